Background: an optimization exercise with open tools, aiming at small area, a short achievable clock period and few clock cycles per item. Do not read the settings as production practice. The RTL was checked by simulation tests, not by an equivalence proof against the original design. The runs stand in the order in which they began. Some may have run side by side, so a run need not build on the results above it, and the first need not be the original design. Not every run is shown, and edits may drop behaviour that the tests do not exercise. Power is estimated from default activity; no workload was simulated.

==> design/flow/config.mk <==
export PLATFORM = sky130hd
export DESIGN_NAME = m_calc_engine
export DESIGN_NICKNAME = m_calc_engine
export VERILOG_FILES = /design/flow/design.v
export SDC_FILE = /design/flow/constraint.sdc
export NUM_CORES = 4
export LEC_CHECK = 0
export CAP_MARGIN = 20
export CORE_MARGIN = 2
export CORE_UTILIZATION = 55
export PLACE_DENSITY = 0.7
export SETUP_SLACK_MARGIN = 3.0
export SLEW_MARGIN = 20
==> design/flow/constraint.sdc <==
create_clock -name core_clock -period 9.0 [get_ports {clk}]
set_input_delay 1.8000 -clock core_clock [delete_from_list [all_inputs] [get_ports {clk}]]
set_output_delay 1.8000 -clock core_clock [all_outputs]
set_load 0.01 [all_outputs]
==> design/flow/run.sh <==
#!/bin/bash
# synth_recipe.tcl (not shown) runs the flow's synth.tcl, then flattens the netlist and writes it again
# the make line also repeats each setting of config.mk as NAME=value (left out here)
make -C /OpenROAD-flow-scripts/flow DESIGN_CONFIG=/design/flow/config.mk WORK_HOME=/design/flow/orfs CLKGATE_MAP_FILE= SYNTH_SCRIPT=/design/flow/synth_recipe.tcl finish
==> design/flow/design.v <==
module m_calc_engine #(
  parameter int CGES = 7,
  parameter int DW   = 16,
  localparam int AW  = $clog2(CGES),
  localparam int RW  = 2*DW + AW
) (
  input  logic                 clk,
  input  logic                 reset_n,
  input  logic                 cal,
  input  logic                 din_valid,
  input  logic signed [DW-1:0] din,
  input  logic                 coef_wr,
  input  logic [AW-1:0]        coef_addr,
  input  logic signed [DW-1:0] coef_data,
  output logic                 fin,
  output logic signed [RW-1:0] result,
  output logic                 result_valid,
  output logic                 busy
);
  localparam int NT = 7;
  logic [NT-1:0][15:0] s_r, c_r, s_nx, c_nx;
  logic [NT-1:0] sv_r, cv_r, sv_nx, cv_nx, cw;
  logic wr_ok, shift, wrote;
  assign wr_ok = !busy;
  assign shift = wr_ok && din_valid;
  always_comb begin
    for (int i = 0; i < NT; i++) begin
      cw[i]    = wr_ok && coef_wr && (coef_addr == 3'(i));
      c_nx[i]  = cw[i] ? coef_data : c_r[i];
      cv_nx[i] = cv_r[i] || cw[i];
    end
    s_nx[0] = shift ? din : s_r[0];
    for (int i = 1; i < NT; i++) s_nx[i] = shift ? s_r[i-1] : s_r[i];
    sv_nx = shift ? {sv_r[NT-2:0], 1'b1} : sv_r;
    if (reset_n) begin
      sv_nx = '0;
      cv_nx = '0;
    end
  end
  assign wrote = shift || (|cw);
  always_ff @(posedge clk) begin
    s_r <= s_nx;
    c_r <= c_nx;
    sv_r <= sv_nx;
    cv_r <= cv_nx;
  end
  typedef enum logic [1:0] {IDLE, HOLD, SLOWA, SLOWB} state_t;
  typedef enum logic [1:0] {MA, MB, MSA, MSB} mode_t;
  state_t st_r, st_nx;
  mode_t  md_r, md_nx;
  logic   fin_r, busy_r, rv_r;
  logic   start, fast, done;
  assign start = (st_r == IDLE) && cal;
  assign fast  = start && (md_r == MB) && din_valid && !(|cw);
  assign done  = fast || ((st_r == SLOWB) && cal);
  always_comb begin
    st_nx = st_r;
    case (st_r)
      IDLE:    if (cal) st_nx = fast ? HOLD : SLOWA;
      HOLD:    if (!cal) st_nx = IDLE;
      SLOWA:   st_nx = cal ? SLOWB : IDLE;
      SLOWB:   st_nx = cal ? HOLD : IDLE;
      default: st_nx = IDLE;
    endcase
    if (reset_n)                       md_nx = MA;
    else if (st_nx == SLOWA)           md_nx = MSA;
    else if (st_nx == SLOWB)           md_nx = MSB;
    else if (wrote || start || (st_r != IDLE && st_r != HOLD))
                                       md_nx = MA;
    else                               md_nx = MB;
  end
  always_ff @(posedge clk) begin
    if (reset_n) begin
      st_r   <= IDLE;
      fin_r  <= 1'b0;
      busy_r <= 1'b0;
      rv_r   <= 1'b0;
    end else begin
      st_r   <= st_nx;
      fin_r  <= done;
      busy_r <= (st_nx == SLOWA) || (st_nx == SLOWB);
      if (done) rv_r <= 1'b1;
      else if (start) rv_r <= 1'b0;
    end
  end
  always_ff @(posedge clk) md_r <= md_nx;
  logic [5:0][8:0] win;
  logic [5:0] tv;
  logic [5:0][3:0] dg_neg, dg_one, dg_two;
  logic [16:0] win8;
  logic tv8;
  logic [7:0] dx_neg, dx_one, dx_two;
  always_comb begin
    for (int j = 0; j < 6; j++) begin
      case (md_nx)
        MA:      begin win[j] = c_nx[j+1][15:7];         tv[j] = sv_nx[j] && cv_nx[j+1]; end
        MB:      begin win[j] = {c_nx[j+1][7:0], 1'b0};  tv[j] = sv_nx[j] && cv_nx[j+1]; end
        MSA:     begin win[j] = c_nx[j][15:7];           tv[j] = sv_nx[j] && cv_nx[j];   end
        default: begin win[j] = {c_nx[j][7:0], 1'b0};    tv[j] = sv_nx[j] && cv_nx[j];   end
      endcase
    end
    if (md_nx == MSB) begin
      win8 = {c_nx[6], 1'b0};
      tv8  = sv_nx[6] && cv_nx[6];
    end else begin
      win8 = {c_nx[0], 1'b0};
      tv8  = cv_nx[0] && (md_nx == MB);
    end
  end
  always_ff @(posedge clk) begin
    for (int j = 0; j < 6; j++)
      for (int g = 0; g < 4; g++) begin
        dg_neg[j][g] <= tv[j] &&  win[j][2*g+2];
        dg_one[j][g] <= tv[j] && (win[j][2*g+1] ^ win[j][2*g]);
        dg_two[j][g] <= tv[j] && (win[j][2*g+2] ? (!win[j][2*g+1] && !win[j][2*g])
                                                : ( win[j][2*g+1] &&  win[j][2*g]));
      end
    for (int g = 0; g < 8; g++) begin
      dx_neg[g] <= tv8 &&  win8[2*g+2];
      dx_one[g] <= tv8 && (win8[2*g+1] ^ win8[2*g]);
      dx_two[g] <= tv8 && (win8[2*g+2] ? (!win8[2*g+1] && !win8[2*g])
                                       : ( win8[2*g+1] &&  win8[2*g]));
    end
  end
  logic [15:0] m8;
  assign m8 = (md_r == MSB) ? s_r[6] : din;
  logic [16:0] pp0_0;
  wire neg0_0 = dg_neg[0][0];
  assign pp0_0 = (({17{dg_one[0][0]}} & {s_r[0][15], s_r[0]}) |
                  ({17{dg_two[0][0]}} & {s_r[0], 1'b0})) ^ {17{dg_neg[0][0]}};
  wire npp0_0 = ~pp0_0[16];
  logic [16:0] pp0_1;
  wire neg0_1 = dg_neg[0][1];
  assign pp0_1 = (({17{dg_one[0][1]}} & {s_r[0][15], s_r[0]}) |
                  ({17{dg_two[0][1]}} & {s_r[0], 1'b0})) ^ {17{dg_neg[0][1]}};
  wire npp0_1 = ~pp0_1[16];
  logic [16:0] pp0_2;
  wire neg0_2 = dg_neg[0][2];
  assign pp0_2 = (({17{dg_one[0][2]}} & {s_r[0][15], s_r[0]}) |
                  ({17{dg_two[0][2]}} & {s_r[0], 1'b0})) ^ {17{dg_neg[0][2]}};
  wire npp0_2 = ~pp0_2[16];
  logic [16:0] pp0_3;
  wire neg0_3 = dg_neg[0][3];
  assign pp0_3 = (({17{dg_one[0][3]}} & {s_r[0][15], s_r[0]}) |
                  ({17{dg_two[0][3]}} & {s_r[0], 1'b0})) ^ {17{dg_neg[0][3]}};
  wire npp0_3 = ~pp0_3[16];
  logic [16:0] pp1_0;
  wire neg1_0 = dg_neg[1][0];
  assign pp1_0 = (({17{dg_one[1][0]}} & {s_r[1][15], s_r[1]}) |
                  ({17{dg_two[1][0]}} & {s_r[1], 1'b0})) ^ {17{dg_neg[1][0]}};
  wire npp1_0 = ~pp1_0[16];
  logic [16:0] pp1_1;
  wire neg1_1 = dg_neg[1][1];
  assign pp1_1 = (({17{dg_one[1][1]}} & {s_r[1][15], s_r[1]}) |
                  ({17{dg_two[1][1]}} & {s_r[1], 1'b0})) ^ {17{dg_neg[1][1]}};
  wire npp1_1 = ~pp1_1[16];
  logic [16:0] pp1_2;
  wire neg1_2 = dg_neg[1][2];
  assign pp1_2 = (({17{dg_one[1][2]}} & {s_r[1][15], s_r[1]}) |
                  ({17{dg_two[1][2]}} & {s_r[1], 1'b0})) ^ {17{dg_neg[1][2]}};
  wire npp1_2 = ~pp1_2[16];
  logic [16:0] pp1_3;
  wire neg1_3 = dg_neg[1][3];
  assign pp1_3 = (({17{dg_one[1][3]}} & {s_r[1][15], s_r[1]}) |
                  ({17{dg_two[1][3]}} & {s_r[1], 1'b0})) ^ {17{dg_neg[1][3]}};
  wire npp1_3 = ~pp1_3[16];
  logic [16:0] pp2_0;
  wire neg2_0 = dg_neg[2][0];
  assign pp2_0 = (({17{dg_one[2][0]}} & {s_r[2][15], s_r[2]}) |
                  ({17{dg_two[2][0]}} & {s_r[2], 1'b0})) ^ {17{dg_neg[2][0]}};
  wire npp2_0 = ~pp2_0[16];
  logic [16:0] pp2_1;
  wire neg2_1 = dg_neg[2][1];
  assign pp2_1 = (({17{dg_one[2][1]}} & {s_r[2][15], s_r[2]}) |
                  ({17{dg_two[2][1]}} & {s_r[2], 1'b0})) ^ {17{dg_neg[2][1]}};
  wire npp2_1 = ~pp2_1[16];
  logic [16:0] pp2_2;
  wire neg2_2 = dg_neg[2][2];
  assign pp2_2 = (({17{dg_one[2][2]}} & {s_r[2][15], s_r[2]}) |
                  ({17{dg_two[2][2]}} & {s_r[2], 1'b0})) ^ {17{dg_neg[2][2]}};
  wire npp2_2 = ~pp2_2[16];
  logic [16:0] pp2_3;
  wire neg2_3 = dg_neg[2][3];
  assign pp2_3 = (({17{dg_one[2][3]}} & {s_r[2][15], s_r[2]}) |
                  ({17{dg_two[2][3]}} & {s_r[2], 1'b0})) ^ {17{dg_neg[2][3]}};
  wire npp2_3 = ~pp2_3[16];
  logic [16:0] pp3_0;
  wire neg3_0 = dg_neg[3][0];
  assign pp3_0 = (({17{dg_one[3][0]}} & {s_r[3][15], s_r[3]}) |
                  ({17{dg_two[3][0]}} & {s_r[3], 1'b0})) ^ {17{dg_neg[3][0]}};
  wire npp3_0 = ~pp3_0[16];
  logic [16:0] pp3_1;
  wire neg3_1 = dg_neg[3][1];
  assign pp3_1 = (({17{dg_one[3][1]}} & {s_r[3][15], s_r[3]}) |
                  ({17{dg_two[3][1]}} & {s_r[3], 1'b0})) ^ {17{dg_neg[3][1]}};
  wire npp3_1 = ~pp3_1[16];
  logic [16:0] pp3_2;
  wire neg3_2 = dg_neg[3][2];
  assign pp3_2 = (({17{dg_one[3][2]}} & {s_r[3][15], s_r[3]}) |
                  ({17{dg_two[3][2]}} & {s_r[3], 1'b0})) ^ {17{dg_neg[3][2]}};
  wire npp3_2 = ~pp3_2[16];
  logic [16:0] pp3_3;
  wire neg3_3 = dg_neg[3][3];
  assign pp3_3 = (({17{dg_one[3][3]}} & {s_r[3][15], s_r[3]}) |
                  ({17{dg_two[3][3]}} & {s_r[3], 1'b0})) ^ {17{dg_neg[3][3]}};
  wire npp3_3 = ~pp3_3[16];
  logic [16:0] pp4_0;
  wire neg4_0 = dg_neg[4][0];
  assign pp4_0 = (({17{dg_one[4][0]}} & {s_r[4][15], s_r[4]}) |
                  ({17{dg_two[4][0]}} & {s_r[4], 1'b0})) ^ {17{dg_neg[4][0]}};
  wire npp4_0 = ~pp4_0[16];
  logic [16:0] pp4_1;
  wire neg4_1 = dg_neg[4][1];
  assign pp4_1 = (({17{dg_one[4][1]}} & {s_r[4][15], s_r[4]}) |
                  ({17{dg_two[4][1]}} & {s_r[4], 1'b0})) ^ {17{dg_neg[4][1]}};
  wire npp4_1 = ~pp4_1[16];
  logic [16:0] pp4_2;
  wire neg4_2 = dg_neg[4][2];
  assign pp4_2 = (({17{dg_one[4][2]}} & {s_r[4][15], s_r[4]}) |
                  ({17{dg_two[4][2]}} & {s_r[4], 1'b0})) ^ {17{dg_neg[4][2]}};
  wire npp4_2 = ~pp4_2[16];
  logic [16:0] pp4_3;
  wire neg4_3 = dg_neg[4][3];
  assign pp4_3 = (({17{dg_one[4][3]}} & {s_r[4][15], s_r[4]}) |
                  ({17{dg_two[4][3]}} & {s_r[4], 1'b0})) ^ {17{dg_neg[4][3]}};
  wire npp4_3 = ~pp4_3[16];
  logic [16:0] pp5_0;
  wire neg5_0 = dg_neg[5][0];
  assign pp5_0 = (({17{dg_one[5][0]}} & {s_r[5][15], s_r[5]}) |
                  ({17{dg_two[5][0]}} & {s_r[5], 1'b0})) ^ {17{dg_neg[5][0]}};
  wire npp5_0 = ~pp5_0[16];
  logic [16:0] pp5_1;
  wire neg5_1 = dg_neg[5][1];
  assign pp5_1 = (({17{dg_one[5][1]}} & {s_r[5][15], s_r[5]}) |
                  ({17{dg_two[5][1]}} & {s_r[5], 1'b0})) ^ {17{dg_neg[5][1]}};
  wire npp5_1 = ~pp5_1[16];
  logic [16:0] pp5_2;
  wire neg5_2 = dg_neg[5][2];
  assign pp5_2 = (({17{dg_one[5][2]}} & {s_r[5][15], s_r[5]}) |
                  ({17{dg_two[5][2]}} & {s_r[5], 1'b0})) ^ {17{dg_neg[5][2]}};
  wire npp5_2 = ~pp5_2[16];
  logic [16:0] pp5_3;
  wire neg5_3 = dg_neg[5][3];
  assign pp5_3 = (({17{dg_one[5][3]}} & {s_r[5][15], s_r[5]}) |
                  ({17{dg_two[5][3]}} & {s_r[5], 1'b0})) ^ {17{dg_neg[5][3]}};
  wire npp5_3 = ~pp5_3[16];
  logic [16:0] ppx_0;
  wire negx_0 = dx_neg[0];
  assign ppx_0 = (({17{dx_one[0]}} & {m8[15], m8}) |
                  ({17{dx_two[0]}} & {m8, 1'b0})) ^ {17{dx_neg[0]}};
  wire nppx_0 = ~ppx_0[16];
  logic [16:0] ppx_1;
  wire negx_1 = dx_neg[1];
  assign ppx_1 = (({17{dx_one[1]}} & {m8[15], m8}) |
                  ({17{dx_two[1]}} & {m8, 1'b0})) ^ {17{dx_neg[1]}};
  wire nppx_1 = ~ppx_1[16];
  logic [16:0] ppx_2;
  wire negx_2 = dx_neg[2];
  assign ppx_2 = (({17{dx_one[2]}} & {m8[15], m8}) |
                  ({17{dx_two[2]}} & {m8, 1'b0})) ^ {17{dx_neg[2]}};
  wire nppx_2 = ~ppx_2[16];
  logic [16:0] ppx_3;
  wire negx_3 = dx_neg[3];
  assign ppx_3 = (({17{dx_one[3]}} & {m8[15], m8}) |
                  ({17{dx_two[3]}} & {m8, 1'b0})) ^ {17{dx_neg[3]}};
  wire nppx_3 = ~ppx_3[16];
  logic [16:0] ppx_4;
  wire negx_4 = dx_neg[4];
  assign ppx_4 = (({17{dx_one[4]}} & {m8[15], m8}) |
                  ({17{dx_two[4]}} & {m8, 1'b0})) ^ {17{dx_neg[4]}};
  wire nppx_4 = ~ppx_4[16];
  logic [16:0] ppx_5;
  wire negx_5 = dx_neg[5];
  assign ppx_5 = (({17{dx_one[5]}} & {m8[15], m8}) |
                  ({17{dx_two[5]}} & {m8, 1'b0})) ^ {17{dx_neg[5]}};
  wire nppx_5 = ~ppx_5[16];
  logic [16:0] ppx_6;
  wire negx_6 = dx_neg[6];
  assign ppx_6 = (({17{dx_one[6]}} & {m8[15], m8}) |
                  ({17{dx_two[6]}} & {m8, 1'b0})) ^ {17{dx_neg[6]}};
  wire nppx_6 = ~ppx_6[16];
  logic [16:0] ppx_7;
  wire negx_7 = dx_neg[7];
  assign ppx_7 = (({17{dx_one[7]}} & {m8[15], m8}) |
                  ({17{dx_two[7]}} & {m8, 1'b0})) ^ {17{dx_neg[7]}};
  wire nppx_7 = ~ppx_7[16];
  logic [34:0] p_s, p_c, r_s, r_c, ai_s, ai_c, nx_s, nx_c;
  logic use_p;
  assign use_p = (md_r == MB) || (md_r == MSB);
  assign ai_s = use_p ? {p_s[26:0], 8'b0} : 35'd5614848;
  assign ai_c = use_p ? {p_c[26:0], 8'b0} : 35'd0;
  wire fs0, fc0;
  assign {fc0, fs0} = ai_s[0] + ai_c[0] + neg0_0;
  wire fs1, fc1;
  assign {fc1, fs1} = neg1_0 + neg2_0 + neg3_0;
  wire fs2, fc2;
  assign {fc2, fs2} = neg4_0 + neg5_0 + negx_0;
  wire fs3, fc3;
  assign {fc3, fs3} = fs0 + fs1 + fs2;
  wire fs4, fc4;
  assign {fc4, fs4} = pp0_0[0] + pp1_0[0] + pp2_0[0];
  wire fs5, fc5;
  assign {fc5, fs5} = pp3_0[0] + pp4_0[0] + pp5_0[0];
  wire fs6, fc6;
  assign {fc6, fs6} = fs3 + fs4 + fs5;
  wire fs7, fc7;
  assign {fc7, fs7} = ai_s[1] + ai_c[1] + fc0;
  wire fs8, fc8;
  assign {fc8, fs8} = fc1 + fc2 + pp0_0[1];
  wire fs9, fc9;
  assign {fc9, fs9} = pp1_0[1] + pp2_0[1] + pp3_0[1];
  wire fs10, fc10;
  assign {fc10, fs10} = pp4_0[1] + pp5_0[1] + fs7;
  wire fs11, fc11;
  assign {fc11, fs11} = fc3 + fs8 + fc4;
  wire fs12, fc12;
  assign {fc12, fs12} = fc5 + fs9 + fs10;
  wire fs13, fc13;
  assign {fc13, fs13} = ppx_0[1] + fs11 + fc6;
  wire fs14, fc14;
  assign {fc14, fs14} = ai_s[2] + ai_c[2] + neg0_1;
  wire fs15, fc15;
  assign {fc15, fs15} = neg1_1 + neg2_1 + neg3_1;
  wire fs16, fc16;
  assign {fc16, fs16} = neg4_1 + neg5_1 + negx_1;
  wire fs17, fc17;
  assign {fc17, fs17} = fs14 + fs15 + fs16;
  wire fs18, fc18;
  assign {fc18, fs18} = pp0_0[2] + pp0_1[0] + pp1_0[2];
  wire fs19, fc19;
  assign {fc19, fs19} = pp1_1[0] + pp2_0[2] + pp2_1[0];
  wire fs20, fc20;
  assign {fc20, fs20} = pp3_0[2] + pp3_1[0] + pp4_0[2];
  wire fs21, fc21;
  assign {fc21, fs21} = pp4_1[0] + pp5_0[2] + pp5_1[0];
  wire fs22, fc22;
  assign {fc22, fs22} = fc7 + fc8 + fs17;
  wire fs23, fc23;
  assign {fc23, fs23} = fc9 + fs18 + fs19;
  wire fs24, fc24;
  assign {fc24, fs24} = fs20 + fs21 + fc10;
  wire fs25, fc25;
  assign {fc25, fs25} = ppx_0[2] + ppx_1[0] + fc11;
  wire fs26, fc26;
  assign {fc26, fs26} = fs22 + fs23 + fc12;
  wire fs27, fc27;
  assign {fc27, fs27} = fs24 + fs25 + fc13;
  wire fs28, fc28;
  assign {fc28, fs28} = ai_s[3] + ai_c[3] + fc14;
  wire fs29, fc29;
  assign {fc29, fs29} = fc15 + fc16 + pp0_0[3];
  wire fs30, fc30;
  assign {fc30, fs30} = pp0_1[1] + pp1_0[3] + pp1_1[1];
  wire fs31, fc31;
  assign {fc31, fs31} = pp2_0[3] + pp2_1[1] + pp3_0[3];
  wire fs32, fc32;
  assign {fc32, fs32} = pp3_1[1] + pp4_0[3] + pp4_1[1];
  wire fs33, fc33;
  assign {fc33, fs33} = pp5_0[3] + pp5_1[1] + fs28;
  wire fs34, fc34;
  assign {fc34, fs34} = fc17 + fs29 + fc18;
  wire fs35, fc35;
  assign {fc35, fs35} = fc19 + fc20 + fc21;
  wire fs36, fc36;
  assign {fc36, fs36} = fs30 + fs31 + fs32;
  wire fs37, fc37;
  assign {fc37, fs37} = fs33 + ppx_0[3] + ppx_1[1];
  wire fs38, fc38;
  assign {fc38, fs38} = fc22 + fs34 + fc23;
  wire fs39, fc39;
  assign {fc39, fs39} = fs35 + fs36 + fc24;
  wire fs40, fc40;
  assign {fc40, fs40} = fc25 + fs37 + fs38;
  wire fs41, fc41;
  assign {fc41, fs41} = fc26 + fs39 + fc27;
  wire fs42, fc42;
  assign {fc42, fs42} = ai_s[4] + ai_c[4] + neg0_2;
  wire fs43, fc43;
  assign {fc43, fs43} = neg1_2 + neg2_2 + neg3_2;
  wire fs44, fc44;
  assign {fc44, fs44} = neg4_2 + neg5_2 + negx_2;
  wire fs45, fc45;
  assign {fc45, fs45} = fs42 + fs43 + fs44;
  wire fs46, fc46;
  assign {fc46, fs46} = pp0_0[4] + pp0_1[2] + pp0_2[0];
  wire fs47, fc47;
  assign {fc47, fs47} = pp1_0[4] + pp1_1[2] + pp1_2[0];
  wire fs48, fc48;
  assign {fc48, fs48} = pp2_0[4] + pp2_1[2] + pp2_2[0];
  wire fs49, fc49;
  assign {fc49, fs49} = pp3_0[4] + pp3_1[2] + pp3_2[0];
  wire fs50, fc50;
  assign {fc50, fs50} = pp4_0[4] + pp4_1[2] + pp4_2[0];
  wire fs51, fc51;
  assign {fc51, fs51} = pp5_0[4] + pp5_1[2] + pp5_2[0];
  wire fs52, fc52;
  assign {fc52, fs52} = fc28 + fc29 + fs45;
  wire fs53, fc53;
  assign {fc53, fs53} = fc30 + fc31 + fc32;
  wire fs54, fc54;
  assign {fc54, fs54} = fs46 + fs47 + fs48;
  wire fs55, fc55;
  assign {fc55, fs55} = fs49 + fs50 + fs51;
  wire fs56, fc56;
  assign {fc56, fs56} = fc33 + ppx_0[4] + ppx_1[2];
  wire fs57, fc57;
  assign {fc57, fs57} = ppx_2[0] + fc34 + fs52;
  wire fs58, fc58;
  assign {fc58, fs58} = fc35 + fc36 + fs53;
  wire fs59, fc59;
  assign {fc59, fs59} = fs54 + fs55 + fc37;
  wire fs60, fc60;
  assign {fc60, fs60} = fs56 + fc38 + fs57;
  wire fs61, fc61;
  assign {fc61, fs61} = fs58 + fc39 + fs59;
  wire fs62, fc62;
  assign {fc62, fs62} = fc40 + fs60 + fs61;
  wire fs63, fc63;
  assign {fc63, fs63} = ai_s[5] + ai_c[5] + fc42;
  wire fs64, fc64;
  assign {fc64, fs64} = fc43 + fc44 + pp0_0[5];
  wire fs65, fc65;
  assign {fc65, fs65} = pp0_1[3] + pp0_2[1] + pp1_0[5];
  wire fs66, fc66;
  assign {fc66, fs66} = pp1_1[3] + pp1_2[1] + pp2_0[5];
  wire fs67, fc67;
  assign {fc67, fs67} = pp2_1[3] + pp2_2[1] + pp3_0[5];
  wire fs68, fc68;
  assign {fc68, fs68} = pp3_1[3] + pp3_2[1] + pp4_0[5];
  wire fs69, fc69;
  assign {fc69, fs69} = pp4_1[3] + pp4_2[1] + pp5_0[5];
  wire fs70, fc70;
  assign {fc70, fs70} = pp5_1[3] + pp5_2[1] + fs63;
  wire fs71, fc71;
  assign {fc71, fs71} = fc45 + fs64 + fc46;
  wire fs72, fc72;
  assign {fc72, fs72} = fc47 + fc48 + fc49;
  wire fs73, fc73;
  assign {fc73, fs73} = fc50 + fc51 + fs65;
  wire fs74, fc74;
  assign {fc74, fs74} = fs66 + fs67 + fs68;
  wire fs75, fc75;
  assign {fc75, fs75} = fs69 + fs70 + ppx_0[5];
  wire fs76, fc76;
  assign {fc76, fs76} = ppx_1[3] + ppx_2[1] + fc52;
  wire fs77, fc77;
  assign {fc77, fs77} = fs71 + fc53 + fc54;
  wire fs78, fc78;
  assign {fc78, fs78} = fc55 + fs72 + fs73;
  wire fs79, fc79;
  assign {fc79, fs79} = fs74 + fs75 + fc56;
  wire fs80, fc80;
  assign {fc80, fs80} = fs76 + fc57 + fc58;
  wire fs81, fc81;
  assign {fc81, fs81} = fs77 + fs78 + fc59;
  wire fs82, fc82;
  assign {fc82, fs82} = fs79 + fc60 + fs80;
  wire fs83, fc83;
  assign {fc83, fs83} = fc61 + fs81 + fs82;
  wire fs84, fc84;
  assign {fc84, fs84} = ai_s[6] + ai_c[6] + neg0_3;
  wire fs85, fc85;
  assign {fc85, fs85} = neg1_3 + neg2_3 + neg3_3;
  wire fs86, fc86;
  assign {fc86, fs86} = neg4_3 + neg5_3 + negx_3;
  wire fs87, fc87;
  assign {fc87, fs87} = fs84 + fs85 + fs86;
  wire fs88, fc88;
  assign {fc88, fs88} = pp0_0[6] + pp0_1[4] + pp0_2[2];
  wire fs89, fc89;
  assign {fc89, fs89} = pp0_3[0] + pp1_0[6] + pp1_1[4];
  wire fs90, fc90;
  assign {fc90, fs90} = pp1_2[2] + pp1_3[0] + pp2_0[6];
  wire fs91, fc91;
  assign {fc91, fs91} = pp2_1[4] + pp2_2[2] + pp2_3[0];
  wire fs92, fc92;
  assign {fc92, fs92} = pp3_0[6] + pp3_1[4] + pp3_2[2];
  wire fs93, fc93;
  assign {fc93, fs93} = pp3_3[0] + pp4_0[6] + pp4_1[4];
  wire fs94, fc94;
  assign {fc94, fs94} = pp4_2[2] + pp4_3[0] + pp5_0[6];
  wire fs95, fc95;
  assign {fc95, fs95} = pp5_1[4] + pp5_2[2] + pp5_3[0];
  wire fs96, fc96;
  assign {fc96, fs96} = fc63 + fc64 + fs87;
  wire fs97, fc97;
  assign {fc97, fs97} = fc65 + fc66 + fc67;
  wire fs98, fc98;
  assign {fc98, fs98} = fc68 + fc69 + fs88;
  wire fs99, fc99;
  assign {fc99, fs99} = fs89 + fs90 + fs91;
  wire fs100, fc100;
  assign {fc100, fs100} = fs92 + fs93 + fs94;
  wire fs101, fc101;
  assign {fc101, fs101} = fs95 + fc70 + ppx_0[6];
  wire fs102, fc102;
  assign {fc102, fs102} = ppx_1[4] + ppx_2[2] + ppx_3[0];
  wire fs103, fc103;
  assign {fc103, fs103} = fc71 + fs96 + fc72;
  wire fs104, fc104;
  assign {fc104, fs104} = fc73 + fc74 + fs97;
  wire fs105, fc105;
  assign {fc105, fs105} = fs98 + fs99 + fs100;
  wire fs106, fc106;
  assign {fc106, fs106} = fc75 + fs101 + fc76;
  wire fs107, fc107;
  assign {fc107, fs107} = fs102 + fs103 + fc77;
  wire fs108, fc108;
  assign {fc108, fs108} = fc78 + fs104 + fs105;
  wire fs109, fc109;
  assign {fc109, fs109} = fc79 + fs106 + fc80;
  wire fs110, fc110;
  assign {fc110, fs110} = fs107 + fs108 + fc81;
  wire fs111, fc111;
  assign {fc111, fs111} = fs109 + fc82 + fs110;
  wire fs112, fc112;
  assign {fc112, fs112} = ai_s[7] + ai_c[7] + fc84;
  wire fs113, fc113;
  assign {fc113, fs113} = fc85 + fc86 + pp0_0[7];
  wire fs114, fc114;
  assign {fc114, fs114} = pp0_1[5] + pp0_2[3] + pp0_3[1];
  wire fs115, fc115;
  assign {fc115, fs115} = pp1_0[7] + pp1_1[5] + pp1_2[3];
  wire fs116, fc116;
  assign {fc116, fs116} = pp1_3[1] + pp2_0[7] + pp2_1[5];
  wire fs117, fc117;
  assign {fc117, fs117} = pp2_2[3] + pp2_3[1] + pp3_0[7];
  wire fs118, fc118;
  assign {fc118, fs118} = pp3_1[5] + pp3_2[3] + pp3_3[1];
  wire fs119, fc119;
  assign {fc119, fs119} = pp4_0[7] + pp4_1[5] + pp4_2[3];
  wire fs120, fc120;
  assign {fc120, fs120} = pp4_3[1] + pp5_0[7] + pp5_1[5];
  wire fs121, fc121;
  assign {fc121, fs121} = pp5_2[3] + pp5_3[1] + fs112;
  wire fs122, fc122;
  assign {fc122, fs122} = fc87 + fs113 + fc88;
  wire fs123, fc123;
  assign {fc123, fs123} = fc89 + fc90 + fc91;
  wire fs124, fc124;
  assign {fc124, fs124} = fc92 + fc93 + fc94;
  wire fs125, fc125;
  assign {fc125, fs125} = fc95 + fs114 + fs115;
  wire fs126, fc126;
  assign {fc126, fs126} = fs116 + fs117 + fs118;
  wire fs127, fc127;
  assign {fc127, fs127} = fs119 + fs120 + fs121;
  wire fs128, fc128;
  assign {fc128, fs128} = ppx_0[7] + ppx_1[5] + ppx_2[3];
  wire fs129, fc129;
  assign {fc129, fs129} = ppx_3[1] + fc96 + fs122;
  wire fs130, fc130;
  assign {fc130, fs130} = fc97 + fc98 + fc99;
  wire fs131, fc131;
  assign {fc131, fs131} = fc100 + fs123 + fs124;
  wire fs132, fc132;
  assign {fc132, fs132} = fs125 + fs126 + fs127;
  wire fs133, fc133;
  assign {fc133, fs133} = fc101 + fc102 + fs128;
  wire fs134, fc134;
  assign {fc134, fs134} = fc103 + fs129 + fc104;
  wire fs135, fc135;
  assign {fc135, fs135} = fc105 + fs130 + fs131;
  wire fs136, fc136;
  assign {fc136, fs136} = fs132 + fc106 + fs133;
  wire fs137, fc137;
  assign {fc137, fs137} = fc107 + fs134 + fc108;
  wire fs138, fc138;
  assign {fc138, fs138} = fs135 + fc109 + fs136;
  wire fs139, fc139;
  assign {fc139, fs139} = fs137 + fc110 + fs138;
  wire fs140, fc140;
  assign {fc140, fs140} = ai_s[8] + ai_c[8] + negx_4;
  wire fs141, fc141;
  assign {fc141, fs141} = fs140 + pp0_0[8] + pp0_1[6];
  wire fs142, fc142;
  assign {fc142, fs142} = pp0_2[4] + pp0_3[2] + pp1_0[8];
  wire fs143, fc143;
  assign {fc143, fs143} = pp1_1[6] + pp1_2[4] + pp1_3[2];
  wire fs144, fc144;
  assign {fc144, fs144} = pp2_0[8] + pp2_1[6] + pp2_2[4];
  wire fs145, fc145;
  assign {fc145, fs145} = pp2_3[2] + pp3_0[8] + pp3_1[6];
  wire fs146, fc146;
  assign {fc146, fs146} = pp3_2[4] + pp3_3[2] + pp4_0[8];
  wire fs147, fc147;
  assign {fc147, fs147} = pp4_1[6] + pp4_2[4] + pp4_3[2];
  wire fs148, fc148;
  assign {fc148, fs148} = pp5_0[8] + pp5_1[6] + pp5_2[4];
  wire fs149, fc149;
  assign {fc149, fs149} = pp5_3[2] + fc112 + fc113;
  wire fs150, fc150;
  assign {fc150, fs150} = fc114 + fc115 + fc116;
  wire fs151, fc151;
  assign {fc151, fs151} = fc117 + fc118 + fc119;
  wire fs152, fc152;
  assign {fc152, fs152} = fc120 + fs141 + fs142;
  wire fs153, fc153;
  assign {fc153, fs153} = fs143 + fs144 + fs145;
  wire fs154, fc154;
  assign {fc154, fs154} = fs146 + fs147 + fs148;
  wire fs155, fc155;
  assign {fc155, fs155} = fc121 + fs149 + ppx_0[8];
  wire fs156, fc156;
  assign {fc156, fs156} = ppx_1[6] + ppx_2[4] + ppx_3[2];
  wire fs157, fc157;
  assign {fc157, fs157} = ppx_4[0] + fc122 + fc123;
  wire fs158, fc158;
  assign {fc158, fs158} = fc124 + fc125 + fc126;
  wire fs159, fc159;
  assign {fc159, fs159} = fs150 + fs151 + fs152;
  wire fs160, fc160;
  assign {fc160, fs160} = fs153 + fs154 + fc127;
  wire fs161, fc161;
  assign {fc161, fs161} = fs155 + fc128 + fs156;
  wire fs162, fc162;
  assign {fc162, fs162} = fc129 + fs157 + fc130;
  wire fs163, fc163;
  assign {fc163, fs163} = fc131 + fs158 + fs159;
  wire fs164, fc164;
  assign {fc164, fs164} = fc132 + fs160 + fc133;
  wire fs165, fc165;
  assign {fc165, fs165} = fs161 + fc134 + fs162;
  wire fs166, fc166;
  assign {fc166, fs166} = fc135 + fs163 + fc136;
  wire fs167, fc167;
  assign {fc167, fs167} = fs164 + fc137 + fs165;
  wire fs168, fc168;
  assign {fc168, fs168} = fs166 + fc138 + fs167;
  wire fs169, fc169;
  assign {fc169, fs169} = ai_s[9] + ai_c[9] + fc140;
  wire fs170, fc170;
  assign {fc170, fs170} = pp0_0[9] + pp0_1[7] + pp0_2[5];
  wire fs171, fc171;
  assign {fc171, fs171} = pp0_3[3] + pp1_0[9] + pp1_1[7];
  wire fs172, fc172;
  assign {fc172, fs172} = pp1_2[5] + pp1_3[3] + pp2_0[9];
  wire fs173, fc173;
  assign {fc173, fs173} = pp2_1[7] + pp2_2[5] + pp2_3[3];
  wire fs174, fc174;
  assign {fc174, fs174} = pp3_0[9] + pp3_1[7] + pp3_2[5];
  wire fs175, fc175;
  assign {fc175, fs175} = pp3_3[3] + pp4_0[9] + pp4_1[7];
  wire fs176, fc176;
  assign {fc176, fs176} = pp4_2[5] + pp4_3[3] + pp5_0[9];
  wire fs177, fc177;
  assign {fc177, fs177} = pp5_1[7] + pp5_2[5] + pp5_3[3];
  wire fs178, fc178;
  assign {fc178, fs178} = fs169 + fc141 + fc142;
  wire fs179, fc179;
  assign {fc179, fs179} = fc143 + fc144 + fc145;
  wire fs180, fc180;
  assign {fc180, fs180} = fc146 + fc147 + fc148;
  wire fs181, fc181;
  assign {fc181, fs181} = fs170 + fs171 + fs172;
  wire fs182, fc182;
  assign {fc182, fs182} = fs173 + fs174 + fs175;
  wire fs183, fc183;
  assign {fc183, fs183} = fs176 + fs177 + fc149;
  wire fs184, fc184;
  assign {fc184, fs184} = ppx_0[9] + ppx_1[7] + ppx_2[5];
  wire fs185, fc185;
  assign {fc185, fs185} = ppx_3[3] + ppx_4[1] + fc150;
  wire fs186, fc186;
  assign {fc186, fs186} = fc151 + fc152 + fc153;
  wire fs187, fc187;
  assign {fc187, fs187} = fc154 + fs178 + fs179;
  wire fs188, fc188;
  assign {fc188, fs188} = fs180 + fs181 + fs182;
  wire fs189, fc189;
  assign {fc189, fs189} = fs183 + fc155 + fc156;
  wire fs190, fc190;
  assign {fc190, fs190} = fs184 + fs185 + fc157;
  wire fs191, fc191;
  assign {fc191, fs191} = fc158 + fc159 + fs186;
  wire fs192, fc192;
  assign {fc192, fs192} = fs187 + fs188 + fc160;
  wire fs193, fc193;
  assign {fc193, fs193} = fs189 + fc161 + fs190;
  wire fs194, fc194;
  assign {fc194, fs194} = fc162 + fc163 + fs191;
  wire fs195, fc195;
  assign {fc195, fs195} = fs192 + fc164 + fs193;
  wire fs196, fc196;
  assign {fc196, fs196} = fc165 + fs194 + fc166;
  wire fs197, fc197;
  assign {fc197, fs197} = fs195 + fc167 + fs196;
  wire fs198, fc198;
  assign {fc198, fs198} = ai_s[10] + ai_c[10] + negx_5;
  wire fs199, fc199;
  assign {fc199, fs199} = fs198 + pp0_0[10] + pp0_1[8];
  wire fs200, fc200;
  assign {fc200, fs200} = pp0_2[6] + pp0_3[4] + pp1_0[10];
  wire fs201, fc201;
  assign {fc201, fs201} = pp1_1[8] + pp1_2[6] + pp1_3[4];
  wire fs202, fc202;
  assign {fc202, fs202} = pp2_0[10] + pp2_1[8] + pp2_2[6];
  wire fs203, fc203;
  assign {fc203, fs203} = pp2_3[4] + pp3_0[10] + pp3_1[8];
  wire fs204, fc204;
  assign {fc204, fs204} = pp3_2[6] + pp3_3[4] + pp4_0[10];
  wire fs205, fc205;
  assign {fc205, fs205} = pp4_1[8] + pp4_2[6] + pp4_3[4];
  wire fs206, fc206;
  assign {fc206, fs206} = pp5_0[10] + pp5_1[8] + pp5_2[6];
  wire fs207, fc207;
  assign {fc207, fs207} = pp5_3[4] + fc169 + fc170;
  wire fs208, fc208;
  assign {fc208, fs208} = fc171 + fc172 + fc173;
  wire fs209, fc209;
  assign {fc209, fs209} = fc174 + fc175 + fc176;
  wire fs210, fc210;
  assign {fc210, fs210} = fc177 + fs199 + fs200;
  wire fs211, fc211;
  assign {fc211, fs211} = fs201 + fs202 + fs203;
  wire fs212, fc212;
  assign {fc212, fs212} = fs204 + fs205 + fs206;
  wire fs213, fc213;
  assign {fc213, fs213} = ppx_0[10] + ppx_1[8] + ppx_2[6];
  wire fs214, fc214;
  assign {fc214, fs214} = ppx_3[4] + ppx_4[2] + ppx_5[0];
  wire fs215, fc215;
  assign {fc215, fs215} = fs207 + fc178 + fc179;
  wire fs216, fc216;
  assign {fc216, fs216} = fc180 + fc181 + fc182;
  wire fs217, fc217;
  assign {fc217, fs217} = fs208 + fs209 + fs210;
  wire fs218, fc218;
  assign {fc218, fs218} = fs211 + fs212 + fc183;
  wire fs219, fc219;
  assign {fc219, fs219} = fc184 + fc185 + fs213;
  wire fs220, fc220;
  assign {fc220, fs220} = fs214 + fc186 + fc187;
  wire fs221, fc221;
  assign {fc221, fs221} = fc188 + fs215 + fs216;
  wire fs222, fc222;
  assign {fc222, fs222} = fs217 + fs218 + fc189;
  wire fs223, fc223;
  assign {fc223, fs223} = fs219 + fc190 + fc191;
  wire fs224, fc224;
  assign {fc224, fs224} = fs220 + fs221 + fc192;
  wire fs225, fc225;
  assign {fc225, fs225} = fs222 + fc193 + fs223;
  wire fs226, fc226;
  assign {fc226, fs226} = fc194 + fs224 + fc195;
  wire fs227, fc227;
  assign {fc227, fs227} = fs225 + fc196 + fs226;
  wire fs228, fc228;
  assign {fc228, fs228} = ai_s[11] + ai_c[11] + fc198;
  wire fs229, fc229;
  assign {fc229, fs229} = pp0_0[11] + pp0_1[9] + pp0_2[7];
  wire fs230, fc230;
  assign {fc230, fs230} = pp0_3[5] + pp1_0[11] + pp1_1[9];
  wire fs231, fc231;
  assign {fc231, fs231} = pp1_2[7] + pp1_3[5] + pp2_0[11];
  wire fs232, fc232;
  assign {fc232, fs232} = pp2_1[9] + pp2_2[7] + pp2_3[5];
  wire fs233, fc233;
  assign {fc233, fs233} = pp3_0[11] + pp3_1[9] + pp3_2[7];
  wire fs234, fc234;
  assign {fc234, fs234} = pp3_3[5] + pp4_0[11] + pp4_1[9];
  wire fs235, fc235;
  assign {fc235, fs235} = pp4_2[7] + pp4_3[5] + pp5_0[11];
  wire fs236, fc236;
  assign {fc236, fs236} = pp5_1[9] + pp5_2[7] + pp5_3[5];
  wire fs237, fc237;
  assign {fc237, fs237} = fs228 + fc199 + fc200;
  wire fs238, fc238;
  assign {fc238, fs238} = fc201 + fc202 + fc203;
  wire fs239, fc239;
  assign {fc239, fs239} = fc204 + fc205 + fc206;
  wire fs240, fc240;
  assign {fc240, fs240} = fs229 + fs230 + fs231;
  wire fs241, fc241;
  assign {fc241, fs241} = fs232 + fs233 + fs234;
  wire fs242, fc242;
  assign {fc242, fs242} = fs235 + fs236 + fc207;
  wire fs243, fc243;
  assign {fc243, fs243} = ppx_0[11] + ppx_1[9] + ppx_2[7];
  wire fs244, fc244;
  assign {fc244, fs244} = ppx_3[5] + ppx_4[3] + ppx_5[1];
  wire fs245, fc245;
  assign {fc245, fs245} = fc208 + fc209 + fc210;
  wire fs246, fc246;
  assign {fc246, fs246} = fc211 + fc212 + fs237;
  wire fs247, fc247;
  assign {fc247, fs247} = fs238 + fs239 + fs240;
  wire fs248, fc248;
  assign {fc248, fs248} = fs241 + fs242 + fc213;
  wire fs249, fc249;
  assign {fc249, fs249} = fc214 + fs243 + fs244;
  wire fs250, fc250;
  assign {fc250, fs250} = fc215 + fc216 + fc217;
  wire fs251, fc251;
  assign {fc251, fs251} = fs245 + fs246 + fs247;
  wire fs252, fc252;
  assign {fc252, fs252} = fc218 + fs248 + fc219;
  wire fs253, fc253;
  assign {fc253, fs253} = fs249 + fc220 + fc221;
  wire fs254, fc254;
  assign {fc254, fs254} = fs250 + fs251 + fc222;
  wire fs255, fc255;
  assign {fc255, fs255} = fs252 + fc223 + fc224;
  wire fs256, fc256;
  assign {fc256, fs256} = fs253 + fs254 + fc225;
  wire fs257, fc257;
  assign {fc257, fs257} = fs255 + fc226 + fs256;
  wire fs258, fc258;
  assign {fc258, fs258} = ai_s[12] + ai_c[12] + negx_6;
  wire fs259, fc259;
  assign {fc259, fs259} = fs258 + pp0_0[12] + pp0_1[10];
  wire fs260, fc260;
  assign {fc260, fs260} = pp0_2[8] + pp0_3[6] + pp1_0[12];
  wire fs261, fc261;
  assign {fc261, fs261} = pp1_1[10] + pp1_2[8] + pp1_3[6];
  wire fs262, fc262;
  assign {fc262, fs262} = pp2_0[12] + pp2_1[10] + pp2_2[8];
  wire fs263, fc263;
  assign {fc263, fs263} = pp2_3[6] + pp3_0[12] + pp3_1[10];
  wire fs264, fc264;
  assign {fc264, fs264} = pp3_2[8] + pp3_3[6] + pp4_0[12];
  wire fs265, fc265;
  assign {fc265, fs265} = pp4_1[10] + pp4_2[8] + pp4_3[6];
  wire fs266, fc266;
  assign {fc266, fs266} = pp5_0[12] + pp5_1[10] + pp5_2[8];
  wire fs267, fc267;
  assign {fc267, fs267} = pp5_3[6] + fc228 + fc229;
  wire fs268, fc268;
  assign {fc268, fs268} = fc230 + fc231 + fc232;
  wire fs269, fc269;
  assign {fc269, fs269} = fc233 + fc234 + fc235;
  wire fs270, fc270;
  assign {fc270, fs270} = fc236 + fs259 + fs260;
  wire fs271, fc271;
  assign {fc271, fs271} = fs261 + fs262 + fs263;
  wire fs272, fc272;
  assign {fc272, fs272} = fs264 + fs265 + fs266;
  wire fs273, fc273;
  assign {fc273, fs273} = ppx_0[12] + ppx_1[10] + ppx_2[8];
  wire fs274, fc274;
  assign {fc274, fs274} = ppx_3[6] + ppx_4[4] + ppx_5[2];
  wire fs275, fc275;
  assign {fc275, fs275} = ppx_6[0] + fs267 + fc237;
  wire fs276, fc276;
  assign {fc276, fs276} = fc238 + fc239 + fc240;
  wire fs277, fc277;
  assign {fc277, fs277} = fc241 + fs268 + fs269;
  wire fs278, fc278;
  assign {fc278, fs278} = fs270 + fs271 + fs272;
  wire fs279, fc279;
  assign {fc279, fs279} = fc242 + fc243 + fc244;
  wire fs280, fc280;
  assign {fc280, fs280} = fs273 + fs274 + fs275;
  wire fs281, fc281;
  assign {fc281, fs281} = fc245 + fc246 + fc247;
  wire fs282, fc282;
  assign {fc282, fs282} = fs276 + fs277 + fs278;
  wire fs283, fc283;
  assign {fc283, fs283} = fc248 + fc249 + fs279;
  wire fs284, fc284;
  assign {fc284, fs284} = fs280 + fc250 + fc251;
  wire fs285, fc285;
  assign {fc285, fs285} = fs281 + fs282 + fc252;
  wire fs286, fc286;
  assign {fc286, fs286} = fs283 + fc253 + fs284;
  wire fs287, fc287;
  assign {fc287, fs287} = fc254 + fs285 + fc255;
  wire fs288, fc288;
  assign {fc288, fs288} = fs286 + fc256 + fs287;
  wire fs289, fc289;
  assign {fc289, fs289} = ai_s[13] + ai_c[13] + fc258;
  wire fs290, fc290;
  assign {fc290, fs290} = pp0_0[13] + pp0_1[11] + pp0_2[9];
  wire fs291, fc291;
  assign {fc291, fs291} = pp0_3[7] + pp1_0[13] + pp1_1[11];
  wire fs292, fc292;
  assign {fc292, fs292} = pp1_2[9] + pp1_3[7] + pp2_0[13];
  wire fs293, fc293;
  assign {fc293, fs293} = pp2_1[11] + pp2_2[9] + pp2_3[7];
  wire fs294, fc294;
  assign {fc294, fs294} = pp3_0[13] + pp3_1[11] + pp3_2[9];
  wire fs295, fc295;
  assign {fc295, fs295} = pp3_3[7] + pp4_0[13] + pp4_1[11];
  wire fs296, fc296;
  assign {fc296, fs296} = pp4_2[9] + pp4_3[7] + pp5_0[13];
  wire fs297, fc297;
  assign {fc297, fs297} = pp5_1[11] + pp5_2[9] + pp5_3[7];
  wire fs298, fc298;
  assign {fc298, fs298} = fs289 + fc259 + fc260;
  wire fs299, fc299;
  assign {fc299, fs299} = fc261 + fc262 + fc263;
  wire fs300, fc300;
  assign {fc300, fs300} = fc264 + fc265 + fc266;
  wire fs301, fc301;
  assign {fc301, fs301} = fs290 + fs291 + fs292;
  wire fs302, fc302;
  assign {fc302, fs302} = fs293 + fs294 + fs295;
  wire fs303, fc303;
  assign {fc303, fs303} = fs296 + fs297 + fc267;
  wire fs304, fc304;
  assign {fc304, fs304} = ppx_0[13] + ppx_1[11] + ppx_2[9];
  wire fs305, fc305;
  assign {fc305, fs305} = ppx_3[7] + ppx_4[5] + ppx_5[3];
  wire fs306, fc306;
  assign {fc306, fs306} = ppx_6[1] + fc268 + fc269;
  wire fs307, fc307;
  assign {fc307, fs307} = fc270 + fc271 + fc272;
  wire fs308, fc308;
  assign {fc308, fs308} = fs298 + fs299 + fs300;
  wire fs309, fc309;
  assign {fc309, fs309} = fs301 + fs302 + fs303;
  wire fs310, fc310;
  assign {fc310, fs310} = fc273 + fc274 + fs304;
  wire fs311, fc311;
  assign {fc311, fs311} = fs305 + fc275 + fc276;
  wire fs312, fc312;
  assign {fc312, fs312} = fc277 + fc278 + fs306;
  wire fs313, fc313;
  assign {fc313, fs313} = fs307 + fs308 + fs309;
  wire fs314, fc314;
  assign {fc314, fs314} = fc279 + fc280 + fs310;
  wire fs315, fc315;
  assign {fc315, fs315} = fs311 + fc281 + fc282;
  wire fs316, fc316;
  assign {fc316, fs316} = fs312 + fs313 + fc283;
  wire fs317, fc317;
  assign {fc317, fs317} = fs314 + fc284 + fs315;
  wire fs318, fc318;
  assign {fc318, fs318} = fc285 + fs316 + fc286;
  wire fs319, fc319;
  assign {fc319, fs319} = fs317 + fc287 + fs318;
  wire fs320, fc320;
  assign {fc320, fs320} = ai_s[14] + ai_c[14] + negx_7;
  wire fs321, fc321;
  assign {fc321, fs321} = fs320 + pp0_0[14] + pp0_1[12];
  wire fs322, fc322;
  assign {fc322, fs322} = pp0_2[10] + pp0_3[8] + pp1_0[14];
  wire fs323, fc323;
  assign {fc323, fs323} = pp1_1[12] + pp1_2[10] + pp1_3[8];
  wire fs324, fc324;
  assign {fc324, fs324} = pp2_0[14] + pp2_1[12] + pp2_2[10];
  wire fs325, fc325;
  assign {fc325, fs325} = pp2_3[8] + pp3_0[14] + pp3_1[12];
  wire fs326, fc326;
  assign {fc326, fs326} = pp3_2[10] + pp3_3[8] + pp4_0[14];
  wire fs327, fc327;
  assign {fc327, fs327} = pp4_1[12] + pp4_2[10] + pp4_3[8];
  wire fs328, fc328;
  assign {fc328, fs328} = pp5_0[14] + pp5_1[12] + pp5_2[10];
  wire fs329, fc329;
  assign {fc329, fs329} = pp5_3[8] + fc289 + fc290;
  wire fs330, fc330;
  assign {fc330, fs330} = fc291 + fc292 + fc293;
  wire fs331, fc331;
  assign {fc331, fs331} = fc294 + fc295 + fc296;
  wire fs332, fc332;
  assign {fc332, fs332} = fc297 + fs321 + fs322;
  wire fs333, fc333;
  assign {fc333, fs333} = fs323 + fs324 + fs325;
  wire fs334, fc334;
  assign {fc334, fs334} = fs326 + fs327 + fs328;
  wire fs335, fc335;
  assign {fc335, fs335} = ppx_0[14] + ppx_1[12] + ppx_2[10];
  wire fs336, fc336;
  assign {fc336, fs336} = ppx_3[8] + ppx_4[6] + ppx_5[4];
  wire fs337, fc337;
  assign {fc337, fs337} = ppx_6[2] + ppx_7[0] + fs329;
  wire fs338, fc338;
  assign {fc338, fs338} = fc298 + fc299 + fc300;
  wire fs339, fc339;
  assign {fc339, fs339} = fc301 + fc302 + fs330;
  wire fs340, fc340;
  assign {fc340, fs340} = fs331 + fs332 + fs333;
  wire fs341, fc341;
  assign {fc341, fs341} = fs334 + fc303 + fc304;
  wire fs342, fc342;
  assign {fc342, fs342} = fc305 + fs335 + fs336;
  wire fs343, fc343;
  assign {fc343, fs343} = fs337 + fc306 + fc307;
  wire fs344, fc344;
  assign {fc344, fs344} = fc308 + fs338 + fs339;
  wire fs345, fc345;
  assign {fc345, fs345} = fs340 + fc309 + fs341;
  wire fs346, fc346;
  assign {fc346, fs346} = fc310 + fs342 + fc311;
  wire fs347, fc347;
  assign {fc347, fs347} = fc312 + fs343 + fs344;
  wire fs348, fc348;
  assign {fc348, fs348} = fc313 + fs345 + fc314;
  wire fs349, fc349;
  assign {fc349, fs349} = fs346 + fc315 + fs347;
  wire fs350, fc350;
  assign {fc350, fs350} = fc316 + fs348 + fc317;
  wire fs351, fc351;
  assign {fc351, fs351} = fs349 + fc318 + fs350;
  wire fs352, fc352;
  assign {fc352, fs352} = ai_s[15] + ai_c[15] + fc320;
  wire fs353, fc353;
  assign {fc353, fs353} = pp0_0[15] + pp0_1[13] + pp0_2[11];
  wire fs354, fc354;
  assign {fc354, fs354} = pp0_3[9] + pp1_0[15] + pp1_1[13];
  wire fs355, fc355;
  assign {fc355, fs355} = pp1_2[11] + pp1_3[9] + pp2_0[15];
  wire fs356, fc356;
  assign {fc356, fs356} = pp2_1[13] + pp2_2[11] + pp2_3[9];
  wire fs357, fc357;
  assign {fc357, fs357} = pp3_0[15] + pp3_1[13] + pp3_2[11];
  wire fs358, fc358;
  assign {fc358, fs358} = pp3_3[9] + pp4_0[15] + pp4_1[13];
  wire fs359, fc359;
  assign {fc359, fs359} = pp4_2[11] + pp4_3[9] + pp5_0[15];
  wire fs360, fc360;
  assign {fc360, fs360} = pp5_1[13] + pp5_2[11] + pp5_3[9];
  wire fs361, fc361;
  assign {fc361, fs361} = fs352 + fc321 + fc322;
  wire fs362, fc362;
  assign {fc362, fs362} = fc323 + fc324 + fc325;
  wire fs363, fc363;
  assign {fc363, fs363} = fc326 + fc327 + fc328;
  wire fs364, fc364;
  assign {fc364, fs364} = fs353 + fs354 + fs355;
  wire fs365, fc365;
  assign {fc365, fs365} = fs356 + fs357 + fs358;
  wire fs366, fc366;
  assign {fc366, fs366} = fs359 + fs360 + fc329;
  wire fs367, fc367;
  assign {fc367, fs367} = ppx_0[15] + ppx_1[13] + ppx_2[11];
  wire fs368, fc368;
  assign {fc368, fs368} = ppx_3[9] + ppx_4[7] + ppx_5[5];
  wire fs369, fc369;
  assign {fc369, fs369} = ppx_6[3] + ppx_7[1] + fc330;
  wire fs370, fc370;
  assign {fc370, fs370} = fc331 + fc332 + fc333;
  wire fs371, fc371;
  assign {fc371, fs371} = fc334 + fs361 + fs362;
  wire fs372, fc372;
  assign {fc372, fs372} = fs363 + fs364 + fs365;
  wire fs373, fc373;
  assign {fc373, fs373} = fs366 + fc335 + fc336;
  wire fs374, fc374;
  assign {fc374, fs374} = fc337 + fs367 + fs368;
  wire fs375, fc375;
  assign {fc375, fs375} = fs369 + fc338 + fc339;
  wire fs376, fc376;
  assign {fc376, fs376} = fc340 + fs370 + fs371;
  wire fs377, fc377;
  assign {fc377, fs377} = fs372 + fc341 + fc342;
  wire fs378, fc378;
  assign {fc378, fs378} = fs373 + fs374 + fc343;
  wire fs379, fc379;
  assign {fc379, fs379} = fc344 + fs375 + fs376;
  wire fs380, fc380;
  assign {fc380, fs380} = fc345 + fs377 + fc346;
  wire fs381, fc381;
  assign {fc381, fs381} = fs378 + fc347 + fs379;
  wire fs382, fc382;
  assign {fc382, fs382} = fc348 + fs380 + fc349;
  wire fs383, fc383;
  assign {fc383, fs383} = fs381 + fc350 + fs382;
  wire fs384, fc384;
  assign {fc384, fs384} = ai_s[16] + ai_c[16] + npp0_0;
  wire fs385, fc385;
  assign {fc385, fs385} = pp0_1[14] + pp0_2[12] + pp0_3[10];
  wire fs386, fc386;
  assign {fc386, fs386} = npp1_0 + pp1_1[14] + pp1_2[12];
  wire fs387, fc387;
  assign {fc387, fs387} = pp1_3[10] + npp2_0 + pp2_1[14];
  wire fs388, fc388;
  assign {fc388, fs388} = pp2_2[12] + pp2_3[10] + npp3_0;
  wire fs389, fc389;
  assign {fc389, fs389} = pp3_1[14] + pp3_2[12] + pp3_3[10];
  wire fs390, fc390;
  assign {fc390, fs390} = npp4_0 + pp4_1[14] + pp4_2[12];
  wire fs391, fc391;
  assign {fc391, fs391} = pp4_3[10] + npp5_0 + pp5_1[14];
  wire fs392, fc392;
  assign {fc392, fs392} = pp5_2[12] + pp5_3[10] + fc352;
  wire fs393, fc393;
  assign {fc393, fs393} = fs384 + fc353 + fc354;
  wire fs394, fc394;
  assign {fc394, fs394} = fc355 + fc356 + fc357;
  wire fs395, fc395;
  assign {fc395, fs395} = fc358 + fc359 + fc360;
  wire fs396, fc396;
  assign {fc396, fs396} = fs385 + fs386 + fs387;
  wire fs397, fc397;
  assign {fc397, fs397} = fs388 + fs389 + fs390;
  wire fs398, fc398;
  assign {fc398, fs398} = fs391 + fs392 + nppx_0;
  wire fs399, fc399;
  assign {fc399, fs399} = ppx_1[14] + ppx_2[12] + ppx_3[10];
  wire fs400, fc400;
  assign {fc400, fs400} = ppx_4[8] + ppx_5[6] + ppx_6[4];
  wire fs401, fc401;
  assign {fc401, fs401} = ppx_7[2] + fc361 + fc362;
  wire fs402, fc402;
  assign {fc402, fs402} = fc363 + fc364 + fc365;
  wire fs403, fc403;
  assign {fc403, fs403} = fs393 + fs394 + fs395;
  wire fs404, fc404;
  assign {fc404, fs404} = fs396 + fs397 + fc366;
  wire fs405, fc405;
  assign {fc405, fs405} = fs398 + fc367 + fc368;
  wire fs406, fc406;
  assign {fc406, fs406} = fc369 + fs399 + fs400;
  wire fs407, fc407;
  assign {fc407, fs407} = fc370 + fc371 + fc372;
  wire fs408, fc408;
  assign {fc408, fs408} = fs401 + fs402 + fs403;
  wire fs409, fc409;
  assign {fc409, fs409} = fs404 + fc373 + fc374;
  wire fs410, fc410;
  assign {fc410, fs410} = fs405 + fs406 + fc375;
  wire fs411, fc411;
  assign {fc411, fs411} = fc376 + fs407 + fs408;
  wire fs412, fc412;
  assign {fc412, fs412} = fc377 + fc378 + fs409;
  wire fs413, fc413;
  assign {fc413, fs413} = fs410 + fc379 + fs411;
  wire fs414, fc414;
  assign {fc414, fs414} = fc380 + fs412 + fc381;
  wire fs415, fc415;
  assign {fc415, fs415} = fs413 + fc382 + fs414;
  wire fs416, fc416;
  assign {fc416, fs416} = ai_s[17] + ai_c[17] + pp0_1[15];
  wire fs417, fc417;
  assign {fc417, fs417} = pp0_2[13] + pp0_3[11] + pp1_1[15];
  wire fs418, fc418;
  assign {fc418, fs418} = pp1_2[13] + pp1_3[11] + pp2_1[15];
  wire fs419, fc419;
  assign {fc419, fs419} = pp2_2[13] + pp2_3[11] + pp3_1[15];
  wire fs420, fc420;
  assign {fc420, fs420} = pp3_2[13] + pp3_3[11] + pp4_1[15];
  wire fs421, fc421;
  assign {fc421, fs421} = pp4_2[13] + pp4_3[11] + pp5_1[15];
  wire fs422, fc422;
  assign {fc422, fs422} = pp5_2[13] + pp5_3[11] + fc384;
  wire fs423, fc423;
  assign {fc423, fs423} = fs416 + fc385 + fc386;
  wire fs424, fc424;
  assign {fc424, fs424} = fc387 + fc388 + fc389;
  wire fs425, fc425;
  assign {fc425, fs425} = fc390 + fc391 + fs417;
  wire fs426, fc426;
  assign {fc426, fs426} = fs418 + fs419 + fs420;
  wire fs427, fc427;
  assign {fc427, fs427} = fs421 + fc392 + fs422;
  wire fs428, fc428;
  assign {fc428, fs428} = ppx_1[15] + ppx_2[13] + ppx_3[11];
  wire fs429, fc429;
  assign {fc429, fs429} = ppx_4[9] + ppx_5[7] + ppx_6[5];
  wire fs430, fc430;
  assign {fc430, fs430} = ppx_7[3] + fc393 + fc394;
  wire fs431, fc431;
  assign {fc431, fs431} = fc395 + fc396 + fc397;
  wire fs432, fc432;
  assign {fc432, fs432} = fs423 + fs424 + fs425;
  wire fs433, fc433;
  assign {fc433, fs433} = fs426 + fs427 + fc398;
  wire fs434, fc434;
  assign {fc434, fs434} = fc399 + fc400 + fs428;
  wire fs435, fc435;
  assign {fc435, fs435} = fs429 + fc401 + fc402;
  wire fs436, fc436;
  assign {fc436, fs436} = fc403 + fs430 + fs431;
  wire fs437, fc437;
  assign {fc437, fs437} = fs432 + fc404 + fs433;
  wire fs438, fc438;
  assign {fc438, fs438} = fc405 + fc406 + fs434;
  wire fs439, fc439;
  assign {fc439, fs439} = fc407 + fc408 + fs435;
  wire fs440, fc440;
  assign {fc440, fs440} = fs436 + fs437 + fc409;
  wire fs441, fc441;
  assign {fc441, fs441} = fc410 + fs438 + fc411;
  wire fs442, fc442;
  assign {fc442, fs442} = fs439 + fs440 + fc412;
  wire fs443, fc443;
  assign {fc443, fs443} = fs441 + fc413 + fs442;
  wire fs444, fc444;
  assign {fc444, fs444} = fc414 + fs443 + fc415;
  wire fs445, fc445;
  assign {fc445, fs445} = ai_s[18] + ai_c[18] + npp0_1;
  wire fs446, fc446;
  assign {fc446, fs446} = pp0_2[14] + pp0_3[12] + npp1_1;
  wire fs447, fc447;
  assign {fc447, fs447} = pp1_2[14] + pp1_3[12] + npp2_1;
  wire fs448, fc448;
  assign {fc448, fs448} = pp2_2[14] + pp2_3[12] + npp3_1;
  wire fs449, fc449;
  assign {fc449, fs449} = pp3_2[14] + pp3_3[12] + npp4_1;
  wire fs450, fc450;
  assign {fc450, fs450} = pp4_2[14] + pp4_3[12] + npp5_1;
  wire fs451, fc451;
  assign {fc451, fs451} = pp5_2[14] + pp5_3[12] + fc416;
  wire fs452, fc452;
  assign {fc452, fs452} = fs445 + fc417 + fc418;
  wire fs453, fc453;
  assign {fc453, fs453} = fc419 + fc420 + fc421;
  wire fs454, fc454;
  assign {fc454, fs454} = fs446 + fs447 + fs448;
  wire fs455, fc455;
  assign {fc455, fs455} = fs449 + fs450 + fc422;
  wire fs456, fc456;
  assign {fc456, fs456} = fs451 + nppx_1 + ppx_2[14];
  wire fs457, fc457;
  assign {fc457, fs457} = ppx_3[12] + ppx_4[10] + ppx_5[8];
  wire fs458, fc458;
  assign {fc458, fs458} = ppx_6[6] + ppx_7[4] + fc423;
  wire fs459, fc459;
  assign {fc459, fs459} = fc424 + fc425 + fc426;
  wire fs460, fc460;
  assign {fc460, fs460} = fs452 + fs453 + fs454;
  wire fs461, fc461;
  assign {fc461, fs461} = fc427 + fs455 + fc428;
  wire fs462, fc462;
  assign {fc462, fs462} = fc429 + fs456 + fs457;
  wire fs463, fc463;
  assign {fc463, fs463} = fs458 + fc430 + fc431;
  wire fs464, fc464;
  assign {fc464, fs464} = fc432 + fs459 + fs460;
  wire fs465, fc465;
  assign {fc465, fs465} = fc433 + fs461 + fc434;
  wire fs466, fc466;
  assign {fc466, fs466} = fs462 + fc435 + fc436;
  wire fs467, fc467;
  assign {fc467, fs467} = fs463 + fs464 + fc437;
  wire fs468, fc468;
  assign {fc468, fs468} = fs465 + fc438 + fc439;
  wire fs469, fc469;
  assign {fc469, fs469} = fs466 + fs467 + fc440;
  wire fs470, fc470;
  assign {fc470, fs470} = fc441 + fs468 + fs469;
  wire fs471, fc471;
  assign {fc471, fs471} = fc442 + fs470 + fc443;
  wire fs472, fc472;
  assign {fc472, fs472} = ai_s[19] + ai_c[19] + pp0_2[15];
  wire fs473, fc473;
  assign {fc473, fs473} = pp0_3[13] + pp1_2[15] + pp1_3[13];
  wire fs474, fc474;
  assign {fc474, fs474} = pp2_2[15] + pp2_3[13] + pp3_2[15];
  wire fs475, fc475;
  assign {fc475, fs475} = pp3_3[13] + pp4_2[15] + pp4_3[13];
  wire fs476, fc476;
  assign {fc476, fs476} = pp5_2[15] + pp5_3[13] + fc445;
  wire fs477, fc477;
  assign {fc477, fs477} = fs472 + fc446 + fc447;
  wire fs478, fc478;
  assign {fc478, fs478} = fc448 + fc449 + fc450;
  wire fs479, fc479;
  assign {fc479, fs479} = fs473 + fs474 + fs475;
  wire fs480, fc480;
  assign {fc480, fs480} = fc451 + fs476 + ppx_2[15];
  wire fs481, fc481;
  assign {fc481, fs481} = ppx_3[13] + ppx_4[11] + ppx_5[9];
  wire fs482, fc482;
  assign {fc482, fs482} = ppx_6[7] + ppx_7[5] + fc452;
  wire fs483, fc483;
  assign {fc483, fs483} = fc453 + fc454 + fs477;
  wire fs484, fc484;
  assign {fc484, fs484} = fs478 + fs479 + fc455;
  wire fs485, fc485;
  assign {fc485, fs485} = fs480 + fc456 + fc457;
  wire fs486, fc486;
  assign {fc486, fs486} = fc458 + fs481 + fs482;
  wire fs487, fc487;
  assign {fc487, fs487} = fc459 + fc460 + fs483;
  wire fs488, fc488;
  assign {fc488, fs488} = fs484 + fc461 + fc462;
  wire fs489, fc489;
  assign {fc489, fs489} = fs485 + fs486 + fc463;
  wire fs490, fc490;
  assign {fc490, fs490} = fc464 + fs487 + fc465;
  wire fs491, fc491;
  assign {fc491, fs491} = fs488 + fs489 + fc466;
  wire fs492, fc492;
  assign {fc492, fs492} = fc467 + fs490 + fc468;
  wire fs493, fc493;
  assign {fc493, fs493} = fs491 + fc469 + fs492;
  wire hs0, hc0;
  assign {hc0, hs0} = fc470 + fs493;
  wire fs494, fc494;
  assign {fc494, fs494} = ai_s[20] + ai_c[20] + npp0_2;
  wire fs495, fc495;
  assign {fc495, fs495} = pp0_3[14] + npp1_2 + pp1_3[14];
  wire fs496, fc496;
  assign {fc496, fs496} = npp2_2 + pp2_3[14] + npp3_2;
  wire fs497, fc497;
  assign {fc497, fs497} = pp3_3[14] + npp4_2 + pp4_3[14];
  wire fs498, fc498;
  assign {fc498, fs498} = npp5_2 + pp5_3[14] + fc472;
  wire fs499, fc499;
  assign {fc499, fs499} = fs494 + fc473 + fc474;
  wire fs500, fc500;
  assign {fc500, fs500} = fc475 + fs495 + fs496;
  wire fs501, fc501;
  assign {fc501, fs501} = fs497 + fc476 + fs498;
  wire fs502, fc502;
  assign {fc502, fs502} = nppx_2 + ppx_3[14] + ppx_4[12];
  wire fs503, fc503;
  assign {fc503, fs503} = ppx_5[10] + ppx_6[8] + ppx_7[6];
  wire fs504, fc504;
  assign {fc504, fs504} = fc477 + fc478 + fc479;
  wire fs505, fc505;
  assign {fc505, fs505} = fs499 + fs500 + fs501;
  wire fs506, fc506;
  assign {fc506, fs506} = fc480 + fc481 + fc482;
  wire fs507, fc507;
  assign {fc507, fs507} = fs502 + fs503 + fc483;
  wire fs508, fc508;
  assign {fc508, fs508} = fs504 + fc484 + fs505;
  wire fs509, fc509;
  assign {fc509, fs509} = fc485 + fc486 + fs506;
  wire fs510, fc510;
  assign {fc510, fs510} = fs507 + fc487 + fs508;
  wire fs511, fc511;
  assign {fc511, fs511} = fc488 + fc489 + fs509;
  wire fs512, fc512;
  assign {fc512, fs512} = fs510 + fc490 + fs511;
  wire fs513, fc513;
  assign {fc513, fs513} = fc491 + fc492 + fs512;
  wire fs514, fc514;
  assign {fc514, fs514} = fc493 + fs513 + hc0;
  wire fs515, fc515;
  assign {fc515, fs515} = ai_s[21] + ai_c[21] + pp0_3[15];
  wire fs516, fc516;
  assign {fc516, fs516} = pp1_3[15] + pp2_3[15] + pp3_3[15];
  wire fs517, fc517;
  assign {fc517, fs517} = pp4_3[15] + pp5_3[15] + fc494;
  wire fs518, fc518;
  assign {fc518, fs518} = fs515 + fc495 + fc496;
  wire fs519, fc519;
  assign {fc519, fs519} = fc497 + fs516 + fc498;
  wire fs520, fc520;
  assign {fc520, fs520} = fs517 + ppx_3[15] + ppx_4[13];
  wire fs521, fc521;
  assign {fc521, fs521} = ppx_5[11] + ppx_6[9] + ppx_7[7];
  wire fs522, fc522;
  assign {fc522, fs522} = fc499 + fc500 + fs518;
  wire fs523, fc523;
  assign {fc523, fs523} = fs519 + fc501 + fc502;
  wire fs524, fc524;
  assign {fc524, fs524} = fc503 + fs520 + fs521;
  wire fs525, fc525;
  assign {fc525, fs525} = fc504 + fs522 + fc505;
  wire fs526, fc526;
  assign {fc526, fs526} = fs523 + fc506 + fc507;
  wire fs527, fc527;
  assign {fc527, fs527} = fs524 + fc508 + fs525;
  wire fs528, fc528;
  assign {fc528, fs528} = fc509 + fs526 + fc510;
  wire fs529, fc529;
  assign {fc529, fs529} = fs527 + fc511 + fs528;
  wire fs530, fc530;
  assign {fc530, fs530} = fc512 + fs529 + fc513;
  wire fs531, fc531;
  assign {fc531, fs531} = ai_s[22] + ai_c[22] + npp0_3;
  wire fs532, fc532;
  assign {fc532, fs532} = npp1_3 + npp2_3 + npp3_3;
  wire fs533, fc533;
  assign {fc533, fs533} = npp4_3 + npp5_3 + fc515;
  wire fs534, fc534;
  assign {fc534, fs534} = fs531 + fc516 + fs532;
  wire fs535, fc535;
  assign {fc535, fs535} = fc517 + fs533 + nppx_3;
  wire fs536, fc536;
  assign {fc536, fs536} = ppx_4[14] + ppx_5[12] + ppx_6[10];
  wire fs537, fc537;
  assign {fc537, fs537} = ppx_7[8] + fc518 + fs534;
  wire fs538, fc538;
  assign {fc538, fs538} = fc519 + fs535 + fc520;
  wire fs539, fc539;
  assign {fc539, fs539} = fc521 + fs536 + fc522;
  wire fs540, fc540;
  assign {fc540, fs540} = fs537 + fc523 + fs538;
  wire fs541, fc541;
  assign {fc541, fs541} = fc524 + fs539 + fc525;
  wire fs542, fc542;
  assign {fc542, fs542} = fs540 + fc526 + fs541;
  wire fs543, fc543;
  assign {fc543, fs543} = fc527 + fc528 + fs542;
  wire hs1, hc1;
  assign {hc1, hs1} = fc529 + fs543;
  wire fs544, fc544;
  assign {fc544, fs544} = ai_s[23] + ai_c[23] + fc531;
  wire fs545, fc545;
  assign {fc545, fs545} = fc532 + fc533 + fs544;
  wire fs546, fc546;
  assign {fc546, fs546} = ppx_4[15] + ppx_5[13] + ppx_6[11];
  wire fs547, fc547;
  assign {fc547, fs547} = ppx_7[9] + fc534 + fs545;
  wire fs548, fc548;
  assign {fc548, fs548} = fc535 + fc536 + fs546;
  wire fs549, fc549;
  assign {fc549, fs549} = fc537 + fs547 + fc538;
  wire fs550, fc550;
  assign {fc550, fs550} = fc539 + fs548 + fs549;
  wire fs551, fc551;
  assign {fc551, fs551} = fc540 + fc541 + fs550;
  wire fs552, fc552;
  assign {fc552, fs552} = fc542 + fs551 + fc543;
  wire fs553, fc553;
  assign {fc553, fs553} = ai_s[24] + ai_c[24] + fc544;
  wire fs554, fc554;
  assign {fc554, fs554} = nppx_4 + ppx_5[14] + ppx_6[12];
  wire fs555, fc555;
  assign {fc555, fs555} = ppx_7[10] + fs553 + fc545;
  wire fs556, fc556;
  assign {fc556, fs556} = fc546 + fs554 + fc547;
  wire fs557, fc557;
  assign {fc557, fs557} = fs555 + fc548 + fs556;
  wire fs558, fc558;
  assign {fc558, fs558} = fc549 + fs557 + fc550;
  wire hs2, hc2;
  assign {hc2, hs2} = fc551 + fs558;
  wire fs559, fc559;
  assign {fc559, fs559} = ai_s[25] + ai_c[25] + ppx_5[15];
  wire fs560, fc560;
  assign {fc560, fs560} = ppx_6[13] + ppx_7[11] + fc553;
  wire fs561, fc561;
  assign {fc561, fs561} = fs559 + fc554 + fs560;
  wire fs562, fc562;
  assign {fc562, fs562} = fc555 + fs561 + fc556;
  wire fs563, fc563;
  assign {fc563, fs563} = fc557 + fs562 + fc558;
  wire fs564, fc564;
  assign {fc564, fs564} = ai_s[26] + ai_c[26] + nppx_5;
  wire fs565, fc565;
  assign {fc565, fs565} = ppx_6[14] + ppx_7[12] + fc559;
  wire fs566, fc566;
  assign {fc566, fs566} = fs564 + fc560 + fs565;
  wire fs567, fc567;
  assign {fc567, fs567} = fc561 + fs566 + fc562;
  wire fs568, fc568;
  assign {fc568, fs568} = ai_s[27] + ai_c[27] + ppx_6[15];
  wire fs569, fc569;
  assign {fc569, fs569} = ppx_7[13] + fc564 + fs568;
  wire fs570, fc570;
  assign {fc570, fs570} = fc565 + fs569 + fc566;
  wire fs571, fc571;
  assign {fc571, fs571} = ai_s[28] + ai_c[28] + nppx_6;
  wire fs572, fc572;
  assign {fc572, fs572} = ppx_7[14] + fc568 + fs571;
  wire hs3, hc3;
  assign {hc3, hs3} = fc569 + fs572;
  wire fs573, fc573;
  assign {fc573, fs573} = ai_s[29] + ai_c[29] + ppx_7[15];
  wire fs574, fc574;
  assign {fc574, fs574} = fc571 + fs573 + fc572;
  wire fs575, fc575;
  assign {fc575, fs575} = ai_s[30] + ai_c[30] + nppx_7;
  wire hs4, hc4;
  assign {hc4, hs4} = fc573 + fs575;
  wire fs576, fc576;
  assign {fc576, fs576} = ai_s[31] + ai_c[31] + fc575;
  wire hs5, hc5;
  assign {hc5, hs5} = ai_s[32] + ai_c[32];
  wire fs577, fc577;
  assign {fc577, fs577} = ai_s[33] + ai_c[33] + hc5;
  wire hs6, hc6;
  assign {hc6, hs6} = ai_s[34] + ai_c[34];
  assign nx_s[0] = ppx_0[0];
  assign nx_c[0] = fs6;
  assign nx_s[1] = fs12;
  assign nx_c[1] = fs13;
  assign nx_s[2] = fs26;
  assign nx_c[2] = fs27;
  assign nx_s[3] = fs40;
  assign nx_c[3] = fs41;
  assign nx_s[4] = fc41;
  assign nx_c[4] = fs62;
  assign nx_s[5] = fc62;
  assign nx_c[5] = fs83;
  assign nx_s[6] = fc83;
  assign nx_c[6] = fs111;
  assign nx_s[7] = fc111;
  assign nx_c[7] = fs139;
  assign nx_s[8] = fc139;
  assign nx_c[8] = fs168;
  assign nx_s[9] = fc168;
  assign nx_c[9] = fs197;
  assign nx_s[10] = fc197;
  assign nx_c[10] = fs227;
  assign nx_s[11] = fc227;
  assign nx_c[11] = fs257;
  assign nx_s[12] = fc257;
  assign nx_c[12] = fs288;
  assign nx_s[13] = fc288;
  assign nx_c[13] = fs319;
  assign nx_s[14] = fc319;
  assign nx_c[14] = fs351;
  assign nx_s[15] = fc351;
  assign nx_c[15] = fs383;
  assign nx_s[16] = fc383;
  assign nx_c[16] = fs415;
  assign nx_s[17] = fs444;
  assign nx_c[17] = 1'b0;
  assign nx_s[18] = fc444;
  assign nx_c[18] = fs471;
  assign nx_s[19] = fc471;
  assign nx_c[19] = hs0;
  assign nx_s[20] = fs514;
  assign nx_c[20] = 1'b0;
  assign nx_s[21] = fc514;
  assign nx_c[21] = fs530;
  assign nx_s[22] = fc530;
  assign nx_c[22] = hs1;
  assign nx_s[23] = hc1;
  assign nx_c[23] = fs552;
  assign nx_s[24] = fc552;
  assign nx_c[24] = hs2;
  assign nx_s[25] = hc2;
  assign nx_c[25] = fs563;
  assign nx_s[26] = fc563;
  assign nx_c[26] = fs567;
  assign nx_s[27] = fc567;
  assign nx_c[27] = fs570;
  assign nx_s[28] = fc570;
  assign nx_c[28] = hs3;
  assign nx_s[29] = hc3;
  assign nx_c[29] = fs574;
  assign nx_s[30] = fc574;
  assign nx_c[30] = hs4;
  assign nx_s[31] = hc4;
  assign nx_c[31] = fs576;
  assign nx_s[32] = fc576;
  assign nx_c[32] = hs5;
  assign nx_s[33] = fs577;
  assign nx_c[33] = 1'b0;
  assign nx_s[34] = fc577;
  assign nx_c[34] = hs6;
  always_ff @(posedge clk) begin
    if (md_r == MA || md_r == MSA) begin
      p_s <= nx_s;
      p_c <= nx_c;
    end
    if (done) begin
      r_s <= nx_s;
      r_c <= nx_c;
    end
  end
  assign result       = r_s + r_c;
  assign fin          = fin_r;
  assign result_valid = rv_r;
  assign busy         = busy_r;
endmodule
==> impl_results.md, run 1 <==
* Fin crit share at between 60% and 70%
* RSZ-0062 raised after global routing: yes
* CTS clk-pin slew, worst paths at 0.06 ns
* Starting density of the core at approximately 56%
* Ys Warns at 1
* GP Congestion at between 1 and 1.5
* CP Buf/Inv Count at 1
* Syn_area_per_cell at 11.1 sq um
* TritonCTS clock tree: done
* # hold bufs at CTS at 0
* CP endpoint: r_s[20]$_DFFE_PP_
* Top-Level Pins at ~80
* Seq cells post-synth at 460
* Port buffer count at between 70 and 80
* Die Width at between 200 and 300 um
* Top cells by area, synth: fa_1, edfxtp_1, dfxtp_1
* Leak at around 15 nW
* Crit-path max FO at 16
* Minimum clock period at ~6 ns
* Die ar. at approximately 76000 sq um
* Cell family with the largest share of critical-path delay: adder cells
* Pwr dens at 145 nW/um^2
* Max Freq at about 0.17 GHz
* Worst Hold Class: reg -> reg
* TNS Setup at 0 ns
* Via density at 6.48
* Critical Path Start: dg_two[21]$_DFF_P_
* CP Data Required Time at ~9.4 ns
* Setup CP Type: reg -> reg
* CP Capture Type: flip-flop
* Remaining DRCs at 0
* First-pass GRT wire length at ~200000 um
* CP most frequent cell: fa_1
* Ys flop type: edfxtp_1
* Cell Area, Synth at between 40000 and 50000 sq um
* Critical path startpoint category: flip-flop
* Status: no timing/DRC/antenna violations
* Distinct cells, synth at approximately 70
* Initial DRT Pass Iterations at 17
* Reg-to-Reg Start: dg_two[21]$_DFF_P_
* Die Ht at roughly 280 um
* Syn_nets at 4392
* Yosys top cell area share at about 28%
* EDFF count, synth at between 200 and 250
* Share of cells above drive strength 1 at 12.8%
* Clk Latency, worst-skew pair at between 0.6 and 0.7 ns
* Final WS setup at about 3 ns
* Syn-to-layout area delta at 9.34%
* Fin cells at between 4000 and 5000
* Clk sinks at 460
* DR iter-0 viols at about 4800
* Slew margin rel. at 26.1%
* Arr. time, crit path at between 6 and 7 ns
* Vias in the first global route at about 30000
* Cells after synthesis at 3682
* Levels on crit path at 13
* Max incr delay on CP at about 0.9 ns
* Max-cap violation count at 0
* H-tree Lvls at 2
* Drt wl/cell at roughly 30 um
* Rows at 99
* Seq/Total Area, Yosys at between 20 and 30%
* Total number of vias at ~30000
* Grt ovf at 0
* Detailed Place HPWL at about 100000 um
* Final slew viol count at 0
* Hold Vio Cnt, Final at 0
* WL final at 137000 um
* Dominant cell type by area after synthesis: fa_1
* Maximum resistive drop on vdd at between 0.15 and 0.2 mV
* Final setup viols at 0
* Root Driver: clkbuf_16
* Crit-path slowest cell: dfxtp_1
* Pre-CTS setup slack at between 1.5 and 2 ns
* Min Hold Slack at between 0.4 and 0.5 ns
* Actual slew at the worst max-slew pin at around 1.1 ns
* Maximum root-to-sink buffer count at 3
* Reg2reg setup slack at 3.03 ns
* Post-synthesis async set-or-reset flop share at 0%
* CTS buffer count at 52
* CP cell instances: a22oi_1 -> xor2_1 -> fa_1 -> fa_1 -> fa_1 -> fa_1 -> fa_2 -> fa_2 -> fa_1 -> fa_1 -> inv_1 -> ha_1 -> fa_2
* Post-route cell area at ~44000 sq um
* Largest net degree at the start of global routing at 78
* Placed Instance Area at between 40000 and 50000 sq um
* Core Box Area at 73100 sq um
* Routed Antenna Nets at 0
* R2r worst-path depth at 13
* Clock Skew at 0.0647 ns
* Tot GR Track Use at between 30 and 40%
* Antenna violations before repair at 3
* Worst r2r dst: r_s[20]$_DFFE_PP_
* Final nets at around 4300
* Placed cells at around 4400
* Antenna cells at 0
[worst min-delay path by stage]
stage | from | end | slack [ns] | cells past startpoint
floorplan | s_r[56]$_DFFE_PP_ | s_r[72]$_DFFE_PP_ | 0.42 | 0
global placement | sv_r[6]$_DFF_P_ | sv_r[6]$_DFF_P_ | 0.45 | 2
detailed placement | sv_r[6]$_DFF_P_ | sv_r[6]$_DFF_P_ | 0.45 | 2
CTS | sv_r[6]$_DFF_P_ | sv_r[6]$_DFF_P_ | 0.46 | 2
global route | sv_r[6]$_DFF_P_ | sv_r[6]$_DFF_P_ | 0.48 | 2
finish | sv_r[6]$_DFF_P_ | sv_r[6]$_DFF_P_ | 0.46 | 2
[flip-flops by register name (all words and copies together), names as in the netlist]
| signal | count |
|---|---|
| busy_r | 1 |
| c_r | 112 |
| cv_r | 7 |
| dg_neg | 24 |
| dg_one | 24 |
| dg_two | 24 |
| dx_neg | 8 |
| dx_one | 8 |
| dx_two | 8 |
| fin_r | 1 |
| md_r | 2 |
| p_c | 25 |
| p_s | 27 |
| r_c | 32 |
| r_s | 35 |
| rv_r | 1 |
| s_r | 112 |
| st_r | 2 |
| sv_r | 7 |
[final cells by class]
| class | count | area [sq um] |
|---|---|---|
| multi-input combinational | 2584 | 27000 |
| tap | 959 | 1200 |
| timing repair buffer | 206 | 1730 |
| inverter | 313 | 1190 |
| sequential | 460 | 11600 |
| fill | 6001 | 28600 |
| clock buffer | 70 | 1460 |
| clock inverter | 27 | 265 |
[layout by cell type (no fill, tap or decap), types with 10 or more instances in the layout]
cell | synthesis | layout
xor2_1 | 467 | 464
nand3_1 | 21 | 21
clkbuf_2 | 46 | 11
a22oi_1 | 485 | 465
nor3_1 | 13 | 13
o21ai_1 | 7 | 10
mux2_2 | 85 | 74
nor2b_1 | 18 | 17
dfxtp_2 | 0 | 35
a22oi_2 | 0 | 20
edfxtp_1 | 231 | 231
dfxtp_4 | 0 | 10
and2_1 | 20 | 20
nand2_1 | 150 | 149
fa_1 | 561 | 521
mux2i_1 | 80 | 80
clkdlybuf4s50_1 | 0 | 63
ha_1 | 109 | 109
o21ai_0 | 65 | 62
o21a_1 | 12 | 12
inv_1 | 296 | 295
nand2b_1 | 14 | 13
a211oi_1 | 16 | 15
xnor2_1 | 104 | 101
nor2_1 | 135 | 134
buf_4 | 7 | 123
a221oi_1 | 15 | 15
and3_1 | 17 | 17
a21oi_1 | 87 | 86
fa_2 | 0 | 40
clkbuf_1 | 239 | 11
mux2_4 | 1 | 19
a22o_1 | 12 | 12
inv_2 | 14 | 12
clkbuf_16 | 0 | 54
dfxtp_1 | 229 | 184
[metal layers]
metal	wire, um	vias up	part of all wire (%)	GRT usage, %
li1	-	12300	-	-
met1	51000	15000	37	47.5
met5	85	-	0.062	0.376
met3	20600	404	15	15.3
met4	5450	8	4.0	11.2
met2	59500	2200	44	54.0
[power breakdown]
group / internal (mW) / total, mW / switching, mW
logic: 0.624 / 1.59 / 0.970
clock network: 1.19 / 2.17 / 0.983
registers: 2.52 / 2.67 / 0.147
total: 4.34 / 6.43 / 2.10
[per-stage QoR]
stage	total power, mW	utilization [%]
6_report	6.43	60.9
5_1_grt	6.69	60.9
4_1_cts	6.40	60.3
3_5_place_dp	4.21	57.3
3_3_place_gp	4.17	57.3
2_1_floorplan	3.67	-
[synthesized netlist by cell type, types with 5 or more instances]
master      n
fa_1      561
a22oi_1   485
xor2_1    467
inv_1     296
clkbuf_1  239
edfxtp_1  231
dfxtp_1   229
nand2_1   150
nor2_1    135
ha_1      109
xnor2_1   104
a21oi_1    87
mux2_2     85
mux2i_1    80
o21ai_0    65
clkbuf_2   46
buf_2      29
nand3_1    21
and2_1     20
nor2b_1    18
and3_1     17
a211oi_1   16
a221oi_1   15
inv_2      14
nand2b_1   14
nor3_1     13
a22o_1     12
o21a_1     12
buf_1       9
a21o_1      7
a221o_1     7
a31oi_1     7
buf_4       7
o21ai_1     7
nand3b_1    6
or2_2       5
[worst min-delay path: cells and delay by family, from the launching register on]
| kind | cells | cell delay (ns) |
|---|---|---|
| AO/OA/AOI/OAI | 1 | 0.07 |
| flip-flops | 1 | 0.30 |
| AND/OR/NAND/NOR | 1 | 0.05 |
[cell families after synthesis]
family          Yosys count  share of synthesized area, %
flops                   460                          28.3
fa+ha+maj               670                          31.0
buf+inv                 645                          6.29
compound gates          756                          13.2
xor+xnor                571                          12.3
simple gates            414                          4.61
mux                     166                          4.36
[timing repair]
action | 4_1_cts | 5_1_grt
setup endpoints to repair | 57 | 22
pin swaps | 1 | 19
gates resized for setup | 55 | 83
cloned | 5 | 2
endpoints found under the hold margin | 0 | 0
setup buffers | 43 | 36
Testbench counts, summed over its fixed seeds: cycles 2,744, items 1,200.
==> run 2: changes to the inputs <==
--- a/design/flow/config.mk
+++ b/design/flow/config.mk
@@ -9,5 +9,5 @@
 export CORE_MARGIN = 2
-export CORE_UTILIZATION = 55
-export PLACE_DENSITY = 0.7
-export SETUP_SLACK_MARGIN = 3.0
+export CORE_UTILIZATION = 40
+export PLACE_DENSITY = 0.6
+export SETUP_SLACK_MARGIN = 3.6
 export SLEW_MARGIN = 20
==> run 2 against run 1 <==
- sequential share of layout area fell by 1.5 points
- clock skew up 0.0026 ns
- first-iteration DRC count shrank 27%
- worst setup slack better by 0.22 ns
- still clean on timing, DRC and antenna
- core utilization fell by 14 points
- combinational power up 14%
- synthesized area unchanged
- critical path type unchanged
==> impl_results.md, run 2 <==
* Detailed Place HPWL at approximately 110000 um
* WL final at approximately 140000 um
* Seq/Total Area, Yosys at between 20% and 30%
* Crit-path max FO at 7
* Post-synthesis async set-or-reset flop share at 0%
* Syn_nets at approximately 4400
* Drt wl/cell at between 20 and 30 um
* Die ar. at 104000 sq um
* H-tree Lvls at 2
* Arr. time, crit path at 6.16 ns
* Seq cells post-synth at 460
* TNS Setup at 0 ns
* Ys Warns at 1
* Worst Hold Class: reg -> reg
* Most common cell in the netlist: fa_1
* Total number of vias at between 20000 and 30000
* Hold Vio Cnt, Final at 0
* Die Width at ~320 um
* Final nets at between 4000 and 5000
* Post-route cell area at between 40000 and 50000 sq um
* Clock Skew at a little under 0.07 ns
* Starting density of the core at about two fifths
* RSZ-0062 raised after global routing: yes
* Syn-to-layout area delta at 16.6%
* Cell Area, Synth at around 41000 sq um
* FILL cells at about 9200
* Tot GR Track Use at between 20 and 30%
* Die Ht at between 300 and 400 um
* Ys flop type: edfxtp_1
* Antenna cells at 0
* CTS clk-pin slew, worst paths at about 0.060 ns
* First-pass GRT wire length at about 210000 um
* Most common cell after layout, fill and taps aside: xor2_1
* EDFF count, synth at roughly 230
* Largest net degree at the start of global routing at between 70 and 80
* Clk Latency, worst-skew pair at about 0.67 ns
* Max Freq at 0.174 GHz
* Setup CP Type: reg -> reg
* Vias in the first global route at just over 30000
* Max-cap violation count at 0
* Pwr dens at roughly 140 nW/um^2
* R2r worst-path depth at 15
* Maximum resistive drop on vdd at ~0.17 mV
* Slew margin rel. at around a quarter
* Placed Instance Area at ~43000 sq um
* TritonCTS clock tree: done
* Remaining DRCs at 0
* CP Capture Type: flip-flop
* Leak at 16.0 nW
* Routed Antenna Nets at 0
* Rows at between 100 and 150
* Placed cells at about 4800
* Fin crit share at roughly 64%
* Final slew viol count at 0
* Root Driver: clkbuf_16
* Top Registers: c_r (112), s_r (112), r_s (35)
* Minimum clock period at roughly 5.8 ns
* Dominant cell type by area after synthesis: fa_1
* Distinct cells, synth at a little under 70
* Port buffer count at 77
* Yosys top cell area share at between 20% and 30%
* Critical path startpoint category: flip-flop
* Fin cells at 5140
* CTS buffer count at 52
* Core Box Area at 100000 sq um
* Via density at 5.80
* Commonest non-fill, non-tap cells in the layout: xor2_1, a22oi_1, fa_1, inv_1, edfxtp_1
* GP Congestion at 0.990
* CP Data Required Time at 9.40 ns
* Top-Level Pins at just under 80
* Share of cells above drive strength 1 at around a quarter
* Antenna violations before repair at 6
* Status: no timing/DRC/antenna violations
* Depth of the worst hold-timing path at 2
* Initial DRT Pass Iterations at 6
* Final setup viols at 0
* Cells after synthesis at 3682
* Clk sinks at 460
* Top cells by area, synth: fa_1, edfxtp_1, dfxtp_1
* Final WS setup at between 3 and 4 ns
* DR iter-0 viols at 3555
* Pre-CTS setup slack at 1.93 ns
* Actual slew at the worst max-slew pin at 1.13 ns
* Post-synth top cells: fa_1, a22oi_1, xor2_1
* Maximum root-to-sink buffer count at 3
* Grt ovf at 0
* Syn_area_per_cell at 11.1 sq um
[run 2: cell counts after synthesis]
Identical to the previous run, type by type.
[run 2: power breakdown]
part           internal, mW  switching [mW]  total, mW
sequential             2.52           0.147       2.66
clock                  1.30           0.952       2.25
combinational         0.745            1.07       1.81
[run 2: path summary, 6_finish.rpt]
check / startpoint / to / slack, ns
max: md_r[0]$_DFF_P_ / p_s[20]$_DFFE_PP_ / 3.24
min: sv_r[6]$_DFF_P_ / sv_r[6]$_DFF_P_ / 0.47
min reg2reg: sv_r[6]$_DFF_P_ / sv_r[6]$_DFF_P_ / 0.47
max reg2reg: md_r[0]$_DFF_P_ / p_s[20]$_DFFE_PP_ / 3.24
[run 2: area by class of cell]
type                            instances  area (sq um)  area share [%]
Clock inverter                         28           310           0.654
Tap cell                             1357          1700            3.58
Clock buffer                           70          1500            3.17
Inverter                              313          1190            2.52
Timing Repair Buffer                  331          3150            6.63
Timing Repair inverter                  1          5.00          0.0105
Multi-Input combinational cell       2580         27900            58.9
Sequential cell                       460         11700            24.6
[run 2: cells by family (layout without fill, tap and decap cells)]
logic type / after synthesis / count (layout) / synth area share (%)
AND/OR/NAND/NOR: 414 / 414 / 4.61
AO/OA/AOI/OAI: 756 / 756 / 13.2
XOR/XNOR: 571 / 571 / 12.3
adder cells (fa/ha/maj): 670 / 670 / 31.0
multiplexers: 166 / 169 / 4.36
buffers and inverters: 645 / 743 / 6.29
flip-flops: 460 / 460 / 28.3
[run 2: per-layer routing]
layer  share of wire (%)  track usage [%]  wire length (um)
met5               0.056                0                80
met4                 7.5             17.0             10600
met3                  10             6.06             14800
met2                  43             40.4             61000
met1                  39             36.9             55800
[run 2: worst max-delay path: stages, from the launching register on]
cell and delay (ns):
dfxtp_4 0.46, buf_16 0.17, buf_8 0.13, nand2_1 0.10
fa_2 0.49, fa_1 0.54, fa_1 0.44, fa_2 0.56
fa_2 0.49, fa_1 0.54, inv_2 0.04, fa_1 0.52
inv_1 0.05, fa_1 0.49, inv_1 0.05, fa_2 0.41
[run 2: stage by stage]
step | power, mW | hold WS [ns] | util (%)
2_1_floorplan | 3.68 | 0.420 | -
3_3_place_gp | 4.26 | 0.450 | 42.4
3_5_place_dp | 4.29 | 0.458 | 42.4
4_1_cts | 6.69 | 0.467 | 46.4
5_1_grt | 7.04 | 0.488 | 47.2
6_report | 6.73 | 0.470 | 47.2
[run 2: repair_timing]
action	in CTS	in global routing
hold buffers	0	0
resized for setup	393	123
setup buffers	143	54
endpoints found under the setup margin	101	68
endpoints found under the hold margin	0	0
pin swaps	168	89
gates cloned	7	1
==> run 3: changes to the inputs <==
--- a/design/flow/config.mk
+++ b/design/flow/config.mk
@@ -11,3 +11,3 @@
 export PLACE_DENSITY = 0.6
-export SETUP_SLACK_MARGIN = 3.6
+export SETUP_SLACK_MARGIN = 3.0
 export SLEW_MARGIN = 20
==> run 3 against run 2 <==
- first-iteration DRC count shrank 4.8%
- final cell count shrank 2.6%
- still clean on timing, DRC and antenna
- worst setup slack lost 0.20 ns
- die area is the same
- cell area shrank 4.7%
==> impl_results.md, run 3 <==
* Status: no timing/DRC/antenna violations
* Most common cell after layout, fill and taps aside: fa_1
* Cell family with the largest share of critical-path delay: adder cells
* Routed Antenna Nets at 0
* Final nets at around 4300
* RSZ-0062 raised after global routing: yes
* Seq cells post-synth at 460
* Switch share at 31.7%
* CTS clk-pin slew, worst paths at about 0.06 ns
* Logic pwr share at between 20% and 30%
* Top-Level Pins at 78
* Slew margin rel. at 31.7%
* H-tree Lvls at 2
* Sequential share of power at about two fifths
* CP Buf/Inv Count at 5
* Top Registers: c_r (112), s_r (112), r_s (35)
* Final setup viols at 0
* TNS Setup at 0 ns
* Yosys top cell area share at 27.6%
* Root Driver: clkbuf_16
* Rows at 116
* Fin crit share at approximately two thirds
* Distinct cells, synth at 69
* Most common cell in the netlist: fa_1
* CP Data Required Time at around 9.3 ns
* WL final at ~140000 um
* Initial DRT Pass Iterations at 6
* Critical path startpoint category: flip-flop
* EDFF count, synth at around 230
* Final WS setup at about 3 ns
* Crit-path max FO at 6
* Ys Warns at 1
* Pre-CTS setup slack at 1.87 ns
* Clk sinks at 460
* Maximum resistive drop on vdd at about 0.17 mV
* Clk Latency, worst-skew pair at 0.68 ns
* Die ar. at approximately 100000 sq um
* Core Box Area at 100000 sq um
* Port buffer count at 77
* TritonCTS clock tree: done
* Int Pwr at 4.56 mW
* Pwr dens at about 150 nW/um^2
* Via density at between 5 and 6
* Seq/Total Area, Yosys at between 20% and 30%
* Grt ovf at 0
* Max Freq at ~0.17 GHz
* Post-synth top cells: fa_1, a22oi_1, xor2_1
* Clock Skew at between 0.06 and 0.07 ns
* Final slew viol count at 0
* Post-synthesis async set-or-reset flop share at 0%
* Antenna cells at 0
* Dominant cell type by area after synthesis: fa_1
* Hold Vio Cnt, Final at 0
* Arr. time, crit path at ~6.3 ns
* CP cell instances: buf_12 -> buf_4 -> a22oi_1 -> xor2_2 -> fa_1 -> fa_1 -> fa_1 -> fa_1 -> fa_1 -> inv_1 -> fa_1 -> inv_1 -> fa_1 -> inv_1 -> fa_1
* Worst Hold Class: reg -> reg
* Minimum clock period at just under 6 ns
* Antenna violations before repair at 4
* Actual slew at the worst max-slew pin at 1.02 ns
* Remaining DRCs at 0
* First-pass GRT wire length at between 200000 and 250000 um
* Ys flop type: edfxtp_1
* Top cells by area, synth: fa_1, edfxtp_1, dfxtp_1
* Maximum root-to-sink buffer count at 3
* DR iter-0 viols at around 3400
* Largest net degree at the start of global routing at 67
* Commonest non-fill, non-tap cells in the layout: fa_1, a22oi_1, xor2_1, inv_1, edfxtp_1
* Clk network pwr share at a little over a third
* Fin cells at 5008
* Max incr delay on CP at between 0.8 and 0.9 ns
* Syn_nets at ~4400
* CTS buffer count at 53
* Detailed Place HPWL at 105000 um
* Share of cells above drive strength 1 at 13.0%
* Syn_area_per_cell at approximately 11 sq um
* Crit-path slowest cell: fa_1
* CP most frequent cell: fa_1
* Total Power at about 6.7 mW
* Leak at between 15 and 20 nW
* GP Congestion at a little under 1
* Cell Area, Synth at between 40000 and 50000 sq um
* Tot GR Track Use at ~27%
* Syn-to-layout area delta at 11.1%
* Max-cap violation count at 0
* Psw at between 2 and 2.5 mW
* Placed cells at approximately 4800
* Die Ht at around 320 um
* Starting density of the core at a little over 40%
* Vias in the first global route at ~29000
* Drt wl/cell at approximately 28 um
* Cells after synthesis at ~3700
* Setup CP Type: reg -> reg
* CP Capture Type: flip-flop
* Total number of vias at slightly below 30000
* Die Width at roughly 320 um
* Core Util, Final at ~45%
[run 3: cell counts after synthesis]
Identical to the previous run, type by type.
[run 3: cells by family (layout without fill, tap and decap cells)]
| group | Yosys count | after routing | synth area share (%) |
|---|---|---|---|
| AOI/OAI and AO/OA | 756 | 756 | 13.2 |
| xor gates and xnor gates | 571 | 571 | 12.3 |
| adders and majority gates | 670 | 670 | 31.0 |
| buffers and inverters | 645 | 612 | 6.29 |
| DFF | 460 | 460 | 28.3 |
| muxes | 166 | 168 | 4.36 |
| and+or+nand+nor | 414 | 414 | 4.61 |
[run 3: per-stage QoR]
stage / hold WS (ns) / instance area [sq um]
floorplan: 0.420 / 41000
global placement: 0.447 / 42400
detailed placement: 0.456 / 42400
CTS: 0.465 / 44700
global route: 0.500 / 45200
finish: 0.476 / 45200
[run 3: power by group through the flow]
stage	Sequential, mW	Combinational, mW	Clock (mW)
floorplan	2.61	1.05	0
global placement	2.72	1.53	0
detailed placement	2.72	1.56	0
CTS	2.68	1.59	2.42
global route	2.70	1.80	2.50
finish	2.68	1.62	2.38
[run 3: path summary, 6_finish.rpt]
path                      from                end  slack [ns]  cells past startpoint
max          s_r[15]$_DFFE_PP_  r_c[23]$_DFFE_PP_        3.04                     15
min            cv_r[4]$_DFF_P_    cv_r[4]$_DFF_P_        0.48                      2
max reg2reg  s_r[15]$_DFFE_PP_  r_c[23]$_DFFE_PP_        3.04                     15
min reg2reg    cv_r[4]$_DFF_P_    cv_r[4]$_DFF_P_        0.48                      2
[run 3: what timing repair did]
| item | 4_1_cts | 5_1_grt |
|---|---|---|
| setup buffers | 38 | 29 |
| pin swaps | 11 | 36 |
| hold buffers | 0 | 0 |
| cloned | 1 | 3 |
| gates resized for setup | 68 | 88 |
| endpoints found under the setup margin | 49 | 21 |
[run 3: per-layer routing]
layer  GRT usage [%]  up-vias  share of wire (%)
li1                -    12300                  -
met1            35.6    14700                 39
met2            41.3     1633                 44
met3            5.43      365                9.3
met4            15.2        4                7.0
met5               0        -              0.017
[run 3: area by class of cell]
| type | instances | area [sq um] |
|---|---|---|
| Clock inverter | 29 | 404 |
| Sequential cell | 460 | 11600 |
| Clock buffer | 70 | 1500 |
| Timing Repair Buffer | 200 | 1800 |
| Tap cell | 1357 | 1700 |
| Inverter | 313 | 1190 |
| Multi-Input combinational cell | 2579 | 27000 |
| Fill cell | 9475 | 55200 |
[run 3: worst reg2reg max path, cell delays in order, from the launching register on]
cell      delay (ns)
edfxtp_1        0.42
buf_12          0.18
buf_4           0.18
a22oi_1         0.27
xor2_2          0.18
fa_1            0.83
fa_1            0.51
fa_1            0.52
fa_1            0.51
fa_1            0.49
inv_1           0.05
fa_1            0.50
inv_1           0.05
fa_1            0.38
inv_1           0.08
fa_1            0.50
==> run 4: changes to the inputs <==
--- a/design/flow/design.v
+++ b/design/flow/design.v
@@ -69,3 +69,4 @@
                                        md_nx = MA;
-    else                               md_nx = MB;
+    else if (md_r == MA)               md_nx = MB;
+    else                               md_nx = MA;
   end
@@ -101,8 +102,16 @@
     end
-    if (md_nx == MSB) begin
-      win8 = {c_nx[6], 1'b0};
-      tv8  = sv_nx[6] && cv_nx[6];
+  end
+  always_comb begin
+    if (md_r == MSB) begin
+      win8 = {c_r[6], 1'b0};
+      tv8  = sv_r[6] && cv_r[6];
     end else begin
-      win8 = {c_nx[0], 1'b0};
-      tv8  = cv_nx[0] && (md_nx == MB);
+      win8 = {c_r[0], 1'b0};
+      tv8  = cv_r[0] && (md_r == MB);
+    end
+    for (int g = 0; g < 8; g++) begin
+      dx_neg[g] = tv8 &&  win8[2*g+2];
+      dx_one[g] = tv8 && (win8[2*g+1] ^ win8[2*g]);
+      dx_two[g] = tv8 && (win8[2*g+2] ? (!win8[2*g+1] && !win8[2*g])
+                                      : ( win8[2*g+1] &&  win8[2*g]));
     end
@@ -117,8 +126,2 @@
       end
-    for (int g = 0; g < 8; g++) begin
-      dx_neg[g] <= tv8 &&  win8[2*g+2];
-      dx_one[g] <= tv8 && (win8[2*g+1] ^ win8[2*g]);
-      dx_two[g] <= tv8 && (win8[2*g+2] ? (!win8[2*g+1] && !win8[2*g])
-                                       : ( win8[2*g+1] &&  win8[2*g]));
-    end
   end
@@ -1532,6 +1535,4 @@
   always_ff @(posedge clk) begin
-    if (md_r == MA || md_r == MSA) begin
-      p_s <= nx_s;
-      p_c <= nx_c;
-    end
+    p_s <= nx_s;
+    p_c <= nx_c;
     if (done) begin
--- a/design/flow/config.mk
+++ b/design/flow/config.mk
@@ -7,3 +7,3 @@
 export LEC_CHECK = 0
-export CAP_MARGIN = 20
+export CAP_MARGIN = 25
 export CORE_MARGIN = 2
==> run 4 against run 3 <==
- first-iteration DRC count rose by 12%
- combinational power grew 4%
- global-route usage is 0.94 points higher
- clock skew shrank 0.037 ns
- synthesized cell count is 0.95% lower
- sequential share of layout area down 1.9 points
- core utilization is 0.29 points higher
- die area down 2.1%
- critical path depth decreased by 4
- highest routed layer is now met4
==> impl_results.md, run 4 <==
* Storage cell area at 10600 sq um
* Die ar. at between 100000 and 150000 sq um
* Antenna violations before repair at 2
* Core Util, Final at between 40 and 50%
* Min Hold Slack at approximately 0.48 ns
* Cell family with the largest share of critical-path delay: adder cells
* Routed Antenna Nets at 0
* Yosys top cell area share at approximately 28%
* Syn_nets at between 4000 and 5000
* Detailed Place HPWL at approximately 110000 um
* Placed cells at approximately 4800
* TNS Setup at 0 ns
* Most common cell after layout, fill and taps aside: fa_1
* CTS buffer count at approximately 50
* Seq/Total Area, Yosys at about a quarter
* Starting density of the core at 40.4%
* Most common cell in the netlist: fa_1
* Max incr delay on CP at roughly 0.80 ns
* Rows at about 120
* Syn-to-layout area delta at 12.1%
* Final setup viols at 0
* Fin crit share at 66.6%
* GP Congestion at slightly below 1
* Cell Area, Synth at 39800 sq um
* Die Width at between 300 and 400 um
* Clk Latency, worst-skew pair at 0.64 ns
* Root Driver: clkbuf_16
* # hold bufs at CTS at 0
* Fin cells at just under 5000
* Setup CP Type: in -> reg
* FILL cells at about 9200
* Ys Warns at 1
* DR iter-0 viols at ~3800
* CP Buf/Inv Count at 2
* Core Box Area at ~100000 sq um
* Area of the multi-input gates at between 20000 and 30000 sq um
* Commonest non-fill, non-tap cells in the layout: fa_1, a22oi_1, xor2_1, inv_1, dfxtp_1
* Ys flop type: dfxtp_1
* Distinct cells, synth at just over 70
* Clock Skew at approximately 0.028 ns
* CP Data Required Time at about 9.4 ns
* Hold Vio Cnt, Final at 0
* Leak at ~15 nW
* Seq cells post-synth at between 400 and 500
* Final slew viol count at 0
* Minimum clock period at between 5 and 6 ns
* Tot GR Track Use at 27.9%
* Actual slew at the worst max-slew pin at about 1.1 ns
* Die Ht at between 300 and 400 um
* TritonCTS clock tree: done
* Share of cells above drive strength 1 at between 10% and 20%
* Maximum root-to-sink buffer count at 3
* Port buffer count at 77
* Post-synthesis async set-or-reset flop share at 0%
* Critical path startpoint category: input pin
* Final nets at between 4000 and 5000
* Slew margin rel. at about 28%
* Remaining DRCs at 0
* Initial DRT Pass Iterations at 6
* Max Freq at ~0.17 GHz
* Clk sinks at between 400 and 500
* Reg2reg setup slack at 3.04 ns
* CP most frequent cell: fa_1
* Pwr dens at ~140 nW/um^2
* Max-cap violation count at 0
* Arr. time, crit path at 6.37 ns
* Syn_area_per_cell at ~11 sq um
* Top-Level Pins at between 70 and 80
* Vias in the first global route at between 20000 and 30000
* WL final at ~140000 um
* Total number of vias at between 20000 and 30000
* Cells after synthesis at 3647
* Status: no timing/DRC/antenna violations
* CP cell instances: dlygate4sd2_1 -> mux2_4 -> and3_1 -> o21ai_0 -> fa_1 -> fa_1 -> fa_1 -> fa_1 -> fa_1 -> fa_1 -> inv_1
* Crit-path max FO at 12
* Crit-path slowest cell: o21ai_0
* RSZ-0062 raised after global routing: yes
* Drt wl/cell at 28.7 um
* CTS clk-pin slew, worst paths at about 0.060 ns
* EDFF count, synth at 179
* Total Power at between 6 and 7 mW
* Top cells by area, synth: fa_1, edfxtp_1, dfxtp_1
* H-tree Lvls at 2
* Via density at 5.84
* First-pass GRT wire length at roughly 210000 um
* Post-synth top cells: fa_1, a22oi_1, xor2_1
* CP Capture Type: flip-flop
* Largest net degree at the start of global routing at 66
* Grt ovf at 0
* Dominant cell type by area after synthesis: fa_1
* Top Registers: c_r (112), s_r (112), r_s (35)
* Worst Hold Class: reg -> reg
* Maximum resistive drop on vdd at roughly 0.17 mV
==> run 4: worst min-delay path: cells and delay by family (launching register included) <==
family                 cells  cell delay [ns]
multiplexers               1             0.05
flip-flops                 1             0.30
buffers and inverters      1             0.08
==> run 4: metal layers <==
layer	share of wire [%]	track usage [%]
met5	0	0
met4	7.8	17.2
met3	11	6.82
met2	43	41.5
met1	39	36.6
==> run 4: cell families after synthesis <==
group	count (synthesis)	synth area share, %
simple gates	415	4.80
flops	436	26.4
buf+inv	629	6.36
compound gates	764	13.8
fa+ha+maj	670	31.6
xor+xnor	555	12.2
mux	178	4.83
==> run 4: metrics by stage <==
stage	area, sq um	setup WS, ns
6_report	44700	3.01
5_1_grt	44700	2.91
4_1_cts	44100	2.90
2_1_floorplan	40200	2.84
3_3_place_gp	41600	1.68
3_5_place_dp	41600	1.58
==> run 4: final timing paths <==
| path | from | cells after the start | end |
|---|---|---|---|
| setup / recovery | din[0] | 11 | r_c[10]$_DFFE_PP_ |
| hold / removal | c_r[58]$_DFF_P_ | 2 | c_r[58]$_DFF_P_ |
| setup reg to reg | md_r[1]$_DFF_P_ | 19 | r_s[17]$_DFFE_PP_ |
| hold reg to reg | c_r[58]$_DFF_P_ | 2 | c_r[58]$_DFF_P_ |
==> run 4: power by group <==
group          total, mW  switching (mW)  internal [mW]
registers           2.52           0.179           2.34
logic               1.68           0.997          0.678
clock network       2.18           0.930           1.25
==> run 4: layout make-up <==
class                           count  area share [%]
Timing Repair Buffer              229            4.63
Inverter                          306            2.59
Sequential cell                   436            23.7
Multi-Input combinational cell   2588            61.6
Clock buffer                       64            3.18
Tap cell                         1287            3.61
Clock inverter                     31           0.731
Antenna cell                        1         0.00560
==> run 4: timing repair <==
action	CTS	global route
gates cloned	4	3
gates resized for setup	102	105
pin swaps	21	41
endpoints found under the setup margin	86	22
setup buffers	58	29
Testbench counts for the RTL of run 4, summed over its fixed seeds: cycles 2,744, items 1,200.
==> run 5: changes to the inputs <==
--- a/design/flow/config.mk
+++ b/design/flow/config.mk
@@ -10,2 +10,3 @@
 export CORE_UTILIZATION = 40
+export CTS_BUF_LIST = sky130_fd_sc_hd__clkbuf_4 sky130_fd_sc_hd__clkbuf_8 sky130_fd_sc_hd__clkbuf_16
 export PLACE_DENSITY = 0.6
==> run 5 against run 4 <==
- combinational power is essentially flat
- register-to-register slack is essentially flat
- clock-buffer cell count is the same
- total power grew 0.34%
- critical endpoint unchanged
==> impl_results.md, run 5 <==
* Max Freq at between 0.15 and 0.2 GHz
* Post-synthesis async set-or-reset flop share at 0%
* Worst r2r dst: r_s[17]$_DFFE_PP_
* Top cells by area, synth: fa_1, edfxtp_1, dfxtp_1
* Port buffer count at a little under 80
* Rows at between 100 and 150
* Clock Skew at between 0.02 and 0.03 ns
* Post-synth top cells: fa_1, a22oi_1, xor2_1
* Tot GR Track Use at between 20% and 30%
* Depth of the worst hold-timing path at 2
* Starting density of the core at between 40% and 50%
* Critical Path Start: din[0]
* Storage cell area at ~11000 sq um
* DR iter-0 viols at roughly 3600
* Critical path startpoint category: input pin
* Detailed Place HPWL at 107000 um
* Die Ht at 320 um
* Maximum resistive drop on vdd at 0.171 mV
* Arr. time, crit path at 6.39 ns
* Syn-to-layout area delta at 12.2%
* Clk Latency, worst-skew pair at about 0.64 ns
* Syn_area_per_cell at 10.9 sq um
* Most common cell in the netlist: fa_1
* Fin crit share at between 60% and 70%
* GP Congestion at just under 1
* Distinct cells, synth at between 70 and 80
* H-tree Lvls at 2
* WL final at 142000 um
* Placed cells at 4750
* Die Width at roughly 320 um
* Reg-to-Reg Start: md_r[1]$_DFF_P_
* Placed Instance Area at slightly above 40000 sq um
* Dominant cell type by area after synthesis: fa_1
* Crit-path max FO at 12
* Largest net degree at the start of global routing at 66
* Fin cells at 4941
* CP Data Required Time at about 9.4 ns
* CTS buffer count at 51
* Via density at 5.85
* Setup CP Type: in -> reg
* Vias in the first global route at around 30000
* Top-Level Pins at 78
* Reg2reg setup slack at a little over 3 ns
* Seq cells post-synth at roughly 440
* Maximum root-to-sink buffer count at 3
* Syn_nets at 4357
* Commonest non-fill, non-tap cells in the layout: fa_1, a22oi_1, xor2_1, inv_1, dfxtp_1
* Core Box Area at 98600 sq um
* Cells after synthesis at ~3600
* Actual slew at the worst max-slew pin at 1.07 ns
* Yosys top cell area share at 28.2%
* Ys flop type: dfxtp_1
* Antenna violations before repair at 2
* Root Driver: clkbuf_16
* Clk network pwr share at around 34%
* Share of cells above drive strength 1 at 16.3%
* Ys Warns at 1
* Routed Antenna Nets at 0
* Clk sinks at ~440
* Worst Hold Class: reg -> reg
* Grt ovf at 0
* CTS clk-pin slew, worst paths at about 0.060 ns
* Hold Path Sink: c_r[58]$_DFF_P_
* Pwr dens at around 140 nW/um^2
* TNS Setup at 0 ns
* First-pass GRT wire length at between 200000 and 250000 um
* TritonCTS clock tree: done
* EDFF count, synth at between 150 and 200
* Seq/Total Area, Yosys at a little over a quarter
* Status: no timing/DRC/antenna violations
* Most common cell after layout, fill and taps aside: fa_1
* Top Registers: c_r (112), s_r (112), r_s (35)
* Die ar. at approximately 100000 sq um
* Cell Area, Synth at 39800 sq um
* Final slew viol count at 0
* Final setup viols at 0
* FILL cells at 9210
* HP Start: c_r[58]$_DFF_P_
* Psw at approximately 2.1 mW
* Slew margin rel. at 28.9%
* Minimum clock period at 6.01 ns
* Hold Vio Cnt, Final at 0
* R2r worst-path depth at 19
* Antenna cells at 0
* Final nets at 4322
* # hold bufs at CTS at 0
* Drt wl/cell at 28.7 um
* Remaining DRCs at 0
* CP Capture Type: flip-flop
* Sequential share of power at 39.4%
* Int Pwr at roughly 4.3 mW
* Leak at about 15 nW
* Max-cap violation count at 0
* Initial DRT Pass Iterations at 6
* Total number of vias at around 29000
* Core Util, Final at a little under half
* Logic pwr share at 26.2%
* Post-route cell area at about 45000 sq um
* Area of the multi-input gates at 27500 sq um
* RSZ-0062 raised after global routing: yes
* Switch share at 33.0%
run 5: cell families (layout without fill, tap and decap cells):
group           count (synthesis)  count (layout)  synth area share, %
compound gates                764             764                 13.8
mux                           178             182                 4.83
buf+inv                       629             630                 6.36
fa+ha+maj                     670             670                 31.6
xor+xnor                      555             555                 12.2
flops                         436             436                 26.4
simple gates                  415             417                 4.80
run 5: what timing repair did:
action	4_1_cts	5_1_grt
resized for setup	102	105
setup endpoints to repair	86	22
cloned	4	3
setup buffers	58	29
pin swaps	21	41
run 5: stage by stage:
stage | power [mW] | setup WS [ns] | hold slack (ns)
4_1_cts | 6.38 | 2.90 | 0.471
6_report | 6.39 | 2.99 | 0.477
3_3_place_gp | 4.10 | 1.68 | 0.450
2_1_floorplan | 3.54 | 2.84 | 0.424
3_5_place_dp | 4.12 | 1.58 | 0.452
5_1_grt | 6.71 | 2.91 | 0.503
run 5: critical path, stage by stage:
cell and delay [ns]:
dlygate4sd2_1 0.39, mux2_4 0.42, and3_1 0.19, o21ai_0 0.80, fa_1 0.36, fa_1 0.43, fa_1 0.50, fa_1 0.43
fa_1 0.49, fa_1 0.52, inv_1 0.05
run 5: power groups by stage:
stage	Clock, mW	Sequential [mW]	Combinational (mW)
finish	2.20	2.52	1.68
floorplan	0	2.43	1.11
global placement	0	2.55	1.55
global route	2.31	2.53	1.87
detailed placement	0	2.55	1.57
CTS	2.24	2.51	1.63
run 5: cell type report:
cell class	count	share of cell area [%]
clock buffer	64	3.23
inverter	306	2.59
multi-input combinational	2588	61.5
timing repair buffer	229	4.63
sequential	436	23.7
clock inverter	31	0.731
tap	1287	3.60
run 5: per-layer routing:
layer	vias up	wire length, um	share of wire [%]	track usage, %
met2	1757	61000	43	41.5
met5	-	10	0.0071	0
met3	411	15100	11	6.82
met1	14500	54800	39	36.6
met4	2	11000	7.8	17.2
li1	12200	-	-	-
run 5: worst max path at each step:
stage	end	slack, ns	depth (start not counted)
2_1_floorplan	r_s[20]$_DFFE_PP_	2.84	14
3_3_place_gp	r_s[17]$_DFFE_PP_	1.68	12
3_5_place_dp	r_s[17]$_DFFE_PP_	1.58	14
4_1_cts	r_s[17]$_DFFE_PP_	2.90	17
5_1_grt	r_s[17]$_DFFE_PP_	2.91	15
6_report	r_c[10]$_DFFE_PP_	2.99	11
==> run 6: changes to the inputs <==
--- a/design/flow/config.mk
+++ b/design/flow/config.mk
@@ -10,5 +10,5 @@
 export CORE_UTILIZATION = 40
-export CTS_BUF_LIST = sky130_fd_sc_hd__clkbuf_4 sky130_fd_sc_hd__clkbuf_8 sky130_fd_sc_hd__clkbuf_16
+export CTS_BUF_LIST = sky130_fd_sc_hd__clkbuf_8
 export PLACE_DENSITY = 0.6
-export SETUP_SLACK_MARGIN = 3.0
+export SETUP_SLACK_MARGIN = 3.25
 export SLEW_MARGIN = 20
==> run 6 against run 5 <==
- still clean
- first-iteration DRC count decreased by 0.44%
- non-clock buffer count increased by 64
- sequential power about the same
- clock skew increased by 0.023 ns
- total power decreased by 2.2%
- combinational power increased by 6%
- cell area increased by 2.3%
- flip-flop and latch count unchanged
- largest cell class unchanged
- highest routed layer is now met4
==> impl_results.md, run 6 <==
* Critical path startpoint category: flip-flop
* Clock Skew at about 0.05 ns
* Hold Vio Cnt, Final at 0
* Vias in the first global route at 30000
* TritonCTS clock tree: done
* Crit-path max FO at 5
* Fin cells at ~5100
* Yosys top cell area share at roughly 28%
* Port buffer count at 77
* Rows at about 120
* # hold bufs at CTS at 0
* Dominant cell type by area after synthesis: fa_1
* Share of cells above drive strength 1 at between 20% and 30%
* Worst Hold Class: reg -> reg
* FILL cells at between 9000 and 10000
* Status: no timing/DRC/antenna violations
* Most common cell after layout, fill and taps aside: a22oi_1
* GP Congestion at 0.988
* Maximum resistive drop on vdd at about 0.10 mV
* TNS Setup at 0 ns
* Commonest non-fill, non-tap cells in the layout: a22oi_1, fa_1, xor2_1, inv_1, dfxtp_1
* Detailed Place HPWL at ~110000 um
* Seq cells post-synth at approximately 440
* CTS clk-pin slew, worst paths at roughly 0.080 ns
* Top Registers: c_r (112), s_r (112), r_s (35)
* Post-synthesis async set-or-reset flop share at 0%
* Largest family of logic cells by synthesized area: adder cells
* Routed Antenna Nets at 0
* Arr. time, crit path at ~6.5 ns
* Xor/xnor cell area share of the yosys netlist at between 10% and 20%
* Setup CP Type: reg -> reg
* Most common cell in the netlist: fa_1
* Pwr dens at 137 nW/um^2
* Die ar. at between 100000 and 150000 sq um
* Final slew viol count at 0
* Core Box Area at between 90000 and 100000 sq um
* Post-synthesis simple-gate area fraction at 4.80%
* RSZ-0062 raised after global routing: yes
* Top cells by area, synth: fa_1, edfxtp_1, dfxtp_1
* Compound-Gate Fraction of Synth Area at 13.8%
* DR iter-0 viols at roughly 3600
* Top-Level Pins at between 70 and 80
* Antenna violations before repair at 1
* Total number of vias at a little under 30000
* Ys flop type: dfxtp_1
* EDFF count, synth at 179
* Syn_area_per_cell at about 11 sq um
* Area share of fa/ha/maj cells after synthesis at between 30% and 40%
* Final nets at 4413
* CTS buffer count at 80
* WL final at between 100000 and 150000 um
* Clk sinks at between 400 and 500
* Fin crit share at 66.9%
* First-pass GRT wire length at approximately 210000 um
* CP Data Required Time at between 9 and 10 ns
* Ys Warns at 1
* Largest net degree at the start of global routing at 69
* Min Hold Slack at 0.464 ns
* Cells after synthesis at around 3600
* Core Util, Final at between 40% and 50%
* Die Width at 320 um
* Placed cells at ~4800
* Max-cap violation count at 0
* Grt ovf at 0
* Actual slew at the worst max-slew pin at between 1 and 1.5 ns
* Die Ht at 320 um
* Drt wl/cell at about 28 um
* Cell Area, Synth at 39800 sq um
* Starting density of the core at about two fifths
* Tot GR Track Use at approximately 28%
* Slew margin rel. at 28.1%
* Initial DRT Pass Iterations at 6
* Syn-to-layout area delta at 14.8%
* Maximum root-to-sink buffer count at 3
* Root Driver: clkbuf_8
* CP Capture Type: flip-flop
* Clk Latency, worst-skew pair at about 0.73 ns
* Seq/Total Area, Yosys at approximately a quarter
* Final setup viols at 0
* Leak at roughly 15 nW
* Syn_nets at 4357
* Minimum clock period at around 6 ns
* Distinct cells, synth at between 70 and 80
* Remaining DRCs at 0
* Mux share of post-synthesis cell area at 4.83%
* Max Freq at 0.166 GHz
* H-tree Lvls at 3
* Via density at between 5 and 6
* Post-synth top cells: fa_1, a22oi_1, xor2_1
-- run 6: cell counts after synthesis --
Identical to the previous run, type by type.
-- run 6: stage by stage --
| step | power, mW | worst slack (ns) | area (sq um) |
|---|---|---|---|
| global placement | 4.08 | 1.91 | 41700 |
| detailed placement | 4.13 | 1.86 | 41700 |
| global route | 6.56 | 2.91 | 45700 |
| floorplan | 3.54 | 2.84 | 40300 |
| finish | 6.25 | 2.97 | 45700 |
| CTS | 6.19 | 2.89 | 44900 |
-- run 6: path summary, 6_finish.rpt --
| check | start | endpoint | slack (ns) | cells past startpoint |
|---|---|---|---|---|
| worst min register to register | sv_r[5]$_DFF_P_ | sv_r[6]$_SDFFE_PP0P_ | 0.46 | 2 |
| worst min-delay path | sv_r[5]$_DFF_P_ | sv_r[6]$_SDFFE_PP0P_ | 0.46 | 2 |
| worst max register to register | s_r[15]$_DFFE_PP_ | r_s[20]$_DFFE_PP_ | 2.97 | 15 |
| worst max-delay path | s_r[15]$_DFFE_PP_ | r_s[20]$_DFFE_PP_ | 2.97 | 15 |
-- run 6: per-layer routing --
| metal | GRT usage [%] | routed length [um] |
|---|---|---|
| met5 | 0 | 0 |
| met4 | 7.47 | 4570 |
| met3 | 8.78 | 17600 |
| met2 | 41.6 | 61400 |
| met1 | 39.0 | 59800 |
-- run 6: final cells by class --
class | instances | area, sq um | area share (%)
diodes | 1 | 2.50 | 0.00547
well taps | 1287 | 1610 | 3.52
clock inverters | 53 | 343 | 0.750
inverters | 306 | 1170 | 2.56
repair buffers | 293 | 2800 | 6.12
flip-flops and latches | 436 | 10600 | 23.1
multi-input cells | 2586 | 28000 | 61.1
clock buffers | 92 | 1270 | 2.77
-- run 6: cells by family (layout without fill, tap and decap cells) --
kind of cell               after synthesis  in the layout
muxes                                  178            180
adders and majority gates              670            670
AOI/OAI and AO/OA                      764            764
other                                    0              1
and+or+nand+nor                        415            417
xor gates and xnor gates               555            555
DFF                                    436            436
buffers and inverters                  629            744
-- run 6: what timing repair did --
| item | 4_1_cts | 5_1_grt |
|---|---|---|
| pin swaps | 74 | 111 |
| endpoints found under the setup margin | 92 | 58 |
| gates cloned | 6 | 2 |
| setup buffers | 96 | 40 |
| gates resized for setup | 223 | 143 |
-- run 6: worst max-delay path, stage by stage (launching register included) --
cell and delay [ns]:
edfxtp_1 0.57, buf_6 0.20, a22oi_2 0.19, xor2_2 0.11, fa_2 0.44, fa_1 0.46, fa_1 0.58, fa_1 0.46
fa_2 0.54, fa_2 0.57, inv_2 0.04, fa_1 0.52, inv_1 0.05, fa_1 0.50, inv_2 0.05, fa_2 0.44
-- run 6: where the power goes --
group	internal, mW	leakage [nW]	switching (mW)
sequential	2.34	3.83	0.176
combinational	0.733	10.7	1.04
clock	1.03	0.937	0.930
total	4.10	15.5	2.15
==> run 7: changes to the inputs <==
--- a/design/flow/config.mk
+++ b/design/flow/config.mk
@@ -12,3 +12,3 @@
 export PLACE_DENSITY = 0.6
-export SETUP_SLACK_MARGIN = 3.25
+export SETUP_SLACK_MARGIN = 3.0
 export SLEW_MARGIN = 20
==> run 7 against run 6 <==
- critical path depth shrank 2
- first-iteration DRC count grew 2.2%
- routed wire length fell by 0.59%
- core utilization is 1.3 points lower
- sequential power is essentially flat
- die area unchanged
- total power up 0.30%
- worst hold slack gained 0.012 ns
- flip-flop and latch count did not move
- critical path type unchanged
- largest cell class unchanged
==> impl_results.md, run 7 <==
* Sequential share of power at between 40% and 50%
* Status: no timing/DRC/antenna violations
* Seq cells post-synth at about 440
* Final setup viols at 0
* Crit-path slowest cell: edfxtp_1
* Logic pwr share at about a quarter
* Placed cells at around 4800
* Clock Skew at a little under 0.09 ns
* Commonest non-fill, non-tap cells in the layout: fa_1, a22oi_1, xor2_1, inv_1, dfxtp_1
* Antenna violations before repair at 1
* Most common cell after layout, fill and taps aside: fa_1
* Int Pwr at ~4.1 mW
* Fin crit share at 66.6%
* Die Ht at 320 um
* Max Freq at approximately 0.17 GHz
* Leak at 14.9 nW
* CP most frequent cell: fa_1
* Total Power at approximately 6.3 mW
* Actual slew at the worst max-slew pin at 1.04 ns
* RSZ-0062 raised after global routing: yes
* CP cell instances: a22oi_1 -> xor2_1 -> fa_1 -> fa_1 -> fa_1 -> fa_1 -> fa_2 -> fa_2 -> fa_1 -> fa_1 -> inv_1 -> ha_1 -> fa_2
* Top-Level Pins at between 70 and 80
* Cell Area, Synth at between 30000 and 40000 sq um
* CTS clk-pin slew, worst paths at 0.06 ns
* Fin cells at about 5000
* Detailed Place HPWL at approximately 110000 um
* Core Util, Final at 45.1%
* Die ar. at between 100000 and 150000 sq um
* Top Registers: c_r (112), s_r (112), r_s (35)
* Vias in the first global route at approximately 30000
* Syn_nets at 4357
* Syn-to-layout area delta at 11.6%
* Top cells by area, synth: fa_1, edfxtp_1, dfxtp_1
* Starting density of the core at between 40 and 50%
* WL final at about 140000 um
* Ys flop type: dfxtp_1
* Via density at 5.83
* Worst Hold Class: reg -> reg
* Seq/Total Area, Yosys at between 20% and 30%
* Drt wl/cell at between 20 and 30 um
* Switch share at 34.1%
* Final nets at roughly 4300
* Reg-to-Reg Start: s_r[6]$_DFFE_PP_
* Slew margin rel. at between 30% and 40%
* Maximum resistive drop on vdd at 0.136 mV
* Pwr dens at 141 nW/um^2
* Port buffer count at 77
* Critical path startpoint category: flip-flop
* Arr. time, crit path at 6.45 ns
* TritonCTS clock tree: done
* Dominant cell type by area after synthesis: fa_1
* Yosys top cell area share at between 20% and 30%
* CP endpoint: r_s[20]$_DFFE_PP_
* Hold Vio Cnt, Final at 0
* Reg2reg setup slack at between 3 and 4 ns
* CTS buffer count at 80
* Post-synthesis async set-or-reset flop share at 0%
* Routed Antenna Nets at 0
* Clk Latency, worst-skew pair at about 0.75 ns
* Largest net degree at the start of global routing at 66
* DR iter-0 viols at ~3700
* Psw at between 2 and 2.5 mW
* Maximum root-to-sink buffer count at 3
* Ys Warns at 1
* Clk sinks at about 440
* Max incr delay on CP at around 0.86 ns
* Max-cap violation count at 0
* Core Box Area at around 99000 sq um
* Grt ovf at 0
* Cells after synthesis at ~3600
* Most common cell in the netlist: fa_1
* H-tree Lvls at 3
* Tot GR Track Use at about 28%
* Total number of vias at 29000
* Die Width at approximately 320 um
* Remaining DRCs at 0
* Clk network pwr share at about a third
* TNS Setup at 0 ns
* Syn_area_per_cell at ~11 sq um
* Critical Path Start: s_r[6]$_DFFE_PP_
* Setup CP Type: reg -> reg
* Post-synth top cells: fa_1, a22oi_1, xor2_1
* Post-route cell area at 44500 sq um
* EDFF count, synth at roughly 180
* Crit-path max FO at 9
* Distinct cells, synth at just over 70
* Share of cells above drive strength 1 at 15.9%
* Root Driver: clkbuf_8
* Placed Instance Area at between 40000 and 50000 sq um
* # hold bufs at CTS at 0
* Initial DRT Pass Iterations at 9
* CP Capture Type: flip-flop
* R2r worst-path depth at 13
* First-pass GRT wire length at 210000 um
* Rows at roughly 120
* CP Data Required Time at 9.46 ns
* Worst r2r dst: r_s[20]$_DFFE_PP_
* GP Congestion at ~0.99
* Final slew viol count at 0
* Minimum clock period at ~6 ns
[run 7: cell counts after synthesis]
Identical to the previous run, type by type.
[run 7: how the worst min path moves through the flow]
stage / slack (ns) / to / cells after the start / startpoint
after floorplan: 0.42 / s_r[100]$_DFFE_PP_ / 0 / s_r[84]$_DFFE_PP_
after global placement: 0.45 / sv_r[6]$_SDFFE_PP0P_ / 2 / sv_r[6]$_SDFFE_PP0P_
after detailed placement: 0.45 / sv_r[6]$_SDFFE_PP0P_ / 2 / sv_r[6]$_SDFFE_PP0P_
after CTS: 0.47 / sv_r[6]$_SDFFE_PP0P_ / 2 / sv_r[6]$_SDFFE_PP0P_
after global routing: 0.50 / sv_r[6]$_SDFFE_PP0P_ / 2 / sv_r[5]$_DFF_P_
final: 0.48 / c_r[30]$_DFF_P_ / 1 / c_r[30]$_DFF_P_
[run 7: layer usage]
layer / track usage [%] / routed length [um]
met1: 37.0 / 55500
met2: 41.5 / 60900
met3: 7.09 / 15200
met4: 17.9 / 10800
met5: 0 / 0
[run 7: power by group through the flow]
| stage | logic (mW) | registers [mW] | clock network (mW) |
|---|---|---|---|
| 5_1_grt | 1.85 | 2.53 | 2.22 |
| 3_3_place_gp | 1.55 | 2.55 | 0 |
| 6_report | 1.66 | 2.52 | 2.09 |
| 4_1_cts | 1.63 | 2.51 | 2.14 |
| 2_1_floorplan | 1.11 | 2.43 | 0 |
| 3_5_place_dp | 1.57 | 2.55 | 0 |
[run 7: cell families after synthesis]
group                    Yosys count  synth area share [%]
multiplexers                     178                  4.83
XOR/XNOR                         555                  12.2
AO/OA/AOI/OAI                    764                  13.8
buffers and inverters            629                  6.36
adder cells (fa/ha/maj)          670                  31.6
AND/OR/NAND/NOR                  415                  4.80
flip-flops                       436                  26.4
[run 7: cell type report]
type / count / area (sq um)
antenna: 1 / 2.50
clock buffer: 96 / 1320
clock inverter: 49 / 403
fill: 9256 / 54100
inverter: 306 / 1160
multi-input combinational: 2586 / 27400
sequential: 436 / 10600
tap: 1287 / 1610
timing repair buffer: 217 / 1970
[run 7: worst max-delay path: cells and delay by family (launching register included)]
kind	cells	cell delay, ns
fa+ha+maj	10	4.36
compound gates	1	0.23
xor+xnor	1	0.21
flops	1	0.86
buf+inv	1	0.04
[run 7: metrics by stage]
step	hold slack, ns	setup WS [ns]
final	0.475	3.00
after global routing	0.503	2.91
after CTS	0.471	2.92
after global placement	0.450	1.68
after floorplan	0.424	2.84
after detailed placement	0.452	1.58
[run 7: timing repair]
item                                    4_1_cts  5_1_grt
setup buffers                                61       14
gates cloned                                  4        1
endpoints found under the setup margin       87       30
pin swaps                                    14       30
gates resized for setup                      89       85
==> run 8: changes to the inputs <==
--- a/design/flow/config.mk
+++ b/design/flow/config.mk
@@ -11,3 +11,3 @@
 export CTS_BUF_LIST = sky130_fd_sc_hd__clkbuf_8
-export PLACE_DENSITY = 0.6
+export PLACE_DENSITY = 0.7
 export SETUP_SLACK_MARGIN = 3.0
==> run 8 against run 7 <==
- die area unchanged
- non-clock buffer count up 32
- largest power group unchanged
- still clean
- critical endpoint unchanged
- combinational power about the same
- synthesized area unchanged
- first-iteration DRC count up 25%
- register-to-register slack about the same
- clock power down 2%
- largest cell class unchanged
- sequential power about the same
- sequential share of layout area down 0.18 points
==> impl_results.md, run 8 <==
* Status: no timing/DRC/antenna violations
* Worst r2r dst: r_s[20]$_DFFE_PP_
* Root Driver: clkbuf_8
* Cells after synthesis at about 3600
* First-pass GRT wire length at around 210000 um
* WL met1 at ~55000 um
* Rows at 115
* Max incr delay on CP at between 0.5 and 0.6 ns
* Routed Antenna Nets at 0
* Post-synthesis async set-or-reset flop share at 0%
* RSZ-0062 raised after global routing: yes
* Crit-path max FO at 5
* Initial DRT Pass Iterations at 8
* CP Data Required Time at 9.50 ns
* Actual slew at the worst max-slew pin at between 1 and 1.5 ns
* Reg2reg setup slack at about 3 ns
* Final nets at between 4000 and 5000
* Critical path startpoint category: input pin
* Max-cap violation count at 0
* Most common cell after layout, fill and taps aside: fa_1
* Setup CP Type: in -> reg
* Syn-to-layout area delta at 12.4%
* Detailed Place HPWL at between 100000 and 150000 um
* Hold Vio Cnt, Final at 0
* Minimum clock period at around 6 ns
* Top Metal Used: met5
* Starting density of the core at between 40 and 50%
* Top cells by area, synth: fa_1, edfxtp_1, dfxtp_1
* HP Start: sv_r[5]$_DFF_P_
* Die ar. at around 100000 sq um
* Top Registers: c_r (112), s_r (112), r_s (35)
* EDFF count, synth at ~180
* Antenna violations before repair at 8
* Crit-path slowest cell: fa_1
* Top-Level Pins at just under 80
* CP Capture Type: flip-flop
* Most common cell in the netlist: fa_1
* Fin crit share at between 60 and 70%
* Cell family with the largest share of critical-path delay: adder cells
* CP cell instances: dlygate4sd2_1 -> mux2_4 -> buf_4 -> a22oi_1 -> xnor2_1 -> fa_1 -> fa_1 -> fa_2 -> fa_2 -> fa_1 -> fa_1 -> inv_1 -> ha_2 -> fa_2
* Met2 wire len at 61300 um
* Ys Warns at 1
* CTS buffer count at 77
* Leak at 15.1 nW
* TritonCTS clock tree: done
* Core Util, Final at 45.4%
* Worst Hold Class: reg -> reg
* GP Congestion at around 1.1
* Reg-to-Reg Start: dg_one[20]$_DFF_P_
* Syn_nets at approximately 4400
* Max Freq at 0.166 GHz
* Levels on crit path at 14
* Vias in the first global route at approximately 30000
* Grt ovf at 0
* TNS Setup at 0 ns
* CP most frequent cell: fa_1
* Maximum resistive drop on vdd at 0.171 mV
* Pwr dens at 139 nW/um^2
* Clk Latency, worst-skew pair at 0.76 ns
* Post-synth top cells: fa_1, a22oi_1, xor2_1
* Dominant cell type by area after synthesis: fa_1
* Distinct cells, synth at 72
* Via density at 6.06
* Drt wl/cell at between 20 and 30 um
* CTS clk-pin slew, worst paths at 0.06 ns
* CP endpoint: r_s[20]$_DFFE_PP_
* Pre-CTS setup slack at ~2.0 ns
* Maximum root-to-sink buffer count at 3
* Seq/Total Area, Yosys at approximately a quarter
* Final slew viol count at 0
* Commonest non-fill, non-tap cells in the layout: fa_1, a22oi_1, xor2_1, inv_1, dfxtp_1
* Final setup viols at 0
* Arr. time, crit path at between 6 and 7 ns
* CP Buf/Inv Count at 3
* R2r worst-path depth at 13
* Syn_area_per_cell at about 11 sq um
* Core Box Area at approximately 99000 sq um
* Ys flop type: dfxtp_1
* Tot GR Track Use at between 20 and 30%
* WL final at 149000 um
* Seq cells post-synth at approximately 440
* Clock Skew at approximately 0.07 ns
* Port buffer count at just under 80
* Largest net degree at the start of global routing at between 70 and 80
* Met3 WL at around 22000 um
* Final WS setup at between 2 and 3 ns
* Critical Path Start: din[7]
* Share of cells above drive strength 1 at between 15 and 20%
* Cell Area, Synth at between 30000 and 40000 sq um
* Slew margin rel. at 30.3%
* Yosys top cell area share at approximately 28%
* DR iter-0 viols at 4629
* Clk sinks at ~440
* Remaining DRCs at 0
* Die Width at 320 um
* H-tree Lvls at 3
* Total number of vias at 30300
* Die Ht at 320 um
[run 8: cell counts after synthesis]
No cell type changed its count.
[run 8: where the power goes]
group          switching, mW  internal [mW]  total (mW)
combinational          0.993          0.680        1.67
clock                  0.953           1.09        2.04
sequential             0.178           2.34        2.52
[run 8: logic make-up after synthesis]
kind of cell / synth area share (%)
compound gates: 13.8
fa+ha+maj: 31.6
buf+inv: 6.36
xor+xnor: 12.2
flops: 26.4
simple gates: 4.80
mux: 4.83
[run 8: worst min path at each step]
stage / to / slack, ns / depth (start not counted)
3_3_place_gp: sv_r[6]$_SDFFE_PP0P_ / 0.44 / 2
2_1_floorplan: s_r[100]$_DFFE_PP_ / 0.42 / 0
5_1_grt: sv_r[6]$_SDFFE_PP0P_ / 0.48 / 2
6_report: sv_r[6]$_SDFFE_PP0P_ / 0.46 / 2
3_5_place_dp: sv_r[6]$_SDFFE_PP0P_ / 0.45 / 2
4_1_cts: sv_r[6]$_SDFFE_PP0P_ / 0.46 / 2
[run 8: layer usage]
metal	vias to the layer above	track usage, %
met4	8	16.5
met3	518	10.3
met2	2376	41.4
met5	-	0
li1	12300	-
met1	15100	37.8
[run 8: repair_timing]
action	4_1_cts	5_1_grt
resized for setup	115	68
hold buffers	0	0
hold endpoints to repair	0	0
pin swaps	27	30
setup buffers	55	40
setup endpoints to repair	77	34
gates cloned	7	1
[run 8: area by class of cell]
class	count	area, sq um
Fill cell	9004	53800
Multi-Input combinational cell	2588	27500
Sequential cell	436	10600
Timing Repair Buffer	249	2310
Tap cell	1287	1610
Clock buffer	89	1220
Inverter	306	1170
Clock inverter	49	430
Antenna cell	2	5.00
[run 8: stage by stage]
stage	area (sq um)	std cells	power, mW	hold WS, ns
6_report	44800	5006	6.23	0.457
3_3_place_gp	41600	4761	4.06	0.445
5_1_grt	44800	5004	6.51	0.478
4_1_cts	44200	4963	6.20	0.458
2_1_floorplan	40200	3647	3.54	0.424
3_5_place_dp	41700	4763	4.10	0.449
[run 8: worst register-to-register path, cell delays in order (launching register included)]
cell and delay, ns:
dfxtp_1 0.84, a22oi_1 0.19, xor2_1 0.21, fa_1 0.48
fa_1 0.55, fa_1 0.57, fa_1 0.55, fa_2 0.40
fa_2 0.36, fa_1 0.56, fa_1 0.40, inv_1 0.07
ha_2 0.17, fa_2 0.44
==> run 9: changes to the inputs <==
==> design/flow/flow/run.sh (new file) <==
#!/bin/bash
# The standard layout flow, with the port buffers made from a regular buffer
# cell (buf_4) instead of the cell buffer_ports picks by default.  Every input
# and output port still gets its buffer.
set -e
export BUFFER_PORTS_ARGS="-buffer_cell sky130_fd_sc_hd__buf_4"
bash standard.sh > standard.log 2>&1
==> design/flow/standard.sh (new file) <==
#!/bin/bash
# synth_recipe.tcl (not shown) runs the flow's synth.tcl, then flattens the netlist and writes it again
# the make line also repeats each setting of config.mk as NAME=value (left out here)
make -C /OpenROAD-flow-scripts/flow DESIGN_CONFIG=/design/flow/config.mk WORK_HOME=/design/flow/orfs CLKGATE_MAP_FILE= SYNTH_SCRIPT=/design/flow/synth_recipe.tcl "${@:-finish}"
--- a/design/flow/config.mk
+++ b/design/flow/config.mk
@@ -11,3 +11,3 @@
 export CTS_BUF_LIST = sky130_fd_sc_hd__clkbuf_8
-export PLACE_DENSITY = 0.7
+export PLACE_DENSITY = 0.6
 export SETUP_SLACK_MARGIN = 3.0
removed: design/flow/run.sh
==> run 9 against run 8 <==
- synthesized area is the same
- maximum frequency is 0.10% higher
- die area stayed put
- worst hold slack better by 0.016 ns
- sequential power hardly changed
- first-iteration DRC count shrank 26%
==> impl_results.md, run 9 <==
* Port buffer count at 77
* WL final at between 100000 and 150000 um
* Core Util, Final at between 40% and 50%
* Top Registers: c_r (112), s_r (112), r_s (35)
* Die Ht at 320 um
* Pwr dens at approximately 140 nW/um^2
* Remaining DRCs at 0
* Detailed Place HPWL at ~110000 um
* Post-synth top cells: fa_1, a22oi_1, xor2_1
* Cell Area, Synth at 39800 sq um
* Vias in the first global route at about 30000
* Maximum root-to-sink buffer count at 3
* Share of cells above drive strength 1 at 17.3%
* Grt ovf at 0
* First-pass GRT wire length at 205000 um
* TNS Setup at 0 ns
* Top cells by area, synth: fa_1, edfxtp_1, dfxtp_1
* Syn_nets at approximately 4400
* Most common cell after layout, fill and taps aside: fa_1
* Fin crit share at 66.9%
* Maximum resistive drop on vdd at about 0.15 mV
* Max-cap violation count at 0
* Seq cells post-synth at 436
* DR iter-0 viols at about 3400
* Top-Level Pins at between 70 and 80
* Rows at approximately 120
* Distinct cells, synth at a little over 70
* Max Freq at about 0.17 GHz
* Yosys top cell area share at between 20% and 30%
* Crit-path max FO at 11
* Final setup viols at 0
* Antenna violations before repair at 4
* Slew margin rel. at approximately 32%
* Core Box Area at around 99000 sq um
* Actual slew at the worst max-slew pin at ~1 ns
* Syn-to-layout area delta at 10.6%
* Hold Vio Cnt, Final at 0
* Starting density of the core at around 40%
* TritonCTS clock tree: done
* Hold Path Sink: sv_r[2]$_DFF_P_
* Commonest non-fill, non-tap cells in the layout: fa_1, a22oi_1, xor2_1, inv_1, dfxtp_1
* Seq/Total Area, Yosys at between 20% and 30%
* Worst Hold Class: reg -> reg
* Status: no timing/DRC/antenna violations
* Reg-to-Reg Start: md_r[1]$_DFF_P_
* Final slew viol count at 0
* Min Hold Slack at 0.473 ns
* Die Width at ~320 um
* Via density at 5.83
* EDFF count, synth at 179
* Met3 WL at 13300 um
* Critical path startpoint category: flip-flop
* Initial DRT Pass Iterations at 7
* Area of the multi-input gates at 27300 sq um
* Setup CP Type: reg -> reg
* Total number of vias at between 20000 and 30000
* Clk sinks at 436
* Depth of the worst hold-timing path at 2
* Drt wl/cell at around 28 um
* Largest net degree at the start of global routing at 65
* Total Power at 6.33 mW
* Placed Instance Area at just over 40000 sq um
* Worst r2r dst: r_s[20]$_DFFE_PP_
* CP Data Required Time at 9.43 ns
* WL met1 at between 50000 and 60000 um
* Final nets at around 4300
* CTS clk-pin slew, worst paths at ~0.06 ns
* Routed Antenna Nets at 0
* Syn_area_per_cell at approximately 11 sq um
* Post-route cell area at around 44000 sq um
* Arr. time, crit path at between 6 and 7 ns
* Met2 wire len at 60300 um
* Minimum clock period at 6.02 ns
* Root Driver: clkbuf_8
* Clock Skew at a little over 0.05 ns
* Clk Latency, worst-skew pair at between 0.7 and 0.8 ns
* Ys Warns at 1
* Storage cell area at approximately 11000 sq um
* HP Start: sv_r[1]$_DFF_P_
* Leak at approximately 15 nW
* CP Capture Type: flip-flop
* RSZ-0062 raised after global routing: yes
* CTS buffer count at between 70 and 80
* R2r worst-path depth at 17
* Ys flop type: dfxtp_1
* Post-synthesis async set-or-reset flop share at 0%
* Cells after synthesis at around 3600
* Tot GR Track Use at 27.3%
* FILL cells at 9223
* Reg2reg setup slack at 2.98 ns
* H-tree Lvls at 3
* Top Metal Used: met4
* Most common cell in the netlist: fa_1
* Dominant cell type by area after synthesis: fa_1
* Die ar. at 102000 sq um
* GP Congestion at 0.960
## run 9: changes by cell type in the layout (fill, tap and decap cells not counted), moves of 7 or more
cell,previous run,this run
buf_4,149,188
clkdlybuf4s50_1,66,0
inv_1,294,305
mux2_4,18,11
## run 9: cell type report
type / count / area share (%)
Multi-Input combinational cell: 2583 / 62.0
Sequential cell: 436 / 24.0
Timing Repair Buffer: 202 / 3.73
Tap cell: 1287 / 3.65
Clock buffer: 94 / 2.94
Inverter: 306 / 2.66
Clock inverter: 52 / 1.02
Antenna cell: 3 / 0.0170
## run 9: worst max path at each step
| stage | startpoint | endpoint | slack, ns | cells past startpoint |
|---|---|---|---|---|
| floorplan | din[13] | r_s[20]$_DFFE_PP_ | 2.84 | 14 |
| global placement | md_r[0]$_DFF_P_ | r_s[17]$_DFFE_PP_ | 1.87 | 16 |
| detailed placement | md_r[0]$_DFF_P_ | r_s[17]$_DFFE_PP_ | 1.80 | 16 |
| CTS | md_r[1]$_DFF_P_ | r_s[17]$_DFFE_PP_ | 2.93 | 19 |
| global route | md_r[1]$_DFF_P_ | r_s[20]$_DFFE_PP_ | 2.89 | 17 |
| finish | md_r[1]$_DFF_P_ | r_s[20]$_DFFE_PP_ | 2.98 | 17 |
## run 9: repair_timing
| action | CTS | global route |
|---|---|---|
| setup buffers | 27 | 38 |
| gates resized for setup | 66 | 70 |
| cloned | 2 | 0 |
| endpoints found under the setup margin | 76 | 33 |
| hold buffers | 0 | 0 |
| pin swaps | 12 | 22 |
## run 9: stage by stage
step | std cells | worst slack [ns]
after global placement | 4743 | 1.87
final | 4963 | 2.98
after floorplan | 3647 | 2.84
after detailed placement | 4745 | 1.80
after global routing | 4961 | 2.89
after CTS | 4920 | 2.93
## run 9: where the power goes
group / internal, mW / switching [mW] / leakage, nW
combinational: 0.663 / 1.03 / 10.0
sequential: 2.34 / 0.180 / 3.83
clock: 1.16 / 0.953 / 0.974
## run 9: cells by family (layout without fill, tap and decap cells)
| kind of cell | count (synthesis) | in the layout | synth area share, % |
|---|---|---|---|
| flip-flops | 436 | 436 | 26.4 |
| XOR/XNOR | 555 | 555 | 12.2 |
| buffers and inverters | 629 | 654 | 6.36 |
| AO/OA/AOI/OAI | 764 | 764 | 13.8 |
| AND/OR/NAND/NOR | 415 | 416 | 4.80 |
| other | 0 | 3 | 0 |
| adder cells (fa/ha/maj) | 670 | 670 | 31.6 |
| multiplexers | 178 | 178 | 4.83 |
## run 9: worst max-delay path, cell delays in order, from the launching register on
cell and delay [ns]:
dfxtp_4 0.43, nand2_8 0.12, buf_4 0.17, mux2i_4 0.21
buf_4 0.15, ha_1 0.49, and3_4 0.37, a22oi_2 0.08
xnor2_1 0.17, fa_1 0.64, fa_1 0.46, fa_2 0.39
fa_2 0.36, fa_1 0.51, fa_1 0.51, inv_2 0.05
ha_4 0.16, fa_2 0.46
## run 9: layer usage
layer  track usage [%]  vias up
li1                  -    12200
met1              37.1    14600
met2              40.9     1754
met3              5.36      375
met4              15.4        0
met5                 0        -
==> run 10: changes to the inputs <==
--- a/design/flow/config.mk
+++ b/design/flow/config.mk
@@ -12,3 +12,3 @@
 export PLACE_DENSITY = 0.6
-export SETUP_SLACK_MARGIN = 3.0
+export SETUP_SLACK_MARGIN = 3.3
 export SLEW_MARGIN = 20
==> run 10 against run 9 <==
- maximum frequency is 1.0% higher
- final cell count increased by 1.6%
- flip-flop and latch count stayed put
- critical path depth fell by 5
- critical path type is now in -> reg
- clock skew increased by 0.033 ns
- routed wire length is 5.7% higher
- critical endpoint is now r_s[17]$_DFFE_PP_
- register-to-register slack gained 0.08 ns
- clock power fell by 9%
- combinational power is 4% higher
- first-iteration DRC count increased by 5.6%
==> impl_results.md, run 10 <==
* Routed Antenna Nets at 0
* Hold Vio Cnt, Final at 0
* Vias in the first global route at roughly 30000
* Starting density of the core at about two fifths
* Grt ovf at 0
* H-tree Lvls at 3
* Fin crit share at approximately two thirds
* Critical path startpoint category: input pin
* Via density at around 6
* TritonCTS clock tree: done
* Syn-to-layout area delta at 13.6%
* Int Pwr at 4.02 mW
* Port buffer count at between 70 and 80
* Die ar. at 102000 sq um
* Post-route cell area at 45300 sq um
* Top Registers: c_r (112), s_r (112), r_s (35)
* RSZ-0062 raised after global routing: yes
* Total number of vias at just under 30000
* Cell Area, Synth at approximately 40000 sq um
* Share of cells above drive strength 1 at about 22%
* Yosys top cell area share at between 20 and 30%
* Placed cells at roughly 4800
* Clk sinks at 436
* Arr. time, crit path at roughly 6.4 ns
* Total Power at between 6 and 7 mW
* Most common cell after layout, fill and taps aside: a22oi_1
* Post-synthesis async set-or-reset flop share at 0%
* Cells after synthesis at between 3000 and 4000
* Setup CP Type: in -> reg
* Root Driver: clkbuf_8
* Pwr dens at 137 nW/um^2
* CP Capture Type: flip-flop
* Leak at 15.4 nW
* Die Ht at ~320 um
* Final WS setup at 3.04 ns
* Initial DRT Pass Iterations at 8
* EDFF count, synth at 179
* Drt wl/cell at a little under 30 um
* Logic pwr share at 28.3%
* Core Box Area at slightly below 100000 sq um
* CP Data Required Time at ~9.5 ns
* Syn_nets at approximately 4400
* Minimum clock period at roughly 6.0 ns
* Crit-path max FO at 17
* Seq/Total Area, Yosys at a little over a quarter
* Placed Instance Area at 41600 sq um
* Most common cell in the netlist: fa_1
* Ys Warns at 1
* Final nets at around 4400
* Ys flop type: dfxtp_1
* CTS clk-pin slew, worst paths at ~0.060 ns
* Sequential share of power at between 40 and 50%
* CTS buffer count at 80
* Tot GR Track Use at between 20% and 30%
* Clk Latency, worst-skew pair at around 0.76 ns
* Dominant cell type by area after synthesis: fa_1
* Die Width at around 320 um
* Rows at 115
* DR iter-0 viols at between 3000 and 4000
* First-pass GRT wire length at around 210000 um
* Pre-CTS setup slack at 1.67 ns
* Status: no timing/DRC/antenna violations
* Switch share at approximately a third
* Slew margin rel. at 32.2%
* Commonest non-fill, non-tap cells in the layout: a22oi_1, fa_1, xor2_1, inv_1, buf_4
* Post-synth top cells: fa_1, a22oi_1, xor2_1
* Actual slew at the worst max-slew pin at 1.01 ns
* Fin cells at 5044
* Maximum root-to-sink buffer count at 3
* TNS Setup at 0 ns
* GP Congestion at about 1.0
* Largest net degree at the start of global routing at 65
* Seq cells post-synth at between 400 and 500
* Remaining DRCs at 0
* Clock Skew at between 0.08 and 0.09 ns
* Syn_area_per_cell at ~11 sq um
* Max Freq at around 0.17 GHz
* Top-Level Pins at between 70 and 80
* Psw at about 2.2 mW
* Clk network pwr share at between 30% and 40%
* Distinct cells, synth at 72
* Max-cap violation count at 0
* Antenna violations before repair at 4
* Detailed Place HPWL at ~110000 um
* Final setup viols at 0
* WL final at about 150000 um
* # hold bufs at CTS at 0
* Top cells by area, synth: fa_1, edfxtp_1, dfxtp_1
* Maximum resistive drop on vdd at 0.113 mV
* Worst Hold Class: reg -> reg
* Final slew viol count at 0
## run 10: cell counts after synthesis
No cell type changed its count.
## run 10: path summary, 6_finish.rpt
check / from / endpoint / slack (ns) / depth (start not counted)
setup / recovery: din[15] / r_s[17]$_DFFE_PP_ / 3.04 / 12
hold / removal: sv_r[5]$_DFF_P_ / sv_r[6]$_SDFFE_PP0P_ / 0.46 / 2
setup reg to reg: md_r[0]$_DFF_P_ / r_s[17]$_DFFE_PP_ / 3.06 / 16
hold reg to reg: sv_r[5]$_DFF_P_ / sv_r[6]$_SDFFE_PP0P_ / 0.46 / 2
## run 10: worst max-delay path, stage by stage
cell     delay (ns)
buf_4          0.14
mux2_4         0.37
and2_1         0.22
o21ai_0        0.57
fa_1           0.53
fa_2           0.57
fa_2           0.46
fa_2           0.40
inv_2          0.07
fa_1           0.45
fa_2           0.38
fa_2           0.45
## run 10: what timing repair did
action | in CTS | in global routing
resized for setup | 132 | 151
pin swaps | 39 | 108
setup buffers | 37 | 81
gates cloned | 5 | 5
setup endpoints to repair | 86 | 47
## run 10: per-layer routing
layer	share of wire, %	up-vias	GRT usage, %
li1	-	12400	-
met1	40	15100	38.7
met2	43	1893	41.6
met3	12	341	9.12
met4	4.7	4	10.9
met5	0.018	-	0
## run 10: cell type report
class | instances | area, sq um
Tap cell | 1287 | 1610
Inverter | 306 | 1170
Sequential cell | 436 | 10600
Multi-Input combinational cell | 2587 | 28000
Antenna cell | 2 | 5.00
Fill cell | 9087 | 53300
Timing Repair Buffer | 281 | 2380
Clock inverter | 55 | 338
Clock buffer | 90 | 1240
## run 10: power by group through the flow
stage	clock network, mW	logic, mW	registers, mW
2_1_floorplan	0	1.12	2.43
3_3_place_gp	0	1.55	2.55
3_5_place_dp	0	1.57	2.55
4_1_cts	1.96	1.66	2.52
5_1_grt	2.05	1.93	2.53
6_report	1.93	1.76	2.52
## run 10: kinds of logic after synthesis
kind of cell	Yosys count	synth area share, %
AND/OR/NAND/NOR	415	4.80
multiplexers	178	4.83
flip-flops	436	26.4
buffers and inverters	629	6.36
XOR/XNOR	555	12.2
adder cells (fa/ha/maj)	670	31.6
AO/OA/AOI/OAI	764	13.8
## run 10: per-stage QoR
stage	util [%]	hold slack [ns]
after global routing	45.9	0.468
after floorplan	-	0.424
after detailed placement	42.2	0.450
final	45.9	0.463
after global placement	42.2	0.441
after CTS	44.7	0.460
==> run 11: changes to the inputs <==
==> design/flow/run.sh (new file) <==
#!/bin/bash
# synth_recipe.tcl (not shown) runs the flow's synth.tcl, then flattens the netlist and writes it again
# the make line also repeats each setting of config.mk as NAME=value (left out here)
make -C /OpenROAD-flow-scripts/flow DESIGN_CONFIG=/design/flow/config.mk WORK_HOME=/design/flow/orfs CLKGATE_MAP_FILE= SYNTH_SCRIPT=/design/flow/synth_recipe.tcl finish
--- a/design/flow/config.mk
+++ b/design/flow/config.mk
@@ -12,3 +12,3 @@
 export PLACE_DENSITY = 0.6
-export SETUP_SLACK_MARGIN = 3.3
+export SETUP_SLACK_MARGIN = 2.8
 export SLEW_MARGIN = 20
removed: design/flow/flow/run.sh
removed: design/flow/standard.sh
==> run 11 against run 10 <==
- core utilization down 0.84 points
- clock skew down 0.011 ns
- largest power group unchanged
- non-clock buffer count down 61
- final cell count down 1.1%
- critical path depth up 4
- sequential power about the same
- routed wire length down 1.1%
- combinational power down 6%
- die area unchanged
==> impl_results.md, run 11 <==
* CP Buf/Inv Count at 2
* Grt ovf at 0
* Commonest non-fill, non-tap cells in the layout: fa_1, a22oi_1, xor2_1, inv_1, dfxtp_1
* Tot GR Track Use at 28.1%
* Max Freq at around 0.16 GHz
* Seq/Total Area, Yosys at about a quarter
* Ys flop type: dfxtp_1
* Cell Area, Synth at 39800 sq um
* Maximum root-to-sink buffer count at 3
* CP Capture Type: flip-flop
* Xor/xnor cell area share of the yosys netlist at roughly an eighth
* Leak at 15.0 nW
* Drt wl/cell at approximately 30 um
* Min Hold Slack at ~0.46 ns
* Largest family of logic cells by synthesized area: adder cells
* Top Registers: c_r (112), s_r (112), r_s (35)
* CP Data Required Time at about 9.4 ns
* Mux share of post-synthesis cell area at 4.83%
* Post-synth top cells: fa_1, a22oi_1, xor2_1
* Area share of fa/ha/maj cells after synthesis at a little under a third
* Post-synthesis simple-gate area fraction at 4.80%
* Hold Vio Cnt, Final at 0
* Reg2reg setup slack at about 2.8 ns
* Final slew viol count at 0
* DR iter-0 viols at between 3000 and 4000
* Antenna violations before repair at 6
* Clk sinks at ~440
* EDFF count, synth at 179
* CP endpoint: r_s[20]$_DFFE_PP_
* HP Start: sv_r[5]$_DFF_P_
* Final setup viols at 0
* Fin crit share at 68.6%
* Vias in the first global route at 29600
* Levels on crit path at 16
* WL final at 145000 um
* Most common cell after layout, fill and taps aside: fa_1
* Worst Hold Class: reg -> reg
* Rows at between 100 and 150
* Post-synthesis async set-or-reset flop share at 0%
* Max incr delay on CP at 0.63 ns
* Syn_area_per_cell at 10.9 sq um
* Top cells by area, synth: fa_1, edfxtp_1, dfxtp_1
* R2r worst-path depth at 16
* First-pass GRT wire length at approximately 210000 um
* Critical Path Start: md_r[1]$_DFF_P_
* Crit-path max FO at 6
* Final nets at 4347
* Clock Skew at between 0.07 and 0.08 ns
* Root Driver: clkbuf_8
* TritonCTS clock tree: done
* Clk Latency, worst-skew pair at ~0.73 ns
* GP Congestion at roughly 1
* Die ar. at 102000 sq um
* Final WS setup at ~2.8 ns
* # hold bufs at CTS at 0
* Seq cells post-synth at between 400 and 500
* Setup CP Type: reg -> reg
* Dominant cell type by area after synthesis: fa_1
* CP cell instances: nand2_8 -> mux2i_4 -> nand2b_4 -> buf_12 -> fa_2 -> fa_2 -> fa_2 -> fa_2 -> fa_2 -> fa_2 -> fa_2 -> fa_1 -> fa_1 -> inv_1 -> ha_1 -> fa_1
* Pre-CTS setup slack at roughly 1.7 ns
* Ys Warns at 1
* Pwr dens at roughly 140 nW/um^2
* RSZ-0062 raised after global routing: yes
* Placed cells at around 4800
* Syn_nets at around 4400
* Cell family with the largest share of critical-path delay: adder cells
* Maximum resistive drop on vdd at between 0.1 and 0.15 mV
* Detailed Place HPWL at 110000 um
* Max-cap violation count at 0
* Fin cells at roughly 5000
* Cells after synthesis at around 3600
* Die Ht at between 300 and 400 um
* Core Box Area at a little under 100000 sq um
* TNS Setup at 0 ns
* Share of cells above drive strength 1 at between 10% and 20%
* H-tree Lvls at 3
* CTS clk-pin slew, worst paths at roughly 0.06 ns
* Total Power at between 6 and 7 mW
* Crit-path slowest cell: fa_2
* Largest net degree at the start of global routing at 71
* Critical path startpoint category: flip-flop
* CTS buffer count at 80
* Routed Antenna Nets at 0
* Port buffer count at 77
* Total number of vias at between 20000 and 30000
* Top-Level Pins at 78
* Status: no timing/DRC/antenna violations
* Starting density of the core at between 40% and 50%
* Die Width at about 320 um
* Minimum clock period at approximately 6.2 ns
* Distinct cells, synth at 72
* Via density at a little under 6
* Remaining DRCs at 0
* Compound-Gate Fraction of Synth Area at 13.8%
* CP most frequent cell: fa_2
* Syn-to-layout area delta at 11.5%
* Most common cell in the netlist: fa_1
* Arr. time, crit path at 6.61 ns
* Initial DRT Pass Iterations at 7
* Slew margin rel. at a little under a third
* Actual slew at the worst max-slew pin at 1.03 ns
* Reg-to-Reg Start: md_r[1]$_DFF_P_
* Yosys top cell area share at between 20 and 30%
* Worst r2r dst: r_s[20]$_DFFE_PP_
[run 11: repair_timing]
item	in CTS	in global routing
gates resized for setup	55	66
pin swaps	13	15
setup buffers	21	52
gates cloned	3	9
endpoints found under the setup margin	68	22
[run 11: worst min-delay path by stage]
stage                     cells past startpoint  slack [ns]                   end
after floorplan                               0        0.42    s_r[100]$_DFFE_PP_
after global placement                        2        0.45  sv_r[6]$_SDFFE_PP0P_
after detailed placement                      2        0.45  sv_r[6]$_SDFFE_PP0P_
after CTS                                     2        0.46  sv_r[6]$_SDFFE_PP0P_
after global routing                          2        0.49       cv_r[2]$_DFF_P_
final                                         2        0.46  sv_r[6]$_SDFFE_PP0P_
[run 11: per-stage QoR]
step                      util (%)  area [sq um]
after floorplan                  -         40100
after global placement        42.1         41500
after global routing          45.1         44400
after detailed placement      42.2         41600
final                         45.1         44400
after CTS                     44.4         43700
[run 11: power breakdown]
group	total, mW	switching, mW	internal (mW)
logic	1.66	1.00	0.659
registers	2.52	0.177	2.34
clock network	2.08	0.939	1.14
total	6.26	2.12	4.15
[run 11: cell type report]
cell class,instances,area (sq um)
Clock inverter,51,419
Antenna cell,2,5.00
Multi-Input combinational cell,2593,27300
Clock buffer,95,1310
Sequential cell,436,10600
Inverter,306,1170
Tap cell,1287,1610
Fill cell,9232,54100
Timing Repair Buffer,220,2050
[run 11: cells by family after synthesis]
kind of cell / after synthesis
AO/OA/AOI/OAI: 764
adder cells (fa/ha/maj): 670
AND/OR/NAND/NOR: 415
multiplexers: 178
XOR/XNOR: 555
buffers and inverters: 629
flip-flops: 436
[run 11: layer usage]
metal  up-vias  track usage, %  part of all wire [%]
met5         -               0                0.0083
met4         2            19.5                   8.4
met3       392            6.33                    10
met2      1811            40.5                    42
met1     14700            37.4                    39
li1      12300               -                     -
[run 11: tightest hold or removal path, delay by kind of cell (launching register included)]
kind	cells	cell delay, ns
AO/OA/AOI/OAI	1	0.05
flip-flops	1	0.31
AND/OR/NAND/NOR	1	0.05
==> run 12: changes to the inputs <==
--- a/design/flow/config.mk
+++ b/design/flow/config.mk
@@ -12,3 +12,3 @@
 export PLACE_DENSITY = 0.6
-export SETUP_SLACK_MARGIN = 2.8
+export SETUP_SLACK_MARGIN = 3.1
 export SLEW_MARGIN = 20
==> run 12 against run 11 <==
- worst setup slack improved by 0.11 ns
- flip-flop and latch count unchanged
- highest routed layer unchanged
- register-to-register slack gained 0.11 ns
- non-clock buffer count up 40
- synthesized cell count did not move
- final cell count rose by 0.74%
- critical path depth rose by 5
- combinational power up 6%
- via count rose by 1.5%
- total power up 1.6%
- still clean
- largest cell class unchanged
- global-route usage up 0.47 points
==> impl_results.md, run 12 <==
* Yosys top cell area share at 28.2%
* Via density at approximately 5.9
* DR iter-0 viols at just under 4000
* Hold Vio Cnt, Final at 0
* Met3 usage at roughly 7.0%
* WL final at between 100000 and 150000 um
* Arr. time, crit path at between 6 and 7 ns
* RSZ-0062 raised after global routing: yes
* Seq cells post-synth at ~440
* Min Hold Slack at 0.457 ns
* H-tree Lvls at 3
* Crit-path max FO at 16
* Critical path startpoint category: flip-flop
* Pwr dens at 142 nW/um^2
* Post-synthesis async set-or-reset flop share at 0%
* Routed Antenna Nets at 0
* Cells after synthesis at approximately 3600
* Clk sinks at around 440
* GR peak layer: met2
* Actual slew at the worst max-slew pin at about 1.0 ns
* Worst r2r dst: r_s[20]$_DFFE_PP_
* Starting density of the core at between 40% and 50%
* Max-cap violation count at 0
* R2r worst-path depth at 21
* Reg-to-Reg Start: md_r[1]$_DFF_P_
* Seq/Total Area, Yosys at approximately a quarter
* Share of cells above drive strength 1 at approximately 18%
* Commonest non-fill, non-tap cells in the layout: fa_1, a22oi_1, xor2_1, inv_1, dfxtp_1
* TritonCTS clock tree: done
* Worst Hold Class: reg -> reg
* Drt wl/cell at roughly 29 um
* Minimum clock period at just over 6 ns
* Final slew viol count at 0
* CP Data Required Time at 9.47 ns
* Root Driver: clkbuf_8
* Final nets at between 4000 and 5000
* Total number of vias at 29600
* Reg2reg setup slack at approximately 2.9 ns
* Top cells by area, synth: fa_1, edfxtp_1, dfxtp_1
* Remaining DRCs at 0
* Most common cell in the netlist: fa_1
* Die Ht at about 320 um
* CTS clk-pin slew, worst paths at ~0.060 ns
* Syn_nets at 4357
* Syn_area_per_cell at approximately 11 sq um
* Clock Skew at just under 0.05 ns
* Maximum root-to-sink buffer count at 3
* Depth of the worst hold-timing path at 2
* Setup CP Type: reg -> reg
* Final setup viols at 0
* GP Congestion at 1.00
* TNS Setup at 0 ns
* Cell Area, Synth at 39800 sq um
* HP Start: sv_r[5]$_DFF_P_
* # hold bufs at CTS at 0
* Die Width at 320 um
* Vias in the first global route at about 30000
* Maximum resistive drop on vdd at approximately 0.14 mV
* Rows at about 120
* Global Route met2 Usage at 42.8%
* Largest net degree at the start of global routing at between 60 and 70
* Leak at 15.2 nW
* Fin crit share at 67.4%
* Antenna violations before repair at 3
* EDFF count, synth at around 180
* Met1 Use GR at 37.2%
* Ys Warns at 1
* Dominant cell type by area after synthesis: fa_1
* Max Freq at between 0.15 and 0.2 GHz
* Slew margin rel. at a little under a third
* Syn-to-layout area delta at 12.8%
* Distinct cells, synth at 72
* Clk Latency, worst-skew pair at about 0.77 ns
* Core Box Area at roughly 100000 sq um
* First-pass GRT wire length at ~210000 um
* Top-Level Pins at approximately 80
* Hold Path Sink: sv_r[6]$_SDFFE_PP0P_
* Most common cell after layout, fill and taps aside: fa_1
* Port buffer count at 77
* CP Capture Type: flip-flop
* Status: no timing/DRC/antenna violations
* Initial DRT Pass Iterations at 7
* Post-synth top cells: fa_1, a22oi_1, xor2_1
* CTS buffer count at 81
* Ys flop type: dfxtp_1
* Grt ovf at 0
* Die ar. at approximately 100000 sq um
* Detailed Place HPWL at between 100000 and 150000 um
* Tot GR Track Use at around 29%
* Top Registers: c_r (112), s_r (112), r_s (35)
run 12: cell counts after synthesis:
No cell type changed its count.
run 12: layout make-up:
cell class	instances	area [sq um]
clock buffer	93	1280
antenna	3	7.51
timing repair buffer	260	2390
multi-input combinational	2587	27500
sequential	436	10600
inverter	306	1160
fill	9194	53600
tap	1287	1610
clock inverter	55	423
run 12: worst max-delay path by stage:
stage / start / endpoint / slack [ns]
floorplan: din[13] / r_s[20]$_DFFE_PP_ / 2.84
global placement: md_r[0]$_DFF_P_ / r_s[17]$_DFFE_PP_ / 1.73
detailed placement: md_r[0]$_DFF_P_ / r_c[13]$_DFFE_PP_ / 1.70
CTS: md_r[1]$_DFF_P_ / r_s[17]$_DFFE_PP_ / 2.96
global route: md_r[1]$_DFF_P_ / r_s[20]$_DFFE_PP_ / 2.79
finish: md_r[1]$_DFF_P_ / r_s[20]$_DFFE_PP_ / 2.94
run 12: kinds of logic after synthesis:
family | count (synthesis) | share of synthesized area, %
AND/OR/NAND/NOR | 415 | 4.80
buffers and inverters | 629 | 6.36
multiplexers | 178 | 4.83
AO/OA/AOI/OAI | 764 | 13.8
XOR/XNOR | 555 | 12.2
adder cells (fa/ha/maj) | 670 | 31.6
flip-flops | 436 | 26.4
run 12: repair_timing:
item	4_1_cts	5_1_grt
setup buffers	94	21
gates cloned	8	0
pin swaps	36	27
resized for setup	137	67
setup endpoints to repair	87	45
run 12: per-stage QoR:
stage                     cell area, sq um  std cells  total power [mW]  setup slack (ns)  util (%)
after floorplan                      40200       3647              3.54              2.84         -
after global placement               41600       4752              4.14              1.73      42.2
after detailed placement             41600       4753              4.16              1.70      42.2
after CTS                            44600       5003              6.36              2.96      45.3
after global routing                 45000       5025              6.67              2.79      45.6
final                                45000       5027              6.36              2.94      45.6
run 12: where the power goes:
part	internal (mW)	switching, mW	total (mW)
registers	2.34	0.173	2.51
clock network	1.11	0.982	2.09
logic	0.709	1.05	1.76
total	4.16	2.21	6.36
run 12: per-layer routing:
layer | vias to the layer above | part of all wire (%)
li1 | 12400 | -
met1 | 14900 | 38
met2 | 1918 | 44
met3 | 412 | 11
met4 | 2 | 7.1
met5 | - | 0.011
run 12: worst max-delay path: stages (launching register included):
cell and delay (ns):
dfxtp_4 0.39, buf_12 0.13, nand2_8 0.09, buf_4 0.16
mux2_4 0.35, clkinvlp_4 0.19, ha_1 0.17, nand2_1 0.05
a21oi_1 0.20, buf_6 0.26, a22oi_2 0.12, xnor2_2 0.23
fa_2 0.50, fa_2 0.40, fa_2 0.42, fa_1 0.58
inv_1 0.06, fa_1 0.48, inv_1 0.05, fa_1 0.47
inv_1 0.05, fa_2 0.44

-- what the ideal ports hide --
The flow's constraints put no driver on any port. The routed layouts listed below were extracted and timed again, unchanged, in two steps. Step 1 (the two cells are an assumption about what drives the block):
set clk [get_ports {clk}]
set_driving_cell -lib_cell sky130_fd_sc_hd__clkbuf_16 $clk
set_driving_cell -lib_cell sky130_fd_sc_hd__buf_2 [delete_from_list [all_inputs] $clk]
Step 2 also shifts input and output timing later by t, the mid clock arrival at the registers, as if the neighbouring blocks saw the same clock. Three values: ideal, step 1, step 2; two values: the first two.
| run | t (ns) | slack for setup (ns) | worst hold slack (ns) |
|---|---|---|---|
| run 1 | 0.715 | 3.027 / 3.027 / 2.379 | 0.461 / 0.461 / 0.461 |
| run 2 | 0.707 | 3.242 / 3.241 / 2.534 | 0.470 / 0.470 / 0.470 |
| run 3 | 0.722 | 3.038 / 3.038 / 2.417 | 0.476 / 0.476 / 0.476 |
| run 4 | 0.696 | 3.008 / 3.039 / 2.364 | 0.477 / 0.477 / 0.477 |
| run 5 | 0.697 | 2.991 / 3.031 / 2.346 | 0.477 / 0.477 / 0.477 |
| run 6 | 0.773 | 2.975 / 2.975 / 2.302 | 0.464 / 0.464 / 0.464 |
| run 7 | 0.777 | 3.002 / 3.002 / 2.281 | 0.475 / 0.475 / 0.475 |
| run 8 | 0.794 | 2.976 / 2.988 / 2.226 | 0.457 / 0.457 / 0.457 |
| run 9 | 0.767 | 2.982 / 2.982 / 2.293 | 0.473 / 0.473 / 0.473 |
| run 10 | 0.775 | 3.043 / 3.061 / 2.296 | 0.463 / 0.463 / 0.463 |
| run 11 | 0.756 | 2.830 / 2.830 / 2.156 | 0.460 / 0.460 / 0.460 |
| run 12 | 0.809 | 2.937 / 2.937 / 2.286 | 0.457 / 0.457 / 0.457 |
After both steps every run listed still meets setup and hold. The setup slack of run 8, which loses most, moves by +0.012 ns with the drivers and by -0.750 ns with both steps.
